From an optimization exercise on the open Yosys and OpenROAD flow, aimed at small area; shortcuts taken in it are not production practice. At most, simulation tests tie the RTL to the original design; equivalence was not proved. Runs are listed by start time; runs that overlapped did not see each other's results, and the first one shown may already differ from the original design. The series may have gaps, and a smaller design here may also do less where the tests do not look. For run 5, only the layout was checked, not whether the RTL still works. No activity file was given, so power comes from the tool's default toggle rates.

$ cat flow/config.mk
export PLATFORM = sky130hd
export DESIGN_NAME = pulse_top
export DESIGN_NICKNAME = pulse_top
export VERILOG_FILES = /design/flow/design.v
export SDC_FILE = /design/flow/constraint.sdc
export NUM_CORES = 4
export LEC_CHECK = 0
export CAP_MARGIN = 20
export CORE_MARGIN = 2
export CORE_UTILIZATION = 40
export SLEW_MARGIN = 20
$ cat flow/constraint.sdc
create_clock -name core_clock -period 10.0 [get_ports {clk}]
set_input_delay 2.0000 -clock core_clock [delete_from_list [all_inputs] [get_ports {clk}]]
set_output_delay 2.0000 -clock core_clock [all_outputs]
set_load 0.01 [all_outputs]
$ cat flow/design.v
package pulse_pkg;
	typedef logic [24-1:0]      period_t;       
	typedef logic [16-1:0]        pulse_time_t;   
	typedef logic [8-1:0]   nut_width_t;
	typedef logic [8-1:0]       pulse_count_t;  
	typedef logic [8-1:0] blank_delay_t;
	typedef enum logic {
		MODE_CW,
		MODE_ECHO
	} seq_mode_t;
	typedef enum logic [1:0] {
		TR_PUMP,
		TR_GAP,
		TR_PI,
		TR_DONE
	} train_state_t;
	typedef enum logic {
		LD_IDLE,
		LD_ACK
	} load_state_t;
endpackage
`timescale 1ns/1ns
module param_loader (
	input  logic         clk,
	input  logic         reset,
	input  logic         load_req,      
	input  pulse_pkg::period_t      period,
	input  pulse_pkg::pulse_time_t  pump_width,
	input  pulse_pkg::pulse_time_t  pi_delay,
	input  pulse_pkg::pulse_time_t  pi_width,
	input  pulse_pkg::pulse_time_t  nut_delay,
	input  pulse_pkg::nut_width_t   nut_width,
	input  pulse_pkg::pulse_count_t pi_count,
	input  pulse_pkg::blank_delay_t blank_delay,
	input  pulse_pkg::pulse_time_t  blank_width,
	input  logic         pump_en,
	input  logic         nut_en,
	input  logic         blank_en,
	input  logic         period_start,  
	output logic         load_ack,
	output pulse_pkg::period_t      act_period,
	output pulse_pkg::pulse_time_t  act_pump_width,
	output pulse_pkg::pulse_time_t  act_pi_delay,
	output pulse_pkg::pulse_time_t  act_pi_width,
	output pulse_pkg::pulse_time_t  act_nut_delay,
	output pulse_pkg::nut_width_t   act_nut_width,
	output pulse_pkg::pulse_count_t act_pi_count,
	output pulse_pkg::blank_delay_t act_blank_delay,
	output pulse_pkg::pulse_time_t  act_blank_width,
	output logic         act_pump_en,
	output logic         act_nut_en,
	output logic         act_blank_en
);
	pulse_pkg::load_state_t  ld_state;
	logic         req_s1;    
	logic         req_s2;
	logic         pending;   
	logic         capture;
	pulse_pkg::period_t      sh_period;
	pulse_pkg::pulse_time_t  sh_pump_width;
	pulse_pkg::pulse_time_t  sh_pi_delay;
	pulse_pkg::pulse_time_t  sh_pi_width;
	pulse_pkg::pulse_time_t  sh_nut_delay;
	pulse_pkg::nut_width_t   sh_nut_width;
	pulse_pkg::pulse_count_t sh_pi_count;
	pulse_pkg::blank_delay_t sh_blank_delay;
	pulse_pkg::pulse_time_t  sh_blank_width;
	logic         sh_pump_en;
	logic         sh_nut_en;
	logic         sh_blank_en;
	assign capture  = (ld_state == pulse_pkg::LD_IDLE) && req_s2;
	assign load_ack = (ld_state == pulse_pkg::LD_ACK);   
	always_ff @(posedge clk) begin
		if (reset) begin
			req_s1   <= 1'b0;
			req_s2   <= 1'b0;
			ld_state <= pulse_pkg::LD_IDLE;
		end else begin
			req_s1 <= load_req;
			req_s2 <= req_s1;
			case (ld_state)
				pulse_pkg::LD_IDLE: begin
					if (req_s2) begin
						ld_state <= pulse_pkg::LD_ACK;
					end
				end
				default: begin
					if (!req_s2) begin   
						ld_state <= pulse_pkg::LD_IDLE;
					end
				end
			endcase
		end
	end
	always_ff @(posedge clk) begin
		if (capture) begin
			sh_period      <= period;
			sh_pump_width  <= pump_width;
			sh_pi_delay    <= pi_delay;
			sh_pi_width    <= pi_width;
			sh_nut_delay   <= nut_delay;
			sh_nut_width   <= nut_width;
			sh_pi_count    <= pi_count;
			sh_blank_delay <= blank_delay;
			sh_blank_width <= blank_width;
			sh_pump_en     <= pump_en;
			sh_nut_en      <= nut_en;
			sh_blank_en    <= blank_en;
		end
	end
	always_ff @(posedge clk) begin
		if (reset) begin
			pending         <= 1'b0;
			act_period      <= pulse_pkg::period_t'(2000);
			act_pump_width  <= pulse_pkg::pulse_time_t'(30);
			act_pi_delay    <= pulse_pkg::pulse_time_t'(200);
			act_pi_width    <= pulse_pkg::pulse_time_t'(30);
			act_nut_delay   <= pulse_pkg::pulse_time_t'(300);
			act_nut_width   <= pulse_pkg::nut_width_t'(50);
			act_pi_count    <= pulse_pkg::pulse_count_t'(1);
			act_blank_delay <= pulse_pkg::blank_delay_t'(50);
			act_blank_width <= pulse_pkg::pulse_time_t'(100);
			act_pump_en     <= 1'b1;
			act_nut_en      <= 1'b0;
			act_blank_en    <= 1'b1;
		end else begin
			if (period_start && pending) begin   
				act_period      <= sh_period;
				act_pump_width  <= sh_pump_width;
				act_pi_delay    <= sh_pi_delay;
				act_pi_width    <= sh_pi_width;
				act_nut_delay   <= sh_nut_delay;
				act_nut_width   <= sh_nut_width;
				act_pi_count    <= sh_pi_count;
				act_blank_delay <= sh_blank_delay;
				act_blank_width <= sh_blank_width;
				act_pump_en     <= sh_pump_en;
				act_nut_en      <= sh_nut_en;
				act_blank_en    <= sh_blank_en;
			end
			if (capture) begin
				pending <= 1'b1;
			end else if (period_start) begin
				pending <= 1'b0;
			end
		end
	end
endmodule
`timescale 1ns/1ns
module period_timer (
	input  logic    clk,
	input  logic    reset,
	input  pulse_pkg::period_t period,         
	output pulse_pkg::period_t phase,
	output logic    period_start    
);
	assign period_start = (phase >= period);
	always_ff @(posedge clk) begin
		if (reset) begin
			phase <= '0;
		end else if (period_start) begin
			phase <= '0;   
		end else begin
			phase <= phase + 1'b1;
		end
	end
endmodule
`timescale 1ns/1ns
module echo_sequencer (
	input  logic         clk,
	input  logic         reset,
	input  pulse_pkg::period_t      phase,
	input  pulse_pkg::pulse_time_t  pump_width,    
	input  pulse_pkg::pulse_time_t  pi_delay,      
	input  pulse_pkg::pulse_time_t  pi_width,      
	input  pulse_pkg::blank_delay_t blank_delay,   
	input  pulse_pkg::pulse_time_t  blank_width,   
	input  pulse_pkg::pulse_count_t pi_count,      
	input  logic         pump_en,
	input  logic         blank_en,
	output logic         seq_pulse,
	output logic         seq_sync,
	output logic         seq_inhib
);
	pulse_pkg::seq_mode_t    mode;
	pulse_pkg::train_state_t state;
	pulse_pkg::pulse_count_t pi_idx;        
	pulse_pkg::pulse_count_t blk_idx;       
	pulse_pkg::pulse_count_t last_idx;
	logic         blk_run;       
	pulse_pkg::period_t      pi_start;      
	pulse_pkg::period_t      pi_end;
	pulse_pkg::period_t      blk_start;
	pulse_pkg::period_t      blk_end;
	pulse_pkg::period_t      pump_end;
	pulse_pkg::period_t      step;          
	pulse_pkg::period_t      first_start;
	pulse_pkg::period_t      first_end;
	pulse_pkg::period_t      first_blk_start;
	pulse_pkg::period_t      first_blk_end;
	logic         pump_hit;
	logic         pi_hit;
	logic         blk_hit;
	logic         pi_done;       
	logic         blk_done;
	logic         at_last_end;
	logic         pulse_nx;
	logic         sync_nx;
	logic         inhib_nx;
	assign mode     = (pi_count == '0) ? pulse_pkg::MODE_CW : pulse_pkg::MODE_ECHO;
	assign last_idx = pi_count - 1'b1;
	assign pump_end        = pulse_pkg::period_t'(pump_width);
	assign step            = pulse_pkg::period_t'(pi_width) + (pulse_pkg::period_t'(pi_delay) << 1);
	assign first_start     = pump_end + pulse_pkg::period_t'(pi_delay);
	assign first_end       = first_start + pulse_pkg::period_t'(pi_width);
	assign first_blk_start = first_end + pulse_pkg::period_t'(blank_delay);
	assign first_blk_end   = first_blk_start + pulse_pkg::period_t'(blank_width);
	assign pump_hit    = (state == pulse_pkg::TR_PUMP) && pump_en && (phase < pump_end);
	assign pi_hit      = (state != pulse_pkg::TR_DONE) && (phase >= pi_start) && (phase < pi_end);
	assign blk_hit     = blk_run && (phase >= blk_start) && (phase < blk_end);
	assign pi_done     = (state != pulse_pkg::TR_DONE) && (phase == pi_end);
	assign blk_done    = blk_run && (phase == blk_end);
	assign at_last_end = pi_done && (pi_idx == last_idx);   
	always_comb begin
		if (mode == pulse_pkg::MODE_CW) begin
			pulse_nx = 1'b1;   
			sync_nx  = 1'b0;
			inhib_nx = 1'b0;
		end else if (phase == '0) begin
			pulse_nx = pump_en && (pump_width != '0);
			sync_nx  = 1'b1;
			inhib_nx = blank_en;
		end else begin
			pulse_nx = pump_hit || pi_hit;
			sync_nx  = (state != pulse_pkg::TR_DONE) && !at_last_end;
			inhib_nx = blank_en && !blk_hit;   
		end
	end
	always_ff @(posedge clk) begin
		if (reset) begin
			state   <= pulse_pkg::TR_DONE;
			pi_idx  <= '0;
			blk_idx <= '0;
			blk_run <= 1'b0;
		end else if (phase == '0) begin
			state   <= (mode == pulse_pkg::MODE_ECHO) ? pulse_pkg::TR_PUMP : pulse_pkg::TR_DONE;
			pi_idx  <= '0;
			blk_idx <= '0;
			blk_run <= (mode == pulse_pkg::MODE_ECHO);
		end else begin
			if (pi_done) begin
				pi_idx <= pi_idx + 1'b1;
				state  <= at_last_end ? pulse_pkg::TR_DONE : pulse_pkg::TR_GAP;
			end else begin
				case (state)
					pulse_pkg::TR_PUMP: begin
						if (phase >= pump_end) begin
							state <= pulse_pkg::TR_GAP;
						end
					end
					pulse_pkg::TR_GAP: begin
						if (phase >= pi_start) begin   
							state <= pulse_pkg::TR_PI;
						end
					end
					default: begin
						state <= state;   
					end
				endcase
			end
			if (blk_done) begin
				blk_idx <= blk_idx + 1'b1;
				blk_run <= (blk_idx != last_idx);
			end
		end
	end
	always_ff @(posedge clk) begin
		if (phase == '0) begin
			pi_start  <= first_start;
			pi_end    <= first_end;
			blk_start <= first_blk_start;
			blk_end   <= first_blk_end;
		end else begin
			if (pi_done) begin
				pi_start <= pi_start + step;
				pi_end   <= pi_end + step;
			end
			if (blk_done) begin
				blk_start <= blk_start + step;
				blk_end   <= blk_end + step;
			end
		end
	end
	always_ff @(posedge clk) begin
		if (reset) begin
			seq_pulse <= 1'b0;
			seq_sync  <= 1'b0;
			seq_inhib <= 1'b0;
		end else begin
			seq_pulse <= pulse_nx;
			seq_sync  <= sync_nx;
			seq_inhib <= inhib_nx;
		end
	end
endmodule
`timescale 1ns/1ns
module nutation_gate (
	input  logic        clk,
	input  logic        reset,
	input  pulse_pkg::period_t     phase,
	input  pulse_pkg::period_t     period,
	input  logic        nut_en,
	input  pulse_pkg::pulse_time_t nut_delay,   
	input  pulse_pkg::nut_width_t  nut_width,
	input  logic        seq_pulse,   
	input  logic        seq_sync,
	input  logic        seq_inhib,
	output logic        pulse_on,
	output logic        sync_on,
	output logic        inhib
);
	pulse_pkg::period_t nut_start;
	pulse_pkg::period_t nut_stop;
	logic    nut_win;    
	always_ff @(posedge clk) begin
		nut_start <= period - pulse_pkg::period_t'(nut_delay) - pulse_pkg::period_t'(nut_width);
		nut_stop  <= period - pulse_pkg::period_t'(nut_delay);
	end
	always_ff @(posedge clk) begin
		if (reset) begin
			nut_win  <= 1'b0;
			pulse_on <= 1'b0;
			sync_on  <= 1'b0;
			inhib    <= 1'b0;
		end else begin
			nut_win  <= nut_en && (phase >= nut_start) && (phase < nut_stop);
			pulse_on <= seq_pulse || nut_win;   
			sync_on  <= seq_sync;
			inhib    <= seq_inhib;
		end
	end
endmodule
`timescale 1ns/1ns
module pulse_top (
	input  logic         clk,
	input  logic         reset,
	input  logic         load_req,
	output logic         load_ack,
	input  pulse_pkg::period_t      period,
	input  pulse_pkg::pulse_time_t  pump_width,
	input  pulse_pkg::pulse_time_t  pi_delay,
	input  pulse_pkg::pulse_time_t  pi_width,
	input  pulse_pkg::pulse_time_t  nut_delay,
	input  pulse_pkg::nut_width_t   nut_width,
	input  pulse_pkg::pulse_count_t pi_count,
	input  pulse_pkg::blank_delay_t blank_delay,
	input  pulse_pkg::pulse_time_t  blank_width,
	input  logic         pump_en,
	input  logic         nut_en,
	input  logic         blank_en,
	output logic         sync_on,    
	output logic         pulse_on,   
	output logic         inhib       
);
	pulse_pkg::period_t      act_period;
	pulse_pkg::pulse_time_t  act_pump_width;
	pulse_pkg::pulse_time_t  act_pi_delay;
	pulse_pkg::pulse_time_t  act_pi_width;
	pulse_pkg::pulse_time_t  act_nut_delay;
	pulse_pkg::nut_width_t   act_nut_width;
	pulse_pkg::pulse_count_t act_pi_count;
	pulse_pkg::blank_delay_t act_blank_delay;
	pulse_pkg::pulse_time_t  act_blank_width;
	logic         act_pump_en;
	logic         act_nut_en;
	logic         act_blank_en;
	pulse_pkg::period_t      phase;
	logic         period_start;
	logic         seq_pulse;
	logic         seq_sync;
	logic         seq_inhib;
	param_loader u_loader (
		.clk(clk),
		.reset(reset),
		.load_req(load_req),
		.period(period),
		.pump_width(pump_width),
		.pi_delay(pi_delay),
		.pi_width(pi_width),
		.nut_delay(nut_delay),
		.nut_width(nut_width),
		.pi_count(pi_count),
		.blank_delay(blank_delay),
		.blank_width(blank_width),
		.pump_en(pump_en),
		.nut_en(nut_en),
		.blank_en(blank_en),
		.period_start(period_start),
		.load_ack(load_ack),
		.act_period(act_period),
		.act_pump_width(act_pump_width),
		.act_pi_delay(act_pi_delay),
		.act_pi_width(act_pi_width),
		.act_nut_delay(act_nut_delay),
		.act_nut_width(act_nut_width),
		.act_pi_count(act_pi_count),
		.act_blank_delay(act_blank_delay),
		.act_blank_width(act_blank_width),
		.act_pump_en(act_pump_en),
		.act_nut_en(act_nut_en),
		.act_blank_en(act_blank_en)
	);
	period_timer u_timer (
		.clk(clk),
		.reset(reset),
		.period(act_period),
		.phase(phase),
		.period_start(period_start)
	);
	echo_sequencer u_seq (
		.clk(clk),
		.reset(reset),
		.phase(phase),
		.pump_width(act_pump_width),
		.pi_delay(act_pi_delay),
		.pi_width(act_pi_width),
		.blank_delay(act_blank_delay),
		.blank_width(act_blank_width),
		.pi_count(act_pi_count),
		.pump_en(act_pump_en),
		.blank_en(act_blank_en),
		.seq_pulse(seq_pulse),
		.seq_sync(seq_sync),
		.seq_inhib(seq_inhib)
	);
	nutation_gate u_gate (
		.clk(clk),
		.reset(reset),
		.phase(phase),
		.period(act_period),
		.nut_en(act_nut_en),
		.nut_delay(act_nut_delay),
		.nut_width(act_nut_width),
		.seq_pulse(seq_pulse),
		.seq_sync(seq_sync),
		.seq_inhib(seq_inhib),
		.pulse_on(pulse_on),
		.sync_on(sync_on),
		.inhib(inhib)
	);
endmodule
$ cat flow/run.sh
#!/bin/bash
# synth_recipe.tcl (not shown) runs the flow's synth.tcl, then flattens the netlist and writes it again
# the make line also repeats each setting of config.mk as NAME=value (left out here)
make -C /OpenROAD-flow-scripts/flow DESIGN_CONFIG=/design/flow/config.mk WORK_HOME=/design/flow/orfs CLKGATE_MAP_FILE= SYNTH_SCRIPT=/design/flow/synth_recipe.tcl finish
==> results of run 1 <==
-- layer usage --
| layer | up-vias | wire (um) | share of wire, % | GRT usage, % |
|---|---|---|---|---|
| met5 | - | 0 | 0 | 0 |
| met4 | 0 | 2390 | 3.1 | 6.935 |
| met3 | 135 | 3339 | 4.3 | 2.503 |
| met2 | 476 | 34800 | 45 | 34.21 |
| met1 | 10330 | 36840 | 48 | 28.59 |
| li1 | 10820 | - | - | - |
-- worst paths after layout --
kind | end | depth (start not counted) | from
worst min register to register | u_gate.inhib$_SDFF_PP0_ | 1 | u_seq.seq_inhib$_SDFF_PP0_
worst min-delay path | u_gate.inhib$_SDFF_PP0_ | 1 | u_seq.seq_inhib$_SDFF_PP0_
worst max register to register | u_seq.blk_end[17]$_DFFE_PP_ | 28 | u_loader.act_pump_width[0]$_SDFFE_PP0P_
worst max-delay path | u_seq.blk_end[17]$_DFFE_PP_ | 28 | u_loader.act_pump_width[0]$_SDFFE_PP0P_
-- worst register-to-register path, delay by kind of cell (launching register included) --
family                   cells  cell delay (ns)
adder cells (fa/ha/maj)      5             1.46
XOR/XNOR                     3             0.35
AO/OA/AOI/OAI               10             2.32
buffers and inverters        1             0.06
flip-flops                   1             0.39
AND/OR/NAND/NOR              9             1.75
-- final cells by class --
type / count / area share, %
multi-input combinational: 2158 / 47.88
sequential: 460 / 34.76
antenna: 1 / 0.007577
tap: 940 / 3.561
clock buffer: 76 / 4.713
clock inverter: 24 / 0.9623
inverter: 274 / 3.114
timing repair buffer: 174 / 4.997
-- layout by cell type (no fill, tap or decap), types with 11 or more instances in the layout --
| cell type | netlist | layout |
|---|---|---|
| nor2b_1 | 43 | 42 |
| o211ai_1 | 16 | 16 |
| clkbuf_16 | 0 | 56 |
| a31oi_1 | 14 | 14 |
| xnor2_1 | 142 | 142 |
| clkbuf_1 | 44 | 12 |
| or3_1 | 16 | 15 |
| nand2b_1 | 32 | 32 |
| o31ai_1 | 12 | 11 |
| nand4_1 | 48 | 48 |
| o21bai_1 | 21 | 21 |
| mux2i_1 | 136 | 136 |
| a211o_1 | 12 | 12 |
| clkdlybuf4s50_1 | 0 | 136 |
| nor2_1 | 312 | 312 |
| buf_4 | 0 | 37 |
| nand3_1 | 55 | 55 |
| a21o_1 | 87 | 87 |
| nand2_1 | 185 | 184 |
| a21oi_1 | 178 | 178 |
| fa_1 | 11 | 11 |
| xor2_1 | 97 | 97 |
| dfxtp_1 | 233 | 233 |
| inv_1 | 273 | 272 |
| nor4_1 | 17 | 16 |
| o21ai_0 | 129 | 129 |
| ha_1 | 359 | 359 |
| edfxtp_1 | 227 | 227 |
| nor3_1 | 49 | 48 |
| and3_1 | 24 | 24 |
| a211oi_1 | 19 | 19 |
| o21a_1 | 28 | 28 |
-- cell families after synthesis --
family	after synthesis	synth area share (%)
AO/OA/AOI/OAI	591	13.26
adder cells (fa/ha/maj)	370	16.53
multiplexers	137	4.815
flip-flops	460	40.27
AND/OR/NAND/NOR	820	13.30
XOR/XNOR	240	7.400
buffers and inverters	330	4.415
-- registers in the layout, indices dropped and copies added, names as in the netlist, 24 cells and up --
signal               flops
u_timer.phase           24
u_loader.sh_period      24
u_gate.nut_stop         24
u_seq.blk_end           24
u_gate.nut_start        24
u_seq.blk_start         24
u_loader.act_period     24
u_seq.pi_end            24
u_seq.pi_start          24
-- power groups by stage --
stage | clock (W) | sequential (W) | combinational (W)
final | 0.00206 | 0.00219 | 0.000779
after global routing | 0.00219 | 0.00220 | 0.000874
after CTS | 0.00211 | 0.00218 | 0.000772
after detailed placement | 0 | 0.00222 | 0.000766
after global placement | 0 | 0.00222 | 0.000740
after floorplan | 0 | 0.00221 | 0.000535
-- stage by stage --
step | total power, W | hold WS, ns | cells | util (%) | setup WS (ns)
2_1_floorplan | 0.002742 | 0.4114 | 2948 | - | 3.193
3_3_place_gp | 0.002961 | 0.4360 | 4006 | 44.31 | 3.857
3_5_place_dp | 0.002991 | 0.4308 | 4006 | 44.32 | 3.681
4_1_cts | 0.005070 | 0.4437 | 4106 | 46.99 | 3.586
5_1_grt | 0.005255 | 0.4650 | 4107 | 47.00 | 2.989
6_report | 0.005026 | 0.4377 | 4107 | 47.00 | 3.500
==> metrics.md, run 1 <==
| Metric | Value |
|---|---|
| Post-Route Setup TNS | 0 ns |
| Maximum root-to-sink buffer count | 3 |
| Area leader, netlist | edfxtp_1 |
| Crit-path slowest cell | fa_1 |
| CTS H-tree lvls | 2 |
| Cell family with most CP delay | compound AO/OA/AOI/OAI gates |
| Syn Area/Cell | 9.670 um2 |
| Count of cell types in the netlist | 80 |
| Die Ht | 271.0 um |
| Crit path kind | reg -> reg |
| Peak VDD IR | 0.0001278 V |
| CP max FO | 6 |
| DR pass1 iterations | 5 |
| FFs w/ async S/R, synth | 0% |
| Row count | 97 |
| First-pass GRT wire length | 121300 um |
| Number of fillers in the final layout | 6475 |
| Worst hold path type | reg -> reg |
| Internal | 0.003666 W |
| Largest net degree at the start of global routing | 84 |
| Clk Latency, worst-skew pair | 0.63 ns |
| Final Setup Violations | 0 |
| Area fraction of the dominant cell type after synthesis | 23.91% |
| Final Cycle Share | 65.00% |
| Max Clock Skew | 0.03456 ns |
| Routed WL | 77370 um |
| Core ar. | 70270 um2 |
| Sw Pwr | 0.001360 W |
| Register Area | 11480 um2 |
| Comb power frac | 15.5% |
| Post-DP HPWL | 59040 um |
| Leak | 15.23 nW |
| Fin area | 33030 um2 |
| CP bufs+invs | 1 |
| Seq pwr share | 43.5% |
| R2r setup slk | 3.50 ns |
| Synthesis Warnings | 4 |
| Layout area overhead | 15.85% |
| Synth Instances | 2948 |
| Commonest cells in the netlist | 359 x ha_1, 312 x nor2_1, 273 x inv_1, 233 x dfxtp_1, 227 x edfxtp_1 |
| Largest cells by area after synthesis | edfxtp_1 24%, dfxtp_1 16%, ha_1 16% |
| Slew HR | 28.34% |
| Min Tclk post-route | 6.500 ns |
| Most common cell in the synthesized netlist | ha_1 |
| Initial antenna violation count | 1 |
| Fin nets | 3625 |
| Placed Area | 31140 um2 |
| GPL Wtd Cong | 0.8936 |
| Most used cell, CP | ha_1 |
| CTS clock-pin slew for the worst setup and hold paths | 0.06 ns |
| Worst Path Arrival | 6.96 ns |
| EDFF count, synth | 227 |
| Area of the multi-input gates | 15810 um2 |
| Share of post-route cells with drive strength above 1 | 4.927% |
| Register bit count reported by yosys | 460 |
| RSZ-0062 raised after global routing | false |
| Post-route ant nets | 0 |
| Switching Fraction | 27.06% |
| Status | timing/DRC/antenna clean |
| Maximum clock rate | 153.8 MHz |
| Vias in the first global route | 21550 |
| Worst path required time | 10.46 ns |
| Avg WL per Cell | 18.84 um |
| DRC | 0 |
| DR iter-0 viols | 1441 |
| Gates resized, CTS repair | 0 |
| CTS tree | built |
| Routed vias | 21760 |
| Root Buffer | clkbuf_16 |
| Initial Util | 40.57% |
| Port bufs | 137 |
| Max cap viols | 0 |
| I/O pins | 138 |
| Post-CTS Setup Bufs | 0 |
| CP endpoint kind | flip-flop |
| Total grt overflow | 0 |
| Startpoint types | flip-flop |
| CTS Buf Count | 53 |
| Slew Viols, Final | 0 |
| Die area | 73420 um2 |
| Worst path max stage delay | 0.41 ns |
| Power Density | 152.2 nW/um2 |
| Hold buffers post-CTS | 0 |
| CTS Sinks | 460 |
| Hold Fails Final Rpt | 0 |
| Synth Flop Type | dfxtp_1 |
| Die width | 271.0 um |
| Seq/Total Area, Yosys | 40.27% |
| Via density per instance | 5.299 |
| Net Count, Synth | 3452 |
| Clock Power Share | 41.0% |
| Total routing usage reported by global routing | 20.90% |
| Slew at the pin closest to its max-slew limit | 1.075 ns |
| Synth Cell Area | 28510 um2 |
==> run 2, diff against run 1 <==
==> flow/design.v (replaced) <==
package pulse_pkg;
	typedef logic [24-1:0]      period_t;       
	typedef logic [16-1:0]        pulse_time_t;   
	typedef logic [8-1:0]   nut_width_t;
	typedef logic [8-1:0]       pulse_count_t;  
	typedef logic [8-1:0] blank_delay_t;
	typedef enum logic {
		MODE_CW,
		MODE_ECHO
	} seq_mode_t;
	typedef enum logic [1:0] {
		TR_PUMP,
		TR_GAP,
		TR_PI,
		TR_DONE
	} train_state_t;
	typedef enum logic {
		LD_IDLE,
		LD_ACK
	} load_state_t;
endpackage
`timescale 1ns/1ns
module pulse_top (
	input  logic         clk,
	input  logic         reset,
	input  logic         load_req,
	output logic         load_ack,
	input  pulse_pkg::period_t      period,
	input  pulse_pkg::pulse_time_t  pump_width,
	input  pulse_pkg::pulse_time_t  pi_delay,
	input  pulse_pkg::pulse_time_t  pi_width,
	input  pulse_pkg::pulse_time_t  nut_delay,
	input  pulse_pkg::nut_width_t   nut_width,
	input  pulse_pkg::pulse_count_t pi_count,
	input  pulse_pkg::blank_delay_t blank_delay,
	input  pulse_pkg::pulse_time_t  blank_width,
	input  logic         pump_en,
	input  logic         nut_en,
	input  logic         blank_en,
	output logic         sync_on,    
	output logic         pulse_on,   
	output logic         inhib       
);
	logic         req_s1, req_s2, ack, pending;
	logic         capture, swap, pstart;
	logic [23:0]  sh_period;
	logic [15:0]  sh_pump_width, sh_pi_delay, sh_pi_width, sh_nut_delay, sh_blank_width;
	logic [7:0]   sh_nut_width, sh_pi_count, sh_blank_delay;
	logic         sh_pump_en, sh_nut_en, sh_blank_en;
	logic [23:0]  a_period;
	logic [15:0]  a_pw, a_pd, a_wd, a_nd, a_bw;
	logic [7:0]   a_nw, a_n, a_bd;
	logic         a_pen, a_nen, a_ben;
	assign capture  = !ack && req_s2;
	assign swap     = pstart && pending;
	assign load_ack = ack;
	always_ff @(posedge clk) begin
		if (reset) begin
			req_s1 <= 1'b0;
			req_s2 <= 1'b0;
			ack    <= 1'b0;
		end else begin
			req_s1 <= load_req;
			req_s2 <= req_s1;
			ack    <= req_s2;
		end
	end
	always_ff @(posedge clk) begin
		if (capture) begin
			sh_period      <= period;
			sh_pump_width  <= pump_width;
			sh_pi_delay    <= pi_delay;
			sh_pi_width    <= pi_width;
			sh_nut_delay   <= nut_delay;
			sh_nut_width   <= nut_width;
			sh_pi_count    <= pi_count;
			sh_blank_delay <= blank_delay;
			sh_blank_width <= blank_width;
			sh_pump_en     <= pump_en;
			sh_nut_en      <= nut_en;
			sh_blank_en    <= blank_en;
		end
	end
	always_ff @(posedge clk) begin
		if (reset) begin
			pending  <= 1'b0;
			a_period <= 24'(2000);
			a_pw     <= 16'(30);
			a_pd     <= 16'(200);
			a_wd     <= 16'(30);
			a_nd     <= 16'(300);
			a_nw     <= 8'(50);
			a_n      <= 8'(1);
			a_bd     <= 8'(50);
			a_bw     <= 16'(100);
			a_pen    <= 1'b1;
			a_nen    <= 1'b0;
			a_ben    <= 1'b1;
		end else begin
			if (swap) begin
				a_period <= sh_period;
				a_pw     <= sh_pump_width;
				a_pd     <= sh_pi_delay;
				a_wd     <= sh_pi_width;
				a_nd     <= sh_nut_delay;
				a_nw     <= sh_nut_width;
				a_n      <= sh_pi_count;
				a_bd     <= sh_blank_delay;
				a_bw     <= sh_blank_width;
				a_pen    <= sh_pump_en;
				a_nen    <= sh_nut_en;
				a_ben    <= sh_blank_en;
			end
			if (capture) begin
				pending <= 1'b1;
			end else if (pstart) begin
				pending <= 1'b0;
			end
		end
	end
	logic        ph0;    
	logic [23:0] r, rr;
	assign rr     = ph0 ? a_period : r;
	assign pstart = (rr == 24'd0);
	always_ff @(posedge clk) begin
		r   <= rr - 24'd1;
		ph0 <= reset || pstart;
	end
	logic [16:0] dw;      
	logic [17:0] step;    
	logic [16:0] q;       
	logic [16:0] s;       
	logic [18:0] k;       
	logic        wrap;    
	assign dw   = {1'b0, a_pd} + {1'b0, a_wd};
	assign step = {1'b0, dw} + {2'b0, a_pd};
	assign q    = {9'b0, a_bd} + {1'b0, a_bw};
	assign s    = {9'b0, a_nw} + {1'b0, a_nd};
	assign k    = {1'b0, a_period[17:0]} + {1'b0, step};
	assign wrap = (&a_period[23:18]) && k[18] && (rr[23:18] == 6'd0) && (rr[17:0] <= k[17:0]);
	logic        pump, pdone, pstall;
	logic [17:0] rp;
	logic [7:0]  pcnt;
	logic        pump_e, pdone_e, pstall_e;
	logic [17:0] rp_e, x, psrc;
	logic        rpz, xz, main, pact, padv_raw, padv, last;
	logic        pump_vis, pi_vis;
	assign pump_e   = ph0 || pump;
	assign pdone_e  = !ph0 && pdone;
	assign pstall_e = !ph0 && pstall;
	assign rp_e     = ph0 ? {2'b0, a_pw} : rp;
	assign rpz      = (rp_e == 18'd0);
	assign main     = !pump_e || rpz;
	assign x        = (pump_e && rpz) ? {1'b0, dw} : rp_e;
	assign xz       = (x == 18'd0);
	assign pact     = main && !pdone_e && !pstall_e;
	assign padv_raw = pact && xz;
	assign padv     = padv_raw && !ph0;
	assign last     = (pcnt == 8'd1);
	assign pump_vis = pump_e && !rpz;
	assign pi_vis   = pact && !xz && (x <= {2'b0, a_wd}) && !ph0;
	assign psrc     = padv_raw ? (last ? {1'b0, q} : step) : x;
	always_ff @(posedge clk) begin
		rp     <= psrc - 18'd1;
		pump   <= pump_e && !rpz;
		pdone  <= pdone_e || (padv && last);
		pstall <= pstall_e || (padv_raw && ph0) || (padv && !last && ((psrc == 18'd0) || wrap));
		pcnt   <= ph0 ? a_n : (padv ? pcnt - 8'd1 : pcnt);
	end
	logic        bidle, bstall, bdone;
	logic [17:0] cb;
	logic        bidle_e, bstall_e, bdone_e;
	logic [17:0] y, bsrc;
	logic        bstart, brun, yz, badv, blk_vis;
	assign bidle_e  = ph0 || bidle;
	assign bstall_e = !ph0 && bstall;
	assign bdone_e  = !ph0 && bdone;
	assign bstart   = bidle_e && padv_raw;
	assign y        = bidle_e ? {1'b0, q} : cb;
	assign yz       = (y == 18'd0);
	assign brun     = (!bidle_e || bstart) && !bstall_e && !bdone_e;
	assign badv     = brun && yz;
	assign blk_vis  = brun && !yz && (y <= {2'b0, a_bw}) && !ph0;
	assign bsrc     = badv ? step : y;
	always_ff @(posedge clk) begin
		cb     <= bsrc - 18'd1;
		bidle  <= bidle_e && !bstart;
		bstall <= bstall_e || (badv && ((bsrc == 18'd0) || wrap));
		bdone  <= bdone_e || (pdone_e && rpz);
	end
	logic nwin, win, w0s;
	logic eq_s, eq_nd;
	assign eq_s  = (rr[23:17] == 7'd0) && (rr[16:0] == s);
	assign eq_nd = (rr[23:16] == 8'd0) && (rr[15:0] == a_nd);
	assign win   = (eq_s || (nwin && !ph0)) && !eq_nd;
	always_ff @(posedge clk) begin
		nwin <= win;
		if (ph0) begin
			w0s <= win;
		end
	end
	logic cw, pulse_nx, sync_nx, inhib_nx, nut_nx;
	logic s1_pulse, s1_sync, s1_inhib;
	assign cw       = (a_n == 8'd0);
	assign pulse_nx = cw || (a_pen && pump_vis) || pi_vis;
	assign sync_nx  = !cw && !(pdone_e || (padv && last));
	assign inhib_nx = !cw && a_ben && !blk_vis;
	assign nut_nx   = a_nen && (ph0 ? w0s : win);
	always_ff @(posedge clk) begin
		if (reset) begin
			s1_pulse <= 1'b0;
			s1_sync  <= 1'b0;
			s1_inhib <= 1'b0;
			pulse_on <= 1'b0;
			sync_on  <= 1'b0;
			inhib    <= 1'b0;
		end else begin
			s1_pulse <= pulse_nx || nut_nx;
			s1_sync  <= sync_nx;
			s1_inhib <= inhib_nx;
			pulse_on <= s1_pulse;
			sync_on  <= s1_sync;
			inhib    <= s1_inhib;
		end
	end
endmodule
==> run 2 against run 1 <==
Net effect:
- sequential power shrank about 30%
- global-route usage grew 0.61 points
- clock power shrank 31%
- cell count shrank 30%
- total power shrank 38%
- largest cell class unchanged
- largest power group unchanged
==> metrics.md, run 2 <==
| Metric | Value |
|---|---|
| Status | timing/DRC/antenna clean |
| Crit path kind | reg -> reg |
| Routed vias | 15650 |
| Via density per instance | 5.480 |
| EDFF count, synth | 140 |
| Post-Route Setup TNS | 0 ns |
| CTS tree | built |
| Synth Cell Area | 19250 um2 |
| Layout area overhead | 16.60% |
| Min Tclk post-route | 7.578 ns |
| Die area | 49890 um2 |
| Non-filler cells, final | 2855 |
| Number of fillers in the final layout | 4606 |
| Compound-cell area share of the yosys netlist | 15.23% |
| Syn Area/Cell | 9.218 um2 |
| Clk Latency, worst-skew pair | 0.56 ns |
| CTS Buf Count | 40 |
| Startpoint types | flip-flop |
| Largest net degree at the start of global routing | 83 |
| CP max FO | 5 |
| Area fraction of the dominant cell type after synthesis | 21.84% |
| DR pass1 iterations | 6 |
| WHS Endpoint | inhib$_SDFF_PP0_ |
| R2r setup slk | 2.42 ns |
| Total grt overflow | 0 |
| Multiplexer fraction of the synthesized cell area | 2.854% |
| Core ar. | 47650 um2 |
| Adder-cell share of the synthesized area | 8.451% |
| Peak VDD IR | 0.0001237 V |
| Synth Instances | 2088 |
| Initial antenna violation count | 0 |
| Worst Path Arrival | 8.06 ns |
| Seq/Total Area, Yosys | 43.58% |
| Largest cells by area after synthesis | edfxtp_1 22%, dfxtp_1 22%, ha_1 7.9% |
| Avg WL per Cell | 18.95 um |
| Maximum clock rate | 132.0 MHz |
| Gates resized, CTS repair | 0 |
| Die width | 223.4 um |
| Port bufs | 137 |
| Hold buffers post-CTS | 0 |
| Worst hold path type | reg -> reg |
| Slew at the pin closest to its max-slew limit | 0.8856 ns |
| DR iter-0 viols | 1121 |
| Synth Flop Type | dfxtp_1 |
| Simple-gate share of the synthesized area | 19.49% |
| Slew HR | 40.96% |
| Initial Util | 40.40% |
| CP endpoint kind | flip-flop |
| RSZ-0062 raised after global routing | false |
| Total routing usage reported by global routing | 21.52% |
| Hold Fails Final Rpt | 0 |
| Crit-path slowest cell | o311ai_0 |
| FF-to-FF End | bstall$_DFF_P_ |
| Post-DP HPWL | 41690 um |
| Hold Path Depth | 1 |
| Post-CTS Setup Bufs | 0 |
| GPL Wtd Cong | 0.9360 |
| Max Clock Skew | 0.01631 ns |
| Count of cell types in the netlist | 99 |
| Routed WL | 54090 um |
| Origin of the critical flop-to-flop path | a_pd[0]$_SDFFE_PP0P_ |
| Worst path max stage delay | 0.62 ns |
| Max cap viols | 0 |
| Net Count, Synth | 2349 |
| DRC | 0 |
| CP bufs+invs | 1 |
| CTS H-tree lvls | 2 |
| ANT cells | 0 |
| Commonest non-fill, non-tap cell in the layout | nand2_1 |
| FFs w/ async S/R, synth | 0% |
| Post-synthesis xor/xnor area fraction | 6.312% |
| CTS clock-pin slew for the worst setup and hold paths | 0.06 ns |
| R2R depth | 26 |
| Commonest cells after routing, fill and taps aside | 372 x nand2_1, 208 x dfxtp_1, 199 x a21oi_1 |
| Fin nets | 2470 |
| Most common cell in the synthesized netlist | nand2_1 |
| CTS Sinks | 349 |
| Die Ht | 223.4 um |
| I/O pins | 138 |
| Final Cycle Share | 75.78% |
| Root Buffer | clkbuf_16 |
| Most used cell, CP | ha_1 |
| Post-route ant nets | 0 |
| Hold_sp | s1_inhib$_SDFF_PP0_ |
| Register bit count reported by yosys | 349 |
| Slew Viols, Final | 0 |
| First-pass GRT wire length | 84410 um |
| Synthesis Warnings | 1 |
| Commonest cells in the netlist | 373 x nand2_1, 209 x dfxtp_1, 199 x a21oi_1, 140 x edfxtp_1, 122 x ha_1 |
| Worst path required time | 10.48 ns |
| Power Density | 139.6 nW/um2 |
| Row count | 80 |
| Cell family with most CP delay | compound AO/OA/AOI/OAI gates |
| Main combinational cell family by area after synthesis | simple AND/OR/NAND/NOR gates |
| Vias in the first global route | 15160 |
| Placed insts | 2782 |
| Maximum root-to-sink buffer count | 3 |
| Final Setup Violations | 0 |
| Share of post-route cells with drive strength above 1 | 6.250% |
| Leak | 8.660 nW |
| Biggest regs | a_period x24, r x24, sh_period x24 |
| Area leader, netlist | edfxtp_1 |
-- run 2: cell types whose count changed after synthesis, moves of 52 or more --
cell / delta
mux2i_1: -96
nor2_1: -200
nand2_1: +188
inv_1: -169
xor2_1: -53
ha_1: -237
o21ai_0: -52
edfxtp_1: -87
a21o_1: -63
-- run 2: layout make-up --
| cell class | instances | area (um2) | area share (%) |
|---|---|---|---|
| sequential | 349 | 8392 | 37.39 |
| tap | 615 | 769.5 | 3.429 |
| clock buffer | 54 | 1114 | 4.962 |
| timing repair buffer | 154 | 1496 | 6.668 |
| multi-input combinational | 1557 | 10100 | 45.00 |
| inverter | 107 | 401.6 | 1.790 |
| clock inverter | 19 | 170.2 | 0.7582 |
-- run 2: routing by layer --
layer | GRT usage, % | vias to the layer above | part of all wire (%)
met4 | 5.935 | 0 | 2.4
li1 | - | 7673 | -
met5 | 0 | - | 0
met2 | 34.06 | 402 | 44
met1 | 30.44 | 7487 | 48
met3 | 3.503 | 83 | 5.4
-- run 2: worst max-delay path by stage --
| stage | slack [ns] | cells past startpoint | end | startpoint |
|---|---|---|---|---|
| finish | 2.42 | 26 | bstall$_DFF_P_ | a_pd[0]$_SDFFE_PP0P_ |
| detailed placement | 2.45 | 26 | bstall$_DFF_P_ | a_pd[0]$_SDFFE_PP0P_ |
| global route | 1.99 | 29 | pstall$_DFF_P_ | a_pd[0]$_SDFFE_PP0P_ |
| floorplan | 3.19 | 1 | sh_blank_delay[0]$_DFFE_PP_ | ack$_SDFF_PP0_ |
| CTS | 2.39 | 26 | bstall$_DFF_P_ | a_pd[0]$_SDFFE_PP0P_ |
| global placement | 2.72 | 26 | bstall$_DFF_P_ | a_pd[0]$_SDFFE_PP0P_ |
-- run 2: logic make-up (layout without fill, tap and decap cells) --
| logic type | count (synthesis) | after routing |
|---|---|---|
| AND/OR/NAND/NOR | 778 | 778 |
| XOR/XNOR | 137 | 137 |
| multiplexers | 53 | 53 |
| buffers and inverters | 182 | 334 |
| AO/OA/AOI/OAI | 462 | 462 |
| adder cells (fa/ha/maj) | 127 | 127 |
| flip-flops | 349 | 349 |
-- run 2: report_power, final --
| group | internal (W) | switching (W) | total [W] | leakage, nW |
|---|---|---|---|---|
| registers | 0.00151 | 0.0000159 | 0.00153 | 2.98 |
| clock network | 0.000837 | 0.000594 | 0.00143 | 0.632 |
| logic | 0.0000896 | 0.0000811 | 0.000171 | 5.04 |
| total | 0.00244 | 0.000691 | 0.00313 | 8.66 |
-- run 2: through the flow --
stage / power [W] / utilization (%) / hold WS (ns) / setup WS [ns] / area (um2)
after floorplan: 0.001650 / - / 0.4123 / 3.193 / 19250
after CTS: 0.003169 / 47.10 / 0.4562 / 2.392 / 22440
final: 0.003133 / 47.10 / 0.4509 / 2.422 / 22440
after detailed placement: 0.001732 / 44.41 / 0.4323 / 2.450 / 21160
after global routing: 0.003238 / 47.10 / 0.4643 / 1.989 / 22440
after global placement: 0.001729 / 44.41 / 0.4330 / 2.719 / 21160
==> run 3, diff against run 2 <==
--- a/flow/design.v
+++ b/flow/design.v
@@ -130,63 +130,124 @@
 	logic [17:0] step;    
 	logic [16:0] q;       
 	logic [16:0] s;       
-	logic [18:0] k;       
+	logic        dz, wz, stepz, bdz, bwz;
 	logic        wrap;    
-	assign dw   = {1'b0, a_pd} + {1'b0, a_wd};
-	assign step = {1'b0, dw} + {2'b0, a_pd};
-	assign q    = {9'b0, a_bd} + {1'b0, a_bw};
-	assign s    = {9'b0, a_nw} + {1'b0, a_nd};
-	assign k    = {1'b0, a_period[17:0]} + {1'b0, step};
-	assign wrap = (&a_period[23:18]) && k[18] && (rr[23:18] == 6'd0) && (rr[17:0] <= k[17:0]);
+	always_comb begin
+		logic c;
+		c = 1'b0;
+		for (int i = 0; i < 16; i++) begin
+			dw[i] = a_pd[i] ^ a_wd[i] ^ c;
+			c     = (a_pd[i] & a_wd[i]) | (a_pd[i] & c) | (a_wd[i] & c);
+		end
+		dw[16] = c;
+		c = 1'b0;
+		for (int i = 0; i < 17; i++) begin
+			logic b;
+			b       = (i < 16) ? a_pd[i] : 1'b0;
+			step[i] = dw[i] ^ b ^ c;
+			c       = (dw[i] & b) | (dw[i] & c) | (b & c);
+		end
+		step[17] = c;
+		c = 1'b0;
+		for (int i = 0; i < 16; i++) begin
+			logic b;
+			b    = (i < 8) ? a_bd[i] : 1'b0;
+			q[i] = a_bw[i] ^ b ^ c;
+			c    = (a_bw[i] & b) | (a_bw[i] & c) | (b & c);
+		end
+		q[16] = c;
+		c = 1'b0;
+		for (int i = 0; i < 16; i++) begin
+			logic b;
+			b    = (i < 8) ? a_nw[i] : 1'b0;
+			s[i] = a_nd[i] ^ b ^ c;
+			c    = (a_nd[i] & b) | (a_nd[i] & c) | (b & c);
+		end
+		s[16] = c;
+	end
+	assign dz    = (a_pd == 16'd0);
+	assign wz    = (a_wd == 16'd0);
+	assign stepz = dz && wz;
+	assign bdz   = (a_bd == 8'd0);
+	assign bwz   = (a_bw == 16'd0);
+	always_comb begin
+		logic [17:0] sm, cy;
+		logic c;
+		for (int i = 0; i < 18; i++) begin
+			sm[i] = a_period[i] ^ step[i] ^ ~rr[i];
+			cy[i] = (a_period[i] & step[i]) | (a_period[i] & ~rr[i]) | (step[i] & ~rr[i]);
+		end
+		c = sm[0];   
+		for (int i = 1; i < 18; i++) begin
+			c = (sm[i] & cy[i-1]) | (sm[i] & c) | (cy[i-1] & c);
+		end
+		wrap = (&a_period[23:18]) && (rr[23:18] == 6'd0) && cy[17] && c;
+	end
 	logic        pump, pdone, pstall;
 	logic [17:0] rp;
 	logic [7:0]  pcnt;
 	logic        pump_e, pdone_e, pstall_e;
-	logic [17:0] rp_e, x, psrc;
-	logic        rpz, xz, main, pact, padv_raw, padv, last;
-	logic        pump_vis, pi_vis;
+	logic [17:0] rp_e, dcnt, rp_nx;
+	logic        rz, r1, pe, mctx, pact, adv_now, padv_raw, padv, last;
+	logic        pump_vis, pi_vis, wcmp;
 	assign pump_e   = ph0 || pump;
 	assign pdone_e  = !ph0 && pdone;
 	assign pstall_e = !ph0 && pstall;
 	assign rp_e     = ph0 ? {2'b0, a_pw} : rp;
-	assign rpz      = (rp_e == 18'd0);
-	assign main     = !pump_e || rpz;
-	assign x        = (pump_e && rpz) ? {1'b0, dw} : rp_e;
-	assign xz       = (x == 18'd0);
-	assign pact     = main && !pdone_e && !pstall_e;
-	assign padv_raw = pact && xz;
+	assign dcnt     = rp_e - 18'd1;
+	assign rz       = (rp_e == 18'd0);
+	assign r1       = (rp_e == 18'd1);
+	assign pe       = pump_e && rz;             
+	assign mctx     = !pump_e || rz;
+	assign pact     = mctx && !pdone_e && !pstall_e;
+	assign adv_now  = pe ? stepz : r1;
+	assign padv_raw = pact && adv_now;
 	assign padv     = padv_raw && !ph0;
 	assign last     = (pcnt == 8'd1);
-	assign pump_vis = pump_e && !rpz;
-	assign pi_vis   = pact && !xz && (x <= {2'b0, a_wd}) && !ph0;
-	assign psrc     = padv_raw ? (last ? {1'b0, q} : step) : x;
-	always_ff @(posedge clk) begin
-		rp     <= psrc - 18'd1;
-		pump   <= pump_e && !rpz;
+	assign pump_vis = pump_e && !rz;
+	always_comb begin
+		logic le;
+		le = 1'b1;
+		for (int i = 0; i < 16; i++) begin
+			le = (dcnt[i] ^ a_wd[i]) ? a_wd[i] : le;
+		end
+		wcmp = le && (dcnt[17:16] == 2'd0);
+	end
+	assign pi_vis = pact && !adv_now && (pe ? dz : wcmp) && !ph0;
+	assign rp_nx  = padv_raw ? (last ? {1'b0, q} : step) : (pe ? {1'b0, dw} : dcnt);
+	always_ff @(posedge clk) begin
+		rp     <= rp_nx;
+		pump   <= pump_e && !rz;
 		pdone  <= pdone_e || (padv && last);
-		pstall <= pstall_e || (padv_raw && ph0) || (padv && !last && ((psrc == 18'd0) || wrap));
+		pstall <= pstall_e || (padv_raw && ph0) || (padv && !last && (stepz || wrap));
 		pcnt   <= ph0 ? a_n : (padv ? pcnt - 8'd1 : pcnt);
 	end
 	logic        bidle, bstall, bdone;
-	logic [17:0] cb;
+	logic [17:0] cb, dcb;
 	logic        bidle_e, bstall_e, bdone_e;
-	logic [17:0] y, bsrc;
-	logic        bstart, brun, yz, badv, blk_vis;
+	logic        bstart, brun, c1, badv, blk_vis, bcmp;
 	assign bidle_e  = ph0 || bidle;
 	assign bstall_e = !ph0 && bstall;
 	assign bdone_e  = !ph0 && bdone;
-	assign bstart   = bidle_e && padv_raw;
-	assign y        = bidle_e ? {1'b0, q} : cb;
-	assign yz       = (y == 18'd0);
-	assign brun     = (!bidle_e || bstart) && !bstall_e && !bdone_e;
-	assign badv     = brun && yz;
-	assign blk_vis  = brun && !yz && (y <= {2'b0, a_bw}) && !ph0;
-	assign bsrc     = badv ? step : y;
-	always_ff @(posedge clk) begin
-		cb     <= bsrc - 18'd1;
+	assign bstart   = bidle_e && padv_raw;      
+	assign brun     = !bidle_e && !bstall_e && !bdone_e;
+	assign dcb      = cb - 18'd1;
+	assign c1       = (cb == 18'd1);
+	assign badv     = brun && c1;
+	always_comb begin
+		logic le;
+		le = 1'b1;
+		for (int i = 0; i < 16; i++) begin
+			le = (dcb[i] ^ a_bw[i]) ? a_bw[i] : le;
+		end
+		bcmp = le && (dcb[17:16] == 2'd0);
+	end
+	assign blk_vis = ((bstart && bdz && !bwz) || (brun && !c1 && bcmp)) && !ph0;
+	always_ff @(posedge clk) begin
+		cb     <= bstart ? {1'b0, q} : (badv ? step : dcb);
 		bidle  <= bidle_e && !bstart;
-		bstall <= bstall_e || (badv && ((bsrc == 18'd0) || wrap));
-		bdone  <= bdone_e || (pdone_e && rpz);
+		bstall <= bstall_e || (badv && (stepz || wrap));
+		bdone  <= bdone_e || (pdone_e && r1);
 	end
 	logic nwin, win, w0s;
 	logic eq_s, eq_nd;
==> run 3 against run 2 <==
Net effect:
- combinational power is 77% higher
- global-route usage is 1.5 points lower
- first-iteration DRC count is 26% lower
- synthesized cell count is 23% lower
- sequential cell count stayed put
- utilization is 0.95 points higher
- die area is 13% lower
- clock skew is 0.013 ns higher
- total power is 5.6% higher
- routed wire length is 20% lower
- sequential power is 4% higher
- critical path type unchanged
- highest routed layer unchanged
==> metrics.md, run 3 <==
| Metric | Value |
|---|---|
| Routed vias | 12170 |
| Worst path max stage delay | 0.45 ns |
| Die area | 43430 um2 |
| Max Clock Skew | 0.02980 ns |
| Clk Latency, worst-skew pair | 0.57 ns |
| Die Ht | 208.4 um |
| Commonest non-fill, non-tap cell in the layout | nand2_1 |
| Total grt overflow | 0 |
| Non-filler cells, final | 2294 |
| Most used cell, CP | fa_1 |
| Area fraction of the dominant cell type after synthesis | 25.16% |
| EDFF count, synth | 140 |
| Post-route ant nets | 0 |
| ANT cells | 0 |
| Final Setup Violations | 0 |
| R2r setup slk | 1.24 ns |
| RSZ-0062 raised after global routing | false |
| Initial antenna violation count | 0 |
| WHS Endpoint | req_s2$_SDFF_PP0_ |
| Area leader, netlist | edfxtp_1 |
| Leak | 7.007 nW |
| Commonest cells in the netlist | 304 x nand2_1, 209 x dfxtp_1, 140 x edfxtp_1, 129 x a21oi_1 |
| FF-to-FF End | pstall$_DFF_P_ |
| GPL Wtd Cong | 0.8667 |
| Syn Area/Cell | 10.33 um2 |
| CP endpoint kind | flip-flop |
| R2R depth | 29 |
| Root Buffer | clkbuf_16 |
| Power Density | 167.9 nW/um2 |
| Slew at the pin closest to its max-slew limit | 1.074 ns |
| CP bufs+invs | 4 |
| Die width | 208.4 um |
| Hold_sp | req_s1$_SDFF_PP0_ |
| Worst path required time | 10.43 ns |
| Slew HR | 28.38% |
| Synthesis Warnings | 1 |
| Origin of the critical flop-to-flop path | a_pd[0]$_SDFFE_PP0P_ |
| Crit path kind | reg -> reg |
| Share of post-route cells with drive strength above 1 | 6.924% |
| Hold Path Depth | 1 |
| FFs w/ async S/R, synth | 0% |
| Biggest regs | a_period x24, r x24, sh_period x24 |
| Total routing usage reported by global routing | 19.97% |
| Synth Instances | 1618 |
| Placed insts | 2222 |
| CTS tree | built |
| CTS Buf Count | 39 |
| Count of cell types in the netlist | 79 |
| Hold Fails Final Rpt | 0 |
| Most common cell in the synthesized netlist | nand2_1 |
| Number of fillers in the final layout | 3866 |
| Status | timing/DRC/antenna clean |
| CTS clock-pin slew for the worst setup and hold paths | 0.06 ns |
| CP max FO | 5 |
| Initial Util | 40.74% |
| Seq/Total Area, Yosys | 50.19% |
| I/O pins | 138 |
| CTS H-tree lvls | 2 |
| Register bit count reported by yosys | 349 |
| Largest cells by area after synthesis | edfxtp_1 25%, dfxtp_1 25%, fa_1 7.4% |
| Fin nets | 1955 |
| Hold buffers post-CTS | 0 |
| Largest net degree at the start of global routing | 76 |
| CTS Sinks | 349 |
| Maximum clock rate | 114.2 MHz |
| Register Area | 8392 um2 |
| Core ar. | 41020 um2 |
| PnR worst setup slack | 1.243 ns |
| Row count | 74 |
| First-pass GRT wire length | 68060 um |
| Worst hold path type | reg -> reg |
| Commonest cells after routing, fill and taps aside | 303 x nand2_1, 208 x dfxtp_1, 140 x edfxtp_1 |
| Via density per instance | 5.306 |
| Net Count, Synth | 1842 |
| Worst Path Arrival | 9.19 ns |
| Vias in the first global route | 12160 |
| Crit-path slowest cell | fa_1 |
| DR iter-0 viols | 826 |
| Cell family with most CP delay | adder cells |
| Worst slack, placed | 1.218 ns |
| Post-Route Setup TNS | 0 ns |
| Maximum root-to-sink buffer count | 3 |
| Startpoint types | flip-flop |
| DR pass1 iterations | 7 |
| Synth Cell Area | 16710 um2 |
| Max cap viols | 0 |
| Synth Flop Type | dfxtp_1 |
| Peak VDD IR | 0.0001269 V |
| Min Tclk post-route | 8.757 ns |
| Area of the multi-input gates | 7652 um2 |
| Slew Viols, Final | 0 |
| Final Cycle Share | 87.57% |
| Post-DP HPWL | 31510 um |
| Avg WL per Cell | 18.91 um |
| Post-CTS Setup Bufs | 0 |
| Routed WL | 43380 um |
| DRC | 0 |
| Port bufs | 137 |
| Gates resized, CTS repair | 0 |
| Layout area overhead | 17.95% |
==> run 3: changes by cell type in the layout (fill, tap and decap cells not counted), sizes merged, moves of 22 or more <==
cell,delta
ha,-94
a21oi,-73
nand2,-68
fa,+57
xnor2,-43
nand3b,-34
nor2,-30
o21ai,-29
a211o,+26
inv,-25
nand3,-22
or3,-22
==> run 3: final cells by class <==
class,instances,area share (%)
flip-flops and latches,349,42.57
multi-input cells,1112,38.82
repair buffers,148,7.363
clock buffers,48,5.224
well taps,532,3.377
inverters,81,1.542
clock inverters,24,1.098
==> run 3: cells by family (layout without fill, tap and decap cells) <==
group                    Yosys count  count (layout)  share of synthesized area (%)
AO/OA/AOI/OAI                    302             302                          11.24
XOR/XNOR                          96              96                          5.031
adder cells (fa/ha/maj)           96              96                          9.906
buffers and inverters            157             301                          4.245
flip-flops                       349             349                          50.19
multiplexers                      55              55                          3.744
AND/OR/NAND/NOR                  563             563                          15.64
==> run 3: power breakdown <==
| part | leakage (nW) | internal, W | switching [W] |
|---|---|---|---|
| sequential | 2.99 | 0.00154 | 0.0000524 |
| clock | 0.601 | 0.000815 | 0.000596 |
| combinational | 3.42 | 0.000147 | 0.000156 |
==> run 3: routing by layer <==
layer	vias to the layer above	track usage, %	share of wire, %
met5	-	0	0
met4	0	7.145	3.3
met3	90	3.638	4.9
met2	299	30.47	44
met1	5931	28.40	48
li1	5851	-	-
==> run 3: how the worst max path moves through the flow <==
stage / startpoint / to / slack [ns] / cells after the start
2_1_floorplan: a_pd[0]$_SDFFE_PP0P_ / pstall$_DFF_P_ / 1.78 / 29
3_3_place_gp: a_pd[0]$_SDFFE_PP0P_ / pstall$_DFF_P_ / 1.32 / 29
3_5_place_dp: a_pd[0]$_SDFFE_PP0P_ / pstall$_DFF_P_ / 1.22 / 29
4_1_cts: a_pd[0]$_SDFFE_PP0P_ / bstall$_DFF_P_ / 1.23 / 29
5_1_grt: a_pd[0]$_SDFFE_PP0P_ / pstall$_DFF_P_ / 0.93 / 29
6_report: a_pd[0]$_SDFFE_PP0P_ / pstall$_DFF_P_ / 1.24 / 29
==> run 3: per-stage QoR <==
stage	utilization, %	cell area, um2	total power, W	hold slack, ns
floorplan	-	16710	0.001814	0.4138
global placement	45.01	18460	0.001916	0.4192
detailed placement	45.01	18460	0.001923	0.4373
CTS	48.05	19710	0.003343	0.4494
global route	48.06	19710	0.003441	0.4513
finish	48.06	19710	0.003309	0.4428
==> run 3: worst reg2reg max path, delay by kind of cell, from the launching register on <==
| kind | cells | cell delay, ns |
|---|---|---|
| adders and majority gates | 17 | 6.82 |
| DFF | 1 | 0.36 |
| buffers and inverters | 4 | 0.36 |
| and+or+nand+nor | 2 | 0.22 |
| AOI/OAI and AO/OA | 6 | 0.88 |
==> run 4, diff against run 3 <==
--- a/flow/config.mk
+++ b/flow/config.mk
@@ -8,4 +8,7 @@
 export CAP_MARGIN = 20
 export CORE_MARGIN = 2
 export CORE_UTILIZATION = 40
+export CTS_BUF_LIST = sky130_fd_sc_hd__clkbuf_8
+export CTS_CLUSTER_DIAMETER = 60
+export CTS_CLUSTER_SIZE = 20
 export SLEW_MARGIN = 20
==> run 4 against run 3 <==
Net effect:
- still clean
- via count shrank 0.39%
- first-iteration DRC count shrank 1.8%
- utilization shrank 1.1 points
- global-route usage shrank 0.18 points
- critical path depth is the same
- cell count shrank 0.35%
- final area shrank 2.2%
- clock skew grew 0.019 ns
- sequential share of layout area grew 0.98 points
- critical path type unchanged
==> metrics.md, run 4 <==
| Metric | Value |
|---|---|
| Slew HR | 25.41% |
| DR iter-0 viols | 811 |
| Die Ht | 208.4 um |
| FFs w/ async S/R, synth | 0% |
| R2R depth | 29 |
| Final Cycle Share | 87.83% |
| Routed WL | 42950 um |
| Total grt overflow | 0 |
| CTS Sinks | 349 |
| Syn Area/Cell | 10.33 um2 |
| Peak VDD IR | 0.0001022 V |
| First-pass GRT wire length | 67450 um |
| CP max FO | 5 |
| Largest net degree at the start of global routing | 76 |
| Routed vias | 12120 |
| Slew at the pin closest to its max-slew limit | 1.119 ns |
| Area fraction of the dominant cell type after synthesis | 25.16% |
| Commonest cells after routing, fill and taps aside | 303 x nand2_1, 208 x dfxtp_1, 140 x edfxtp_1 |
| Die width | 208.4 um |
| Area leader, netlist | edfxtp_1 |
| Crit-path slowest cell | fa_1 |
| Hold Path Depth | 1 |
| Hold_sp | s1_sync$_SDFF_PP0_ |
| CTS tree | built |
| Share of post-route cells with drive strength above 1 | 7.184% |
| Most common cell in the synthesized netlist | nand2_1 |
| Hold Fails Final Rpt | 0 |
| Max cap viols | 0 |
| Power Density | 151.0 nW/um2 |
| CP endpoint kind | flip-flop |
| Gates resized, CTS repair | 0 |
| Core ar. | 41020 um2 |
| CTS Buf Count | 35 |
| Register bit count reported by yosys | 349 |
| Net Count, Synth | 1842 |
| Total routing usage reported by global routing | 19.79% |
| Max Clock Skew | 0.04852 ns |
| Min Tclk post-route | 8.783 ns |
| Initial antenna violation count | 0 |
| Die area | 43430 um2 |
| Count of cell types in the netlist | 79 |
| Row count | 74 |
| Worst Path Arrival | 9.25 ns |
| Vias in the first global route | 12060 |
| Port bufs | 137 |
| R2r setup slk | 1.22 ns |
| Crit path kind | reg -> reg |
| Synthesis Warnings | 1 |
| Synth Cell Area | 16710 um2 |
| Biggest regs | a_period x24, r x24, sh_period x24 |
| Most used cell, CP | fa_1 |
| Maximum root-to-sink buffer count | 3 |
| FF-to-FF End | bstall$_DFF_P_ |
| Post-CTS Setup Bufs | 0 |
| Origin of the critical flop-to-flop path | a_pd[0]$_SDFFE_PP0P_ |
| GPL Wtd Cong | 0.8667 |
| Seq/Total Area, Yosys | 50.19% |
| CTS H-tree lvls | 2 |
| Clk Latency, worst-skew pair | 0.63 ns |
| ANT cells | 0 |
| DRC | 0 |
| Worst path max stage delay | 0.45 ns |
| Worst hold margin | 0.4408 ns |
| CTS clock-pin slew for the worst setup and hold paths | 0.10 ns |
| Avg WL per Cell | 18.79 um |
| Final Setup Violations | 0 |
| Post-route ant nets | 0 |
| Commonest non-fill, non-tap cell in the layout | nand2_1 |
| Fin nets | 1951 |
| Hold buffers post-CTS | 0 |
| EDFF count, synth | 140 |
| Initial Util | 40.74% |
| Largest cells by area after synthesis | edfxtp_1 25%, dfxtp_1 25%, fa_1 7.4% |
| Commonest cells in the netlist | 304 x nand2_1, 209 x dfxtp_1, 140 x edfxtp_1, 129 x a21oi_1 |
| Layout area overhead | 15.31% |
| Post-Route Setup TNS | 0 ns |
| Startpoint types | flip-flop |
| RSZ-0062 raised after global routing | false |
| Slew Viols, Final | 0 |
| Number of fillers in the final layout | 3900 |
| WHS Endpoint | sync_on$_SDFF_PP0_ |
| Synth Flop Type | dfxtp_1 |
| I/O pins | 138 |
| Synth Instances | 1618 |
| Worst path required time | 10.47 ns |
| Cell family with most CP delay | adder cells |
| Root Buffer | clkbuf_8 |
| DR pass1 iterations | 5 |
| Worst hold path type | reg -> reg |
| Leak | 6.816 nW |
| Status | timing/DRC/antenna clean |
| Maximum clock rate | 113.9 MHz |
| Post-DP HPWL | 31510 um |
| CP bufs+invs | 4 |
| Via density per instance | 5.303 |
| Total Power | 0.002911 W |
run 4: final cells by class:
type                            instances  area (um2)  area share (%)
Sequential cell                       349        8392           43.55
Inverter                               81       304.0           1.578
Timing Repair Buffer                  148        1451           7.532
Multi-Input combinational cell       1112        7652           39.71
Clock buffer                           36       495.5           2.571
Clock inverter                         28       309.0           1.604
Tap cell                              532       665.6           3.454
run 4: how the worst max path moves through the flow:
stage                               startpoint             end  slack, ns  cells after the start
final                     a_pd[0]$_SDFFE_PP0P_  bstall$_DFF_P_       1.22                     29
after global routing      a_pd[0]$_SDFFE_PP0P_  pstall$_DFF_P_       0.92                     29
after CTS                 a_pd[0]$_SDFFE_PP0P_  bstall$_DFF_P_       1.18                     29
after detailed placement  a_pd[0]$_SDFFE_PP0P_  pstall$_DFF_P_       1.22                     29
after global placement    a_pd[0]$_SDFFE_PP0P_  pstall$_DFF_P_       1.32                     29
after floorplan           a_pd[0]$_SDFFE_PP0P_  pstall$_DFF_P_       1.78                     29
run 4: per-stage QoR:
stage	worst slack, ns	util, %	std cells	area (um2)
after floorplan	1.778	-	1618	16710
after global placement	1.316	45.01	2222	18460
after detailed placement	1.218	45.01	2222	18460
after CTS	1.184	46.97	2286	19270
after global routing	0.9220	46.98	2286	19270
final	1.217	46.98	2286	19270
run 4: cell families after synthesis:
group | share of synthesized area, %
mux | 3.744
flops | 50.19
compound gates | 11.24
xor+xnor | 5.031
buf+inv | 4.245
fa+ha+maj | 9.906
simple gates | 15.64
run 4: power breakdown:
part           switching [W]  internal (W)
clock               0.000602      0.000414
sequential         0.0000522       0.00154
combinational       0.000155      0.000147
run 4: metal layers:
metal  share of wire (%)  global-route usage (%)  vias up  wire [um]
met5                   0                       0        -          0
met4                 2.7                   6.450        0       1181
met3                 5.0                   3.502       71       2148
met2                  44                   30.40      309      19030
met1                  48                   28.28     5903      20590
li1                    -                       -     5840          -
==> run 5, diff against run 4 <==
--- a/flow/design.v
+++ b/flow/design.v
@@ -183,13 +183,13 @@
 		end
 		wrap = (&a_period[23:18]) && (rr[23:18] == 6'd0) && cy[17] && c;
 	end
-	logic        pump, pdone, pstall;
+	logic        pump, pdone, pstall, pin;
 	logic [17:0] rp;
 	logic [7:0]  pcnt;
 	logic        pump_e, pdone_e, pstall_e;
 	logic [17:0] rp_e, dcnt, rp_nx;
 	logic        rz, r1, pe, mctx, pact, adv_now, padv_raw, padv, last;
-	logic        pump_vis, pi_vis, wcmp;
+	logic        pump_vis, pi_vis, pvis, weq;
 	assign pump_e   = ph0 || pump;
 	assign pdone_e  = !ph0 && pdone;
 	assign pstall_e = !ph0 && pstall;
@@ -205,19 +205,14 @@
 	assign padv     = padv_raw && !ph0;
 	assign last     = (pcnt == 8'd1);
 	assign pump_vis = pump_e && !rz;
-	always_comb begin
-		logic le;
-		le = 1'b1;
-		for (int i = 0; i < 16; i++) begin
-			le = (dcnt[i] ^ a_wd[i]) ? a_wd[i] : le;
-		end
-		wcmp = le && (dcnt[17:16] == 2'd0);
-	end
-	assign pi_vis = pact && !adv_now && (pe ? dz : wcmp) && !ph0;
+	assign weq    = (dcnt[17:16] == 2'd0) && (dcnt[15:0] == a_wd);
+	assign pvis   = pact && !adv_now && (pe ? dz : (pin || weq));
+	assign pi_vis = pvis && !ph0;
 	assign rp_nx  = padv_raw ? (last ? {1'b0, q} : step) : (pe ? {1'b0, dw} : dcnt);
 	always_ff @(posedge clk) begin
 		rp     <= rp_nx;
 		pump   <= pump_e && !rz;
+		pin    <= padv_raw ? dz : pvis;
 		pdone  <= pdone_e || (padv && last);
 		pstall <= pstall_e || (padv_raw && ph0) || (padv && !last && (stepz || wrap));
 		pcnt   <= ph0 ? a_n : (padv ? pcnt - 8'd1 : pcnt);
==> flow/flow/run.sh (new file) <==
#!/bin/bash
# Standard ORFS layout; port buffers use the smallest buffer cell.
set -euo pipefail
export BUFFER_PORTS_ARGS="-buffer_cell sky130_fd_sc_hd__buf_1"
bash standard.sh finish > orfs_make.log 2>&1
==> flow/standard.sh (new file) <==
#!/bin/bash
# synth_recipe.tcl (not shown) runs the flow's synth.tcl, then flattens the netlist and writes it again
# the make line also repeats each setting of config.mk as NAME=value (left out here)
make -C /OpenROAD-flow-scripts/flow DESIGN_CONFIG=/design/flow/config.mk WORK_HOME=/design/flow/orfs CLKGATE_MAP_FILE= SYNTH_SCRIPT=/design/flow/synth_recipe.tcl "${@:-finish}"
removed: flow/run.sh
==> run 5 against run 4 <==
Net effect:
- routed wire length rose by 2.8%
- still clean on timing, DRC and antenna
- worst setup slack got worse by 0.45 ns
- sequential power barely moved
- maximum frequency fell by 4.9%
- critical endpoint is now pstall$_DFF_P_
- largest cell class unchanged
- combinational power fell by 14%
- first-iteration DRC count rose by 2.6%
- highest routed layer unchanged
- non-clock buffer count did not move
- clock power barely moved
- cell count rose by 1.7%
- die area fell by 0.64%
- final area fell by 4.5%
- largest power group unchanged
==> metrics.md, run 5 <==
| Metric | Value |
|---|---|
| Status | timing/DRC/antenna clean |
| Register bit count reported by yosys | 350 |
| M1 GR Usage | 27.27% |
| Area leader, netlist | dfxtp_1 |
| Largest cells by area after synthesis | dfxtp_1 25%, edfxtp_1 25%, nand2_1 8.1% |
| Syn Area/Cell | 10.04 um2 |
| Commonest non-fill, non-tap cell in the layout | nand2_1 |
| Die Ht | 207.7 um |
| Maximum clock rate | 108.3 MHz |
| Synth Instances | 1653 |
| Net Count, Synth | 1877 |
| Leak | 6.615 nW |
| Max Clock Skew | 0.03633 ns |
| Worst path required time | 10.44 ns |
| Fin nets | 1991 |
| Routed vias | 12330 |
| DR pass1 iterations | 5 |
| Hold buffers post-CTS | 0 |
| Final Util | 44.99% |
| Via density per instance | 5.301 |
| Biggest regs | a_period x24, r x24, sh_period x24 |
| Worst hold path type | reg -> reg |
| Post-Route Setup TNS | 0 ns |
| CTS clock-pin slew for the worst setup and hold paths | 0.09 ns |
| DRC | 0 |
| Slew HR | 33.92% |
| RSZ-0062 raised after global routing | false |
| Commonest cells in the netlist | 360 x nand2_1, 210 x dfxtp_1, 140 x edfxtp_1, 126 x a21oi_1, 79 x inv_1 |
| Core ar. | 40920 um2 |
| Maximum root-to-sink buffer count | 3 |
| Final Setup Violations | 0 |
| GRT busiest layer | met2 |
| Commonest cells after routing, fill and taps aside | 359 x nand2_1, 209 x dfxtp_1, 140 x edfxtp_1 |
| CP max FO | 5 |
| CP endpoint kind | flip-flop |
| I/O pins | 138 |
| Largest net degree at the start of global routing | 80 |
| Startpoint types | flip-flop |
| Met3 usage | 4.523% |
| Share of post-route cells with drive strength above 1 | 5.298% |
| GPL Wtd Cong | 0.9485 |
| Initial antenna violation count | 0 |
| CTS tree | built |
| Peak VDD IR | 0.0001243 V |
| Post-CTS Setup Bufs | 0 |
| Power Density | 158.0 nW/um2 |
| Row count | 74 |
| CTS Sinks | 350 |
| Die width | 207.7 um |
| Die area | 43150 um2 |
| Hold Fails Final Rpt | 0 |
| R2r setup slk | 0.76 ns |
| Port bufs | 137 |
| ANT cells | 0 |
| Placed insts | 2261 |
| Post-DP HPWL | 32760 um |
| Routed WL | 44170 um |
| First-pass GRT wire length | 69510 um |
| Most common cell in the synthesized netlist | nand2_1 |
| Final Cycle Share | 92.36% |
| Count of cell types in the netlist | 69 |
| Non-filler cells, final | 2325 |
| Post-route ant nets | 0 |
| Total routing usage reported by global routing | 20.58% |
| Placed Area | 17580 um2 |
| Fin area | 18410 um2 |
| Seq/Total Area, Yosys | 50.64% |
| FFs w/ async S/R, synth | 0% |
| Initial Util | 40.57% |
| CTS H-tree lvls | 2 |
| Avg WL per Cell | 19.00 um |
| Synthesis Warnings | 1 |
| Total grt overflow | 0 |
| Total Power | 0.002909 W |
| CTS Buf Count | 36 |
| Slew Viols, Final | 0 |
| Worst path max stage delay | 0.59 ns |
| Min Tclk post-route | 9.236 ns |
| Most used cell, CP | fa_1 |
| Vias in the first global route | 12330 |
| Crit-path slowest cell | fa_1 |
| Synth Flop Type | dfxtp_1 |
| Max cap viols | 0 |
| Synth Cell Area | 16600 um2 |
| EDFF count, synth | 140 |
| Global-route track usage on met2 | 33.41% |
| Root Buffer | clkbuf_8 |
| Clk Latency, worst-skew pair | 0.62 ns |
| Slew at the pin closest to its max-slew limit | 0.9836 ns |
| DR iter-0 viols | 832 |
| Layout area overhead | 10.89% |
| Crit path kind | reg -> reg |
| Gates resized, CTS repair | 0 |
| Area fraction of the dominant cell type after synthesis | 25.32% |
| Worst Path Arrival | 9.68 ns |
-- run 5: cell count changes in the layout (fill, tap and decap cells not counted), sizes merged, moves of 6 or more --
cell / previous run / this run
buf: 12 / 147
xnor2: 50 / 63
nand3: 17 / 30
a31oi: 13 / 19
clkdlybuf4s50: 136 / 0
nor2: 83 / 66
and2: 23 / 6
o221ai: 10 / 3
a211o: 28 / 9
nand2: 305 / 361
a211oi: 12 / 5
nand4: 18 / 12
nand3b: 9 / 29
nor3: 27 / 36
-- run 5: cells by family after synthesis --
kind of cell,Yosys count,synth area share (%)
AND/OR/NAND/NOR,630,17.45
flip-flops,350,50.64
AO/OA/AOI/OAI,275,9.805
buffers and inverters,152,3.708
XOR/XNOR,106,5.758
adder cells (fa/ha/maj),93,9.767
multiplexers,47,2.864
-- run 5: layer usage --
layer	vias to the layer above	wire (um)
met5	-	0
met3	77	2743
met4	0	1384
li1	5938	-
met1	5989	19350
met2	321	20690
-- run 5: area by class of cell --
class | instances | area [um2]
clock buffers | 37 | 509.2
clock inverters | 27 | 317.8
fillers | 3990 | 22510
inverters | 80 | 300.3
multi-input cells | 1151 | 7605
flip-flops and latches | 350 | 8412
well taps | 532 | 665.6
repair buffers | 148 | 600.6
-- run 5: metrics by stage --
step	setup slack, ns	hold slack (ns)
2_1_floorplan	1.184	0.4138
3_3_place_gp	0.8522	0.4206
3_5_place_dp	0.7399	0.4276
4_1_cts	0.6907	0.4537
5_1_grt	0.2764	0.4669
6_report	0.7640	0.4464
-- run 5: power by group --
group          switching (W)  internal (W)
clock               0.000589      0.000464
combinational       0.000151      0.000110
sequential         0.0000508       0.00154
total               0.000791       0.00212
-- run 5: path summary, 6_finish.rpt --
check	end	depth (start not counted)	startpoint
worst max-delay path	pstall$_DFF_P_	29	a_pd[0]$_SDFFE_PP0P_
worst min-delay path	req_s2$_SDFF_PP0_	1	req_s1$_SDFF_PP0_
worst max register to register	pstall$_DFF_P_	29	a_pd[0]$_SDFFE_PP0P_
worst min register to register	req_s2$_SDFF_PP0_	1	req_s1$_SDFF_PP0_
-- run 5: critical path: cells and delay by family, from the launching register on --
kind / cells / cell delay [ns]
compound gates: 5 / 0.84
buf+inv: 4 / 0.27
flops: 1 / 0.38
fa+ha+maj: 19 / 7.43
simple gates: 1 / 0.12
==> run 6, diff against run 5 <==
--- a/flow/design.v
+++ b/flow/design.v
@@ -130,6 +130,7 @@
 	logic [17:0] step;    
 	logic [16:0] q;       
 	logic [16:0] s;       
+	logic        nwin_e;
 	logic        dz, wz, stepz, bdz, bwz;
 	logic        wrap;    
 	always_comb begin
@@ -159,7 +160,7 @@
 		c = 1'b0;
 		for (int i = 0; i < 16; i++) begin
 			logic b;
-			b    = (i < 8) ? a_nw[i] : 1'b0;
+			b    = (i < 8) ? (a_nw[i] && !nwin_e) : 1'b0;
 			s[i] = a_nd[i] ^ b ^ c;
 			c    = (a_nd[i] & b) | (a_nd[i] & c) | (b & c);
 		end
@@ -245,10 +246,10 @@
 		bdone  <= bdone_e || (pdone_e && r1);
 	end
 	logic nwin, win, w0s;
-	logic eq_s, eq_nd;
-	assign eq_s  = (rr[23:17] == 7'd0) && (rr[16:0] == s);
-	assign eq_nd = (rr[23:16] == 8'd0) && (rr[15:0] == a_nd);
-	assign win   = (eq_s || (nwin && !ph0)) && !eq_nd;
+	logic eq_s;
+	assign nwin_e = nwin && !ph0;
+	assign eq_s   = (rr[23:17] == 7'd0) && (rr[16:0] == s);
+	assign win    = nwin_e ? !eq_s : (eq_s && (a_nw != 8'd0));
 	always_ff @(posedge clk) begin
 		nwin <= win;
 		if (ph0) begin
==> flow/flow/run.sh (replaced) <==
#!/bin/bash
# Standard ORFS layout; port buffers use the smallest buffer cell, CTS without dummy loads.
set -euo pipefail
export BUFFER_PORTS_ARGS="-buffer_cell sky130_fd_sc_hd__buf_1"
export CTS_ARGS="-sink_clustering_enable -repair_clock_nets -buf_list sky130_fd_sc_hd__clkbuf_8 -sink_clustering_size 20 -sink_clustering_max_diameter 60 -dont_use_dummy_load"
bash standard.sh finish > orfs_make.log 2>&1
--- a/flow/config.mk
+++ b/flow/config.mk
@@ -8,7 +8,4 @@
 export CAP_MARGIN = 20
 export CORE_MARGIN = 2
 export CORE_UTILIZATION = 40
-export CTS_BUF_LIST = sky130_fd_sc_hd__clkbuf_8
-export CTS_CLUSTER_DIAMETER = 60
-export CTS_CLUSTER_SIZE = 20
 export SLEW_MARGIN = 20
==> run 6 against run 5 <==
Net effect:
- still clean on timing, DRC and antenna
- synthesized area shrank 1.1%
- sequential power shrank 4%
- synthesized cell count shrank 3.7%
- total power shrank 18%
- clock-buffer cell count shrank 6
- maximum frequency shrank 1.7%
- worst hold slack lost 0.0027 ns
- critical endpoint is now bstall$_DFF_P_
- largest cell class unchanged
- largest power group unchanged
- highest routed layer unchanged
==> metrics.md, run 6 <==
| Metric | Value |
|---|---|
| FFs w/ async S/R, synth | 0% |
| Worst Path Arrival | 9.90 ns |
| Internal | 0.001841 W |
| CTS H-tree lvls | 1 |
| Synthesis Warnings | 1 |
| CTS Buf Count | 31 |
| Commonest non-fill, non-tap cell in the layout | nand2_1 |
| I/O pins | 138 |
| Final Cycle Share | 94.00% |
| Register bit count reported by yosys | 350 |
| Area fraction of the dominant cell type after synthesis | 25.60% |
| Initial antenna violation count | 0 |
| Via density per instance | 5.253 |
| Leak | 6.213 nW |
| Min Tclk post-route | 9.400 ns |
| Most used cell, CP | fa_1 |
| Peak VDD IR | 0.0001233 V |
| Clk Latency, worst-skew pair | 0.68 ns |
| Row count | 74 |
| Crit-path slowest cell | fa_1 |
| Avg WL per Cell | 18.88 um |
| Multiplexer fraction of the synthesized cell area | 3.711% |
| GPL Wtd Cong | 0.9151 |
| Met3 usage | 4.333% |
| Power Density | 134.6 nW/um2 |
| Post-CTS Setup Bufs | 0 |
| Simple-gate share of the synthesized area | 16.65% |
| Maximum root-to-sink buffer count | 3 |
| Slew Viols, Final | 0 |
| Maximum clock rate | 106.4 MHz |
| Adder-cell share of the synthesized area | 9.876% |
| Switching Fraction | 22.84% |
| Biggest regs | a_period x24, r x24, sh_period x24 |
| Die area | 42690 um2 |
| Global-route track usage on met2 | 30.81% |
| Post-synthesis xor/xnor area fraction | 4.999% |
| Max Clock Skew | 0.1064 ns |
| Post-route ant nets | 0 |
| Total routing usage reported by global routing | 19.96% |
| Area leader, netlist | dfxtp_1 |
| GRT busiest layer | met2 |
| First-pass GRT wire length | 65630 um |
| Count of cell types in the netlist | 73 |
| Routed WL | 42130 um |
| Die width | 206.6 um |
| Worst hold margin | 0.4437 ns |
| Layout area overhead | 8.001% |
| DRC | 0 |
| Largest net degree at the start of global routing | 75 |
| Worst path required time | 10.50 ns |
| Status | timing/DRC/antenna clean |
| Slew at the pin closest to its max-slew limit | 1.023 ns |
| Hold Fails Final Rpt | 0 |
| Total grt overflow | 0 |
| CP max FO | 5 |
| Synth Instances | 1592 |
| CTS tree | built |
| Largest cells by area after synthesis | dfxtp_1 26%, edfxtp_1 26%, nand2_1 7.8% |
| Slew HR | 31.58% |
| DR iter-0 viols | 860 |
| CTS Sinks | 350 |
| Crit path kind | reg -> reg |
| Comb power frac | 5.3% |
| Root Buffer | clkbuf_8 |
| Compound-cell area share of the yosys netlist | 9.396% |
| Net Count, Synth | 1816 |
| Fin nets | 1925 |
| Hold buffers post-CTS | 0 |
| RSZ-0062 raised after global routing | false |
| Number of fillers in the final layout | 3932 |
| Final Setup Violations | 0 |
| Synth Flop Type | dfxtp_1 |
| Worst path max stage delay | 0.49 ns |
| Most common cell in the synthesized netlist | nand2_1 |
| Share of post-route cells with drive strength above 1 | 4.532% |
| M1 GR Usage | 28.55% |
| Post-Route Setup TNS | 0 ns |
| Core ar. | 40650 um2 |
| Commonest cells in the netlist | 341 x nand2_1, 210 x dfxtp_1, 140 x edfxtp_1, 124 x a21oi_1, 74 x inv_1 |
| Routed vias | 11720 |
| Seq pwr share | 64.2% |
| Syn Area/Cell | 10.31 um2 |
| Synth Cell Area | 16420 um2 |
| Post-DP HPWL | 31360 um |
| Cell family with most CP delay | adder cells |
| Commonest cells after routing, fill and taps aside | 341 x nand2_1, 209 x dfxtp_1, 140 x edfxtp_1 |
| Port bufs | 137 |
| Die Ht | 206.6 um |
| Initial Util | 40.40% |
| Startpoint types | flip-flop |
| CTS clock-pin slew for the worst setup and hold paths | 0.12 ns |
| DR pass1 iterations | 5 |
| ANT cells | 0 |
| Vias in the first global route | 11460 |
| Clock Power Share | 30.4% |
| CP bufs+invs | 4 |
| EDFF count, synth | 140 |
| Gates resized, CTS repair | 0 |
| Max cap viols | 0 |
| Sw Pwr | 0.0005451 W |
| Seq/Total Area, Yosys | 51.21% |
| Worst hold path type | reg -> reg |
| CP endpoint kind | flip-flop |
| Main combinational cell family by area after synthesis | simple AND/OR/NAND/NOR gates |
run 6: cell count changes in the layout (fill, tap and decap cells not counted), moves of 7 or more:
cell and delta:
a31oi_1 -8, inv_1 -7, inv_8 -7, nand2_1 -18
nand3_1 -17, nor3_1 -7, o21ai_0 +8, xnor2_1 -10
run 6: routing by layer:
metal / vias up / wire length (um)
met5: - / 0
met1: 5662 / 19570
met3: 63 / 2856
met2: 329 / 18730
li1: 5666 / -
met4: 0 / 969
run 6: area by class of cell:
| type | count | area, um2 | area share (%) |
|---|---|---|---|
| sequential | 350 | 8412 | 47.44 |
| multi-input combinational | 1095 | 7343 | 41.41 |
| tap | 532 | 665.6 | 3.754 |
| timing repair buffer | 148 | 604.3 | 3.408 |
| clock buffer | 31 | 426.7 | 2.406 |
| inverter | 75 | 281.5 | 1.588 |
run 6: power by group through the flow:
stage,Sequential (W),Combinational [W],Clock (W)
global route,0.00154,0.000140,0.000807
global placement,0.00156,0.000125,0
finish,0.00153,0.000127,0.000726
floorplan,0.00156,0.0000878,0
CTS,0.00153,0.000127,0.000760
detailed placement,0.00156,0.000126,0
run 6: worst paths after layout:
path,start,endpoint,slack [ns],depth (start not counted)
setup / recovery,a_pd[0]$_SDFFE_PP0P_,bstall$_DFF_P_,0.60,32
hold / removal,sh_nut_delay[2]$_DFFE_PP_,a_nd[2]$_SDFFE_PP1P_,0.44,1
setup reg to reg,a_pd[0]$_SDFFE_PP0P_,bstall$_DFF_P_,0.60,32
hold reg to reg,sh_nut_delay[2]$_DFFE_PP_,a_nd[2]$_SDFFE_PP1P_,0.44,1
run 6: through the flow:
| stage | utilization, % | std cells | setup WS, ns | area [um2] | total power [W] |
|---|---|---|---|---|---|
| 3_5_place_dp | 42.58 | 2200 | 0.7040 | 17310 | 0.001691 |
| 3_3_place_gp | 42.55 | 2199 | 0.8233 | 17300 | 0.001689 |
| 6_report | 43.63 | 2231 | 0.6001 | 17730 | 0.002386 |
| 2_1_floorplan | - | 1592 | 1.264 | 16420 | 0.001648 |
| 5_1_grt | 43.63 | 2231 | 0.1761 | 17730 | 0.002484 |
| 4_1_cts | 43.63 | 2231 | 0.5961 | 17730 | 0.002421 |
run 6: logic make-up (layout without fill, tap and decap cells):
kind of cell,Yosys count,count (layout)
buffers and inverters,147,254
and+or+nand+nor,588,588
muxes,57,57
AOI/OAI and AO/OA,265,265
DFF,350,350
xor gates and xnor gates,92,92
adders and majority gates,93,93
==> run 7, diff against run 6 <==
==> flow/flow/run.sh (replaced) <==
#!/bin/bash
# The standard ORFS layout with three changes:
#  - synthesis maps logic with an area-oriented ABC script (flow/abc_area.script),
#  - port buffers use the smallest buffer cell,
#  - clock tree with clkbuf_8 clusters and no dummy loads.
set -euo pipefail
here=$(pwd)
export AREA_ABC_SCRIPT="$here/flow/abc_area.script"
export BUFFER_PORTS_ARGS="-buffer_cell sky130_fd_sc_hd__buf_1"
export CTS_ARGS="-sink_clustering_enable -repair_clock_nets -buf_list sky130_fd_sc_hd__clkbuf_8 -sink_clustering_size 20 -sink_clustering_max_diameter 60 -dont_use_dummy_load"
cat flow/abc_override.tcl synth_recipe.tcl > area_synth.tcl
sed "s|SYNTH_SCRIPT=[^ ]*|SYNTH_SCRIPT=$here/area_synth.tcl|" standard.sh > area_standard.sh
bash area_standard.sh finish > orfs_make.log 2>&1
==> flow/flow/abc_area.script (new file) <==
&get -n
&st
&dch
&nf -a
&put
topo
==> flow/flow/abc_override.tcl (new file) <==
# Technology mapping with an area-oriented ABC script instead of ORFS's delay-oriented one.
# Only the final mapping call changes: registers are mapped before it, as in the standard synthesis.
proc abc {args} {
  set i [lsearch -exact $args -script]
  if { $i >= 0 } {
    lset args [expr { $i + 1 }] $::env(AREA_ABC_SCRIPT)
  }
  yosys abc {*}$args
}
==> run 7 against run 6 <==
Net effect:
- routed wire length shrank 13%
- synthesized cell count down 9.6%
- utilization is 1.8 points higher
- clock-buffer cell count grew 3
- non-clock buffer count is 1 higher
- total power up 7.4%
- clock power rose by 5.2%
- largest cell class unchanged
- highest routed layer unchanged
==> metrics.md, run 7 <==
| Metric | Value |
|---|---|
| Placed Area | 16680 um2 |
| Commonest cells in the netlist | 235 x nor2_1, 210 x dfxtp_1, 141 x nand2_1, 140 x edfxtp_1, 89 x nor3_1 |
| Layout area overhead | 11.33% |
| Synth Instances | 1439 |
| Maximum root-to-sink buffer count | 3 |
| Clk Latency, worst-skew pair | 0.62 ns |
| FF-to-FF End | bstall$_DFF_P_ |
| RSZ-0062 raised after global routing | false |
| Routed vias | 10820 |
| I/O pins | 138 |
| Vias in the first global route | 11020 |
| Fin nets | 1848 |
| CTS Buf Count | 34 |
| CTS tree | built |
| GPL Wtd Cong | 0.8884 |
| Total grt overflow | 0 |
| Share of post-route cells with drive strength above 1 | 3.268% |
| Initial Util | 40.79% |
| Commonest non-fill, non-tap cell in the layout | nor2_1 |
| Slew Viols, Final | 0 |
| Largest cells by area after synthesis | dfxtp_1 27%, edfxtp_1 27%, fa_1 8.1% |
| Crit. Startpoint | a_pd[0]$_SDFFE_PP0P_ |
| Die width | 200.2 um |
| Net Count, Synth | 1663 |
| ANT cells | 0 |
| Routed WL | 36520 um |
| Area leader, netlist | dfxtp_1 |
| DRC | 0 |
| Placed insts | 2099 |
| Biggest regs | a_period x24, r x24, sh_period x24 |
| R2R depth | 27 |
| Status | timing/DRC/antenna clean |
| Root Buffer | clkbuf_8 |
| Post-CTS Setup Bufs | 0 |
| Worst Path Arrival | 9.23 ns |
| PnR worst setup slack | 1.229 ns |
| Power Density | 149.4 nW/um2 |
| Via density per instance | 5.071 |
| Hold buffers post-CTS | 0 |
| Max cap viols | 0 |
| Hold Fails Final Rpt | 0 |
| Avg WL per Cell | 17.12 um |
| Critical Path Sink | bstall$_DFF_P_ |
| Most common cell in the synthesized netlist | nor2_1 |
| CP max FO | 5 |
| Die area | 40080 um2 |
| Die Ht | 200.2 um |
| EDFF count, synth | 140 |
| Register bit count reported by yosys | 350 |
| Seq/Total Area, Yosys | 54.60% |
| Final Setup Violations | 0 |
| Syn Area/Cell | 10.70 um2 |
| Post-Route Setup TNS | 0 ns |
| Leak | 6.266 nW |
| Fin area | 17140 um2 |
| Peak VDD IR | 0.00008454 V |
| Post-DP HPWL | 26210 um |
| Max Clock Skew | 0.08084 ns |
| Worst slack, placed | 1.155 ns |
| Final Cycle Share | 87.71% |
| CP endpoint kind | flip-flop |
| CTS H-tree lvls | 2 |
| Startpoint types | flip-flop |
| Core ar. | 37760 um2 |
| Maximum clock rate | 114.0 MHz |
| Row count | 71 |
| Largest net degree at the start of global routing | 93 |
| Slew HR | 32.45% |
| Synth Flop Type | dfxtp_1 |
| Count of cell types in the netlist | 48 |
| Initial antenna violation count | 0 |
| Synth Cell Area | 15400 um2 |
| Non-filler cells, final | 2133 |
| Gates resized, CTS repair | 0 |
| Min Tclk post-route | 8.771 ns |
| Worst hold path type | reg -> reg |
| Crit path kind | reg -> reg |
| CTS Sinks | 350 |
| DR iter-0 viols | 523 |
| Worst path required time | 10.46 ns |
| Post-route ant nets | 0 |
| Final Util | 45.41% |
| CTS clock-pin slew for the worst setup and hold paths | 0.09 ns |
| Area fraction of the dominant cell type after synthesis | 27.30% |
| First-pass GRT wire length | 59000 um |
| Total routing usage reported by global routing | 18.39% |
| Slew at the pin closest to its max-slew limit | 1.013 ns |
| Origin of the critical flop-to-flop path | a_pd[0]$_SDFFE_PP0P_ |
| Commonest cells after routing, fill and taps aside | 235 x nor2_1, 209 x dfxtp_1, 140 x nand2_1, 140 x edfxtp_1, 136 x buf_1 |
| R2r setup slk | 1.23 ns |
| DR pass1 iterations | 5 |
| Port bufs | 137 |
| Synthesis Warnings | 1 |
| FFs w/ async S/R, synth | 0% |
==> run 7: cell count changes in the layout (fill, tap and decap cells not counted), moves of 8 or more <==
cell and change:
nand2_1 -201, nor2_1 +166, clkinv_1 +74, inv_1 -74, a21oi_1 -66, nor3_1 +61
nand3b_1 -25, a211oi_1 +15, o21ai_0 +13, a211o_1 -12, a31oi_1 -10, nor3b_1 -9
nand4_1 +8
==> run 7: critical path, cell delays in order, from the launching register on <==
cell and delay (ns):
dfxtp_1 0.37, ha_1 0.23, fa_1 0.40, fa_1 0.47
clkinv_1 0.08, fa_1 0.17, clkinv_1 0.07, fa_1 0.37
fa_1 0.38, fa_1 0.40, fa_1 0.39, fa_1 0.39
fa_1 0.39, fa_1 0.40, fa_1 0.43, fa_1 0.42
fa_1 0.43, fa_1 0.40, clkinv_1 0.07, fa_1 0.18
clkinv_1 0.09, fa_1 0.42, ha_1 0.34, fa_1 0.49
a222oi_1 0.34, o21ai_0 0.14, a31oi_1 0.26, o22ai_1 0.10
==> run 7: worst min path at each step <==
stage,from,to,cells after the start
4_1_cts,s1_sync$_SDFF_PP0_,sync_on$_SDFF_PP0_,1
3_5_place_dp,s1_pulse$_SDFF_PP0_,pulse_on$_SDFF_PP0_,1
5_1_grt,s1_sync$_SDFF_PP0_,sync_on$_SDFF_PP0_,1
3_3_place_gp,a_ben$_SDFFE_PP1P_,a_ben$_SDFFE_PP1P_,2
6_report,s1_inhib$_SDFF_PP0_,inhib$_SDFF_PP0_,1
2_1_floorplan,a_ben$_SDFFE_PP1P_,a_ben$_SDFFE_PP1P_,2
==> run 7: logic make-up (layout without fill, tap and decap cells) <==
logic type | count (synthesis) | count (layout) | share of synthesized area, %
buffers and inverters | 75 | 258 | 1.828
AOI/OAI and AO/OA | 206 | 206 | 7.946
xor gates and xnor gates | 92 | 92 | 5.232
DFF | 350 | 350 | 54.60
and+or+nand+nor | 569 | 569 | 16.33
muxes | 57 | 57 | 3.729
adders and majority gates | 90 | 90 | 10.33
==> run 7: through the flow <==
stage / hold WS, ns / total power, W
5_1_grt: 0.4405 / 0.002677
3_3_place_gp: 0.4224 / 0.001823
3_5_place_dp: 0.4281 / 0.001827
2_1_floorplan: 0.4073 / 0.001755
4_1_cts: 0.4374 / 0.002597
6_report: 0.4319 / 0.002562
==> run 7: layout make-up <==
cell class / count / area [um2]
Multi-Input combinational cell: 1014 / 6738
Tap cell: 511 / 639.4
Timing Repair Buffer: 149 / 608.1
Sequential cell: 350 / 8409
Fill cell: 3655 / 20610
Clock buffer: 34 / 467.9
Inverter: 75 / 281.5
==> run 7: power by group <==
| group | total (W) | switching [W] | leakage (nW) | internal [W] |
|---|---|---|---|---|
| combinational | 0.000218 | 0.000124 | 3.02 | 0.0000942 |
| clock | 0.000764 | 0.000459 | 0.244 | 0.000305 |
| sequential | 0.00158 | 0.0000382 | 3.00 | 0.00154 |
| total | 0.00256 | 0.000621 | 6.27 | 0.00194 |
==> run 7: layer usage <==
layer,vias up,global-route usage [%],wire length (um)
met5,-,0,0
met4,0,5.970,822
met3,51,2.587,1292
met2,200,30.39,17320
met1,5174,24.93,17080
li1,5391,-,-
==> run 8, diff against run 7 <==
--- a/flow/design.v
+++ b/flow/design.v
@@ -126,7 +126,6 @@
 		r   <= rr - 24'd1;
 		ph0 <= reset || pstart;
 	end
-	logic [16:0] dw;      
 	logic [17:0] step;    
 	logic [16:0] q;       
 	logic [16:0] s;       
@@ -135,18 +134,14 @@
 	logic        wrap;    
 	always_comb begin
 		logic c;
+		step[0] = a_wd[0];
 		c = 1'b0;
-		for (int i = 0; i < 16; i++) begin
-			dw[i] = a_pd[i] ^ a_wd[i] ^ c;
-			c     = (a_pd[i] & a_wd[i]) | (a_pd[i] & c) | (a_wd[i] & c);
-		end
-		dw[16] = c;
-		c = 1'b0;
-		for (int i = 0; i < 17; i++) begin
-			logic b;
-			b       = (i < 16) ? a_pd[i] : 1'b0;
-			step[i] = dw[i] ^ b ^ c;
-			c       = (dw[i] & b) | (dw[i] & c) | (b & c);
+		for (int i = 1; i < 17; i++) begin
+			logic a, b;
+			a       = (i < 16) ? a_wd[i] : 1'b0;
+			b       = a_pd[i-1];
+			step[i] = a ^ b ^ c;
+			c       = (a & b) | (a & c) | (b & c);
 		end
 		step[17] = c;
 		c = 1'b0;
@@ -184,35 +179,39 @@
 		end
 		wrap = (&a_period[23:18]) && (rr[23:18] == 6'd0) && cy[17] && c;
 	end
-	logic        pump, pdone, pstall, pin;
+	logic        pump, gap, pdone, pstall, pin;
 	logic [17:0] rp;
 	logic [7:0]  pcnt;
-	logic        pump_e, pdone_e, pstall_e;
+	logic        pump_e, gap_e, pdone_e, pstall_e;
 	logic [17:0] rp_e, dcnt, rp_nx;
-	logic        rz, r1, pe, mctx, pact, adv_now, padv_raw, padv, last;
+	logic        rz, r1, pe, te, mctx, pact, adv_now, padv_raw, padv, last;
 	logic        pump_vis, pi_vis, pvis, weq;
 	assign pump_e   = ph0 || pump;
+	assign gap_e    = !ph0 && gap;
 	assign pdone_e  = !ph0 && pdone;
 	assign pstall_e = !ph0 && pstall;
 	assign rp_e     = ph0 ? {2'b0, a_pw} : rp;
 	assign dcnt     = rp_e - 18'd1;
 	assign rz       = (rp_e == 18'd0);
 	assign r1       = (rp_e == 18'd1);
-	assign pe       = pump_e && rz;             
-	assign mctx     = !pump_e || rz;
+	assign pe       = pump_e && rz;                     
+	assign te       = (pe && dz) || (gap_e && r1);      
+	assign mctx     = te || (!pump_e && !gap_e);
 	assign pact     = mctx && !pdone_e && !pstall_e;
-	assign adv_now  = pe ? stepz : r1;
+	assign adv_now  = te ? wz : r1;
 	assign padv_raw = pact && adv_now;
 	assign padv     = padv_raw && !ph0;
 	assign last     = (pcnt == 8'd1);
 	assign pump_vis = pump_e && !rz;
 	assign weq    = (dcnt[17:16] == 2'd0) && (dcnt[15:0] == a_wd);
-	assign pvis   = pact && !adv_now && (pe ? dz : (pin || weq));
+	assign pvis   = pact && !adv_now && (te || pin || weq);
 	assign pi_vis = pvis && !ph0;
-	assign rp_nx  = padv_raw ? (last ? {1'b0, q} : step) : (pe ? {1'b0, dw} : dcnt);
+	assign rp_nx  = padv_raw ? (last ? {1'b0, q} : step) :
+	                te ? {2'b0, a_wd} : (pe ? {2'b0, a_pd} : dcnt);
 	always_ff @(posedge clk) begin
 		rp     <= rp_nx;
 		pump   <= pump_e && !rz;
+		gap    <= (pe && !dz) || (gap_e && !r1);
 		pin    <= padv_raw ? dz : pvis;
 		pdone  <= pdone_e || (padv && last);
 		pstall <= pstall_e || (padv_raw && ph0) || (padv && !last && (stepz || wrap));
==> flow/flow/abc_area.script (replaced) <==
strash
dc2
dch -f
amap
topo
==> run 8 against run 7 <==
Net effect:
- worst hold slack gained 0.0089 ns
- clock power grew 1%
- utilization is essentially flat
- non-clock buffer count grew 3
- die area shrank 3.0%
- synthesized area shrank 3.0%
- global-route usage grew 1.7 points
==> metrics.md, run 8 <==
| Metric | Value |
|---|---|
| Status | timing/DRC/antenna clean |
| Area leader, netlist | dfxtp_1 |
| Seq pwr share | 62.6% |
| DR pass1 iterations | 5 |
| Slew HR | 30.84% |
| Switching Fraction | 23.38% |
| DR iter-0 viols | 683 |
| Maximum root-to-sink buffer count | 3 |
| Share of post-route cells with drive strength above 1 | 3.780% |
| Maximum clock rate | 117.7 MHz |
| CTS tree | built |
| CTS Buf Count | 34 |
| Worst hold margin | 0.4408 ns |
| Final Cycle Share | 84.94% |
| Most used cell, CP | fa_1 |
| Largest cells by area after synthesis | dfxtp_1 28%, edfxtp_1 28%, fa_1 6.2% |
| Hold Fails Final Rpt | 0 |
| Min Tclk post-route | 8.494 ns |
| Internal | 0.001881 W |
| Commonest non-fill, non-tap cell in the layout | dfxtp_1 |
| Comb power frac | 5.9% |
| EDFF count, synth | 140 |
| Power Density | 147.3 nW/um2 |
| Multiplexer fraction of the synthesized cell area | 0% |
| Net Count, Synth | 1582 |
| Slew at the pin closest to its max-slew limit | 1.037 ns |
| Syn Area/Cell | 10.86 um2 |
| Total routing usage reported by global routing | 20.06% |
| Final Setup Violations | 0 |
| Post-synthesis xor/xnor area fraction | 0.2346% |
| Synth Flop Type | dfxtp_1 |
| Main combinational cell family by area after synthesis | compound AO/OA/AOI/OAI gates |
| Sw Pwr | 0.0005740 W |
| Vias in the first global route | 10890 |
| Synthesis Warnings | 1 |
| Port bufs | 137 |
| Root Buffer | clkbuf_8 |
| Layout area overhead | 11.59% |
| Seq/Total Area, Yosys | 56.43% |
| Gates resized, CTS repair | 0 |
| Clk Latency, worst-skew pair | 0.62 ns |
| Final Util | 45.41% |
| Worst hold path type | reg -> reg |
| Via density per instance | 5.475 |
| Row count | 70 |
| Biggest regs | a_period x24, r x24, sh_period x24 |
| Crit-path slowest cell | fa_1 |
| I/O pins | 138 |
| M1 wire length | 17990 um |
| CTS clock-pin slew for the worst setup and hold paths | 0.11 ns |
| Compound-cell area share of the yosys netlist | 21.44% |
| Core ar. | 36700 um2 |
| Count of cell types in the netlist | 51 |
| Die area | 38900 um2 |
| Fin nets | 1770 |
| Worst Path Arrival | 9.01 ns |
| Max layer used | met4 |
| Adder-cell share of the synthesized area | 8.428% |
| Largest net degree at the start of global routing | 87 |
| Post-CTS Setup Bufs | 0 |
| Routed WL | 38620 um |
| CP max FO | 4 |
| Clock Power Share | 31.5% |
| Commonest cells after routing, fill and taps aside | 210 x dfxtp_1, 142 x clkinv_1, 140 x edfxtp_1 |
| Initial antenna violation count | 0 |
| CP endpoint kind | flip-flop |
| Slew Viols, Final | 0 |
| Area fraction of the dominant cell type after synthesis | 28.28% |
| Synth Instances | 1375 |
| Max Clock Skew | 0.07764 ns |
| Length of routed met3 wiring | 2051 um |
| Post-Route Setup TNS | 0 ns |
| Worst path required time | 10.51 ns |
| Max cap viols | 0 |
| Post-DP HPWL | 26860 um |
| Post-route ant nets | 0 |
| Avg WL per Cell | 19.03 um |
| First-pass GRT wire length | 60710 um |
| RSZ-0062 raised after global routing | false |
| Leak | 5.545 nW |
| Commonest cells in the netlist | 211 x dfxtp_1, 144 x clkinv_1, 140 x edfxtp_1, 127 x o21ai_0, 119 x nor2_1 |
| ANT cells | 0 |
| Most common cell in the synthesized netlist | dfxtp_1 |
| Total grt overflow | 0 |
| CTS H-tree lvls | 2 |
| Peak VDD IR | 0.0001088 V |
| Register bit count reported by yosys | 351 |
| Hold buffers post-CTS | 0 |
| Met2 WL | 17760 um |
| Startpoint types | flip-flop |
| Worst path max stage delay | 0.43 ns |
| Simple-gate share of the synthesized area | 9.844% |
| CTS Sinks | 351 |
| Die Ht | 197.2 um |
| Crit path kind | reg -> reg |
| GPL Wtd Cong | 0.8822 |
| DRC | 0 |
| Die width | 197.2 um |
| Routed vias | 11110 |
| FFs w/ async S/R, synth | 0% |
| Synth Cell Area | 14930 um2 |
| Initial Util | 40.70% |
run 8: final timing paths:
path / start / to / slack (ns) / depth (start not counted)
min: sh_nut_delay[5]$_DFFE_PP_ / a_nd[5]$_SDFFE_PP1P_ / 0.44 / 1
max: a_pd[0]$_SDFFE_PP0P_ / pstall$_DFF_P_ / 1.51 / 28
min reg2reg: sh_nut_delay[5]$_DFFE_PP_ / a_nd[5]$_SDFFE_PP1P_ / 0.44 / 1
max reg2reg: a_pd[0]$_SDFFE_PP0P_ / pstall$_DFF_P_ / 1.51 / 28
run 8: layout make-up:
cell class,count,area [um2]
clock buffers,34,467.9
multi-input cells,880,6011
flip-flops and latches,351,8429
inverters,144,543.0
well taps,468,585.6
fillers,3475,20030
repair buffers,152,628.1
run 8: logic make-up (layout without fill, tap and decap cells):
kind of cell               Yosys count  after routing
buffers and inverters              144            330
and+or+nand+nor                    330            330
DFF                                351            351
AOI/OAI and AO/OA                  473            473
xor gates and xnor gates             4              4
adders and majority gates           73             73
run 8: power by group through the flow:
stage               registers, W  clock network, W  logic (W)
finish                   0.00154          0.000774   0.000145
detailed placement       0.00157                 0   0.000145
global placement         0.00157                 0   0.000143
CTS                      0.00154          0.000806   0.000146
floorplan                0.00157                 0  0.0000872
global route             0.00154          0.000858   0.000164
run 8: per-layer routing:
layer / vias to the layer above / global-route usage [%]
met5: - / 0
met4: 0 / 5.569
met3: 59 / 3.927
met2: 286 / 31.91
met1: 5247 / 27.95
li1: 5516 / -
run 8: stage by stage:
stage                     setup slack, ns  instances  power (W)  instance area, um2
after detailed placement            1.598       1995   0.001713               16200
after global routing                1.051       2029   0.002560               16660
final                               1.506       2029   0.002455               16660
after floorplan                     1.168       1375   0.001656               14940
after global placement              1.586       1995   0.001711               16190
after CTS                           1.527       2029   0.002488               16660
run 8: worst max-delay path, delay by kind of cell, from the launching register on:
family | cells | cell delay (ns)
compound gates | 4 | 0.72
buf+inv | 3 | 0.21
fa+ha+maj | 17 | 6.48
simple gates | 4 | 0.59
flops | 1 | 0.42
==> run 9, diff against run 8 <==
--- a/flow/config.mk
+++ b/flow/config.mk
@@ -7,5 +7,5 @@
 export LEC_CHECK = 0
 export CAP_MARGIN = 20
 export CORE_MARGIN = 2
-export CORE_UTILIZATION = 40
+export CORE_UTILIZATION = 65
 export SLEW_MARGIN = 20
==> run 9 against run 8 <==
Net effect:
- clock skew fell by 0.034 ns
- largest cell class unchanged
- critical path depth unchanged
- cell count decreased by 9.5%
- highest routed layer unchanged
- clock power shrank 18%
- combinational power barely moved
- register-to-register slack lost 0.07 ns
- non-clock buffer count rose by 1
- total power down 5.9%
==> metrics.md, run 9 <==
| Metric | Value |
|---|---|
| Status | timing/DRC/antenna clean |
| Largest cells by area after synthesis | dfxtp_1 28%, edfxtp_1 28%, fa_1 6.2% |
| Clk Latency, worst-skew pair | 0.59 ns |
| I/O pins | 138 |
| Vias in the first global route | 10530 |
| Via density per instance | 6.176 |
| Switching Fraction | 22.45% |
| R2R depth | 28 |
| CTS H-tree lvls | 1 |
| CP max FO | 5 |
| Slew Viols, Final | 0 |
| Seq pwr share | 66.5% |
| First-pass GRT wire length | 54990 um |
| Initial Util | 66.16% |
| Most common cell in the synthesized netlist | dfxtp_1 |
| WHS Endpoint | pulse_on$_SDFF_PP0_ |
| Hold Path Depth | 1 |
| FFs w/ async S/R, synth | 0% |
| CTS Buf Count | 24 |
| GPL Wtd Cong | 0.9638 |
| Count of cell types in the netlist | 51 |
| Seq/Total Area, Yosys | 56.43% |
| Syn Area/Cell | 10.86 um2 |
| Clock Power Share | 27.3% |
| Largest net degree at the start of global routing | 87 |
| Maximum root-to-sink buffer count | 3 |
| Register bit count reported by yosys | 351 |
| Routed vias | 11350 |
| Post-Route Setup TNS | 0 ns |
| Area of the multi-input gates | 6002 um2 |
| Internal | 0.001792 W |
| Gates resized, CTS repair | 0 |
| RSZ-0062 raised after global routing | false |
| Worst Path Arrival | 9.03 ns |
| Min Tclk post-route | 8.566 ns |
| Routed WL | 34890 um |
| Area fraction of the dominant cell type after synthesis | 28.28% |
| Maximum clock rate | 116.7 MHz |
| Synth Instances | 1375 |
| Total routing usage reported by global routing | 28.75% |
| Core ar. | 22570 um2 |
| Port bufs | 137 |
| Max Clock Skew | 0.04414 ns |
| Commonest cells after routing, fill and taps aside | 210 x dfxtp_1, 142 x clkinv_1, 140 x edfxtp_1 |
| Fin area | 16300 um2 |
| Final Cycle Share | 85.66% |
| Synth Flop Type | dfxtp_1 |
| Placed Area | 15970 um2 |
| Avg WL per Cell | 18.99 um |
| CTS Sinks | 351 |
| DR iter-0 viols | 857 |
| Peak VDD IR | 0.0001402 V |
| Row count | 55 |
| Comb power frac | 6.2% |
| R2r setup slk | 1.43 ns |
| Sw Pwr | 0.0005186 W |
| Final Util | 72.20% |
| Placed insts | 1813 |
| Non-filler cells, final | 1837 |
| Hold_sp | s1_pulse$_SDFF_PP0_ |
| Post-CTS Setup Bufs | 0 |
| CP endpoint kind | flip-flop |
| Area leader, netlist | dfxtp_1 |
| Worst path required time | 10.46 ns |
| Synth Cell Area | 14930 um2 |
| Slew at the pin closest to its max-slew limit | 1.017 ns |
| Share of post-route cells with drive strength above 1 | 3.093% |
| Layout area overhead | 9.124% |
| Die area | 24200 um2 |
| Power Density | 141.8 nW/um2 |
| Die width | 155.6 um |
| Commonest cells in the netlist | 211 x dfxtp_1, 144 x clkinv_1, 140 x edfxtp_1, 127 x o21ai_0, 119 x nor2_1 |
| Max cap viols | 0 |
| Hold Fails Final Rpt | 0 |
| Crit path kind | reg -> reg |
| Leak | 5.480 nW |
| CTS tree | built |
| CTS clock-pin slew for the worst setup and hold paths | 0.11 ns |
| Most used cell, CP | fa_1 |
| Register Area | 8429 um2 |
| Root Buffer | clkbuf_8 |
| ANT cells | 0 |
| Synthesis Warnings | 1 |
| Fin nets | 1761 |
| Slew HR | 32.07% |
| Initial antenna violation count | 0 |
| Origin of the critical flop-to-flop path | a_wd[1]$_SDFFE_PP1P_ |
| Die Ht | 155.6 um |
| Post-DP HPWL | 25170 um |
| Worst hold path type | reg -> reg |
| Post-route ant nets | 0 |
| Biggest regs | a_period x24, r x24, sh_period x24 |
| Hold buffers post-CTS | 0 |
| Net Count, Synth | 1582 |
| FF-to-FF End | pstall$_DFF_P_ |
| Worst path max stage delay | 0.44 ns |
| Total grt overflow | 0 |
| EDFF count, synth | 140 |
| Number of fillers in the final layout | 1667 |
| Startpoint types | flip-flop |
| Crit-path slowest cell | fa_1 |
| DR pass1 iterations | 7 |
| Final Setup Violations | 0 |
| Commonest non-fill, non-tap cell in the layout | dfxtp_1 |
| DRC | 0 |
-- run 9: worst max-delay path: cells and delay by family, from the launching register on --
family                   cells  cell delay [ns]
buffers and inverters        3             0.20
adder cells (fa/ha/maj)     17             6.51
AND/OR/NAND/NOR              4             0.58
AO/OA/AOI/OAI                4             0.75
flip-flops                   1             0.42
-- run 9: final cells by class --
class,instances,share of cell area (%)
Clock buffer,24,2.027
Inverter,144,3.332
Sequential cell,351,51.72
Tap cell,285,2.188
Multi-Input combinational cell,880,36.83
Timing Repair Buffer,153,3.900
-- run 9: layer usage --
| metal | up-vias | track usage [%] | routed length, um |
|---|---|---|---|
| met5 | - | 0 | 0 |
| met4 | 0 | 10.05 | 1291 |
| met3 | 81 | 4.083 | 2131 |
| met2 | 405 | 45.45 | 15910 |
| met1 | 5348 | 41.24 | 15560 |
| li1 | 5511 | - | - |
-- run 9: worst max-delay path by stage --
stage	to	from	slack (ns)	depth (start not counted)
2_1_floorplan	a_bd[1]$_SDFFE_PP1P_	ph0$_DFF_P_	1.17	25
3_3_place_gp	pstall$_DFF_P_	a_wd[1]$_SDFFE_PP1P_	1.69	28
3_5_place_dp	pstall$_DFF_P_	a_wd[1]$_SDFFE_PP1P_	1.66	28
4_1_cts	pstall$_DFF_P_	a_wd[1]$_SDFFE_PP1P_	1.50	28
5_1_grt	pstall$_DFF_P_	a_wd[1]$_SDFFE_PP1P_	1.12	28
6_report	pstall$_DFF_P_	a_wd[1]$_SDFFE_PP1P_	1.43	28
-- run 9: logic make-up (layout without fill, tap and decap cells) --
family	count (synthesis)	in the layout	share of synthesized area [%]
adder cells (fa/ha/maj)	73	73	8.428
AO/OA/AOI/OAI	473	473	21.44
XOR/XNOR	4	4	0.2346
AND/OR/NAND/NOR	330	330	9.844
buffers and inverters	144	321	3.619
flip-flops	351	351	56.43
-- run 9: power groups by stage --
stage | logic, W | registers [W] | clock network (W)
floorplan | 0.0000872 | 0.00157 | 0
global placement | 0.000136 | 0.00157 | 0
detailed placement | 0.000140 | 0.00157 | 0
CTS | 0.000142 | 0.00154 | 0.000642
global route | 0.000161 | 0.00154 | 0.000682
finish | 0.000143 | 0.00154 | 0.000631
-- run 9: per-stage QoR --
| step | setup WS, ns | hold slack, ns | power, W |
|---|---|---|---|
| CTS | 1.504 | 0.4321 | 0.002319 |
| finish | 1.434 | 0.4332 | 0.002310 |
| global placement | 1.690 | 0.4182 | 0.001704 |
| detailed placement | 1.658 | 0.4220 | 0.001709 |
| global route | 1.120 | 0.4386 | 0.002382 |
| floorplan | 1.168 | 0.4011 | 0.001656 |
==> run 10, diff against run 9 <==
--- a/flow/design.v
+++ b/flow/design.v
@@ -41,6 +41,14 @@
 	output logic         pulse_on,   
 	output logic         inhib       
 );
+	function automatic logic [23:0] dec24(input logic [23:0] x);
+		logic nz;
+		nz = 1'b0;
+		for (int i = 0; i < 24; i++) begin
+			dec24[i] = x[i] ^ !nz;
+			nz       = nz | x[i];
+		end
+	endfunction
 	logic         req_s1, req_s2, ack, pending;
 	logic         capture, swap, pstart;
 	logic [23:0]  sh_period;
@@ -123,7 +131,7 @@
 	assign rr     = ph0 ? a_period : r;
 	assign pstart = (rr == 24'd0);
 	always_ff @(posedge clk) begin
-		r   <= rr - 24'd1;
+		r   <= dec24(rr);
 		ph0 <= reset || pstart;
 	end
 	logic [17:0] step;    
@@ -191,7 +199,7 @@
 	assign pdone_e  = !ph0 && pdone;
 	assign pstall_e = !ph0 && pstall;
 	assign rp_e     = ph0 ? {2'b0, a_pw} : rp;
-	assign dcnt     = rp_e - 18'd1;
+	assign dcnt     = 18'(dec24({6'b0, rp_e}));
 	assign rz       = (rp_e == 18'd0);
 	assign r1       = (rp_e == 18'd1);
 	assign pe       = pump_e && rz;                     
@@ -215,7 +223,7 @@
 		pin    <= padv_raw ? dz : pvis;
 		pdone  <= pdone_e || (padv && last);
 		pstall <= pstall_e || (padv_raw && ph0) || (padv && !last && (stepz || wrap));
-		pcnt   <= ph0 ? a_n : (padv ? pcnt - 8'd1 : pcnt);
+		pcnt   <= ph0 ? a_n : (padv ? 8'(dec24({16'b0, pcnt})) : pcnt);
 	end
 	logic        bidle, bstall, bdone;
 	logic [17:0] cb, dcb;
@@ -226,7 +234,7 @@
 	assign bdone_e  = !ph0 && bdone;
 	assign bstart   = bidle_e && padv_raw;      
 	assign brun     = !bidle_e && !bstall_e && !bdone_e;
-	assign dcb      = cb - 18'd1;
+	assign dcb      = 18'(dec24({6'b0, cb}));
 	assign c1       = (cb == 18'd1);
 	assign badv     = brun && c1;
 	always_comb begin
--- a/flow/flow/run.sh
+++ b/flow/flow/run.sh
@@ -7,7 +7,7 @@
 here=$(pwd)
 export AREA_ABC_SCRIPT="$here/flow/abc_area.script"
 export BUFFER_PORTS_ARGS="-buffer_cell sky130_fd_sc_hd__buf_1"
-export CTS_ARGS="-sink_clustering_enable -repair_clock_nets -buf_list sky130_fd_sc_hd__clkbuf_8 -sink_clustering_size 20 -sink_clustering_max_diameter 60 -dont_use_dummy_load"
+export CTS_ARGS="-sink_clustering_enable -repair_clock_nets -buf_list sky130_fd_sc_hd__clkbuf_8 -sink_clustering_size 16 -sink_clustering_max_diameter 60 -dont_use_dummy_load"
 cat flow/abc_override.tcl synth_recipe.tcl > area_synth.tcl
 sed "s|SYNTH_SCRIPT=[^ ]*|SYNTH_SCRIPT=$here/area_synth.tcl|" standard.sh > area_standard.sh
 bash area_standard.sh finish > orfs_make.log 2>&1
==> flow/flow/abc_area.script (replaced) <==
strash
dc2
dch -f
amap -F 3 -A 8
topo
==> run 10 against run 9 <==
Net effect:
- non-clock buffer count down 5
- clock skew down 0.0052 ns
- clock-buffer cell count up 4
- register-to-register slack better by 0.60 ns
- global-route usage down 0.22 points
- routed wire length down 1.5%
- critical endpoint unchanged
- largest cell class unchanged
- highest routed layer unchanged
==> metrics.md, run 10 <==
| Metric | Value |
|---|---|
| Most used cell, CP | fa_1 |
| Max cap viols | 0 |
| DRC | 0 |
| Min Tclk post-route | 7.963 ns |
| Leak | 5.752 nW |
| I/O pins | 138 |
| Root Buffer | clkbuf_8 |
| Slew at the pin closest to its max-slew limit | 1.070 ns |
| Fin nets | 1682 |
| Cell family with most CP delay | adder cells |
| Die width | 155.2 um |
| CP endpoint kind | flip-flop |
| Die Ht | 155.2 um |
| PnR worst setup slack | 2.037 ns |
| CP bufs+invs | 3 |
| CTS tree | built |
| Most common cell in the synthesized netlist | dfxtp_1 |
| RSZ-0062 raised after global routing | false |
| Commonest cells in the netlist | 211 x dfxtp_1, 152 x clkinv_1, 140 x edfxtp_1, 86 x a21oi_1, 83 x ha_1 |
| Commonest cells after routing, fill and taps aside | 210 x dfxtp_1, 150 x clkinv_1, 140 x edfxtp_1 |
| Power Density | 145.1 nW/um2 |
| Crit path kind | reg -> reg |
| CTS Sinks | 351 |
| CP max FO | 6 |
| Maximum root-to-sink buffer count | 3 |
| Commonest non-fill, non-tap cell in the layout | dfxtp_1 |
| Worst slack, placed | 2.056 ns |
| Worst hold path type | reg -> reg |
| Slew Viols, Final | 0 |
| GPL Wtd Cong | 0.9381 |
| Post-route ant nets | 0 |
| GRT busiest layer | met2 |
| Simple-gate share of the synthesized area | 6.138% |
| Biggest regs | a_period x24, r x24, sh_period x24 |
| First-pass GRT wire length | 54250 um |
| Die area | 24090 um2 |
| Total grt overflow | 0 |
| Hold buffers post-CTS | 0 |
| Synth Instances | 1241 |
| Net Count, Synth | 1504 |
| DR iter-0 viols | 911 |
| Worst Path Arrival | 8.50 ns |
| Post-CTS Setup Bufs | 0 |
| Peak VDD IR | 0.0001380 V |
| Syn Area/Cell | 11.97 um2 |
| Total routing usage reported by global routing | 28.53% |
| Adder-cell share of the synthesized area | 13.19% |
| Main combinational cell family by area after synthesis | compound AO/OA/AOI/OAI gates |
| Vias in the first global route | 10170 |
| Post-synthesis xor/xnor area fraction | 0.05894% |
| Synthesis Warnings | 1 |
| ANT cells | 0 |
| Worst path required time | 10.54 ns |
| FFs w/ async S/R, synth | 0% |
| Slew HR | 28.64% |
| Area leader, netlist | dfxtp_1 |
| Layout area overhead | 9.203% |
| Seq/Total Area, Yosys | 56.72% |
| Clk Latency, worst-skew pair | 0.59 ns |
| CTS Buf Count | 28 |
| Met3 usage | 4.178% |
| Post-Route Setup TNS | 0 ns |
| Initial Util | 65.83% |
| Avg WL per Cell | 20.20 um |
| Worst path max stage delay | 0.47 ns |
| Register bit count reported by yosys | 351 |
| Multiplexer fraction of the synthesized cell area | 0% |
| Largest cells by area after synthesis | dfxtp_1 28%, edfxtp_1 28%, ha_1 7.0% |
| Gates resized, CTS repair | 0 |
| Post-DP HPWL | 24180 um |
| Status | timing/DRC/antenna clean |
| Global-route track usage on met2 | 44.74% |
| Hold Fails Final Rpt | 0 |
| Crit-path slowest cell | fa_1 |
| Routed vias | 10640 |
| Via density per instance | 6.253 |
| Startpoint types | flip-flop |
| DR pass1 iterations | 5 |
| Share of post-route cells with drive strength above 1 | 3.246% |
| Synth Flop Type | dfxtp_1 |
| Final Setup Violations | 0 |
| Routed WL | 34380 um |
| Area fraction of the dominant cell type after synthesis | 28.43% |
| Count of cell types in the netlist | 44 |
| Final Cycle Share | 79.63% |
| Row count | 55 |
| CTS clock-pin slew for the worst setup and hold paths | 0.10 ns |
| Initial antenna violation count | 0 |
| Synth Cell Area | 14860 um2 |
| CTS H-tree lvls | 1 |
| EDFF count, synth | 140 |
| M1 GR Usage | 42.31% |
| Port bufs | 137 |
| Maximum clock rate | 125.6 MHz |
| Largest net degree at the start of global routing | 118 |
| Compound-cell area share of the yosys netlist | 20.06% |
| Total Power | 0.002354 W |
| Max Clock Skew | 0.03893 ns |
| Core ar. | 22570 um2 |
## run 10: cell types whose count changed after synthesis, sizes merged, moves of 6 or more
cell	delta
a22o	+8
nor2	-43
ha	+56
o22ai	-17
nand2	-57
clkinv	+8
o221a	+6
o21a	-6
a22oi	+11
o21ai	-61
o221ai	+8
a21oi	-14
nor3	-15
## run 10: routing by layer
layer	share of wire [%]	routed length, um	vias to the layer above
met3	5.9	2013	67
met5	0	0	-
met4	2.5	871	0
met2	46	15700	397
li1	-	-	5088
met1	46	15790	5090
## run 10: through the flow
step           std cells  util (%)  cell area [um2]  hold slack [ns]
2_1_floorplan       1241         -            14860           0.4011
3_3_place_gp        1674     70.17            15840           0.4185
3_5_place_dp        1674     70.17            15840           0.4218
4_1_cts             1702     71.88            16220           0.4433
5_1_grt             1702     71.89            16230           0.4599
6_report            1702     71.89            16230           0.4419
## run 10: area by class of cell
| type | instances | area (um2) |
|---|---|---|
| flip-flops and latches | 351 | 8429 |
| fillers | 1711 | 6345 |
| multi-input cells | 738 | 5882 |
| repair buffers | 148 | 598.1 |
| inverters | 152 | 575.6 |
| clock buffers | 28 | 385.4 |
| well taps | 285 | 356.6 |
## run 10: power by group
group          internal, W  leakage, nW  switching [W]
clock             0.000249        0.201       0.000424
sequential         0.00152         3.01      0.0000111
combinational    0.0000543         2.54      0.0000915
## run 10: cell families after synthesis
kind of cell	count (synthesis)
AO/OA/AOI/OAI	410
XOR/XNOR	1
adder cells (fa/ha/maj)	129
buffers and inverters	152
flip-flops	351
AND/OR/NAND/NOR	198
## run 10: final timing paths
check	start	to	slack [ns]	cells after the start
setup / recovery	a_wd[1]$_SDFFE_PP1P_	pstall$_DFF_P_	2.04	27
hold / removal	s1_sync$_SDFF_PP0_	sync_on$_SDFF_PP0_	0.44	1
setup reg to reg	a_wd[1]$_SDFFE_PP1P_	pstall$_DFF_P_	2.04	27
hold reg to reg	s1_sync$_SDFF_PP0_	sync_on$_SDFF_PP0_	0.44	1
==> run 11, diff against run 10 <==
--- a/flow/config.mk
+++ b/flow/config.mk
@@ -5,7 +5,7 @@
 export SDC_FILE = /design/flow/constraint.sdc
 export NUM_CORES = 4
 export LEC_CHECK = 0
-export CAP_MARGIN = 20
+export CAP_MARGIN = 0
 export CORE_MARGIN = 2
 export CORE_UTILIZATION = 65
-export SLEW_MARGIN = 20
+export SLEW_MARGIN = 0
==> run 11 against run 10 <==
Net effect:
- still clean
- sequential cell count did not move
- combinational power hardly changed
- critical path depth unchanged
- maximum frequency is essentially flat
- clock power barely moved
- synthesized cell count unchanged
- critical endpoint unchanged
==> metrics.md, run 11 <==
| Metric | Value |
|---|---|
| Non-filler cells, final | 1702 |
| Largest net degree at the start of global routing | 118 |
| Initial antenna violation count | 0 |
| Biggest regs | a_period x24, r x24, sh_period x24 |
| ANT cells | 0 |
| Die width | 155.2 um |
| Root Buffer | clkbuf_8 |
| Area fraction of the dominant cell type after synthesis | 28.43% |
| Placed Area | 15840 um2 |
| Routed WL | 34380 um |
| Clk Latency, worst-skew pair | 0.59 ns |
| Commonest cells in the netlist | 211 x dfxtp_1, 152 x clkinv_1, 140 x edfxtp_1, 86 x a21oi_1, 83 x ha_1 |
| Slew HR | 23.87% |
| R2R depth | 27 |
| R2r setup slk | 2.04 ns |
| Die area | 24090 um2 |
| Startpoint types | flip-flop |
| Synth Flop Type | dfxtp_1 |
| Worst path max stage delay | 0.47 ns |
| Crit-path slowest cell | fa_1 |
| Synthesis Warnings | 1 |
| I/O pins | 138 |
| Total grt overflow | 0 |
| Post-route ant nets | 0 |
| Post-CTS Setup Bufs | 0 |
| Count of cell types in the netlist | 44 |
| Fin area | 16220 um2 |
| Maximum clock rate | 125.6 MHz |
| Initial Util | 65.83% |
| Commonest non-fill, non-tap cell in the layout | dfxtp_1 |
| First-pass GRT wire length | 54250 um |
| Crit path kind | reg -> reg |
| Commonest cells after routing, fill and taps aside | 210 x dfxtp_1, 150 x clkinv_1, 140 x edfxtp_1 |
| Worst Path Arrival | 8.50 ns |
| Cell family with most CP delay | adder cells |
| CTS Sinks | 351 |
| Most common cell in the synthesized netlist | dfxtp_1 |
| Slew Viols, Final | 0 |
| Min Tclk post-route | 7.963 ns |
| EDFF count, synth | 140 |
| Via density per instance | 6.253 |
| CP max FO | 6 |
| Largest cells by area after synthesis | dfxtp_1 28%, edfxtp_1 28%, ha_1 7.0% |
| Area leader, netlist | dfxtp_1 |
| Register bit count reported by yosys | 351 |
| FF-to-FF End | pstall$_DFF_P_ |
| Slew at the pin closest to its max-slew limit | 1.142 ns |
| Net Count, Synth | 1504 |
| Share of post-route cells with drive strength above 1 | 3.246% |
| Maximum root-to-sink buffer count | 3 |
| Most used cell, CP | fa_1 |
| Die Ht | 155.2 um |
| Worst hold path type | reg -> reg |
| Power Density | 145.1 nW/um2 |
| Origin of the critical flop-to-flop path | a_wd[1]$_SDFFE_PP1P_ |
| Vias in the first global route | 10170 |
| Critical path depth | 27 |
| CP bufs+invs | 3 |
| Routed vias | 10640 |
| Syn Area/Cell | 11.97 um2 |
| RSZ-0062 raised after global routing | false |
| Peak VDD IR | 0.0001380 V |
| CTS clock-pin slew for the worst setup and hold paths | 0.10 ns |
| Leak | 5.751 nW |
| Gates resized, CTS repair | 0 |
| Synth Instances | 1241 |
| Max Clock Skew | 0.03906 ns |
| DRC | 0 |
| Placed insts | 1674 |
| Max cap viols | 0 |
| Synth Cell Area | 14860 um2 |
| Critical Path Sink | pstall$_DFF_P_ |
| DR iter-0 viols | 911 |
| CTS tree | built |
| Fin nets | 1682 |
| Worst path required time | 10.54 ns |
| Seq/Total Area, Yosys | 56.72% |
| Hold buffers post-CTS | 0 |
| Number of fillers in the final layout | 1712 |
| Row count | 55 |
| CP endpoint kind | flip-flop |
| Post-Route Setup TNS | 0 ns |
| CTS Buf Count | 28 |
| Final Cycle Share | 79.63% |
| Crit. Startpoint | a_wd[1]$_SDFFE_PP1P_ |
| Layout area overhead | 9.187% |
| Hold Fails Final Rpt | 0 |
| Status | timing/DRC/antenna clean |
| Final Setup Violations | 0 |
| GPL Wtd Cong | 0.9381 |
| Port bufs | 137 |
| CTS H-tree lvls | 1 |
| Hold_sp | s1_sync$_SDFF_PP0_ |
| Avg WL per Cell | 20.20 um |
| DR pass1 iterations | 5 |
| FFs w/ async S/R, synth | 0% |
| Core ar. | 22570 um2 |
| Total routing usage reported by global routing | 28.53% |
| Post-DP HPWL | 24180 um |
[run 11: cell counts after synthesis]
Identical to the previous run, type by type.
[run 11: area by class of cell]
class,instances,area (um2),area share [%]
Timing Repair Buffer,148,598.1,3.686
Clock buffer,28,385.4,2.375
Sequential cell,351,8429,51.95
Multi-Input combinational cell,738,5882,36.25
Inverter,152,573.1,3.532
Tap cell,285,356.6,2.198
[run 11: cell families (layout without fill, tap and decap cells)]
logic type / Yosys count / after routing / share of synthesized area, %
AO/OA/AOI/OAI: 410 / 410 / 20.06
flip-flops: 351 / 351 / 56.72
AND/OR/NAND/NOR: 198 / 198 / 6.139
buffers and inverters: 152 / 328 / 3.840
adder cells (fa/ha/maj): 129 / 129 / 13.19
XOR/XNOR: 1 / 1 / 0.05895
[run 11: where the power goes]
part           switching (W)  internal [W]
clock network       0.000424      0.000249
registers          0.0000111       0.00152
logic              0.0000915     0.0000543
[run 11: per-layer routing]
metal	vias up	part of all wire [%]	global-route usage (%)
met5	-	0	0
met4	0	2.5	7.514
met3	67	5.9	4.178
met2	401	46	44.74
met1	5087	46	42.31
li1	5088	-	-
[run 11: how the worst min path moves through the flow]
stage | to | slack (ns) | cells past startpoint
6_report | sync_on$_SDFF_PP0_ | 0.44 | 1
5_1_grt | s1_inhib$_SDFF_PP0_ | 0.46 | 2
4_1_cts | sync_on$_SDFF_PP0_ | 0.44 | 1
3_5_place_dp | sync_on$_SDFF_PP0_ | 0.42 | 1
3_3_place_gp | req_s2$_SDFF_PP0_ | 0.42 | 1
2_1_floorplan | ack$_SDFF_PP0_ | 0.40 | 2
[run 11: stage by stage]
stage | setup WS, ns | total power (W) | utilization [%] | hold WS, ns
after floorplan | 0.2228 | 0.001654 | - | 0.4011
after global placement | 2.183 | 0.001706 | 70.17 | 0.4185
after detailed placement | 2.056 | 0.001711 | 70.17 | 0.4218
after CTS | 2.078 | 0.002363 | 71.88 | 0.4433
after global routing | 1.734 | 0.002434 | 71.88 | 0.4599
final | 2.037 | 0.002354 | 71.88 | 0.4419
[run 11: worst register-to-register path, stage by stage (launching register included)]
cell      delay [ns]
dfxtp_1         0.44
ha_1            0.20
clkinv_1        0.07
fa_1            0.37
fa_1            0.38
fa_1            0.39
fa_1            0.40
fa_1            0.39
fa_1            0.39
fa_1            0.42
fa_1            0.42
fa_1            0.41
fa_1            0.40
fa_1            0.41
fa_1            0.41
fa_1            0.40
fa_1            0.38
clkinv_1        0.06
ha_1            0.17
clkinv_1        0.11
fa_1            0.47
a211oi_1        0.28
nand4b_1        0.13
nor2_1          0.12
nor2_1          0.06
nor2_1          0.09
o21ai_0         0.09
nand2_1         0.10
==> run 12, diff against run 11 <==
==> flow/flow/abc_area.script (replaced) <==
strash
dc2
dch -f
dch -f
amap -F 3 -A 8
topo
--- a/flow/config.mk
+++ b/flow/config.mk
@@ -5,7 +5,7 @@
 export SDC_FILE = /design/flow/constraint.sdc
 export NUM_CORES = 4
 export LEC_CHECK = 0
-export CAP_MARGIN = 0
+export CAP_MARGIN = 20
 export CORE_MARGIN = 2
 export CORE_UTILIZATION = 65
-export SLEW_MARGIN = 0
+export SLEW_MARGIN = 20
==> run 12 against run 11 <==
Net effect:
- cell count fell by 1.9%
- utilization barely moved
- die area fell by 0.84%
- maximum frequency fell by 2.2%
- critical endpoint unchanged
- worst setup slack got worse by 0.18 ns
- final area fell by 0.61%
- clock-buffer cell count did not move
- sequential share of layout area rose by 0.31 points
- global-route usage rose by 0.90 points
==> metrics.md, run 12 <==
| Metric | Value |
|---|---|
| Status | timing/DRC/antenna clean |
| Final Cycle Share | 81.44% |
| Largest net degree at the start of global routing | 108 |
| Final Setup Violations | 0 |
| Startpoint types | flip-flop |
| Layout area overhead | 9.462% |
| Seq/Total Area, Yosys | 57.21% |
| DRC | 0 |
| Gates resized, CTS repair | 0 |
| Register bit count reported by yosys | 351 |
| Row count | 55 |
| Maximum root-to-sink buffer count | 3 |
| Placed insts | 1641 |
| Post-Route Setup TNS | 0 ns |
| CTS Sinks | 351 |
| CP max FO | 6 |
| Share of post-route cells with drive strength above 1 | 3.540% |
| Most used cell, CP | fa_1 |
| Net Count, Synth | 1467 |
| GPL Wtd Cong | 0.9402 |
| EDFF count, synth | 140 |
| FF-to-FF End | pstall$_DFF_P_ |
| Non-filler cells, final | 1669 |
| Clk Latency, worst-skew pair | 0.60 ns |
| Area fraction of the dominant cell type after synthesis | 28.67% |
| Initial antenna violation count | 1 |
| Biggest regs | a_period x24, r x24, sh_period x24 |
| PnR worst setup slack | 1.856 ns |
| Synthesis Warnings | 1 |
| Clock Power Share | 28.2% |
| Initial Util | 65.67% |
| Die Ht | 154.5 um |
| CTS tree | built |
| Min Tclk post-route | 8.144 ns |
| Hold Path Depth | 1 |
| Final Util | 71.88% |
| Largest cells by area after synthesis | dfxtp_1 29%, edfxtp_1 29%, ha_1 7.0% |
| DR pass1 iterations | 5 |
| Total routing usage reported by global routing | 29.43% |
| Hold buffers post-CTS | 0 |
| Most common cell in the synthesized netlist | dfxtp_1 |
| I/O pins | 138 |
| Crit path kind | reg -> reg |
| CTS Buf Count | 28 |
| Hold Fails Final Rpt | 0 |
| Worst path required time | 10.53 ns |
| Comb power frac | 6.9% |
| Power Density | 147.3 nW/um2 |
| Syn Area/Cell | 12.24 um2 |
| Root Buffer | clkbuf_8 |
| Number of fillers in the final layout | 1598 |
| Avg WL per Cell | 20.82 um |
| CP endpoint kind | flip-flop |
| Worst hold margin | 0.4047 ns |
| Commonest non-fill, non-tap cell in the layout | dfxtp_1 |
| Maximum clock rate | 122.8 MHz |
| Post-DP HPWL | 24670 um |
| Internal | 0.001843 W |
| Worst path max stage delay | 0.47 ns |
| R2r setup slk | 1.86 ns |
| Worst Path Arrival | 8.67 ns |
| RSZ-0062 raised after global routing | false |
| Via density per instance | 6.336 |
| Slew Viols, Final | 0 |
| Leak | 5.762 nW |
| Die width | 154.5 um |
| CTS clock-pin slew for the worst setup and hold paths | 0.09 ns |
| WHS Endpoint | a_nd[2]$_SDFFE_PP1P_ |
| Max cap viols | 0 |
| Port bufs | 137 |
| CTS H-tree lvls | 1 |
| Commonest cells after routing, fill and taps aside | 211 x dfxtp_1, 141 x clkinv_1, 140 x edfxtp_1 |
| DR iter-0 viols | 878 |
| Worst slack, placed | 1.929 ns |
| Total grt overflow | 0 |
| Synth Instances | 1204 |
| First-pass GRT wire length | 55160 um |
| Fin nets | 1649 |
| Vias in the first global route | 10270 |
| Post-route ant nets | 0 |
| Count of cell types in the netlist | 40 |
| Seq pwr share | 64.9% |
| ANT cells | 0 |
| Crit-path slowest cell | fa_1 |
| Synth Cell Area | 14730 um2 |
| Slew at the pin closest to its max-slew limit | 1.296 ns |
| Die area | 23880 um2 |
| Commonest cells in the netlist | 211 x dfxtp_1, 143 x clkinv_1, 140 x edfxtp_1, 116 x o22ai_1, 83 x ha_1 |
| Routed vias | 10580 |
| Synth Flop Type | dfxtp_1 |
| Max Clock Skew | 0.04996 ns |
| Post-CTS Setup Bufs | 0 |
| Core ar. | 22430 um2 |
| Sw Pwr | 0.0005322 W |
| Origin of the critical flop-to-flop path | a_wd[1]$_SDFFE_PP1P_ |
| Switching Fraction | 22.41% |
| Peak VDD IR | 0.0001130 V |
| R2R depth | 26 |
| Worst hold path type | reg -> reg |
| Area leader, netlist | dfxtp_1 |
| FFs w/ async S/R, synth | 0% |
| Hold_sp | sh_nut_delay[2]$_DFFE_PP_ |
| Slew HR | 12.83% |
| Routed WL | 34750 um |
[run 12: worst max path at each step]
| stage | slack [ns] | cells after the start | to | start |
|---|---|---|---|---|
| finish | 1.86 | 26 | pstall$_DFF_P_ | a_wd[1]$_SDFFE_PP1P_ |
| global route | 1.58 | 27 | pstall$_DFF_P_ | a_wd[1]$_SDFFE_PP1P_ |
| CTS | 1.86 | 26 | pstall$_DFF_P_ | a_wd[1]$_SDFFE_PP1P_ |
| detailed placement | 1.93 | 26 | pstall$_DFF_P_ | a_wd[1]$_SDFFE_PP1P_ |
| global placement | 2.08 | 27 | pstall$_DFF_P_ | a_wd[1]$_SDFFE_PP1P_ |
| floorplan | 0.02 | 8 | a_bd[0]$_SDFFE_PP0P_ | ph0$_DFF_P_ |
[run 12: layout make-up]
type                    count  area [um2]  share of cell area [%]
multi-input cells         710        5788                   35.89
well taps                 285       356.6                   2.211
flip-flops and latches    351        8428                   52.27
repair buffers            152       628.1                   3.895
clock buffers              28       385.4                   2.390
inverters                 143       539.3                   3.344
[run 12: power groups by stage]
stage	clock network (W)	registers, W	logic (W)
after floorplan	0	0.00158	0.0000991
after global placement	0	0.00157	0.000158
after detailed placement	0	0.00157	0.000161
after CTS	0.000678	0.00154	0.000162
after global routing	0.000727	0.00154	0.000182
final	0.000669	0.00154	0.000165
[run 12: per-layer routing]
layer	GRT usage [%]	wire length, um
met1	45.15	16020
met2	43.94	15260
met3	3.923	2403
met4	8.951	1003
met5	1.656	65
[run 12: logic make-up after synthesis]
group / after synthesis / share of synthesized area (%)
AO/OA/AOI/OAI: 411 / 20.32
flip-flops: 351 / 57.21
AND/OR/NAND/NOR: 169 / 5.470
buffers and inverters: 143 / 3.644
adder cells (fa/ha/maj): 129 / 13.30
XOR/XNOR: 1 / 0.05946
[run 12: stage by stage]
stage	total power (W)	instance area, um2
after detailed placement	0.001735	15740
after CTS	0.002382	16130
after floorplan	0.001675	14730
final	0.002375	16130
after global routing	0.002454	16130
after global placement	0.001731	15740
[run 12: worst max-delay path, delay by kind of cell (launching register included)]
kind / cells / cell delay, ns
and+or+nand+nor: 3 / 0.53
buffers and inverters: 3 / 0.23
adders and majority gates: 17 / 6.44
AOI/OAI and AO/OA: 3 / 0.42
DFF: 1 / 0.45
==> run 13, diff against run 12 <==
--- a/flow/design.v
+++ b/flow/design.v
@@ -225,15 +225,14 @@
 		pstall <= pstall_e || (padv_raw && ph0) || (padv && !last && (stepz || wrap));
 		pcnt   <= ph0 ? a_n : (padv ? 8'(dec24({16'b0, pcnt})) : pcnt);
 	end
-	logic        bidle, bstall, bdone;
+	logic        bidle, boff;    
 	logic [17:0] cb, dcb;
-	logic        bidle_e, bstall_e, bdone_e;
+	logic        bidle_e, boff_e;
 	logic        bstart, brun, c1, badv, blk_vis, bcmp;
 	assign bidle_e  = ph0 || bidle;
-	assign bstall_e = !ph0 && bstall;
-	assign bdone_e  = !ph0 && bdone;
+	assign boff_e   = !ph0 && boff;
 	assign bstart   = bidle_e && padv_raw;      
-	assign brun     = !bidle_e && !bstall_e && !bdone_e;
+	assign brun     = !bidle_e && !boff_e;
 	assign dcb      = 18'(dec24({6'b0, cb}));
 	assign c1       = (cb == 18'd1);
 	assign badv     = brun && c1;
@@ -249,8 +248,7 @@
 	always_ff @(posedge clk) begin
 		cb     <= bstart ? {1'b0, q} : (badv ? step : dcb);
 		bidle  <= bidle_e && !bstart;
-		bstall <= bstall_e || (badv && (stepz || wrap));
-		bdone  <= bdone_e || (pdone_e && r1);
+		boff   <= boff_e || (badv && (stepz || wrap)) || (pdone_e && r1);
 	end
 	logic nwin, win, w0s;
 	logic eq_s;
--- a/flow/config.mk
+++ b/flow/config.mk
@@ -7,5 +7,5 @@
 export LEC_CHECK = 0
 export CAP_MARGIN = 20
 export CORE_MARGIN = 2
-export CORE_UTILIZATION = 65
+export CORE_UTILIZATION = 72
 export SLEW_MARGIN = 20
==> run 13 against run 12 <==
Net effect:
- still clean on timing, DRC and antenna
- synthesized cell count grew 0.42%
- total power is essentially flat
- first-iteration DRC count grew 20%
- global-route usage grew 2.9 points
- sequential share of layout area shrank 0.10 points
==> metrics.md, run 13 <==
| Metric | Value |
|---|---|
| CP endpoint kind | flip-flop |
| FF-to-FF End | boff$_DFF_P_ |
| Biggest regs | a_period x24, r x24, sh_period x24 |
| Number of fillers in the final layout | 1263 |
| Multiplexer fraction of the synthesized cell area | 0% |
| Synthesis Warnings | 1 |
| RSZ-0062 raised after global routing | false |
| Share of post-route cells with drive strength above 1 | 3.456% |
| Die Ht | 147.1 um |
| Power Density | 147.2 nW/um2 |
| Total Power | 0.002373 W |
| Crit. Startpoint | a_wd[1]$_SDFFE_PP1P_ |
| First-pass GRT wire length | 55220 um |
| Via density per instance | 6.555 |
| Worst path max stage delay | 0.54 ns |
| CP bufs+invs | 4 |
| Max cap viols | 0 |
| Fin area | 16120 um2 |
| CTS clock-pin slew for the worst setup and hold paths | 0.10 ns |
| Gates resized, CTS repair | 0 |
| Port bufs | 137 |
| Avg WL per Cell | 21.28 um |
| Synth Cell Area | 14750 um2 |
| Placed Area | 15730 um2 |
| Area leader, netlist | dfxtp_1 |
| CTS tree | built |
| Post-synthesis xor/xnor area fraction | 0% |
| Critical Path Sink | boff$_DFF_P_ |
| R2R depth | 27 |
| Adder-cell share of the synthesized area | 13.28% |
| Maximum root-to-sink buffer count | 3 |
| Initial Util | 73.13% |
| Count of cell types in the netlist | 43 |
| Slew HR | 28.01% |
| PnR worst setup slack | 1.835 ns |
| Origin of the critical flop-to-flop path | a_wd[1]$_SDFFE_PP1P_ |
| Vias in the first global route | 10330 |
| Total routing usage reported by global routing | 32.35% |
| Syn Area/Cell | 12.20 um2 |
| Post-DP HPWL | 24760 um |
| Commonest non-fill, non-tap cell in the layout | dfxtp_1 |
| DR pass1 iterations | 6 |
| Clk Latency, worst-skew pair | 0.59 ns |
| Fin nets | 1654 |
| Min Tclk post-route | 8.165 ns |
| Final Setup Violations | 0 |
| CTS Sinks | 350 |
| Register bit count reported by yosys | 350 |
| Synth Flop Type | dfxtp_1 |
| Worst path required time | 10.47 ns |
| Seq/Total Area, Yosys | 57.01% |
| Post-CTS Setup Bufs | 0 |
| Worst Path Arrival | 8.63 ns |
| Final Util | 79.91% |
| Slew Viols, Final | 0 |
| Area of the multi-input gates | 5793 um2 |
| Layout area overhead | 9.281% |
| EDFF count, synth | 140 |
| GPL Wtd Cong | 1.036 |
| CTS Buf Count | 28 |
| Row count | 52 |
| Register Area | 8408 um2 |
| Compound-cell area share of the yosys netlist | 20.35% |
| Commonest cells in the netlist | 210 x dfxtp_1, 150 x clkinv_1, 140 x edfxtp_1, 114 x o22ai_1, 83 x ha_1 |
| Worst hold path type | reg -> reg |
| Simple-gate share of the synthesized area | 5.540% |
| Leak | 5.747 nW |
| R2r setup slk | 1.84 ns |
| FFs w/ async S/R, synth | 0% |
| Net Count, Synth | 1472 |
| DR iter-0 viols | 1050 |
| Status | timing/DRC/antenna clean |
| Max Clock Skew | 0.06509 ns |
| Area fraction of the dominant cell type after synthesis | 28.50% |
| DRC | 0 |
| Synth Instances | 1209 |
| Crit-path slowest cell | fa_1 |
| Post-Route Setup TNS | 0 ns |
| Worst slack, placed | 1.956 ns |
| Total grt overflow | 0 |
| Cell family with most CP delay | adder cells |
| Crit path kind | reg -> reg |
| Die width | 147.1 um |
| Startpoint types | flip-flop |
| Commonest cells after routing, fill and taps aside | 210 x dfxtp_1, 148 x clkinv_1, 140 x edfxtp_1 |
| Critical path depth | 27 |
| I/O pins | 138 |
| Core ar. | 20170 um2 |
| Initial antenna violation count | 0 |
| Hold Fails Final Rpt | 0 |
| Die area | 21650 um2 |
| Final Cycle Share | 81.65% |
| Largest net degree at the start of global routing | 89 |
| Post-route ant nets | 0 |
| Main combinational cell family by area after synthesis | compound AO/OA/AOI/OAI gates |
| Most used cell, CP | fa_1 |
| Hold buffers post-CTS | 0 |
| Slew at the pin closest to its max-slew limit | 1.076 ns |
| Most common cell in the synthesized netlist | dfxtp_1 |
| Peak VDD IR | 0.0001598 V |
| Routed vias | 10880 |
| CTS H-tree lvls | 1 |
| CP max FO | 6 |
| Largest cells by area after synthesis | dfxtp_1 29%, edfxtp_1 29%, ha_1 7.0% |
| Root Buffer | clkbuf_8 |
| ANT cells | 0 |
| Maximum clock rate | 122.5 MHz |
| Routed WL | 35310 um |
-- run 13: worst min path at each step --
stage                                    startpoint                    to  cells after the start
final                     sh_nut_delay[5]$_DFFE_PP_  a_nd[5]$_SDFFE_PP1P_                      1
after global routing      sh_nut_delay[5]$_DFFE_PP_  a_nd[5]$_SDFFE_PP1P_                      1
after CTS                 sh_nut_delay[5]$_DFFE_PP_  a_nd[5]$_SDFFE_PP1P_                      1
after detailed placement        s1_inhib$_SDFF_PP0_      inhib$_SDFF_PP0_                      1
after global placement           s1_sync$_SDFF_PP0_    sync_on$_SDFF_PP0_                      1
after floorplan                   req_s2$_SDFF_PP0_        ack$_SDFF_PP0_                      2
-- run 13: area by class of cell --
| type | instances | area share, % |
|---|---|---|
| Timing Repair Buffer | 152 | 3.897 |
| Sequential cell | 350 | 52.17 |
| Clock buffer | 28 | 2.391 |
| Multi-Input combinational cell | 709 | 35.94 |
| Inverter | 150 | 3.509 |
| Tap cell | 270 | 2.096 |
-- run 13: metal layers --
| layer | global-route usage, % | wire (um) | up-vias |
|---|---|---|---|
| met4 | 11.11 | 1263 | 0 |
| met2 | 51.26 | 16360 | 640 |
| li1 | - | - | 5019 |
| met3 | 5.000 | 3184 | 89 |
| met5 | 0 | 0 | - |
| met1 | 46.34 | 14500 | 5127 |
-- run 13: kinds of logic (layout without fill, tap and decap cells) --
group                      Yosys count  count (layout)
AOI/OAI and AO/OA                  414             414
adders and majority gates          129             129
DFF                                350             350
buffers and inverters              150             330
and+or+nand+nor                    166             166
-- run 13: report_power, final --
part | internal, W | switching, W
clock | 0.000249 | 0.000420
sequential | 0.00152 | 0.0000125
combinational | 0.0000667 | 0.0000999
-- run 13: stage by stage --
stage / hold slack [ns] / instances
floorplan: 0.4011 / 1209
global placement: 0.4215 / 1631
detailed placement: 0.4256 / 1631
CTS: 0.4159 / 1659
global route: 0.4352 / 1659
finish: 0.4128 / 1659
==> run 14, diff against run 13 <==
--- a/flow/design.v
+++ b/flow/design.v
@@ -225,14 +225,15 @@
 		pstall <= pstall_e || (padv_raw && ph0) || (padv && !last && (stepz || wrap));
 		pcnt   <= ph0 ? a_n : (padv ? 8'(dec24({16'b0, pcnt})) : pcnt);
 	end
-	logic        bidle, boff;    
+	logic        bidle, bstall, bdone;
 	logic [17:0] cb, dcb;
-	logic        bidle_e, boff_e;
+	logic        bidle_e, bstall_e, bdone_e;
 	logic        bstart, brun, c1, badv, blk_vis, bcmp;
 	assign bidle_e  = ph0 || bidle;
-	assign boff_e   = !ph0 && boff;
+	assign bstall_e = !ph0 && bstall;
+	assign bdone_e  = !ph0 && bdone;
 	assign bstart   = bidle_e && padv_raw;      
-	assign brun     = !bidle_e && !boff_e;
+	assign brun     = !bidle_e && !bstall_e && !bdone_e;
 	assign dcb      = 18'(dec24({6'b0, cb}));
 	assign c1       = (cb == 18'd1);
 	assign badv     = brun && c1;
@@ -248,7 +249,8 @@
 	always_ff @(posedge clk) begin
 		cb     <= bstart ? {1'b0, q} : (badv ? step : dcb);
 		bidle  <= bidle_e && !bstart;
-		boff   <= boff_e || (badv && (stepz || wrap)) || (pdone_e && r1);
+		bstall <= bstall_e || (badv && (stepz || wrap));
+		bdone  <= bdone_e || (pdone_e && r1);
 	end
 	logic nwin, win, w0s;
 	logic eq_s;
==> run 14 against run 13 <==
Net effect:
- clock skew decreased by 0.023 ns
- first-iteration DRC count decreased by 11%
- largest cell class unchanged
- routed wire length decreased by 0.25%
- combinational power is essentially flat
- maximum frequency is 0.66% higher
- utilization shrank 0.19 points
- worst setup slack improved by 0.054 ns
- critical path type unchanged
- synthesized cell count is 0.41% lower
- global-route usage up 0.33 points
- sequential share of layout area increased by 0.25 points
- clock-buffer cell count down 2
- total power down 0.96%
- still clean
==> metrics.md, run 14 <==
| Metric | Value |
|---|---|
| Final Util | 79.72% |
| Post-route ant nets | 0 |
| Share of post-route cells with drive strength above 1 | 3.401% |
| Most common cell in the synthesized netlist | dfxtp_1 |
| Gates resized, CTS repair | 0 |
| GRT busiest layer | met2 |
| Largest cells by area after synthesis | dfxtp_1 29%, edfxtp_1 29%, ha_1 7.0% |
| FFs w/ async S/R, synth | 0% |
| Worst Path Arrival | 8.63 ns |
| Initial Util | 73.04% |
| Post-Route Setup TNS | 0 ns |
| CTS clock-pin slew for the worst setup and hold paths | 0.10 ns |
| Synth Cell Area | 14730 um2 |
| Worst hold path type | reg -> reg |
| Avg WL per Cell | 21.32 um |
| PnR worst setup slack | 1.889 ns |
| Count of cell types in the netlist | 40 |
| DR pass1 iterations | 6 |
| Status | timing/DRC/antenna clean |
| Cell family with most CP delay | adder cells |
| Register Area | 8428 um2 |
| Internal | 0.001826 W |
| Synthesis Warnings | 1 |
| Hold Path Depth | 1 |
| Hold buffers post-CTS | 0 |
| Via density per instance | 6.554 |
| Total grt overflow | 0 |
| Most used cell, CP | fa_1 |
| Max Clock Skew | 0.04174 ns |
| Slew HR | 17.13% |
| Worst slack, placed | 2.015 ns |
| Area of the multi-input gates | 5788 um2 |
| Worst path max stage delay | 0.44 ns |
| Port bufs | 137 |
| Maximum clock rate | 123.3 MHz |
| Vias in the first global route | 10740 |
| Final Setup Violations | 0 |
| Clock Power Share | 27.3% |
| CTS tree | built |
| Commonest cells in the netlist | 211 x dfxtp_1, 143 x clkinv_1, 140 x edfxtp_1, 116 x o22ai_1, 83 x ha_1 |
| Biggest regs | a_period x24, r x24, sh_period x24 |
| Min Tclk post-route | 8.111 ns |
| Power Density | 146.2 nW/um2 |
| CTS Buf Count | 26 |
| Area fraction of the dominant cell type after synthesis | 28.67% |
| Post-DP HPWL | 24850 um |
| Critical path depth | 27 |
| Global-route track usage on met2 | 51.52% |
| Seq/Total Area, Yosys | 57.21% |
| Met3 usage | 5.994% |
| Routed WL | 35220 um |
| Synth Instances | 1204 |
| Clk Latency, worst-skew pair | 0.58 ns |
| Area leader, netlist | dfxtp_1 |
| Die area | 21620 um2 |
| R2r setup slk | 1.89 ns |
| Layout area overhead | 9.147% |
| Post-CTS Setup Bufs | 0 |
| Peak VDD IR | 0.0001412 V |
| Slew at the pin closest to its max-slew limit | 1.232 ns |
| M1 GR Usage | 46.47% |
| Register bit count reported by yosys | 351 |
| Die width | 147.0 um |
| DRC | 0 |
| Commonest non-fill, non-tap cell in the layout | dfxtp_1 |
| Routed vias | 10830 |
| ANT cells | 0 |
| GPL Wtd Cong | 1.014 |
| CTS H-tree lvls | 1 |
| CP bufs+invs | 3 |
| Worst path required time | 10.52 ns |
| Comb power frac | 7.0% |
| Leak | 5.748 nW |
| EDFF count, synth | 140 |
| Commonest cells after routing, fill and taps aside | 211 x dfxtp_1, 141 x clkinv_1, 140 x edfxtp_1 |
| Total routing usage reported by global routing | 32.69% |
| Hold Fails Final Rpt | 0 |
| CTS Sinks | 351 |
| Startpoint types | flip-flop |
| R2R depth | 27 |
| Synth Flop Type | dfxtp_1 |
| Crit path kind | reg -> reg |
| Crit-path slowest cell | fa_1 |
| RSZ-0062 raised after global routing | false |
| Switching Fraction | 22.29% |
| Seq pwr share | 65.6% |
| Fin area | 16080 um2 |
| I/O pins | 138 |
| Placed Area | 15720 um2 |
| CP max FO | 6 |
| Syn Area/Cell | 12.24 um2 |
| Final Cycle Share | 81.11% |
| Row count | 52 |
| CP endpoint kind | flip-flop |
| Sw Pwr | 0.0005239 W |
| Number of fillers in the final layout | 1279 |
| Max cap viols | 0 |
| Core ar. | 20170 um2 |
| Total Power | 0.002350 W |
| Fin nets | 1647 |
| Die Ht | 147.0 um |
| Initial antenna violation count | 0 |
| First-pass GRT wire length | 55920 um |
| Net Count, Synth | 1467 |
| DR iter-0 viols | 934 |
| Slew Viols, Final | 0 |
| Root Buffer | clkbuf_8 |
| Largest net degree at the start of global routing | 111 |
| Maximum root-to-sink buffer count | 3 |
run 14: layer usage:
layer	vias to the layer above	part of all wire (%)
li1	5007	-
met1	5171	42
met2	558	46
met3	91	9.0
met4	0	3.3
met5	-	0
run 14: cell families (layout without fill, tap and decap cells):
| logic type | Yosys count | count (layout) | share of synthesized area, % |
|---|---|---|---|
| AOI/OAI and AO/OA | 411 | 411 | 20.32 |
| DFF | 351 | 351 | 57.21 |
| and+or+nand+nor | 169 | 169 | 5.470 |
| buffers and inverters | 143 | 321 | 3.644 |
| adders and majority gates | 129 | 129 | 13.30 |
| xor gates and xnor gates | 1 | 1 | 0.05946 |
run 14: worst register-to-register path, cell delays in order (launching register included):
cell and delay (ns):
dfxtp_1 0.43, ha_1 0.18, clkinv_1 0.07, fa_1 0.39, fa_1 0.39, fa_1 0.39
fa_1 0.38, fa_1 0.41, fa_1 0.40, fa_1 0.41, fa_1 0.39, fa_1 0.41
fa_1 0.41, fa_1 0.40, fa_1 0.42, fa_1 0.40, fa_1 0.38, clkinv_1 0.07
ha_1 0.22, clkinv_1 0.08, fa_1 0.44, a22oi_1 0.19, nand2_1 0.08, o221a_1 0.11
nor4_1 0.24, a21oi_1 0.10, nand2_1 0.13, a31o_1 0.14
run 14: metrics by stage:
step,hold WS (ns),instances
final,0.4539,1652
after global routing,0.4770,1652
after CTS,0.4593,1652
after detailed placement,0.4281,1626
after global placement,0.4169,1626
after floorplan,0.4011,1204
run 14: cell type report:
class                           count  area share [%]
Clock buffer                       26           2.226
Inverter                          143           3.354
Tap cell                          270           2.101
Sequential cell                   351           52.42
Multi-Input combinational cell    710           36.00
Timing Repair Buffer              152           3.906
run 14: worst paths after layout:
path | startpoint | end
max | a_wd[1]$_SDFFE_PP1P_ | pstall$_DFF_P_
max reg2reg | a_wd[1]$_SDFFE_PP1P_ | pstall$_DFF_P_
min reg2reg | s1_sync$_SDFF_PP0_ | sync_on$_SDFF_PP0_
min | s1_sync$_SDFF_PP0_ | sync_on$_SDFF_PP0_
run 14: power by group through the flow:
stage	Clock [W]	Combinational, W	Sequential [W]
CTS	0.000656	0.000163	0.00154
floorplan	0	0.0000991	0.00158
global placement	0	0.000155	0.00157
detailed placement	0	0.000161	0.00157
finish	0.000642	0.000166	0.00154
global route	0.000701	0.000181	0.00154

[what the ideal ports hide]
In the flow no input, the clock included, has a driving cell. The finished layouts below were timed again as built, in two steps.
Step 1 assumes that a clkbuf_16 drives the clock port and a buf_2 every other input.
Step 2 times the ports against the registers' clock, not the clock port: input delays grow and output delays shrink by t, the midpoint of the rising clock arrivals with the driver on.
Three values: ideal ports, drivers, drivers and shift; two values: the first two.
run | shift t [ns] | setup WS [ns] | slew at the worst register clock pin (ns) | pins driven straight from the clock port
run 1 | 0.673 | 3.500 / 3.500 / 3.500 | 0.07 / 0.07 | 1
run 2 | 0.613 | 2.422 / 2.422 / 2.422 | 0.06 / 0.06 | 1
run 3 | 0.611 | 1.243 / 1.243 / 1.243 | 0.06 / 0.06 | 1
run 4 | 0.660 | 1.217 / 1.217 / 1.217 | 0.12 / 0.12 | 1
run 5 | 0.649 | 0.764 / 0.764 / 0.764 | 0.12 / 0.12 | 1
run 6 | 0.680 | 0.600 / 0.600 / 0.600 | 0.12 / 0.12 | 1
run 7 | 0.631 | 1.229 / 1.229 / 1.229 | 0.11 / 0.11 | 1
run 8 | 0.622 | 1.506 / 1.506 / 1.506 | 0.11 / 0.11 | 1
run 9 | 0.611 | 1.434 / 1.434 / 1.434 | 0.12 / 0.12 | 1
run 10 | 0.619 | 2.037 / 2.037 / 2.037 | 0.10 / 0.10 | 1
run 11 | 0.619 | 2.037 / 2.037 / 2.037 | 0.10 / 0.10 | 1
run 12 | 0.618 | 1.856 / 1.856 / 1.856 | 0.10 / 0.10 | 1
run 13 | 0.612 | 1.835 / 1.835 / 1.835 | 0.10 / 0.10 | 1
run 14 | 0.606 | 1.889 / 1.889 / 1.889 | 0.10 / 0.10 | 1
After both steps setup and hold are still met in every run listed.
